Context: an optimization exercise on an open-source flow, tuned for small area, a short achievable clock period and few clock cycles per item. The choices shown serve that exercise and are no tape-out recipe.
The RTL was checked by simulation tests, not by an equivalence proof against the original design.
Order is by start time. A run may have started before the one above it ended, and the first run may already hold edits.
The series may have gaps, and a smaller design here may also do less where the tests do not look.
Power and IR drop assume default switching activity.

$ cat flow/config.mk
export PLATFORM = sky130hd
export DESIGN_NAME = rational_arithmetic_unit
export DESIGN_NICKNAME = rational_arithmetic_unit
export VERILOG_FILES = /design/flow/design.v
export SDC_FILE = /design/flow/constraint.sdc
export NUM_CORES = 4
export LEC_CHECK = 0
export CAP_MARGIN = 20
export CORE_MARGIN = 2
export CORE_UTILIZATION = 40
export SLEW_MARGIN = 20
$ cat flow/constraint.sdc
create_clock -name core_clock -period 11.0 [get_ports {clk}]
set_input_delay 2.2000 -clock core_clock [delete_from_list [all_inputs] [get_ports {clk}]]
set_output_delay 2.2000 -clock core_clock [all_outputs]
set_load 0.01 [all_outputs]
$ cat flow/design.v
`default_nettype none
package rau_pkg;
  localparam logic [2:0] OP_ADD = 3'd0;
  localparam logic [2:0] OP_SUB = 3'd1;
  localparam logic [2:0] OP_MUL = 3'd2;
  localparam logic [2:0] OP_DIV = 3'd3;
  localparam logic [1:0] ST_OK   = 2'd0;
  localparam logic [1:0] ST_ZDEN = 2'd1;
  localparam logic [1:0] ST_OVF  = 2'd2;
  typedef enum logic [3:0] {
    S_IDLE, S_MUL_L, S_MUL_R, S_MUL_T, S_MUL_S, S_FORM, S_SIGN,
    S_GCD, S_DIVS, S_DIVT, S_FIN
  } state_t;
  typedef enum logic [1:0] {
    MS_LHS, MS_RHS, MS_T, MS_S
  } mul_sel_t;
  typedef struct packed {
    logic     load;
    logic     mul_en;
    mul_sel_t mul_sel;
    logic     form;
    logic     sign;
    logic     gcd_step;
    logic     gcd_fin;
    logic     div_step;
    logic     div_end_s;
    logic     div_end_t;
    logic     out_load;
  } cmd_t;
  typedef struct packed {
    logic arith;
    logic zs;
    logic zt;
    logic gcd_done;
    logic div_last;
    logic out_free;
  } sts_t;
endpackage
`default_nettype wire
`default_nettype none
module rau_datapath #(
  parameter int WORD_BITS = 32
) (
  input  wire logic               clk,
  input  wire logic               rst_n,
  input  wire rau_pkg::cmd_t      cmd,
  output rau_pkg::sts_t           sts,
  input  wire logic [2:0]         in_op,
  input  wire logic signed [31:0] in_a_num,
  input  wire logic [30:0]        in_a_den,
  input  wire logic signed [31:0] in_b_num,
  input  wire logic [30:0]        in_b_den,
  input  wire logic               out_ready,
  output logic                    out_valid,
  output logic signed [31:0]      out_res_num,
  output logic [30:0]             out_res_den,
  output logic                    out_less,
  output logic                    out_equal,
  output logic                    out_greater,
  output logic [1:0]              out_status
);
  localparam logic [63:0] LIM = (64'd1 << (WORD_BITS - 1)) - 64'd1;
  logic [2:0]         op_r;
  logic signed [31:0] an_r, bn_r;
  logic [30:0]        ad_r, bd_r;
  logic signed [63:0] lhs_r, rhs_r, t_r, s_r;
  logic               lt_r, eq_r, gt_r;
  logic [63:0]        ms_r, mt_r, u_r, v_r, g_r, q_r, rem_r;
  logic [5:0]         k_r, cnt_r;
  logic               neg_r, zs_r, zt_r;
  logic               out_valid_r;
  logic signed [31:0] res_num_r;
  logic [30:0]        res_den_r;
  logic               less_r, equal_r, greater_r;
  logic [1:0]         status_r;
  logic signed [32:0] ma, mb;
  logic signed [65:0] prod;
  logic signed [63:0] s_nxt;
  logic               arith;
  logic [64:0]        rtry;
  logic [64:0]        rdif;
  logic [63:0]        q_nxt, rem_nxt;
  logic [63:0]        s_mag, t_mag;
  logic signed [31:0] res_num_nxt;
  logic [30:0]        res_den_nxt;
  logic [1:0]         status_nxt;
  assign arith = (op_r == rau_pkg::OP_ADD) || (op_r == rau_pkg::OP_SUB) ||
                 (op_r == rau_pkg::OP_MUL) || (op_r == rau_pkg::OP_DIV);
  always_comb begin
    unique case (cmd.mul_sel)
      rau_pkg::MS_LHS: begin ma = 33'(an_r); mb = $signed({2'b00, bd_r}); end
      rau_pkg::MS_RHS: begin ma = 33'(bn_r); mb = $signed({2'b00, ad_r}); end
      rau_pkg::MS_T: begin
        ma = $signed({2'b00, ad_r});
        mb = (op_r == rau_pkg::OP_DIV) ? 33'(bn_r) : $signed({2'b00, bd_r});
      end
      rau_pkg::MS_S: begin ma = 33'(an_r); mb = 33'(bn_r); end
      default: begin ma = '0; mb = '0; end
    endcase
    prod = ma * mb;
  end
  always_comb begin
    unique case (op_r)
      rau_pkg::OP_ADD: s_nxt = lhs_r + rhs_r;
      rau_pkg::OP_SUB: s_nxt = lhs_r - rhs_r;
      rau_pkg::OP_MUL: s_nxt = s_r;
      default:         s_nxt = lhs_r;
    endcase
  end
  assign s_mag = s_r[63] ? 64'(-s_r) : 64'(s_r);
  assign t_mag = t_r[63] ? 64'(-t_r) : 64'(t_r);
  assign rtry    = {rem_r, q_r[63]};
  assign rdif    = rtry - {1'b0, g_r};
  assign q_nxt   = {q_r[62:0], ~rdif[64]};
  assign rem_nxt = rdif[64] ? rtry[63:0] : rdif[63:0];
  always_ff @(posedge clk) begin
    if (cmd.load) begin
      op_r <= in_op;
      an_r <= in_a_num;
      ad_r <= in_a_den;
      bn_r <= in_b_num;
      bd_r <= in_b_den;
    end
    if (cmd.mul_en) begin
      unique case (cmd.mul_sel)
        rau_pkg::MS_LHS: lhs_r <= prod[63:0];
        rau_pkg::MS_RHS: rhs_r <= prod[63:0];
        rau_pkg::MS_T:   t_r   <= prod[63:0];
        rau_pkg::MS_S:   s_r   <= prod[63:0];
        default: ;
      endcase
    end
    if (cmd.form) begin
      s_r  <= s_nxt;
      lt_r <= lhs_r < rhs_r;
      eq_r <= lhs_r == rhs_r;
      gt_r <= lhs_r > rhs_r;
    end
    if (cmd.sign) begin
      neg_r <= s_r[63] ^ t_r[63];
      zs_r  <= s_r == 64'sd0;
      zt_r  <= t_r == 64'sd0;
      ms_r  <= s_mag;
      mt_r  <= t_mag;
      u_r   <= s_mag;
      v_r   <= t_mag;
      k_r   <= '0;
    end
    if (cmd.gcd_step) begin
      priority if (!u_r[0] && !v_r[0]) begin
        u_r <= u_r >> 1;
        v_r <= v_r >> 1;
        k_r <= k_r + 6'd1;
      end else if (!u_r[0]) begin
        u_r <= u_r >> 1;
      end else if (!v_r[0]) begin
        v_r <= v_r >> 1;
      end else if (u_r >= v_r) begin
        u_r <= u_r - v_r;
      end else begin
        v_r <= v_r - u_r;
      end
    end
    if (cmd.gcd_fin) begin
      g_r   <= (u_r | v_r) << k_r;
      q_r   <= ms_r;
      rem_r <= '0;
      cnt_r <= '0;
    end
    if (cmd.div_step) begin
      cnt_r <= cnt_r + 6'd1;
      if (cmd.div_end_s) begin
        ms_r  <= q_nxt;
        q_r   <= mt_r;
        rem_r <= '0;
      end else begin
        q_r   <= q_nxt;
        rem_r <= rem_nxt;
      end
      if (cmd.div_end_t) mt_r <= q_nxt;
    end
    if (cmd.out_load) begin
      res_num_r <= res_num_nxt;
      res_den_r <= res_den_nxt;
      status_r  <= status_nxt;
      less_r    <= lt_r;
      equal_r   <= eq_r;
      greater_r <= gt_r;
    end
  end
  always_comb begin
    res_num_nxt = '0;
    res_den_nxt = '0;
    status_nxt  = rau_pkg::ST_OK;
    if (arith) begin
      priority if (zt_r) begin
        status_nxt = rau_pkg::ST_ZDEN;
      end else if (zs_r) begin
        res_den_nxt = 31'd1;
      end else if ((ms_r > LIM) || (mt_r > LIM)) begin
        status_nxt = rau_pkg::ST_OVF;
      end else begin
        res_num_nxt = neg_r ? 32'(-ms_r[31:0]) : ms_r[31:0];
        res_den_nxt = mt_r[30:0];
      end
    end
  end
  always_ff @(posedge clk) begin
    if (!rst_n) begin
      out_valid_r <= 1'b0;
    end else if (cmd.out_load) begin
      out_valid_r <= 1'b1;
    end else if (out_ready) begin
      out_valid_r <= 1'b0;
    end
  end
  always_comb begin
    sts.arith    = arith;
    sts.zs       = s_r == 64'sd0;
    sts.zt       = t_r == 64'sd0;
    sts.gcd_done = (u_r == 64'd0) || (v_r == 64'd0);
    sts.div_last = cnt_r == 6'd63;
    sts.out_free = !out_valid_r || out_ready;
  end
  assign out_valid   = out_valid_r;
  assign out_res_num = res_num_r;
  assign out_res_den = res_den_r;
  assign out_less    = less_r;
  assign out_equal   = equal_r;
  assign out_greater = greater_r;
  assign out_status  = status_r;
endmodule
`default_nettype wire
`default_nettype none
module rau_ctrl (
  input  wire logic          clk,
  input  wire logic          rst_n,
  input  wire logic          in_valid,
  output logic               in_ready,
  input  wire rau_pkg::sts_t sts,
  output rau_pkg::cmd_t      cmd
);
  rau_pkg::state_t state_r, state_nxt;
  always_ff @(posedge clk) begin
    if (!rst_n) state_r <= rau_pkg::S_IDLE;
    else        state_r <= state_nxt;
  end
  always_comb begin
    state_nxt = state_r;
    unique case (state_r)
      rau_pkg::S_IDLE:  if (in_valid) state_nxt = rau_pkg::S_MUL_L;
      rau_pkg::S_MUL_L: state_nxt = rau_pkg::S_MUL_R;
      rau_pkg::S_MUL_R: state_nxt = rau_pkg::S_MUL_T;
      rau_pkg::S_MUL_T: state_nxt = rau_pkg::S_MUL_S;
      rau_pkg::S_MUL_S: state_nxt = rau_pkg::S_FORM;
      rau_pkg::S_FORM:  state_nxt = sts.arith ? rau_pkg::S_SIGN : rau_pkg::S_FIN;
      rau_pkg::S_SIGN:  state_nxt = (sts.zs || sts.zt) ? rau_pkg::S_FIN : rau_pkg::S_GCD;
      rau_pkg::S_GCD:   if (sts.gcd_done) state_nxt = rau_pkg::S_DIVS;
      rau_pkg::S_DIVS:  if (sts.div_last) state_nxt = rau_pkg::S_DIVT;
      rau_pkg::S_DIVT:  if (sts.div_last) state_nxt = rau_pkg::S_FIN;
      rau_pkg::S_FIN:   if (sts.out_free) state_nxt = rau_pkg::S_IDLE;
      default:          state_nxt = rau_pkg::S_IDLE;
    endcase
  end
  always_comb begin
    cmd      = '0;
    in_ready = 1'b0;
    unique case (state_r)
      rau_pkg::S_IDLE: begin
        in_ready = 1'b1;
        cmd.load = in_valid;
      end
      rau_pkg::S_MUL_L: begin cmd.mul_en = 1'b1; cmd.mul_sel = rau_pkg::MS_LHS; end
      rau_pkg::S_MUL_R: begin cmd.mul_en = 1'b1; cmd.mul_sel = rau_pkg::MS_RHS; end
      rau_pkg::S_MUL_T: begin cmd.mul_en = 1'b1; cmd.mul_sel = rau_pkg::MS_T; end
      rau_pkg::S_MUL_S: begin cmd.mul_en = 1'b1; cmd.mul_sel = rau_pkg::MS_S; end
      rau_pkg::S_FORM:  cmd.form = 1'b1;
      rau_pkg::S_SIGN:  cmd.sign = 1'b1;
      rau_pkg::S_GCD: begin
        cmd.gcd_step = !sts.gcd_done;
        cmd.gcd_fin  = sts.gcd_done;
      end
      rau_pkg::S_DIVS: begin
        cmd.div_step  = 1'b1;
        cmd.div_end_s = sts.div_last;
      end
      rau_pkg::S_DIVT: begin
        cmd.div_step  = 1'b1;
        cmd.div_end_t = sts.div_last;
      end
      rau_pkg::S_FIN:   cmd.out_load = sts.out_free;
      default: ;
    endcase
  end
endmodule
`default_nettype wire
`default_nettype none
module rational_arithmetic_unit #(
  parameter int WORD_BITS = 32
) (
  input  wire logic               clk,
  input  wire logic               rst_n,
  input  wire logic               in_valid,
  output logic                    in_ready,
  input  wire logic [2:0]         in_op,
  input  wire logic signed [31:0] in_a_num,
  input  wire logic [30:0]        in_a_den,
  input  wire logic signed [31:0] in_b_num,
  input  wire logic [30:0]        in_b_den,
  output logic                    out_valid,
  input  wire logic               out_ready,
  output logic signed [31:0]      out_res_num,
  output logic [30:0]             out_res_den,
  output logic                    out_less,
  output logic                    out_equal,
  output logic                    out_greater,
  output logic [1:0]              out_status
);
  rau_pkg::cmd_t cmd;
  rau_pkg::sts_t sts;
  rau_ctrl u_ctrl (
    .clk      (clk),
    .rst_n    (rst_n),
    .in_valid (in_valid),
    .in_ready (in_ready),
    .sts      (sts),
    .cmd      (cmd)
  );
  rau_datapath #(.WORD_BITS(WORD_BITS)) u_dp (
    .clk         (clk),
    .rst_n       (rst_n),
    .cmd         (cmd),
    .sts         (sts),
    .in_op       (in_op),
    .in_a_num    (in_a_num),
    .in_a_den    (in_a_den),
    .in_b_num    (in_b_num),
    .in_b_den    (in_b_den),
    .out_ready   (out_ready),
    .out_valid   (out_valid),
    .out_res_num (out_res_num),
    .out_res_den (out_res_den),
    .out_less    (out_less),
    .out_equal   (out_equal),
    .out_greater (out_greater),
    .out_status  (out_status)
  );
endmodule
`default_nettype wire
$ cat flow/run.sh
#!/bin/bash
# synth_recipe.tcl (not shown) runs the flow's synth.tcl, then flattens the netlist and writes it again
# the make line also repeats each setting of config.mk as NAME=value (left out here)
make -C /OpenROAD-flow-scripts/flow DESIGN_CONFIG=/design/flow/config.mk WORK_HOME=/design/flow/orfs CLKGATE_MAP_FILE= SYNTH_SCRIPT=/design/flow/synth_recipe.tcl finish
==> results of run 1 <==
-- sequential cells by signal, indices dropped and copies added (netlist names), 4 cells and up --
| signal | cells |
|---|---|
| u_dp.u_r | 64 |
| u_dp.ms_r | 64 |
| u_dp.bd_r | 31 |
| u_dp.res_num_r | 32 |
| u_dp.mt_r | 64 |
| u_dp.lhs_r | 64 |
| u_dp.q_r | 64 |
| u_dp.t_r | 64 |
| u_dp.bn_r | 32 |
| u_ctrl.state_r | 4 |
| u_dp.k_r | 6 |
| u_dp.v_r | 64 |
| u_dp.rem_r | 64 |
| u_dp.rhs_r | 64 |
| u_dp.s_r | 64 |
| u_dp.res_den_r | 31 |
| u_dp.an_r | 32 |
| u_dp.ad_r | 31 |
| u_dp.cnt_r | 6 |
| u_dp.g_r | 64 |
-- cell usage in the layout (no fill, tap or decap), drive strengths merged, types with 297 or more instances in the layout --
master	n
nand2	1249
o21ai	808
inv	1595
nor2	1179
edfxtp	657
fa	1110
buf	442
ha	605
a21oi	698
xnor2	297
-- layout make-up --
type / count / area share, %
antenna: 12 / 0.0267
timing repair buffer: 644 / 5.07
clock inverter: 89 / 1.04
sequential: 924 / 22.3
tap: 3348 / 3.72
clock buffer: 120 / 2.51
inverter: 1594 / 5.33
multi-input combinational: 8260 / 60.0
-- metal layers --
| metal | routed length, microns | vias up | share of wire (%) |
|---|---|---|---|
| li1 | - | 38404 | - |
| met3 | 26400 | 909 | 6.4 |
| met1 | 162000 | 43351 | 39 |
| met2 | 193000 | 3545 | 47 |
| met5 | 92 | - | 0.022 |
| met4 | 31200 | 14 | 7.6 |
-- critical path: cells and delay by family (launching register included) --
family	cells	cell delay (ps)
flip-flops	1	370
AND/OR/NAND/NOR	7	710
AO/OA/AOI/OAI	11	2500
buffers and inverters	16	1860
adder cells (fa/ha/maj)	10	4660
XOR/XNOR	1	200
-- stage by stage --
stage	std cells	instance area, sq um	hold WS [ps]
3_3_place_gp	14766	108000	410
6_report	14991	113000	419
4_1_cts	14977	112000	420
3_5_place_dp	14768	108000	408
5_1_grt	14985	113000	430
2_1_floorplan	11429	101000	400
-- worst max path at each step --
stage	slack, ps	startpoint	cells past startpoint	endpoint
detailed placement	-80	u_ctrl.state_r[1]$_SDFFE_PN0P_	43	u_dp.s_r[63]$_DFFE_PP_
global route	-110	u_ctrl.state_r[1]$_SDFFE_PN0P_	45	u_dp.s_r[61]$_DFFE_PP_
floorplan	760	u_ctrl.state_r[0]$_SDFFE_PN0P_	42	u_dp.s_r[61]$_DFFE_PP_
finish	380	u_ctrl.state_r[1]$_SDFFE_PN0P_	45	u_dp.s_r[61]$_DFFE_PP_
global placement	-80	u_ctrl.state_r[1]$_SDFFE_PN0P_	44	u_dp.s_r[59]$_DFFE_PP_
CTS	100	u_ctrl.state_r[1]$_SDFFE_PN0P_	45	u_dp.s_r[63]$_DFFE_PP_
-- logic make-up (layout without fill, tap and decap cells) --
family / after synthesis / after routing / share of synthesized area (%)
xor gates and xnor gates: 456 / 456 / 3.96
other: 0 / 12 / 0
muxes: 264 / 264 / 3.33
DFF: 924 / 924 / 24.9
adders and majority gates: 1715 / 1715 / 29.6
AOI/OAI and AO/OA: 2554 / 2554 / 15.7
buffers and inverters: 2245 / 2447 / 8.38
and+or+nand+nor: 3271 / 3271 / 14.2
-- timing repair --
action,CTS,global route
setup buffers,0,1
pin swaps,0,2
setup endpoints to repair,13,40
resized for setup,1,17
==> impl_results.md, run 1 <==
- Outcome: finished clean
- Synth area leader: fa_1
- R2r endpoint: u_dp.s_r[61]$_DFFE_PP_
- Final Hold Fails: 0
- Post-Syn Nets: 13.3k
- Final design utilization: 44.9%
- Reg2reg start: u_ctrl.state_r[1]$_SDFFE_PN0P_
- Worst Min Path Start: u_dp.eq_r$_DFFE_PN_
- DR iter-0 viols: 7725
- Dpl hpwl: 338000 microns
- CP max FO: 24
- Met1 usage: 39.0%
- Number of synthesized flops with an enable pin: 657
- Hold endpoint: u_dp.equal_r$_DFFE_PP_
- Syn Area/Cell: 8.82 sq um
- Startpoint Class: register
- Drt first pass iters: 8
- Slew @ Worst Pin: 1260 ps
- CP Data Arrival Time: 11130 ps
- Total track usage: 31.6%
- Clock buffer depth: 3
- Mapped Area: 101000 sq um
- Fill count: 24.7k
- Final WL: 413000 microns
- Global-route wire length before repair: 600000 microns
- Slew Viols, Final: 0
- Fin Setup TNS: 0 ps
- Worst hold stages: 0
- Core Box Area: 251000 sq um
- # hold bufs at CTS: 0
- Routed vias/inst: 5.75
- Max-cap viol count: 0
- Peak Freq: 94.2 MHz
- Worst Slack Setup Final: 385 ps
- Clock-pin slew on the worst setup and hold paths: 60 ps
- Cts bufs inserted: 111
- Worst Clk Skew: 132 ps
- Ys flop type: edfxtp_1
- Post-route ant nets: 0
- Root Buffer: clkbuf_16
- Grt met2 use: 52.0%
- Via count: 86.2k
- Worst relative slew slack: 16.0%
- Total grt overflow: 0
- CTS tree: built
- GRT Max-Usage Layer: met2
- Post-synth top cells: inv_1 (1589), nand2_1 (1249), nor2_1 (1179)
- Reg2Reg Depth: 45
- Fin crit share: 96.5%
- Largest net degree at the start of global routing: 130
- CP max stage cell: fa_1
- Syn Inst Count: 11.4k
- R2R setup slack: 380 ps
- Chip width: 506 microns
- Final-report setup violation count: 0
- IO buf count: 202
- Worst-Skew Late Latency: 850 ps
- TritonCTS Sinks: 924
- Yosys top cell area share: 22.0%
- DIE AREA: 256000 sq um
- Sequential fraction of the synthesis area: 24.9%
- Post-Place Worst Slack: -78.4 ps
- GR Util met3: 4.67%
- Crit Path Class: register to register
- Yosys warns: 2
- Area Growth Syn to Fin: 11.7%
- H-tree Lvls: 3
- Post-route DRC violation count: 0
- Final period demand of the worst path: 10620 ps
- Vias in the first global route: 87.4k
- Register Area: 25100 sq um
- Synth area leaders: fa_1 (22%), edfxtp_1 (20%), ha_1 (7.5%)
- Crit path largest cell delay: 590 ps
- WP data required: 11520 ps
- Worst hold path type: register to register
- Initial Util: 40.2%
- Ports: 203
- Row count: 184
- Most frequent cell after synthesis: inv_1
- Distinct cell type count after synthesis: 97
- WL per Instance: 27.5 microns
- Die Ht: 506 microns
- Area of the multi-input gates: 67600 sq um
- Yosys reg bits: 924
- Share of cells above drive strength 1: 7.47%
- RD Place Congestion: 1.02
- Asr flop ratio synth: 0%
- Initial antenna violation count: 26
- Nets: 13.4k
- Worst setup EP type: register
- Most numerous cell on the critical path: fa_1
Testbench counts, summed over its fixed seeds: cycles 478,723, items 2,400.
Power of run 1 is not shown: default switching activity piles up to over one toggle a cycle in this logic, so the estimate is an artifact.
==> run 2, diff against run 1 <==
==> flow/design.v (replaced) <==
`default_nettype none
package rau_pkg;
  localparam logic [2:0] OP_ADD = 3'd0;
  localparam logic [2:0] OP_SUB = 3'd1;
  localparam logic [2:0] OP_MUL = 3'd2;
  localparam logic [2:0] OP_DIV = 3'd3;
  localparam logic [1:0] ST_OK   = 2'd0;
  localparam logic [1:0] ST_ZDEN = 2'd1;
  localparam logic [1:0] ST_OVF  = 2'd2;
  localparam logic [1:0] K_GCD  = 2'd0;   
  localparam logic [1:0] K_ZDEN = 2'd1;   
  localparam logic [1:0] K_ZNUM = 2'd2;   
  localparam logic [1:0] K_CMP  = 2'd3;   
  localparam int XW = 63;   
  localparam int MW = 31;   
endpackage
`default_nettype wire
`default_nettype none
module rau_mul_step (
  input  wire logic [31:0] a,
  input  wire logic [7:0]  b8,
  input  wire logic [31:0] acc,
  output logic [39:0]      sum
);
  function automatic logic [79:0] csa(input logic [39:0] x, input logic [39:0] y,
                                      input logic [39:0] z);
    logic [39:0] s, c;
    s = x ^ y ^ z;
    c = ((x & y) | (x & z) | (y & z)) << 1;
    csa = {s, c};
  endfunction
  logic [39:0] pp0, pp1, pp2, pp3, pp4, pp5, pp6, pp7, pa;
  assign pp0 = {8'd0, a & {32{b8[0]}}};
  assign pp1 = {7'd0, a & {32{b8[1]}}, 1'd0};
  assign pp2 = {6'd0, a & {32{b8[2]}}, 2'd0};
  assign pp3 = {5'd0, a & {32{b8[3]}}, 3'd0};
  assign pp4 = {4'd0, a & {32{b8[4]}}, 4'd0};
  assign pp5 = {3'd0, a & {32{b8[5]}}, 5'd0};
  assign pp6 = {2'd0, a & {32{b8[6]}}, 6'd0};
  assign pp7 = {1'd0, a & {32{b8[7]}}, 7'd0};
  assign pa  = {8'd0, acc};
  logic [39:0] s1, c1, s2, c2, s3, c3, s4, c4, s5, c5, s6, c6, s7, c7;
  assign {s1, c1} = csa(pp0, pp1, pp2);
  assign {s2, c2} = csa(pp3, pp4, pp5);
  assign {s3, c3} = csa(pp6, pp7, pa);
  assign {s4, c4} = csa(s1, c1, s2);
  assign {s5, c5} = csa(c2, s3, c3);
  assign {s6, c6} = csa(s4, c4, s5);
  assign {s7, c7} = csa(s6, c6, c5);
  assign sum = s7 + c7;
endmodule
`default_nettype wire
`default_nettype none
module rau_reduce #(
  parameter int K = 3   
) (
  input  wire logic                   clk,
  input  wire logic                   rst_n,
  input  wire logic                   ld,        
  input  wire logic [rau_pkg::XW-1:0] ld_s,      
  input  wire logic [rau_pkg::XW-1:0] ld_t,      
  input  wire logic                   ld_cmp,    
  input  wire logic                   ld_neg,    
  input  wire logic                   ld_lt,
  input  wire logic                   ld_eq,
  input  wire logic                   ld_gt,
  output logic                        can_take,  
  input  wire logic                   out_ready,
  output logic                        out_valid,
  output logic signed [31:0]          out_res_num,
  output logic [30:0]                 out_res_den,
  output logic                        out_less,
  output logic                        out_equal,
  output logic                        out_greater,
  output logic [1:0]                  out_status
);
  logic          busy_r;
  logic [rau_pkg::XW-1:0] x_r, y_r;
  logic [rau_pkg::MW-1:0] c00_r, c01_r, c10_r, c11_r;
  logic          ovf_r, neg_r, lt_r, eq_r, gt_r;
  logic [1:0]    kind_r;
  logic          out_valid_r;
  logic term, fin, out_free;
  assign term     = busy_r && ((kind_r != rau_pkg::K_GCD) || ovf_r || (x_r == y_r));
  assign out_free = !out_valid_r || out_ready;
  assign fin      = term && out_free;
  assign can_take = !busy_r || fin;
  logic [rau_pkg::XW:0]   dxy;
  logic [rau_pkg::XW-1:0] dyx;
  logic [rau_pkg::MW:0]   sum0, sum1;
  assign dxy  = {1'b0, x_r} - {1'b0, y_r};
  assign dyx  = y_r - x_r;
  assign sum0 = {1'b0, c00_r} + {1'b0, c01_r};
  assign sum1 = {1'b0, c10_r} + {1'b0, c11_r};
  function automatic logic [3:0] ctzk(input logic [K-1:0] v);
    logic [3:0] n;
    integer i;
    n = K;
    for (i = K - 1; i >= 0; i = i - 1) if (v[i]) n = i;
    ctzk = n;
  endfunction
  function automatic logic shl_ovf(input logic [rau_pkg::MW-1:0] c, input logic [3:0] j);
    logic o;
    integer i;
    o = 1'b0;
    for (i = 0; i < K; i = i + 1) if (i < j) o = o | c[rau_pkg::MW-1-i];
    shl_ovf = o;
  endfunction
  logic [rau_pkg::XW-1:0] x_n, y_n;
  logic [rau_pkg::MW-1:0] c00_n, c01_n, c10_n, c11_n;
  logic          ovf_n;
  logic [3:0]    jb, jx, jy, jd;
  always_comb begin
    jb = ctzk(x_r[K-1:0] | y_r[K-1:0]);
    jx = ctzk(x_r[K-1:0]);
    jy = ctzk(y_r[K-1:0]);
    jd = ctzk(dxy[K-1:0]);
    x_n   = x_r;
    y_n   = y_r;
    c00_n = c00_r;
    c01_n = c01_r;
    c10_n = c10_r;
    c11_n = c11_r;
    ovf_n = 1'b0;
    if (!x_r[0] && !y_r[0]) begin
      x_n = x_r >> jb;
      y_n = y_r >> jb;
    end else if (!x_r[0]) begin
      x_n   = x_r >> jx;
      c00_n = c00_r << jx;
      c10_n = c10_r << jx;
      ovf_n = shl_ovf(c00_r, jx) || shl_ovf(c10_r, jx);
    end else if (!y_r[0]) begin
      y_n   = y_r >> jy;
      c01_n = c01_r << jy;
      c11_n = c11_r << jy;
      ovf_n = shl_ovf(c01_r, jy) || shl_ovf(c11_r, jy);
    end else if (!dxy[rau_pkg::XW]) begin
      x_n   = dxy[rau_pkg::XW-1:0] >> jd;
      c01_n = sum0[rau_pkg::MW-1:0];
      c11_n = sum1[rau_pkg::MW-1:0];
      c00_n = c00_r << jd;
      c10_n = c10_r << jd;
      ovf_n = sum0[rau_pkg::MW] || sum1[rau_pkg::MW] || shl_ovf(c00_r, jd) || shl_ovf(c10_r, jd);
    end else begin
      y_n   = dyx >> jd;
      c00_n = sum0[rau_pkg::MW-1:0];
      c10_n = sum1[rau_pkg::MW-1:0];
      c01_n = c01_r << jd;
      c11_n = c11_r << jd;
      ovf_n = sum0[rau_pkg::MW] || sum1[rau_pkg::MW] || shl_ovf(c01_r, jd) || shl_ovf(c11_r, jd);
    end
  end
  always_ff @(posedge clk) begin
    if (!rst_n) begin
      busy_r <= 1'b0;
    end else if (ld) begin
      busy_r <= 1'b1;
    end else if (fin) begin
      busy_r <= 1'b0;
    end
  end
  always_ff @(posedge clk) begin
    if (ld) begin
      x_r    <= ld_s;
      y_r    <= ld_t;
      c00_r  <= rau_pkg::MW'(1);
      c01_r  <= '0;
      c10_r  <= '0;
      c11_r  <= rau_pkg::MW'(1);
      ovf_r  <= 1'b0;
      neg_r  <= ld_neg;
      lt_r   <= ld_lt;
      eq_r   <= ld_eq;
      gt_r   <= ld_gt;
      kind_r <= ld_cmp ? rau_pkg::K_CMP : (ld_t == '0) ? rau_pkg::K_ZDEN : (ld_s == '0) ? rau_pkg::K_ZNUM : rau_pkg::K_GCD;
    end else if (busy_r && !term) begin
      x_r   <= x_n;
      y_r   <= y_n;
      c00_r <= c00_n;
      c01_r <= c01_n;
      c10_r <= c10_n;
      c11_r <= c11_n;
      ovf_r <= ovf_n;
    end
  end
  logic signed [31:0] num_n;
  logic [30:0]        den_n;
  logic [1:0]         st_n;
  always_comb begin
    num_n = '0;
    den_n = '0;
    st_n  = rau_pkg::ST_OK;
    unique case (kind_r)
      rau_pkg::K_ZDEN: st_n = rau_pkg::ST_ZDEN;
      rau_pkg::K_ZNUM: den_n = 31'd1;
      rau_pkg::K_CMP:  ;
      default: begin
        if (ovf_r || sum0[rau_pkg::MW] || sum1[rau_pkg::MW]) begin
          st_n = rau_pkg::ST_OVF;
        end else begin
          num_n = neg_r ? -{1'b0, sum0[rau_pkg::MW-1:0]} : {1'b0, sum0[rau_pkg::MW-1:0]};
          den_n = sum1[rau_pkg::MW-1:0];
        end
      end
    endcase
  end
  always_ff @(posedge clk) begin
    if (!rst_n) begin
      out_valid_r <= 1'b0;
    end else if (fin) begin
      out_valid_r <= 1'b1;
    end else if (out_ready) begin
      out_valid_r <= 1'b0;
    end
  end
  always_ff @(posedge clk) begin
    if (fin) begin
      out_res_num <= num_n;
      out_res_den <= den_n;
      out_status  <= st_n;
      out_less    <= lt_r;
      out_equal   <= eq_r;
      out_greater <= gt_r;
    end
  end
  assign out_valid = out_valid_r;
endmodule
`default_nettype wire
`default_nettype none
module rational_arithmetic_unit (
  input  wire logic               clk,
  input  wire logic               rst_n,
  input  wire logic               in_valid,
  output logic                    in_ready,
  input  wire logic [2:0]         in_op,
  input  wire logic signed [31:0] in_a_num,
  input  wire logic [30:0]        in_a_den,
  input  wire logic signed [31:0] in_b_num,
  input  wire logic [30:0]        in_b_den,
  output logic                    out_valid,
  input  wire logic               out_ready,
  output logic signed [31:0]      out_res_num,
  output logic [30:0]             out_res_den,
  output logic                    out_less,
  output logic                    out_equal,
  output logic                    out_greater,
  output logic [1:0]              out_status
);
  localparam logic [1:0] P_L = 2'd0;
  localparam logic [1:0] P_R = 2'd1;
  localparam logic [1:0] P_T = 2'd2;
  localparam logic [1:0] P_S = 2'd3;
  logic        busy_r;          
  logic [1:0]  pr_r;            
  logic [1:0]  cnt_r;           
  logic [2:0]  op_r;
  logic        sa_r, sb_r;      
  logic        nl_r, nr_r;      
  logic start;                  
  logic release_op;             
  assign start    = in_valid && !busy_r;
  assign in_ready = release_op;
  always_ff @(posedge clk) begin
    if (!rst_n) begin
      busy_r <= 1'b0;
    end else if (start) begin
      busy_r <= 1'b1;
    end else if (release_op) begin
      busy_r <= 1'b0;
    end
  end
  always_ff @(posedge clk) begin
    if (start) begin
      op_r <= in_op;
      sa_r <= in_a_num[31];
      sb_r <= in_b_num[31];
      nl_r <= in_a_num[31] && (in_b_den != '0);
      nr_r <= in_b_num[31] && (in_a_den != '0);
    end
  end
  logic is_mul, is_div, is_cmp;
  assign is_mul = (op_r == rau_pkg::OP_MUL);
  assign is_div = (op_r == rau_pkg::OP_DIV);
  assign is_cmp = op_r[2];
  logic [31:0] am_in, bm_in;    
  assign am_in = in_a_num[31] ? 32'(-in_a_num) : 32'(in_a_num);
  assign bm_in = in_b_num[31] ? 32'(-in_b_num) : 32'(in_b_num);
  logic [31:0] hi_r, lo_r;      
  logic [31:0] ma_r, bsh_r;
  logic [39:0] msum;
  rau_mul_step u_mul (
    .a   (ma_r),
    .b8  (bsh_r[7:0]),
    .acc ((cnt_r == 2'd0) ? 32'd0 : hi_r),
    .sum (msum)
  );
  logic [63:0] pfull;           
  assign pfull = {msum, lo_r[31:8]};
  logic [62:0] l_r;             
  logic        st_valid_r;
  logic [62:0] st_s_r, st_t_r;
  logic        st_cmp_r, st_neg_r, st_lt_r, st_eq_r, st_gt_r;
  logic can_take, take;
  assign take = st_valid_r && can_take;
  logic form_now, advance, last_step;
  assign form_now   = (pr_r == P_T) && (cnt_r == 2'd0);
  assign advance    = busy_r && !(form_now && st_valid_r);
  assign last_step  = advance && ((cnt_r == 2'd3) || (form_now && is_cmp));
  assign release_op = last_step && ((pr_r == P_S) || (pr_r == P_T && !is_mul));
  always_ff @(posedge clk) begin
    if (!rst_n || start) begin
      pr_r  <= P_L;
      cnt_r <= 2'd0;
    end else if (advance) begin
      cnt_r <= last_step ? 2'd0 : cnt_r + 2'd1;
      if (last_step) pr_r <= pr_r + 2'd1;
    end
  end
  always_ff @(posedge clk) begin
    if (advance) begin
      hi_r <= msum[39:8];
      lo_r <= {msum[7:0], lo_r[31:8]};
    end
  end
  always_ff @(posedge clk) begin
    if (start) begin
      ma_r  <= am_in;
      bsh_r <= {1'b0, in_b_den};
    end else if (last_step) begin
      unique case (pr_r)
        P_L: begin ma_r <= bm_in;             bsh_r <= {1'b0, in_a_den}; end
        P_R: begin ma_r <= {1'b0, in_a_den};  bsh_r <= is_div ? bm_in : {1'b0, in_b_den}; end
        default: begin ma_r <= am_in;         bsh_r <= bm_in; end
      endcase
    end else if (advance) begin
      bsh_r <= {8'd0, bsh_r[31:8]};
    end
  end
  logic [62:0] r_mag;
  assign r_mag = {hi_r[30:0], lo_r};
  logic        nrr;          
  logic        same;
  logic [63:0] sadd;         
  logic [63:0] rml;          
  logic        l_gt_r, l_eq_r;
  logic [62:0] s_mag;
  logic        s_neg;
  logic        f_lt, f_eq, f_gt;
  assign nrr    = (op_r == rau_pkg::OP_SUB) ? !nr_r : nr_r;
  assign same   = (nl_r == nrr);
  assign sadd   = same ? ({1'b0, l_r} + {1'b0, r_mag}) : ({1'b0, l_r} - {1'b0, r_mag});
  assign rml    = {1'b0, r_mag} - {1'b0, l_r};
  assign l_gt_r = rml[63];
  assign l_eq_r = (l_r == r_mag);
  always_comb begin
    if (same || l_gt_r || l_eq_r) begin
      s_mag = sadd[62:0];
      s_neg = nl_r;
    end else begin
      s_mag = rml[62:0];
      s_neg = nrr;
    end
    if (is_div) begin
      s_mag = l_r;
      s_neg = sa_r;
    end
    if (nl_r && !nr_r) begin
      f_lt = 1'b1; f_eq = 1'b0; f_gt = 1'b0;
    end else if (!nl_r && nr_r) begin
      f_lt = 1'b0; f_eq = 1'b0; f_gt = 1'b1;
    end else begin
      f_eq = l_eq_r;
      f_lt = nl_r ? l_gt_r : !(l_gt_r || l_eq_r);
      f_gt = nl_r ? !(l_gt_r || l_eq_r) : l_gt_r;
    end
  end
  always_ff @(posedge clk) begin
    if (last_step && pr_r == P_L) l_r <= pfull[62:0];
    if (advance && form_now) begin
      st_s_r   <= s_mag;
      st_cmp_r <= is_cmp;
      st_neg_r <= is_mul ? (sa_r ^ sb_r) : (s_neg ^ (is_div && sb_r));
      st_lt_r  <= f_lt;
      st_eq_r  <= f_eq;
      st_gt_r  <= f_gt;
    end
    if (last_step && pr_r == P_T) st_t_r <= pfull[62:0];
    if (last_step && pr_r == P_S) st_s_r <= pfull[62:0];
  end
  always_ff @(posedge clk) begin
    if (!rst_n) begin
      st_valid_r <= 1'b0;
    end else if (release_op) begin
      st_valid_r <= 1'b1;
    end else if (take) begin
      st_valid_r <= 1'b0;
    end
  end
  rau_reduce u_red (
    .clk         (clk),
    .rst_n       (rst_n),
    .ld          (take),
    .ld_s        (st_s_r),
    .ld_t        (st_t_r),
    .ld_cmp      (st_cmp_r),
    .ld_neg      (st_neg_r),
    .ld_lt       (st_lt_r),
    .ld_eq       (st_eq_r),
    .ld_gt       (st_gt_r),
    .can_take    (can_take),
    .out_ready   (out_ready),
    .out_valid   (out_valid),
    .out_res_num (out_res_num),
    .out_res_den (out_res_den),
    .out_less    (out_less),
    .out_equal   (out_equal),
    .out_greater (out_greater),
    .out_status  (out_status)
  );
endmodule
`default_nettype wire
--- a/flow/config.mk
+++ b/flow/config.mk
@@ -9,3 +9,4 @@
 export CORE_MARGIN = 2
 export CORE_UTILIZATION = 40
+export SETUP_SLACK_MARGIN = 5
 export SLEW_MARGIN = 20
==> impl_results.md, run 2 <==
- Outcome: finished clean
- Total grt overflow: 0 (unchanged)
- Final-report setup violation count: 0 (unchanged)
- Fin Setup TNS: 0 ps (unchanged)
- Worst-Skew Late Latency: 770 ps (-80 ps)
- Final cell area excluding filler cells: 81800 sq um (-27%)
- Vias in the first global route: 71.7k (-18%)
- Highest-count cells in the layout ignoring fill and taps: nand2_1 (1178), a21oi_1 (963), nor2_1 (784)
- Seq pwr share: 23.3%
- Adder-cell area share of the yosys netlist: 13.6% (-16 points)
- CP Data Arrival Time: 6510 ps (-4620 ps)
- Reg2Reg Depth: 15 (-67%)
- Most common cell after layout, fill and taps aside: nand2_1
- R2r endpoint: u_red.y_r[41]$_DFFE_PP_
- DIE AREA: 189000 sq um (-26%)
- Dpl hpwl: 229000 microns (-32%)
- Leakage: 32.4 nW
- Core Box Area: 183000 sq um (-27%)
- CTS tree: built
- Net switching power: 7.21 mW
- Fill count: 18.4k (-25%)
- Yosys warns: 3 (+1)
- R2R setup slack: 4980 ps (+4590 ps)
- CP max FO: 52 (+120%)
- IO buf count: 202 (unchanged)
- TritonCTS Sinks: 662 (-28%)
- Mux cell area share after synthesis: 5.57% (+2.2 points)
- Initial antenna violation count: 14 (-46%)
- Xor/xnor share of the synthesized area: 4.01% (+0.044 points)
- Final WL: 312000 microns (-24%)
- Worst relative slew slack: 16.6% (+0.52 points)
- Mapped Area: 74100 sq um (-26%)
- Final period demand of the worst path: 6020 ps (-4590 ps)
- Post-Syn Nets: 10.3k (-22%)
- Maximum vdd drop: 0.000369 V
- Root Buffer: clkbuf_16
- Logic pwr share: 57.2%
- Most frequent cell after synthesis: nand2_1
- Chip width: 434 microns (-14%)
- Synth area leaders: edfxtp_1 (21%), ha_1 (7.7%), a21oi_1 (6.6%)
- Area Growth Syn to Fin: 10.3%
- Cts bufs inserted: 84 (-24%)
- Placed instance area: 77800 sq um (-28%)
- Number of synthesized flops with an enable pin: 528 (-20%)
- Via count: 75.0k (-13%)
- Syn Inst Count: 9487 (-17%)
- Clk pwr share: 19.5%
- Sequential fraction of the synthesis area: 25.0% (+0.14 points)
- Worst Min Path Start: st_gt_r$_SDFFCE_PP0P_
- Peak Freq: 166 MHz (+76%)
- Reg2reg start: u_red.x_r[0]$_DFFE_PP_
- RSZ-0062 raised after global routing: true
- Initial Util: 40.4% (+0.22 points)
- Clock buffer depth: 3 (unchanged)
- Slew @ Worst Pin: 1240 ps (-17.9 ps)
- Global-route wire length before repair: 461000 microns (-23%)
- Post-route ant nets: 0 (unchanged)
- Die Ht: 434 microns (-14%)
- Slew Viols, Final: 0 (unchanged)
- Total track usage: 31.8% (+0.19 points)
- H-tree Lvls: 3 (unchanged)
- Clock-pin slew on the worst setup and hold paths: 70 ps (about the same)
- Worst hold path type: register to register
- Compound-Gate Fraction of Synth Area: 27.4% (+12 points)
- Worst Clk Skew: 49.3 ps (-82.5 ps)
- Largest net degree at the start of global routing: 224 (+72%)
- Switch share: 46.1%
- Max-cap viol count: 0 (unchanged)
- Hold endpoint: u_red.gt_r$_DFFE_PP_
- Area fraction in and, or, nand and nor cells after synthesis: 18.1% (+3.8 points)
- PwrDens: 191 nW/um^2
- WP data required: 11490 ps (-30 ps)
- Post-synth top cells: nand2_1 (1186), a21oi_1 (971), nor2_1 (810)
- Main combinational cell family by area after synthesis: compound AO/OA/AOI/OAI gates
- Share of cells above drive strength 1: 5.53% (-1.9 points)
- Fin crit share: 54.7% (-42 points)
- Ports: 203 (unchanged)
- Final Hold Fails: 0 (unchanged)
- Nets: 10.1k (-25%)
- Worst setup EP type: register
- Ys flop type: edfxtp_1
- Row count: 157 (-15%)
- Crit Path Class: register to register
- Int Power: 8.44 mW
- # hold bufs at CTS: 0 (unchanged)
- Post-route DRC violation count: 0 (unchanged)
- Asr flop ratio synth: 0% (unchanged)
- Yosys reg bits: 662 (-28%)
- Yosys top cell area share: 21.4% (-0.65 points)
- Worst hold stages: 0 (unchanged)
- Syn Area/Cell: 7.81 sq um (-11%)
- RD Place Congestion: 1.03 (+1.7%)
- Drt first pass iters: 6 (-2)
- Synth area leader: edfxtp_1
- WL per Instance: 26.4 microns (-4.0%)
- Hold_ws: 432 ps (+12.7 ps)
- Final design utilization: 44.6% (-0.30 points)
- Routed vias/inst: 6.35 (+10%)
- Startpoint Class: register
- DR iter-0 viols: 8368 (+8.3%)
- Distinct cell type count after synthesis: 104 (+7.2%)
## run 2: worst max-delay path: stages (launching register included)
cell,delay (ps)
edfxtp_1,400
inv_2,70
buf_4,750
ha_4,360
or2_4,480
nor3_1,150
nand4_1,140
o21ai_2,150
a21boi_0,840
nand2b_4,640
inv_16,200
nor2_4,130
buf_4,570
o21ai_0,270
a221oi_1,350
nor2_1,90
## run 2: what timing repair did
item                       in CTS  in global routing
setup endpoints to repair     239                174
pin swaps                       6                 16
setup buffers                  13                 10
gates resized for setup        36                110
gates cloned                    2                  4
## run 2: stage by stage
stage,cells,power (mW),worst slack (ps)
after detailed placement,11615,11.6,4170
after global routing,11801,16.4,4810
after CTS,11784,14.8,4870
after floorplan,9487,8.65,5010
final,11803,15.6,4980
after global placement,11614,11.5,4290
## run 2: worst max path at each step
stage	startpoint	end	slack, ps	cells past startpoint
after detailed placement	bsh_r[7]$_DFFE_PP_	hi_r[30]$_DFFE_PP_	4170	20
after global routing	cnt_r[1]$_SDFFE_PP0P_	st_s_r[62]$_DFFE_PP_	4810	23
after CTS	cnt_r[1]$_SDFFE_PP0P_	in_ready	4870	12
final	u_red.x_r[0]$_DFFE_PP_	u_red.y_r[41]$_DFFE_PP_	4980	15
after floorplan	cnt_r[0]$_SDFFE_PP0P_	st_s_r[0]$_DFFE_PP_	5010	6
after global placement	bsh_r[7]$_DFFE_PP_	st_s_r[59]$_DFFE_PP_	4290	20
## run 2: metal layers
layer,up-vias,GRT usage (%),wire (microns)
met5,-,0,90
met4,12,17.0,18300
met3,767,5.04,24900
met2,3648,51.8,144000
met1,36660,40.5,125000
li1,33911,-,-
## run 2: layout make-up
cell class | instances | area, sq um | area share [%]
multi-input combinational | 7605 | 51600 | 63.1
antenna | 4 | 10.0 | 0.0122
inverter | 572 | 2170 | 2.65
timing repair buffer | 342 | 3420 | 4.18
sequential | 662 | 18500 | 22.7
tap | 2464 | 3080 | 3.77
clock buffer | 97 | 2190 | 2.68
clock inverter | 57 | 737 | 0.901
## run 2: power by group through the flow
stage	registers [mW]	logic, mW	clock network, mW
CTS	3.64	8.11	3.08
global placement	3.70	7.80	0
detailed placement	3.71	7.86	0
floorplan	3.61	5.05	0
finish	3.65	8.95	3.04
global route	3.66	9.55	3.17
## run 2: cells by family (layout without fill, tap and decap cells)
logic type	count (synthesis)	after routing
other cells	0	4
compound gates	3213	3213
simple gates	2972	2973
buf+inv	1221	1068
xor+xnor	339	339
mux	407	407
fa+ha+maj	673	673
flops	662	662
Testbench counts for the RTL of run 2, summed over its fixed seeds: cycles 51,972, items 2,400.
==> run 3, diff against run 2 <==
--- a/flow/design.v
+++ b/flow/design.v
@@ -80,7 +80,11 @@
   logic          ovf_r, neg_r, lt_r, eq_r, gt_r;
   logic [1:0]    kind_r;
+  logic [30:0]   thr_r;
   logic          out_valid_r;
   logic term, fin, out_free;
-  assign term     = busy_r && ((kind_r != rau_pkg::K_GCD) || ovf_r || (x_r == y_r));
+  logic below;     
+  assign below    = (x_r[62:31] == '0 && (x_r[30:0] & ~thr_r) == '0) ||
+                    (y_r[62:31] == '0 && (y_r[30:0] & ~thr_r) == '0);
+  assign term     = busy_r && ((kind_r != rau_pkg::K_GCD) || ovf_r || below || (x_r == y_r));
   assign out_free = !out_valid_r || out_ready;
   assign fin      = term && out_free;
@@ -110,4 +114,6 @@
   logic [rau_pkg::MW-1:0] c00_n, c01_n, c10_n, c11_n;
   logic          ovf_n;
+  logic [30:0]   thr_n;
+  logic [62:0]   ld_or, ld_smear;
   logic [3:0]    jb, jx, jy, jd;
   always_comb begin
@@ -123,7 +129,9 @@
     c11_n = c11_r;
     ovf_n = 1'b0;
+    thr_n = thr_r;
     if (!x_r[0] && !y_r[0]) begin
       x_n = x_r >> jb;
       y_n = y_r >> jb;
+      thr_n = thr_r >> jb;
     end else if (!x_r[0]) begin
       x_n   = x_r >> jx;
@@ -152,4 +160,10 @@
     end
   end
+  assign ld_or = ld_s | ld_t;
+  integer si;
+  always_comb begin
+    ld_smear[62] = ld_or[62];
+    for (si = 61; si >= 0; si = si - 1) ld_smear[si] = ld_smear[si + 1] | ld_or[si];
+  end
   always_ff @(posedge clk) begin
     if (!rst_n) begin
@@ -174,4 +188,5 @@
       eq_r   <= ld_eq;
       gt_r   <= ld_gt;
+      thr_r  <= ld_smear[62:32];
       kind_r <= ld_cmp ? rau_pkg::K_CMP : (ld_t == '0) ? rau_pkg::K_ZDEN : (ld_s == '0) ? rau_pkg::K_ZNUM : rau_pkg::K_GCD;
     end else if (busy_r && !term) begin
@@ -183,4 +198,5 @@
       c11_r <= c11_n;
       ovf_r <= ovf_n;
+      thr_r <= thr_n;
     end
   end
@@ -197,5 +213,5 @@
       rau_pkg::K_CMP:  ;
       default: begin
-        if (ovf_r || sum0[rau_pkg::MW] || sum1[rau_pkg::MW]) begin
+        if (ovf_r || below || sum0[rau_pkg::MW] || sum1[rau_pkg::MW]) begin
           st_n = rau_pkg::ST_OVF;
         end else begin
==> impl_results.md, run 3 <==
- H-tree Lvls: 3 (unchanged)
- Share of cells above drive strength 1: 5.79% (+0.26 points)
- Worst relative slew slack: 11.2% (-5.4 points)
- Main combinational cell family by area after synthesis: compound AO/OA/AOI/OAI gates
- # hold bufs at CTS: 0 (unchanged)
- Final cell area excluding filler cells: 85600 sq um (+4.7%)
- DR iter-0 viols: 11.1k (+32%)
- Leakage: 33.8 nW (+4.4%)
- Area fraction in and, or, nand and nor cells after synthesis: 18.8% (+0.68 points)
- Synth area leader: edfxtp_1
- Adder-cell area share of the yosys netlist: 13.0% (-0.55 points)
- Slew @ Worst Pin: 1330 ps (+92.5 ps)
- Worst-Skew Late Latency: 780 ps (about the same)
- Final WL: 344000 microns (+10%)
- Worst path bufs/invs: 3 (-1)
- Drt first pass iters: 7 (+1)
- Distinct cell type count after synthesis: 87 (-16%)
- Fin Setup TNS: 0 ps (unchanged)
- Via count: 80.4k (+7.2%)
- WL per Instance: 27.8 microns (+5.1%)
- Post-route ant nets: 0 (unchanged)
- Initial antenna violation count: 15 (+1)
- Yosys warns: 3 (unchanged)
- Syn Area/Cell: 7.73 sq um (-1.0%)
- Chip width: 443 microns (+2.1%)
- Final-report setup violation count: 0 (unchanged)
- Nets: 10.6k (+5.2%)
- Ports: 203 (unchanged)
- Mapped Area: 77200 sq um (+4.2%)
- Largest net degree at the start of global routing: 171 (-24%)
- Startpoint Class: register
- CTS tree: built
- Row count: 161 (+2.5%)
- Yosys reg bits: 693 (+4.7%)
- CP Data Arrival Time: 6380 ps (-130 ps)
- Power, Total: 16.8 mW (+7.1%)
- WP data required: 11340 ps (-150 ps)
- Post-Syn Nets: 10.8k (+4.8%)
- CP max stage cell: nor4_1
- Synth area leaders: edfxtp_1 (22%), ha_1 (7.4%), a21oi_1 (6.6%)
- Core Box Area: 192000 sq um (+4.7%)
- Crit-path cells: nor4_1 -> nand4_1 -> nor4_1 -> nand4_1 -> and3b_1 -> nand3_1 -> a21boi_0 -> nand2b_4 -> inv_12 -> nor2_1 -> buf_4 -> a21boi_1 -> o21a_4 -> buf_8
- Mux cell area share after synthesis: 5.84% (+0.27 points)
- Syn Inst Count: 9985 (+5.2%)
- Worst hold path type: register to register
- Clock-pin slew on the worst setup and hold paths: 60 ps (about the same)
- Maximum vdd drop: 0.000529 V (+43%)
- Fin crit share: 54.9% (+0.15 points)
- Initial Util: 40.2% (-0.21 points)
- Final Hold Fails: 0 (unchanged)
- Crit path largest cell delay: 780 ps (-60 ps)
- Die Ht: 443 microns (+2.1%)
- Most common cell after layout, fill and taps aside: nand2_1
- TritonCTS Sinks: 693 (+4.7%)
- Crit Path Class: register to register
- Post-route insts no fill: 12.4k (+5.0%)
- Total track usage: 33.5% (+1.7 points)
- Worst Clk Skew: 95.7 ps (+46.4 ps)
- Dpl hpwl: 253000 microns (+10%)
- Number of synthesized flops with an enable pin: 559 (+5.9%)
- Cts bufs inserted: 86 (+2.4%)
- Routed vias/inst: 6.49 (+2.1%)
- Area of the multi-input gates: 53800 sq um (+4.2%)
- Slew Viols, Final: 0 (unchanged)
- Ys flop type: edfxtp_1
- Reg2Reg Depth: 14 (-1)
- Placed instance area: 81100 sq um (+4.3%)
- Worst hold stages: 0 (unchanged)
- Asr flop ratio synth: 0% (unchanged)
- Clock buffer depth: 3 (unchanged)
- Delay-heaviest family, CP: simple AND/OR/NAND/NOR gates
- RSZ-0062 raised after global routing: true
- Worst setup EP type: register
- Peak Freq: 166 MHz (-0.28%)
- DIE AREA: 197000 sq um (+4.2%)
- CP max FO: 76 (+46%)
- Post-synth top cells: nand2_1 (1266), a21oi_1 (1011), nor2_1 (875)
- IO buf count: 202 (unchanged)
- Root Buffer: clkbuf_16
- Post-route DRC violation count: 0 (unchanged)
- Final design utilization: 44.5% (about the same)
- Highest-count cells in the layout ignoring fill and taps: nand2_1 (1260), a21oi_1 (1001), nor2_1 (852)
- Sequential fraction of the synthesis area: 25.2% (+0.20 points)
- Outcome: finished clean
- RD Place Congestion: 1.04 (+0.63%)
- Vias in the first global route: 74.8k (+4.4%)
- Xor/xnor share of the synthesized area: 3.95% (-0.059 points)
- Stages on the worst setup path: 14 (-1)
- PwrDens: 196 nW/um^2 (+2.4%)
- Total grt overflow: 0 (unchanged)
- Yosys top cell area share: 21.7% (+0.34 points)
- Area Growth Syn to Fin: 10.8%
- Most frequent cell after synthesis: nand2_1
- Global-route wire length before repair: 504000 microns (+9.4%)
- Register Area: 19500 sq um (+5.0%)
- Fill count: 19.2k (+4.4%)
- Final period demand of the worst path: 6040 ps (+16.8 ps)
- Compound-Gate Fraction of Synth Area: 26.8% (-0.63 points)
- DP Cell Count: 12.1k (+4.6%)
- Max-cap viol count: 0 (unchanged)
run 3: changes by cell type after synthesis, sizes merged, moves of 49 or more:
cell	previous run	this run
nand2	1187	1266
nand3	171	240
mux2i	384	437
buf	147	82
a211oi	117	193
a221oi	99	50
nor2	814	876
clkbuf	502	620
run 3: final timing paths:
kind	from	to	slack [ps]
max	u_red.y_r[62]$_DFFE_PP_	u_red.y_r[6]$_DFFE_PP_	4960
min	st_eq_r$_SDFFCE_PP0P_	u_red.eq_r$_DFFE_PP_	420
max reg2reg	u_red.y_r[62]$_DFFE_PP_	u_red.y_r[6]$_DFFE_PP_	4960
min reg2reg	st_eq_r$_SDFFCE_PP0P_	u_red.eq_r$_DFFE_PP_	420
run 3: final cells by class:
type / count / share of cell area (%)
Multi-Input combinational cell: 7972 / 62.8
Sequential cell: 693 / 22.8
Timing Repair Buffer: 413 / 4.59
Tap cell: 2526 / 3.69
Inverter: 620 / 2.73
Clock buffer: 101 / 2.59
Clock inverter: 61 / 0.776
Antenna cell: 13 / 0.0380
run 3: power breakdown:
| group | internal (mW) | switching, mW |
|---|---|---|
| registers | 3.63 | 0.155 |
| logic | 3.57 | 6.40 |
| clock network | 1.64 | 1.36 |
| total | 8.85 | 7.91 |
run 3: cell families after synthesis:
group           Yosys count
fa+ha+maj               673
flops                   693
buf+inv                1322
xor+xnor                348
compound gates         3276
mux                     448
simple gates           3225
run 3: layer usage:
metal | share of wire [%] | up-vias | GRT usage (%)
li1 | - | 35743 | -
met1 | 42 | 39169 | 46.2
met2 | 43 | 4736 | 49.8
met3 | 11 | 767 | 7.48
met4 | 5.1 | 4 | 15.1
met5 | 0.0073 | - | 0
run 3: timing repair:
action,in CTS,in global routing
endpoints found under the hold margin,0,0
endpoints found under the setup margin,348,194
setup buffers,38,32
resized for setup,94,105
pin swaps,23,62
cloned,4,2
run 3: metrics by stage:
step / hold slack (ps) / worst slack, ps
2_1_floorplan: 400 / 5010
3_3_place_gp: 401 / 3890
3_5_place_dp: 406 / 3820
4_1_cts: 419 / 4930
5_1_grt: 424 / 4800
6_report: 419 / 4960
Testbench counts for the RTL of run 3, summed over its fixed seeds: cycles 47,351, items 2,400.
==> run 4, diff against run 3 <==
--- a/flow/design.v
+++ b/flow/design.v
@@ -53,5 +53,6 @@
 `default_nettype none
 module rau_reduce #(
-  parameter int K = 3   
+  parameter int KS = 4,   
+  parameter int KE = 7    
 ) (
   input  wire logic                   clk,
@@ -97,10 +98,17 @@
   assign sum0 = {1'b0, c00_r} + {1'b0, c01_r};
   assign sum1 = {1'b0, c10_r} + {1'b0, c11_r};
-  function automatic logic [3:0] ctzk(input logic [K-1:0] v);
+  function automatic logic [3:0] ctze(input logic [KE-1:0] v);
     logic [3:0] n;
     integer i;
-    n = K;
-    for (i = K - 1; i >= 0; i = i - 1) if (v[i]) n = i;
-    ctzk = n;
+    n = KE;
+    for (i = KE - 1; i >= 0; i = i - 1) if (v[i]) n = i;
+    ctze = n;
+  endfunction
+  function automatic logic [3:0] ctzs(input logic [KS-1:0] v);
+    logic [3:0] n;
+    integer i;
+    n = KS;
+    for (i = KS - 1; i >= 0; i = i - 1) if (v[i]) n = i;
+    ctzs = n;
   endfunction
   function automatic logic shl_ovf(input logic [rau_pkg::MW-1:0] c, input logic [3:0] j);
@@ -108,5 +116,5 @@
     integer i;
     o = 1'b0;
-    for (i = 0; i < K; i = i + 1) if (i < j) o = o | c[rau_pkg::MW-1-i];
+    for (i = 0; i < KE; i = i + 1) if (i < j) o = o | c[rau_pkg::MW-1-i];
     shl_ovf = o;
   endfunction
@@ -116,46 +124,49 @@
   logic [30:0]   thr_n;
   logic [62:0]   ld_or, ld_smear;
-  logic [3:0]    jb, jx, jy, jd;
+  logic [3:0]    jb, jx, jy, jd, jx0, jy0, j0, j1;
+  logic          xe, ye, both_odd, gt;
+  logic [rau_pkg::XW-1:0] x_pre, y_pre, d_sh, e_sh;
+  logic [rau_pkg::MW-1:0] c00_sh, c10_sh, c01_sh, c11_sh;
+  logic          ovf0, ovf1;
   always_comb begin
-    jb = ctzk(x_r[K-1:0] | y_r[K-1:0]);
-    jx = ctzk(x_r[K-1:0]);
-    jy = ctzk(y_r[K-1:0]);
-    jd = ctzk(dxy[K-1:0]);
-    x_n   = x_r;
-    y_n   = y_r;
-    c00_n = c00_r;
-    c01_n = c01_r;
-    c10_n = c10_r;
-    c11_n = c11_r;
-    ovf_n = 1'b0;
-    thr_n = thr_r;
-    if (!x_r[0] && !y_r[0]) begin
-      x_n = x_r >> jb;
-      y_n = y_r >> jb;
-      thr_n = thr_r >> jb;
-    end else if (!x_r[0]) begin
-      x_n   = x_r >> jx;
-      c00_n = c00_r << jx;
-      c10_n = c10_r << jx;
-      ovf_n = shl_ovf(c00_r, jx) || shl_ovf(c10_r, jx);
-    end else if (!y_r[0]) begin
-      y_n   = y_r >> jy;
-      c01_n = c01_r << jy;
-      c11_n = c11_r << jy;
-      ovf_n = shl_ovf(c01_r, jy) || shl_ovf(c11_r, jy);
-    end else if (!dxy[rau_pkg::XW]) begin
-      x_n   = dxy[rau_pkg::XW-1:0] >> jd;
-      c01_n = sum0[rau_pkg::MW-1:0];
-      c11_n = sum1[rau_pkg::MW-1:0];
-      c00_n = c00_r << jd;
-      c10_n = c10_r << jd;
-      ovf_n = sum0[rau_pkg::MW] || sum1[rau_pkg::MW] || shl_ovf(c00_r, jd) || shl_ovf(c10_r, jd);
+    xe       = !x_r[0];
+    ye       = !y_r[0];
+    both_odd = !xe && !ye;
+    gt       = !dxy[rau_pkg::XW];
+    jb = ctze(x_r[KE-1:0] | y_r[KE-1:0]);
+    jx = ctze(x_r[KE-1:0]);
+    jy = ctze(y_r[KE-1:0]);
+    jd = ctzs(dxy[KS-1:0]);
+    jx0 = (xe && ye) ? jb : (xe ? jx : 4'd0);
+    jy0 = (xe && ye) ? jb : ((ye && !xe) ? jy : 4'd0);
+    j0 = both_odd ? jd : ((xe && !ye) ? jx : 4'd0);
+    j1 = both_odd ? jd : ((ye && !xe) ? jy : 4'd0);
+    x_pre  = x_r >> jx0;
+    y_pre  = y_r >> jy0;
+    d_sh   = dxy[rau_pkg::XW-1:0] >> jd;
+    e_sh   = dyx >> jd;
+    c00_sh = c00_r << j0;
+    c10_sh = c10_r << j0;
+    c01_sh = c01_r << j1;
+    c11_sh = c11_r << j1;
+    ovf0   = shl_ovf(c00_r, j0) || shl_ovf(c10_r, j0);
+    ovf1   = shl_ovf(c01_r, j1) || shl_ovf(c11_r, j1);
+    thr_n  = (xe && ye) ? (thr_r >> jb) : thr_r;
+    if (both_odd) begin
+      x_n   = gt ? d_sh : x_pre;
+      y_n   = gt ? y_pre : e_sh;
+      c00_n = gt ? c00_sh : sum0[rau_pkg::MW-1:0];
+      c10_n = gt ? c10_sh : sum1[rau_pkg::MW-1:0];
+      c01_n = gt ? sum0[rau_pkg::MW-1:0] : c01_sh;
+      c11_n = gt ? sum1[rau_pkg::MW-1:0] : c11_sh;
+      ovf_n = sum0[rau_pkg::MW] || sum1[rau_pkg::MW] || (gt ? ovf0 : ovf1);
     end else begin
-      y_n   = dyx >> jd;
-      c00_n = sum0[rau_pkg::MW-1:0];
-      c10_n = sum1[rau_pkg::MW-1:0];
-      c01_n = c01_r << jd;
-      c11_n = c11_r << jd;
-      ovf_n = sum0[rau_pkg::MW] || sum1[rau_pkg::MW] || shl_ovf(c01_r, jd) || shl_ovf(c11_r, jd);
+      x_n   = x_pre;
+      y_n   = y_pre;
+      c00_n = c00_sh;
+      c10_n = c10_sh;
+      c01_n = c01_sh;
+      c11_n = c11_sh;
+      ovf_n = ovf0 || ovf1;
     end
   end
@@ -271,18 +282,24 @@
   logic [1:0]  pr_r;            
   logic [1:0]  cnt_r;           
+  logic        first_r;         
   logic [2:0]  op_r;
   logic        sa_r, sb_r;      
   logic        nl_r, nr_r;      
+  logic        acc_r;           
   logic start;                  
   logic release_op;             
   assign start    = in_valid && !busy_r;
-  assign in_ready = release_op;
+  assign in_ready = acc_r;
   always_ff @(posedge clk) begin
     if (!rst_n) begin
       busy_r <= 1'b0;
-    end else if (start) begin
-      busy_r <= 1'b1;
-    end else if (release_op) begin
-      busy_r <= 1'b0;
+      acc_r  <= 1'b0;
+    end else begin
+      if (start) begin
+        busy_r <= 1'b1;
+      end else if (acc_r) begin
+        busy_r <= 1'b0;
+      end
+      acc_r <= release_op;
     end
   end
@@ -309,5 +326,5 @@
     .a   (ma_r),
     .b8  (bsh_r[7:0]),
-    .acc ((cnt_r == 2'd0) ? 32'd0 : hi_r),
+    .acc (first_r ? 32'd0 : hi_r),
     .sum (msum)
   );
@@ -321,14 +338,16 @@
   assign take = st_valid_r && can_take;
   logic form_now, advance, last_step;
-  assign form_now   = (pr_r == P_T) && (cnt_r == 2'd0);
-  assign advance    = busy_r && !(form_now && st_valid_r);
+  assign form_now   = (pr_r == P_T) && first_r;
+  assign advance    = busy_r && !acc_r && !(form_now && st_valid_r);
   assign last_step  = advance && ((cnt_r == 2'd3) || (form_now && is_cmp));
   assign release_op = last_step && ((pr_r == P_S) || (pr_r == P_T && !is_mul));
   always_ff @(posedge clk) begin
     if (!rst_n || start) begin
-      pr_r  <= P_L;
-      cnt_r <= 2'd0;
+      pr_r    <= P_L;
+      cnt_r   <= 2'd0;
+      first_r <= 1'b1;
     end else if (advance) begin
-      cnt_r <= last_step ? 2'd0 : cnt_r + 2'd1;
+      cnt_r   <= last_step ? 2'd0 : cnt_r + 2'd1;
+      first_r <= last_step;
       if (last_step) pr_r <= pr_r + 2'd1;
     end
==> flow/flow/run.sh (new file) <==
#!/bin/bash
set -euo pipefail
sed -e 's/SETUP_SLACK_MARGIN=[0-9.]*/SETUP_SLACK_MARGIN=6.5/' standard.sh > standard_margin.sh
grep -q 'SETUP_SLACK_MARGIN=6.5' standard_margin.sh
bash standard_margin.sh > flow_make.log 2>&1
==> flow/standard.sh (new file) <==
#!/bin/bash
# synth_recipe.tcl (not shown) runs the flow's synth.tcl, then flattens the netlist and writes it again
# the make line also repeats each setting of config.mk as NAME=value (left out here)
make -C /OpenROAD-flow-scripts/flow DESIGN_CONFIG=/design/flow/config.mk WORK_HOME=/design/flow/orfs CLKGATE_MAP_FILE= SYNTH_SCRIPT=/design/flow/synth_recipe.tcl "${@:-finish}"
--- a/flow/config.mk
+++ b/flow/config.mk
@@ -8,5 +8,5 @@
 export CAP_MARGIN = 20
 export CORE_MARGIN = 2
-export CORE_UTILIZATION = 40
+export CORE_UTILIZATION = 35
 export SETUP_SLACK_MARGIN = 5
 export SLEW_MARGIN = 20
removed: flow/run.sh
==> impl_results.md, run 4 <==
- Die Ht: 465 microns (+4.9%)
- Worst relative slew slack: 10.6% (-0.52 points)
- Worst-Skew Late Latency: 740 ps (-40 ps)
- TritonCTS Sinks: 695 (+0.29%)
- Vias in the first global route: 72.7k (-2.8%)
- IO buf count: 202 (unchanged)
- Worst setup EP type: register
- Most frequent cell after synthesis: nand2_1
- RSZ-0062 raised after global routing: true
- Clock-pin slew on the worst setup and hold paths: 70 ps (about the same)
- Synth area leaders: edfxtp_1 (23%), ha_1 (7.7%), mux2i_1 (7.5%)
- CP Data Arrival Time: 6140 ps (-240 ps)
- Outcome: finished clean
- Chip width: 465 microns (+4.9%)
- Final-report setup violation count: 0 (unchanged)
- Routed vias/inst: 6.26 (-3.5%)
- Post-route DRC violation count: 0 (unchanged)
- R2r endpoint: st_s_r[60]$_DFFE_PP_
- Slew Viols, Final: 0 (unchanged)
- Ys flop type: edfxtp_1
- Crit Path Class: register to register
- Asr flop ratio synth: 0% (unchanged)
- CTS tree: built
- Post-synth top cells: nand2_1 (1215), a21oi_1 (919), o21ai_0 (659)
- Final WL: 341000 microns (-1.0%)
- Core Box Area: 212000 sq um (+10%)
- Worst hold path type: register to register
- Syn Area/Cell: 8.02 sq um (+3.7%)
- # hold bufs at CTS: 0 (unchanged)
- Final Hold Fails: 0 (unchanged)
- Startpoint Class: register
- Max-cap viol count: 0 (unchanged)
- Syn Inst Count: 9281 (-7.1%)
- Post-Syn Nets: 10.1k (-6.5%)
- H-tree Lvls: 3 (unchanged)
- Distinct cell type count after synthesis: 104 (+20%)
- Initial Util: 35.1% (-5.0 points)
- Slew @ Worst Pin: 1340 ps (+5.04 ps)
- RD Place Congestion: 1.05 (+0.36%)
- Maximum vdd drop: 0.000448 V (-15%)
- Peak Freq: 175 MHz (+5.6%)
- Drt first pass iters: 9 (+2)
- Dpl hpwl: 247000 microns (-2.3%)
- Sequential fraction of the synthesis area: 26.2% (+0.99 points)
- Total track usage: 29.6% (-3.8 points)
- Nets: 10.2k (-3.5%)
- Synth area leader: edfxtp_1
- Total grt overflow: 0 (unchanged)
- Ports: 203 (unchanged)
- WP data required: 11430 ps (+90 ps)
- Yosys reg bits: 695 (+0.29%)
- R2R setup slack: 5280 ps (+320 ps)
- Number of synthesized flops with an enable pin: 559 (unchanged)
- Mapped Area: 74500 sq um (-3.6%)
- Yosys top cell area share: 22.5% (+0.80 points)
- Leakage: 36.0 nW (+6.6%)
- Most common cell after layout, fill and taps aside: nand2_1
- Final period demand of the worst path: 5720 ps (-320 ps)
- PwrDens: 223 nW/um^2 (+14%)
- Cts bufs inserted: 85 (-1.2%)
- Initial antenna violation count: 9 (-6)
- Global-route wire length before repair: 489000 microns (-3.0%)
- Highest-count cells in the layout ignoring fill and taps: nand2_1 (1194), a21oi_1 (881), nor2_1 (593)
- Share of cells above drive strength 1: 13.2% (+7.4 points)
- Final design utilization: 41.9% (-2.6 points)
- Worst Min Path Start: u_red.eq_r$_DFFE_PP_
- Worst Clk Skew: 62.7 ps (-33.1 ps)
- Largest net degree at the start of global routing: 94 (-45%)
- Yosys warns: 3 (unchanged)
- Clock buffer depth: 3 (unchanged)
- CP max FO: 4 (-95%)
- Row count: 169 (+5.0%)
- DR iter-0 viols: 9945 (-10%)
- Worst hold stages: 0 (unchanged)
- Via count: 77.1k (-4.2%)
- Hold endpoint: u_red.out_equal$_DFFE_PP_
- WL per Instance: 27.7 microns (-0.28%)
- Fin crit share: 52.0% (-2.9 points)
- Post-route ant nets: 0 (unchanged)
- Area Growth Syn to Fin: 19.3%
- Root Buffer: clkbuf_16
- Fin Setup TNS: 0 ps (unchanged)
- Reg2reg start: bsh_r[7]$_DFFE_PP_
- Reg2Reg Depth: 20 (+6)
- DIE AREA: 216000 sq um (+10%)
run 4: cell count changes in the layout (fill, tap and decap cells not counted), moves of 42 or more:
cell	delta
a211oi_1	-108
a21oi_1	-120
buf_4	+120
buf_6	+45
ha_1	-94
ha_2	+57
ha_4	+42
mux2i_1	+108
nand2_1	-66
nand3_1	-66
nor2_1	-259
o211ai_1	-162
o21ai_0	-138
o21ai_1	+46
run 4: how the worst max path moves through the flow:
stage	start	to	slack, ps	cells after the start
after floorplan	bsh_r[6]$_DFFE_PP_	st_s_r[62]$_DFFE_PP_	5610	20
after global placement	bsh_r[5]$_DFFE_PP_	st_s_r[62]$_DFFE_PP_	4450	19
after detailed placement	bsh_r[6]$_DFFE_PP_	st_s_r[61]$_DFFE_PP_	4430	19
after CTS	ma_r[2]$_DFFE_PP_	st_s_r[60]$_DFFE_PP_	5350	19
after global routing	bsh_r[7]$_DFFE_PP_	st_s_r[60]$_DFFE_PP_	5120	20
final	bsh_r[7]$_DFFE_PP_	st_s_r[60]$_DFFE_PP_	5280	20
run 4: metrics by stage:
stage	power (mW)	std cells	setup WS (ps)	hold WS, ps	area [sq um]
5_1_grt	20.6	12306	5120	396	88900
2_1_floorplan	9.31	9281	5610	400	74900
6_report	19.8	12307	5280	396	88900
4_1_cts	18.5	12191	5350	385	86400
3_5_place_dp	12.7	11827	4430	405	79200
3_3_place_gp	12.6	11823	4450	401	79100
run 4: power by group:
| part | internal [mW] | switching [mW] | leakage (nW) | total, mW |
|---|---|---|---|---|
| combinational | 5.52 | 7.38 | 28.3 | 12.9 |
| clock | 1.79 | 1.32 | 1.46 | 3.11 |
| sequential | 3.63 | 0.167 | 6.28 | 3.80 |
run 4: cell type report:
type	count	area, sq um
Clock buffer	106	2300
Multi-Input combinational cell	7414	54300
Timing Repair inverter	3	26.3
Antenna cell	2	5.00
Tap cell	2821	3530
Timing Repair Buffer	613	6220
Clock inverter	51	703
Sequential cell	695	19500
Fill cell	21136	123000
Inverter	602	2290
run 4: per-layer routing:
metal | track usage (%) | vias up | part of all wire, %
li1 | - | 33812 | -
met4 | 15.3 | 2 | 6.2
met1 | 40.4 | 37646 | 41
met2 | 44.8 | 4742 | 43
met5 | 0 | - | 0.0047
met3 | 5.23 | 862 | 10
run 4: critical path, stage by stage (launching register included):
cell and delay (ps):
edfxtp_1 430, buf_6 160, and2_4 130, fa_1 460, fa_1 540, inv_2 50, fa_1 550, inv_2 40
fa_1 540, ha_4 220, a21o_1 190, o311a_4 380, a221oi_4 290, o21a_1 200, o211ai_1 140, o41a_1 380
a41oi_2 200, nor2b_4 200, xnor2_2 120, o21ai_1 150, a21oi_1 60
run 4: cell families after synthesis:
| family | after synthesis | share of synthesized area, % |
|---|---|---|
| simple gates | 2969 | 18.4 |
| flops | 695 | 26.2 |
| fa+ha+maj | 678 | 13.6 |
| mux | 597 | 8.10 |
| buf+inv | 1189 | 6.20 |
| xor+xnor | 344 | 4.05 |
| compound gates | 2809 | 23.5 |
run 4: timing repair:
| item | CTS | global route |
|---|---|---|
| gates cloned | 27 | 12 |
| setup buffers | 180 | 101 |
| resized for setup | 534 | 316 |
| pin swaps | 109 | 96 |
| setup endpoints to repair | 748 | 618 |
Testbench counts for the RTL of run 4, summed over its fixed seeds: cycles 43,432, items 2,400.
==> run 5, diff against run 4 <==
--- a/flow/design.v
+++ b/flow/design.v
@@ -20,33 +20,45 @@
   input  wire logic [31:0] a,
   input  wire logic [7:0]  b8,
-  input  wire logic [31:0] acc,
-  output logic [39:0]      sum
+  input  wire logic [32:0] as,
+  input  wire logic [32:0] ac,
+  input  wire logic        cin,
+  output logic [7:0]       lo8,
+  output logic [32:0]      ns,
+  output logic [32:0]      nc,
+  output logic             cout
 );
-  function automatic logic [79:0] csa(input logic [39:0] x, input logic [39:0] y,
-                                      input logic [39:0] z);
-    logic [39:0] s, c;
+  function automatic logic [81:0] csa(input logic [40:0] x, input logic [40:0] y,
+                                      input logic [40:0] z);
+    logic [40:0] s, c;
     s = x ^ y ^ z;
     c = ((x & y) | (x & z) | (y & z)) << 1;
     csa = {s, c};
   endfunction
-  logic [39:0] pp0, pp1, pp2, pp3, pp4, pp5, pp6, pp7, pa;
-  assign pp0 = {8'd0, a & {32{b8[0]}}};
-  assign pp1 = {7'd0, a & {32{b8[1]}}, 1'd0};
-  assign pp2 = {6'd0, a & {32{b8[2]}}, 2'd0};
-  assign pp3 = {5'd0, a & {32{b8[3]}}, 3'd0};
-  assign pp4 = {4'd0, a & {32{b8[4]}}, 4'd0};
-  assign pp5 = {3'd0, a & {32{b8[5]}}, 5'd0};
-  assign pp6 = {2'd0, a & {32{b8[6]}}, 6'd0};
-  assign pp7 = {1'd0, a & {32{b8[7]}}, 7'd0};
-  assign pa  = {8'd0, acc};
-  logic [39:0] s1, c1, s2, c2, s3, c3, s4, c4, s5, c5, s6, c6, s7, c7;
+  logic [40:0] pp0, pp1, pp2, pp3, pp4, pp5, pp6, pp7, ra, rc;
+  assign pp0 = {9'd0, a & {32{b8[0]}}};
+  assign pp1 = {8'd0, a & {32{b8[1]}}, 1'd0};
+  assign pp2 = {7'd0, a & {32{b8[2]}}, 2'd0};
+  assign pp3 = {6'd0, a & {32{b8[3]}}, 3'd0};
+  assign pp4 = {5'd0, a & {32{b8[4]}}, 4'd0};
+  assign pp5 = {4'd0, a & {32{b8[5]}}, 5'd0};
+  assign pp6 = {3'd0, a & {32{b8[6]}}, 6'd0};
+  assign pp7 = {2'd0, a & {32{b8[7]}}, 7'd0};
+  assign ra  = {8'd0, as};
+  assign rc  = {8'd0, ac};
+  logic [40:0] s1, c1, s2, c2, s3, c3, s4, c4, s5, c5, s6, c6, s7, c7, s8, c8;
   assign {s1, c1} = csa(pp0, pp1, pp2);
   assign {s2, c2} = csa(pp3, pp4, pp5);
-  assign {s3, c3} = csa(pp6, pp7, pa);
+  assign {s3, c3} = csa(pp6, pp7, ra);
   assign {s4, c4} = csa(s1, c1, s2);
   assign {s5, c5} = csa(c2, s3, c3);
   assign {s6, c6} = csa(s4, c4, s5);
   assign {s7, c7} = csa(s6, c6, c5);
-  assign sum = s7 + c7;
+  assign {s8, c8} = csa(s7, c7, rc);
+  logic [8:0] low;
+  assign low  = {1'b0, s8[7:0]} + {1'b0, c8[7:0]} + {8'd0, cin};
+  assign lo8  = low[7:0];
+  assign cout = low[8];
+  assign ns   = s8[40:8];
+  assign nc   = c8[40:8];
 endmodule
 `default_nettype wire
@@ -83,10 +95,16 @@
   logic [30:0]   thr_r;
   logic          out_valid_r;
+  logic          pboth_r, pgt_r;    
+  logic [3:0]    pj0_r, pj1_r;
+  logic          pact;
+  assign pact = pboth_r || (pj0_r != 4'd0) || (pj1_r != 4'd0);
   logic term, fin, out_free;
   logic below;     
   assign below    = (x_r[62:31] == '0 && (x_r[30:0] & ~thr_r) == '0) ||
                     (y_r[62:31] == '0 && (y_r[30:0] & ~thr_r) == '0);
-  assign term     = busy_r && ((kind_r != rau_pkg::K_GCD) || ovf_r || below || (x_r == y_r));
-  assign out_free = !out_valid_r || out_ready;
+  logic xeq;
+  assign xeq      = (x_r == y_r);
+  assign term     = busy_r && ((kind_r != rau_pkg::K_GCD) || ovf_r || below || (xeq && !pact));
+  assign out_free = !out_valid_r;   
   assign fin      = term && out_free;
   assign can_take = !busy_r || fin;
@@ -146,28 +164,21 @@
     d_sh   = dxy[rau_pkg::XW-1:0] >> jd;
     e_sh   = dyx >> jd;
-    c00_sh = c00_r << j0;
-    c10_sh = c10_r << j0;
-    c01_sh = c01_r << j1;
-    c11_sh = c11_r << j1;
-    ovf0   = shl_ovf(c00_r, j0) || shl_ovf(c10_r, j0);
-    ovf1   = shl_ovf(c01_r, j1) || shl_ovf(c11_r, j1);
     thr_n  = (xe && ye) ? (thr_r >> jb) : thr_r;
-    if (both_odd) begin
-      x_n   = gt ? d_sh : x_pre;
-      y_n   = gt ? y_pre : e_sh;
-      c00_n = gt ? c00_sh : sum0[rau_pkg::MW-1:0];
-      c10_n = gt ? c10_sh : sum1[rau_pkg::MW-1:0];
-      c01_n = gt ? sum0[rau_pkg::MW-1:0] : c01_sh;
-      c11_n = gt ? sum1[rau_pkg::MW-1:0] : c11_sh;
-      ovf_n = sum0[rau_pkg::MW] || sum1[rau_pkg::MW] || (gt ? ovf0 : ovf1);
-    end else begin
-      x_n   = x_pre;
-      y_n   = y_pre;
-      c00_n = c00_sh;
-      c10_n = c10_sh;
-      c01_n = c01_sh;
-      c11_n = c11_sh;
-      ovf_n = ovf0 || ovf1;
-    end
+    x_n = (both_odd && gt) ? d_sh : x_pre;
+    y_n = (both_odd && !gt) ? e_sh : y_pre;
+  end
+  always_comb begin
+    c00_sh = c00_r << pj0_r;
+    c10_sh = c10_r << pj0_r;
+    c01_sh = c01_r << pj1_r;
+    c11_sh = c11_r << pj1_r;
+    ovf0   = shl_ovf(c00_r, pj0_r) || shl_ovf(c10_r, pj0_r);
+    ovf1   = shl_ovf(c01_r, pj1_r) || shl_ovf(c11_r, pj1_r);
+    c00_n  = (pboth_r && !pgt_r) ? sum0[rau_pkg::MW-1:0] : c00_sh;
+    c10_n  = (pboth_r && !pgt_r) ? sum1[rau_pkg::MW-1:0] : c10_sh;
+    c01_n  = (pboth_r && pgt_r)  ? sum0[rau_pkg::MW-1:0] : c01_sh;
+    c11_n  = (pboth_r && pgt_r)  ? sum1[rau_pkg::MW-1:0] : c11_sh;
+    ovf_n  = (pboth_r && (sum0[rau_pkg::MW] || sum1[rau_pkg::MW])) ||
+             (pboth_r ? (pgt_r ? ovf0 : ovf1) : (ovf0 || ovf1));
   end
   assign ld_or = ld_s | ld_t;
@@ -200,8 +211,10 @@
       gt_r   <= ld_gt;
       thr_r  <= ld_smear[62:32];
+      pboth_r <= 1'b0;
+      pgt_r   <= 1'b0;
+      pj0_r   <= 4'd0;
+      pj1_r   <= 4'd0;
       kind_r <= ld_cmp ? rau_pkg::K_CMP : (ld_t == '0) ? rau_pkg::K_ZDEN : (ld_s == '0) ? rau_pkg::K_ZNUM : rau_pkg::K_GCD;
     end else if (busy_r && !term) begin
-      x_r   <= x_n;
-      y_r   <= y_n;
       c00_r <= c00_n;
       c01_r <= c01_n;
@@ -209,5 +222,18 @@
       c11_r <= c11_n;
       ovf_r <= ovf_n;
-      thr_r <= thr_n;
+      if (xeq) begin
+        pboth_r <= 1'b0;
+        pgt_r   <= 1'b0;
+        pj0_r   <= 4'd0;
+        pj1_r   <= 4'd0;
+      end else begin
+        x_r     <= x_n;
+        y_r     <= y_n;
+        thr_r   <= thr_n;
+        pboth_r <= both_odd;
+        pgt_r   <= gt;
+        pj0_r   <= j0;
+        pj1_r   <= j1;
+      end
     end
   end
@@ -275,42 +301,26 @@
   output logic [1:0]              out_status
 );
-  localparam logic [1:0] P_L = 2'd0;
-  localparam logic [1:0] P_R = 2'd1;
-  localparam logic [1:0] P_T = 2'd2;
-  localparam logic [1:0] P_S = 2'd3;
+  localparam logic [2:0] PH_L  = 3'd0;   
+  localparam logic [2:0] PH_R  = 3'd1;   
+  localparam logic [2:0] PH_RR = 3'd2;   
+  localparam logic [2:0] PH_F  = 3'd3;   
+  localparam logic [2:0] PH_T  = 3'd4;   
+  localparam logic [2:0] PH_S  = 3'd5;   
+  localparam logic [2:0] PH_A  = 3'd6;   
+  localparam logic [1:0] RS_NONE = 2'd0;
+  localparam logic [1:0] RS_L    = 2'd1;
+  localparam logic [1:0] RS_T    = 2'd2;
+  localparam logic [1:0] RS_S    = 2'd3;
   logic        busy_r;          
-  logic [1:0]  pr_r;            
+  logic [2:0]  ph_r;
   logic [1:0]  cnt_r;           
   logic        first_r;         
+  logic [1:0]  rs_r;
   logic [2:0]  op_r;
   logic        sa_r, sb_r;      
   logic        nl_r, nr_r;      
-  logic        acc_r;           
   logic start;                  
-  logic release_op;             
   assign start    = in_valid && !busy_r;
-  assign in_ready = acc_r;
-  always_ff @(posedge clk) begin
-    if (!rst_n) begin
-      busy_r <= 1'b0;
-      acc_r  <= 1'b0;
-    end else begin
-      if (start) begin
-        busy_r <= 1'b1;
-      end else if (acc_r) begin
-        busy_r <= 1'b0;
-      end
-      acc_r <= release_op;
-    end
-  end
-  always_ff @(posedge clk) begin
-    if (start) begin
-      op_r <= in_op;
-      sa_r <= in_a_num[31];
-      sb_r <= in_b_num[31];
-      nl_r <= in_a_num[31] && (in_b_den != '0);
-      nr_r <= in_b_num[31] && (in_a_den != '0);
-    end
-  end
+  assign in_ready = busy_r && (ph_r == PH_A);
   logic is_mul, is_div, is_cmp;
   assign is_mul = (op_r == rau_pkg::OP_MUL);
@@ -320,15 +330,25 @@
   assign am_in = in_a_num[31] ? 32'(-in_a_num) : 32'(in_a_num);
   assign bm_in = in_b_num[31] ? 32'(-in_b_num) : 32'(in_b_num);
-  logic [31:0] hi_r, lo_r;      
-  logic [31:0] ma_r, bsh_r;
-  logic [39:0] msum;
+  logic [31:0] lo_r, ma_r;
+  logic [32:0] hs_r, hc_r;
+  logic        cy_r;
+  logic [7:0]  m_lo8;
+  logic [32:0] m_ns, m_nc;
+  logic        m_cout;
   rau_mul_step u_mul (
-    .a   (ma_r),
-    .b8  (bsh_r[7:0]),
-    .acc (first_r ? 32'd0 : hi_r),
-    .sum (msum)
+    .a    (ma_r),
+    .b8   (lo_r[7:0]),
+    .as   (first_r ? 33'd0 : hs_r),
+    .ac   (first_r ? 33'd0 : hc_r),
+    .cin  (!first_r && cy_r),
+    .lo8  (m_lo8),
+    .ns   (m_ns),
+    .nc   (m_nc),
+    .cout (m_cout)
   );
-  logic [63:0] pfull;           
-  assign pfull = {msum, lo_r[31:8]};
+  logic [31:0] lo_fin;          
+  logic [32:0] hres;            
+  assign lo_fin = {m_lo8, lo_r[31:8]};
+  assign hres   = hs_r + hc_r + {32'd0, cy_r};
   logic [62:0] l_r;             
   logic        st_valid_r;
@@ -337,42 +357,95 @@
   logic can_take, take;
   assign take = st_valid_r && can_take;
-  logic form_now, advance, last_step;
-  assign form_now   = (pr_r == P_T) && first_r;
-  assign advance    = busy_r && !acc_r && !(form_now && st_valid_r);
-  assign last_step  = advance && ((cnt_r == 2'd3) || (form_now && is_cmp));
-  assign release_op = last_step && ((pr_r == P_S) || (pr_r == P_T && !is_mul));
-  always_ff @(posedge clk) begin
-    if (!rst_n || start) begin
-      pr_r    <= P_L;
-      cnt_r   <= 2'd0;
-      first_r <= 1'b1;
-    end else if (advance) begin
-      cnt_r   <= last_step ? 2'd0 : cnt_r + 2'd1;
-      first_r <= last_step;
-      if (last_step) pr_r <= pr_r + 2'd1;
+  logic stepping, last, form_now;
+  assign stepping = busy_r && (ph_r == PH_L || ph_r == PH_R || ph_r == PH_T || ph_r == PH_S);
+  assign last     = stepping && (cnt_r == 2'd3);
+  assign form_now = busy_r && (ph_r == PH_F) && !st_valid_r;
+  always_ff @(posedge clk) begin
+    if (!rst_n) begin
+      busy_r <= 1'b0;
+    end else if (start) begin
+      busy_r <= 1'b1;
+    end else if (in_ready) begin
+      busy_r <= 1'b0;
     end
   end
   always_ff @(posedge clk) begin
-    if (advance) begin
-      hi_r <= msum[39:8];
-      lo_r <= {msum[7:0], lo_r[31:8]};
+    if (start) begin
+      op_r <= in_op;
+      sa_r <= in_a_num[31];
+      sb_r <= in_b_num[31];
+      nl_r <= in_a_num[31] && (in_b_den != '0);
+      nr_r <= in_b_num[31] && (in_a_den != '0);
     end
   end
   always_ff @(posedge clk) begin
     if (start) begin
-      ma_r  <= am_in;
-      bsh_r <= {1'b0, in_b_den};
-    end else if (last_step) begin
-      unique case (pr_r)
-        P_L: begin ma_r <= bm_in;             bsh_r <= {1'b0, in_a_den}; end
-        P_R: begin ma_r <= {1'b0, in_a_den};  bsh_r <= is_div ? bm_in : {1'b0, in_b_den}; end
-        default: begin ma_r <= am_in;         bsh_r <= bm_in; end
+      ph_r  <= PH_L;
+      cnt_r <= 2'd0;
+    end else if (stepping) begin
+      cnt_r <= cnt_r + 2'd1;
+      if (last) begin
+        unique case (ph_r)
+          PH_L:    ph_r <= PH_R;
+          PH_R:    ph_r <= PH_RR;
+          PH_T:    ph_r <= is_mul ? PH_S : PH_A;
+          default: ph_r <= PH_A;
+        endcase
+      end
+    end else if (ph_r == PH_RR) begin
+      ph_r <= PH_F;
+    end else if (form_now) begin
+      ph_r <= is_cmp ? PH_A : PH_T;
+    end
+  end
+  always_ff @(posedge clk) begin
+    if (last) begin
+      unique case (ph_r)
+        PH_L:    rs_r <= RS_L;
+        PH_T:    rs_r <= RS_T;
+        PH_S:    rs_r <= RS_S;
+        default: rs_r <= RS_NONE;
       endcase
-    end else if (advance) begin
-      bsh_r <= {8'd0, bsh_r[31:8]};
+    end else begin
+      rs_r <= RS_NONE;
+    end
+  end
+  always_ff @(posedge clk) begin
+    if (start || (last && ph_r == PH_L) || form_now || (last && ph_r == PH_T && is_mul)) begin
+      first_r <= 1'b1;
+    end else if (stepping) begin
+      first_r <= 1'b0;
+    end
+  end
+  always_ff @(posedge clk) begin
+    if (stepping) begin
+      hs_r <= m_ns;
+      hc_r <= m_nc;
+      cy_r <= m_cout;
+    end else if (ph_r == PH_RR) begin
+      hs_r <= hres;
+      hc_r <= '0;
+      cy_r <= 1'b0;
+    end
+  end
+  always_ff @(posedge clk) begin
+    if (start) begin
+      ma_r <= am_in;
+      lo_r <= {1'b0, in_b_den};
+    end else if (last && ph_r == PH_L) begin
+      ma_r <= bm_in;
+      lo_r <= {1'b0, in_a_den};
+    end else if (form_now) begin
+      ma_r <= {1'b0, in_a_den};
+      lo_r <= is_div ? bm_in : {1'b0, in_b_den};
+    end else if (last && ph_r == PH_T && is_mul) begin
+      ma_r <= am_in;
+      lo_r <= bm_in;
+    end else if (stepping) begin
+      lo_r <= lo_fin;
     end
   end
   logic [62:0] r_mag;
-  assign r_mag = {hi_r[30:0], lo_r};
+  assign r_mag = {hs_r[30:0], lo_r};
   logic        nrr;          
   logic        same;
@@ -412,6 +485,7 @@
   end
   always_ff @(posedge clk) begin
-    if (last_step && pr_r == P_L) l_r <= pfull[62:0];
-    if (advance && form_now) begin
+    if (last && ph_r == PH_L) l_r[31:0] <= lo_fin;
+    if (rs_r == RS_L)         l_r[62:32] <= hres[30:0];
+    if (form_now) begin
       st_s_r   <= s_mag;
       st_cmp_r <= is_cmp;
@@ -421,11 +495,13 @@
       st_gt_r  <= f_gt;
     end
-    if (last_step && pr_r == P_T) st_t_r <= pfull[62:0];
-    if (last_step && pr_r == P_S) st_s_r <= pfull[62:0];
+    if (last && ph_r == PH_T) st_t_r[31:0] <= lo_fin;
+    if (rs_r == RS_T)         st_t_r[62:32] <= hres[30:0];
+    if (last && ph_r == PH_S) st_s_r[31:0] <= lo_fin;
+    if (rs_r == RS_S)         st_s_r[62:32] <= hres[30:0];
   end
   always_ff @(posedge clk) begin
     if (!rst_n) begin
       st_valid_r <= 1'b0;
-    end else if (release_op) begin
+    end else if (in_ready) begin
       st_valid_r <= 1'b1;
     end else if (take) begin
==> flow/run.sh (new file) <==
#!/bin/bash
# synth_recipe.tcl (not shown) runs the flow's synth.tcl, then flattens the netlist and writes it again
# the make line also repeats each setting of config.mk as NAME=value (left out here)
make -C /OpenROAD-flow-scripts/flow DESIGN_CONFIG=/design/flow/config.mk WORK_HOME=/design/flow/orfs CLKGATE_MAP_FILE= SYNTH_SCRIPT=/design/flow/synth_recipe.tcl finish
removed: flow/flow/run.sh
removed: flow/standard.sh
==> impl_results.md, run 5 <==
- Outcome: finished clean
- Worst relative slew slack: 11.7% (+1.1 points)
- Post-route ant nets: 0 (unchanged)
- Main combinational cell family by area after synthesis: compound AO/OA/AOI/OAI gates
- Crit path largest cell delay: 640 ps (+90 ps)
- Syn Area/Cell: 8.10 sq um (+0.96%)
- Core Box Area: 217000 sq um (+2.6%)
- Distinct cell type count after synthesis: 93 (-11%)
- Most common cell after layout, fill and taps aside: nand2_1
- Sequential fraction of the synthesis area: 25.8% (-0.38 points)
- Reg2reg start: u_red.y_r[56]$_DFFE_PP_
- Final-report setup violation count: 0 (unchanged)
- Max-cap viol count: 0 (unchanged)
- Final Hold Fails: 0 (unchanged)
- Placed instance area: 81400 sq um (+2.8%)
- Synth area leaders: edfxtp_1 (22%), ha_1 (7.6%), fa_1 (6.6%)
- Global-route wire length before repair: 504000 microns (+3.2%)
- Adder-cell area share of the yosys netlist: 14.2% (+0.64 points)
- CP max stage cell: edfxtp_1
- Xor/xnor share of the synthesized area: 4.03% (-0.014 points)
- Final period demand of the worst path: 6010 ps (+289 ps)
- Synth area leader: edfxtp_1
- Cts bufs inserted: 92 (+8.2%)
- RSZ-0062 raised after global routing: true
- WP data required: 11540 ps (+110 ps)
- Hold endpoint: u_red.out_equal$_DFFE_PP_
- Post-Syn Nets: 10.3k (+2.3%)
- Root Buffer: clkbuf_16
- Worst setup EP type: register
- Reg2Reg Depth: 16 (-20%)
- Yosys warns: 3 (unchanged)
- Nets: 10.2k (-0.61%)
- Leakage: 34.2 nW (-5.1%)
- Fin Setup TNS: 0 ps (unchanged)
- Delay-heaviest family, CP: simple AND/OR/NAND/NOR gates
- Worst Clk Skew: 46.0 ps (-16.7 ps)
- Drt first pass iters: 8 (-1)
- Slew Viols, Final: 0 (unchanged)
- Yosys reg bits: 708 (+1.9%)
- Slew @ Worst Pin: 1310 ps (-23.1 ps)
- # hold bufs at CTS: 0 (unchanged)
- Most frequent cell after synthesis: nand2_1
- R2r endpoint: u_red.y_r[27]$_DFFE_PP_
- Worst path bufs/invs: 4 (+1)
- Mux cell area share after synthesis: 7.73% (-0.36 points)
- IO buf count: 202 (unchanged)
- Syn Inst Count: 9466 (+2.0%)
- Worst Min Path Start: u_red.eq_r$_DFFE_PP_
- DIE AREA: 223000 sq um (+2.9%)
- Maximum vdd drop: 0.000198 V (-56%)
- TritonCTS Sinks: 708 (+1.9%)
- Largest net degree at the start of global routing: 172 (+83%)
- Worst Slack Setup Final: 4990 ps (-289 ps)
- Chip width: 472 microns (+1.5%)
- Worst hold stages: 0 (unchanged)
- Post-Place Worst Slack: 4900 ps (+472 ps)
- Initial Util: 35.3% (+0.13 points)
- Startpoint Class: register
- Total grt overflow: 0 (unchanged)
- Share of cells above drive strength 1: 5.38% (-7.8 points)
- Worst hold path type: register to register
- Peak Freq: 166 MHz (-4.8%)
- RD Place Congestion: 1.06 (+1.5%)
- Worst-Skew Late Latency: 760 ps (+20 ps)
- Clock-pin slew on the worst setup and hold paths: 60 ps (about the same)
- Ports: 203 (unchanged)
- Crit Path Class: register to register
- Dpl hpwl: 269000 microns (+9.0%)
- Total track usage: 29.8% (+0.21 points)
- Crit-path cells: inv_1 -> ha_1 -> nand4_1 -> nor4_1 -> nand4_1 -> nor3_2 -> buf_4 -> a211oi_1 -> o21a_1 -> nand2b_4 -> inv_8 -> nor2_2 -> buf_4 -> nand2_1 -> a21oi_1 -> a311oi_1
- Vias in the first global route: 73.7k (+1.3%)
- Asr flop ratio synth: 0% (unchanged)
- Post-route DRC violation count: 0 (unchanged)
- Row count: 171 (+1.2%)
- Clock buffer depth: 3 (unchanged)
- R2R setup slack: 4990 ps (-290 ps)
- Ys flop type: edfxtp_1
- Fin crit share: 54.6% (+2.6 points)
- Final WL: 347000 microns (+1.7%)
- Via count: 77.8k (+0.94%)
- H-tree Lvls: 3 (unchanged)
- CTS tree: built
- Initial antenna violation count: 23 (+14)
- Final cell area excluding filler cells: 84600 sq um (-4.8%)
- Yosys top cell area share: 22.0% (-0.53 points)
- Highest-count cells in the layout ignoring fill and taps: nand2_1 (993), a21oi_1 (907), nor2_1 (813)
- Post-synth top cells: nand2_1 (1001), a21oi_1 (909), nor2_1 (822)
- Number of synthesized flops with an enable pin: 562 (+0.54%)
- Area Growth Syn to Fin: 10.4%
- Area fraction in and, or, nand and nor cells after synthesis: 18.5% (+0.087 points)
- Die Ht: 472 microns (+1.5%)
- CP Data Arrival Time: 6550 ps (+410 ps)
- Fill count: 22.3k (+5.6%)
- WL per Instance: 28.3 microns (+2.2%)
- Routed vias/inst: 6.35 (+1.4%)
- DR iter-0 viols: 11.2k (+12%)
- Mapped Area: 76700 sq um (+3.0%)
- PwrDens: 194 nW/um^2 (-13%)
- CP max FO: 107 (+103)
- Compound-Gate Fraction of Synth Area: 23.6% (+0.13 points)
[run 5: timing repair]
item                       4_1_cts  5_1_grt
cloned                           0        1
setup buffers                    0        3
pin swaps                        0        1
resized for setup                2        6
setup endpoints to repair       78       34
[run 5: kinds of logic (layout without fill, tap and decap cells)]
| kind of cell | count (synthesis) | count (layout) |
|---|---|---|
| compound gates | 2854 | 2854 |
| xor+xnor | 353 | 353 |
| flops | 708 | 708 |
| mux | 562 | 562 |
| fa+ha+maj | 721 | 721 |
| buf+inv | 1244 | 1163 |
| simple gates | 3024 | 3025 |
| other cells | 0 | 11 |
[run 5: worst reg2reg max path: stages, from the launching register on]
cell,delay (ps)
edfxtp_1,640
inv_1,90
ha_1,560
nand4_1,640
nor4_1,610
nand4_1,190
nor3_2,260
buf_4,250
a211oi_1,200
o21a_1,270
nand2b_4,310
inv_8,540
nor2_2,100
buf_4,290
nand2_1,520
a21oi_1,110
a311oi_1,240
[run 5: worst max path at each step]
| stage | from | endpoint | cells past startpoint | slack, ps |
|---|---|---|---|---|
| 2_1_floorplan | u_red.y_r[48]$_DFFE_PP_ | u_red.x_r[10]$_DFFE_PP_ | 12 | 4950 |
| 3_3_place_gp | u_red.y_r[40]$_DFFE_PP_ | u_red.y_r[38]$_DFFE_PP_ | 16 | 4990 |
| 3_5_place_dp | u_red.y_r[40]$_DFFE_PP_ | u_red.y_r[38]$_DFFE_PP_ | 16 | 4900 |
| 4_1_cts | u_red.y_r[40]$_DFFE_PP_ | u_red.y_r[38]$_DFFE_PP_ | 16 | 5000 |
| 5_1_grt | u_red.y_r[41]$_DFFE_PP_ | u_red.y_r[38]$_DFFE_PP_ | 16 | 4920 |
| 6_report | u_red.y_r[56]$_DFFE_PP_ | u_red.y_r[27]$_DFFE_PP_ | 16 | 4990 |
[run 5: metal layers]
metal	vias up	routed length [microns]	track usage [%]
met5	-	100	0
met4	16	18100	13.7
met3	822	39900	6.60
met2	5114	146000	44.4
met1	37953	143000	41.1
li1	33881	-	-
[run 5: final cells by class]
class	instances	area, sq um	share of cell area (%)
timing repair buffer	345	3160	3.73
inverter	647	2440	2.88
sequential	708	19800	23.4
multi-input combinational	7515	52600	62.1
clock inverter	58	608	0.719
antenna	11	27.5	0.0325
clock buffer	113	2450	2.90
tap	2854	3570	4.22
[run 5: through the flow]
step / util (%) / std cells / hold WS, ps / power (mW)
after floorplan: - / 9466 / 400 / 9.65
after global placement: 37.5 / 12064 / 404 / 12.9
after detailed placement: 37.5 / 12064 / 405 / 13.0
after CTS: 38.9 / 12235 / 418 / 16.2
after global routing: 38.9 / 12247 / 427 / 17.4
final: 38.9 / 12251 / 417 / 16.4
[run 5: report_power, final]
group	total (mW)	internal, mW	leakage (nW)	switching, mW
registers	3.82	3.53	6.30	0.298
clock network	3.14	1.79	1.48	1.36
logic	9.44	3.31	26.4	6.13
Testbench counts for the RTL of run 5, summed over its fixed seeds: cycles 45,488, items 2,400.
==> run 6, diff against run 5 <==
--- a/flow/design.v
+++ b/flow/design.v
@@ -23,4 +23,6 @@
   input  wire logic [32:0] ac,
   input  wire logic        cin,
+  input  wire logic        nega,
+  input  wire logic        corrb,
   output logic [7:0]       lo8,
   output logic [32:0]      ns,
@@ -35,5 +37,5 @@
     csa = {s, c};
   endfunction
-  logic [40:0] pp0, pp1, pp2, pp3, pp4, pp5, pp6, pp7, ra, rc;
+  logic [40:0] pp0, pp1, pp2, pp3, pp4, pp5, pp6, pp7, ra, rc, rna, rnb;
   assign pp0 = {9'd0, a & {32{b8[0]}}};
   assign pp1 = {8'd0, a & {32{b8[1]}}, 1'd0};
@@ -46,13 +48,18 @@
   assign ra  = {8'd0, as};
   assign rc  = {8'd0, ac};
+  assign rna = {33'd0, b8 & {8{nega}}};
+  assign rnb = {9'd0, a & {32{corrb}}};
   logic [40:0] s1, c1, s2, c2, s3, c3, s4, c4, s5, c5, s6, c6, s7, c7, s8, c8;
-  assign {s1, c1} = csa(pp0, pp1, pp2);
-  assign {s2, c2} = csa(pp3, pp4, pp5);
-  assign {s3, c3} = csa(pp6, pp7, ra);
-  assign {s4, c4} = csa(s1, c1, s2);
-  assign {s5, c5} = csa(c2, s3, c3);
-  assign {s6, c6} = csa(s4, c4, s5);
-  assign {s7, c7} = csa(s6, c6, c5);
-  assign {s8, c8} = csa(s7, c7, rc);
+  logic [40:0] s9, c9, s10, c10;
+  assign {s1, c1}   = csa(pp0, pp1, pp2);
+  assign {s2, c2}   = csa(pp3, pp4, pp5);
+  assign {s3, c3}   = csa(pp6, pp7, ra);
+  assign {s4, c4}   = csa(rc, rna, rnb);
+  assign {s5, c5}   = csa(s1, c1, s2);
+  assign {s6, c6}   = csa(c2, s3, c3);
+  assign {s7, c7}   = csa(s4, c4, s5);
+  assign {s9, c9}   = csa(c5, s6, c6);
+  assign {s10, c10} = csa(s7, c7, s9);
+  assign {s8, c8}   = csa(s10, c10, c9);
   logic [8:0] low;
   assign low  = {1'b0, s8[7:0]} + {1'b0, c8[7:0]} + {8'd0, cin};
@@ -327,8 +334,9 @@
   assign is_div = (op_r == rau_pkg::OP_DIV);
   assign is_cmp = op_r[2];
-  logic [31:0] am_in, bm_in;    
-  assign am_in = in_a_num[31] ? 32'(-in_a_num) : 32'(in_a_num);
-  assign bm_in = in_b_num[31] ? 32'(-in_b_num) : 32'(in_b_num);
+  logic [31:0] am_in, bm_in;
+  assign am_in = in_a_num ^ {32{in_a_num[31]}};
+  assign bm_in = in_b_num ^ {32{in_b_num[31]}};
   logic [31:0] lo_r, ma_r;
+  logic        nega_r, negb_r;  
   logic [32:0] hs_r, hc_r;
   logic        cy_r;
@@ -341,5 +349,7 @@
     .as   (first_r ? 33'd0 : hs_r),
     .ac   (first_r ? 33'd0 : hc_r),
-    .cin  (!first_r && cy_r),
+    .cin  (first_r ? (nega_r && negb_r) : cy_r),
+    .nega (nega_r),
+    .corrb(first_r && negb_r),
     .lo8  (m_lo8),
     .ns   (m_ns),
@@ -431,15 +441,23 @@
   always_ff @(posedge clk) begin
     if (start) begin
-      ma_r <= am_in;
-      lo_r <= {1'b0, in_b_den};
+      ma_r   <= am_in;
+      nega_r <= in_a_num[31];
+      lo_r   <= {1'b0, in_b_den};
+      negb_r <= 1'b0;
     end else if (last && ph_r == PH_L) begin
-      ma_r <= bm_in;
-      lo_r <= {1'b0, in_a_den};
+      ma_r   <= bm_in;
+      nega_r <= in_b_num[31];
+      lo_r   <= {1'b0, in_a_den};
+      negb_r <= 1'b0;
     end else if (form_now) begin
-      ma_r <= {1'b0, in_a_den};
-      lo_r <= is_div ? bm_in : {1'b0, in_b_den};
+      ma_r   <= {1'b0, in_a_den};
+      nega_r <= 1'b0;
+      lo_r   <= is_div ? bm_in : {1'b0, in_b_den};
+      negb_r <= is_div && in_b_num[31];
     end else if (last && ph_r == PH_T && is_mul) begin
-      ma_r <= am_in;
-      lo_r <= bm_in;
+      ma_r   <= am_in;
+      nega_r <= in_a_num[31];
+      lo_r   <= bm_in;
+      negb_r <= in_b_num[31];
     end else if (stepping) begin
       lo_r <= lo_fin;
==> flow/flow/run.sh (new file) <==
#!/bin/bash
set -euo pipefail
sed -e 's/SETUP_SLACK_MARGIN=[0-9.]*/SETUP_SLACK_MARGIN=6.5/' standard.sh > standard_margin.sh
grep -q 'SETUP_SLACK_MARGIN=6.5' standard_margin.sh
bash standard_margin.sh > flow_make.log 2>&1
==> flow/standard.sh (new file) <==
#!/bin/bash
# synth_recipe.tcl (not shown) runs the flow's synth.tcl, then flattens the netlist and writes it again
# the make line also repeats each setting of config.mk as NAME=value (left out here)
make -C /OpenROAD-flow-scripts/flow DESIGN_CONFIG=/design/flow/config.mk WORK_HOME=/design/flow/orfs CLKGATE_MAP_FILE= SYNTH_SCRIPT=/design/flow/synth_recipe.tcl "${@:-finish}"
removed: flow/run.sh
==> impl_results.md, run 6 <==
- Sequential fraction of the synthesis area: 25.6% (-0.27 points)
- Most common cell after layout, fill and taps aside: nand2_1
- Crit path largest cell delay: 540 ps (-100 ps)
- Core Box Area: 220000 sq um (+1.1%)
- Fin Setup TNS: 0 ps (unchanged)
- Fill count: 22.0k (-1.5%)
- Worst Slack Setup Final: 6070 ps (+1080 ps)
- Post-Syn Nets: 10.5k (+1.4%)
- Synth area leader: edfxtp_1
- Fin crit share: 44.8% (-9.8 points)
- Nets: 10.6k (+4.5%)
- Post-Place Worst Slack: 4190 ps (-705 ps)
- WP data required: 11530 ps (about the same)
- Row count: 172 (+0.58%)
- Root Buffer: clkbuf_16
- Delay-heaviest family, CP: adder cells
- Power, Total: 19.7 mW (+20%)
- CP max stage cell: fa_1
- Cts bufs inserted: 92 (unchanged)
- Leakage: 37.4 nW (+9.4%)
- Hold_ws: 422 ps (+5.25 ps)
- Max-cap viol count: 0 (unchanged)
- Highest-count cells in the layout ignoring fill and taps: nand2_1 (946), a21oi_1 (877), nor2_1 (819)
- Number of synthesized flops with an enable pin: 561 (-0.18%)
- Via count: 78.6k (+1.1%)
- Crit. Startpoint: ma_r[2]$_DFFE_PP_
- Yosys reg bits: 708 (unchanged)
- Syn Inst Count: 9562 (+1.0%)
- Slew @ Worst Pin: 1100 ps (-211 ps)
- Vias in the first global route: 74.3k (+0.88%)
- Ys flop type: edfxtp_1
- TritonCTS Sinks: 708 (unchanged)
- DIE AREA: 225000 sq um (+0.99%)
- Worst Clk Skew: 79.0 ps (+33.1 ps)
- Worst setup EP type: register
- Final period demand of the worst path: 4930 ps (-1080 ps)
- Final-report setup violation count: 0 (unchanged)
- Mapped Area: 77400 sq um (+1.0%)
- Yosys warns: 3 (unchanged)
- Peak Freq: 203 MHz (+22%)
- H-tree Lvls: 3 (unchanged)
- Yosys top cell area share: 21.8% (-0.26 points)
- CP max FO: 3 (-97%)
- DR iter-0 viols: 10.1k (-9.3%)
- Clock-pin slew on the worst setup and hold paths: 60 ps (about the same)
- Post-route DRC violation count: 0 (unchanged)
- Initial Util: 35.2% (about the same)
- Crit-path cells: buf_4 -> and2_4 -> fa_1 -> fa_1 -> inv_1 -> fa_1 -> fa_1 -> fa_1 -> inv_2 -> ha_4 -> inv_2 -> o21bai_4 -> a21oi_4 -> xnor2_4 -> o211ai_1 -> o211ai_1 -> o21ai_1 -> o21ai_2
- Reg2reg start: ma_r[2]$_DFFE_PP_
- PwrDens: 213 nW/um^2 (+9.8%)
- Asr flop ratio synth: 0% (unchanged)
- Worst path bufs/invs: 4 (unchanged)
- Post-synth top cells: nand2_1 (967), a21oi_1 (914), nor2_1 (856)
- Initial antenna violation count: 13 (-43%)
- Worst relative slew slack: 26.4% (+15 points)
- Worst hold path type: register to register
- Area Growth Syn to Fin: 19.3%
- Ports: 203 (unchanged)
- RD Place Congestion: 1.03 (-3.3%)
- WL per Instance: 28.5 microns (+0.59%)
- Global-route wire length before repair: 514000 microns (+1.9%)
- Drt first pass iters: 9 (+1)
- Total track usage: 30.6% (+0.71 points)
- Synth area leaders: edfxtp_1 (22%), ha_1 (7.8%), fa_1 (7.4%)
- Slew Viols, Final: 0 (unchanged)
- Final WL: 363000 microns (+4.8%)
- Dpl hpwl: 266000 microns (-1.3%)
- # hold bufs at CTS: 0 (unchanged)
- Largest net degree at the start of global routing: 95 (-45%)
- Crit Path Class: register to register
- Most numerous cell on the critical path: fa_1
- Post-route insts no fill: 12.8k (+4.1%)
- Syn Area/Cell: 8.10 sq um (about the same)
- Share of cells above drive strength 1: 12.7% (+7.3 points)
- IO buf count: 202 (unchanged)
- Final Hold Fails: 0 (unchanged)
- Most frequent cell after synthesis: nand2_1
- Die Ht: 474 microns (+0.49%)
- CTS tree: built
- CP Data Arrival Time: 5460 ps (-1090 ps)
- Worst-Skew Late Latency: 760 ps (about the same)
- Outcome: finished clean
- Routed vias/inst: 6.16 (-2.9%)
- Post-route ant nets: 0 (unchanged)
- RSZ-0062 raised after global routing: true
- Worst Min Path Start: u_red.eq_r$_DFFE_PP_
- Maximum vdd drop: 0.000486 V (+150%)
- Clock buffer depth: 3 (unchanged)
- DP Cell Count: 12.2k (+1.5%)
- Chip width: 474 microns (+0.49%)
- Startpoint Class: register
- Distinct cell type count after synthesis: 111 (+19%)
- Total grt overflow: 0 (unchanged)
run 6: kinds of logic (layout without fill, tap and decap cells):
logic type | after synthesis | in the layout | synth area share (%)
AND/OR/NAND/NOR | 3064 | 3068 | 18.6
AO/OA/AOI/OAI | 2753 | 2755 | 22.3
adder cells (fa/ha/maj) | 770 | 770 | 15.2
buffers and inverters | 1322 | 1546 | 6.55
flip-flops | 708 | 708 | 25.6
multiplexers | 571 | 571 | 7.53
XOR/XNOR | 374 | 374 | 4.24
other | 0 | 9 | 0
run 6: metrics by stage:
step	util, %	instance area, sq um
6_report	42.0	92400
5_1_grt	42.0	92300
4_1_cts	40.5	89100
3_5_place_dp	37.4	82200
3_3_place_gp	37.4	82200
2_1_floorplan	-	77600
run 6: final timing paths:
check	depth (start not counted)	end	slack [ps]
worst max-delay path	18	lo_r[30]$_DFFE_PP_	6070
worst min register to register	0	u_red.out_equal$_DFFE_PP_	420
worst max register to register	18	lo_r[30]$_DFFE_PP_	6070
worst min-delay path	0	u_red.out_equal$_DFFE_PP_	420
run 6: layout make-up:
| class | count | area [sq um] | share of cell area, % |
|---|---|---|---|
| multi-input combinational | 7538 | 56000 | 60.7 |
| sequential | 708 | 19800 | 21.5 |
| timing repair buffer | 659 | 6650 | 7.20 |
| tap | 2958 | 3700 | 4.01 |
| inverter | 712 | 2720 | 2.94 |
| clock buffer | 108 | 2440 | 2.65 |
| clock inverter | 65 | 942 | 1.02 |
| antenna | 9 | 22.5 | 0.0244 |
| timing repair inverter | 2 | 17.5 | 0.0190 |
run 6: routing by layer:
| metal | track usage (%) | routed length, microns |
|---|---|---|
| met2 | 45.6 | 155000 |
| met3 | 5.66 | 36100 |
| met4 | 15.6 | 22400 |
| met1 | 41.9 | 150000 |
| met5 | 0 | 68 |
run 6: report_power, final:
group          internal [mW]  switching [mW]  total (mW)  leakage [nW]
registers               3.56           0.261        3.82          6.30
logic                   4.96            7.43        12.4          29.5
clock network           2.07            1.38        3.46          1.64
total                   10.6            9.07        19.7          37.4
run 6: what timing repair did:
action,in CTS,in global routing
setup endpoints to repair,727,496
endpoints found under the hold margin,0,0
setup buffers,132,162
gates resized for setup,419,352
gates cloned,22,12
pin swaps,82,148
Testbench counts for the RTL of run 6, summed over its fixed seeds: cycles 45,488, items 2,400.
==> run 7, diff against run 6 <==
--- a/flow/design.v
+++ b/flow/design.v
@@ -22,11 +22,9 @@
   input  wire logic [32:0] as,
   input  wire logic [32:0] ac,
-  input  wire logic        cin,
-  input  wire logic        nega,
-  input  wire logic        corrb,
-  output logic [7:0]       lo8,
+  input  wire logic        cin,    
+  output logic [7:0]       ls8,
+  output logic [7:0]       lc8,
   output logic [32:0]      ns,
-  output logic [32:0]      nc,
-  output logic             cout
+  output logic [32:0]      nc
 );
   function automatic logic [81:0] csa(input logic [40:0] x, input logic [40:0] y,
@@ -37,7 +35,7 @@
     csa = {s, c};
   endfunction
-  logic [40:0] pp0, pp1, pp2, pp3, pp4, pp5, pp6, pp7, ra, rc, rna, rnb;
+  logic [40:0] pp0, pp1, pp2, pp3, pp4, pp5, pp6, pp7, ra, rc;
   assign pp0 = {9'd0, a & {32{b8[0]}}};
-  assign pp1 = {8'd0, a & {32{b8[1]}}, 1'd0};
+  assign pp1 = {8'd0, a & {32{b8[1]}}, cin};
   assign pp2 = {7'd0, a & {32{b8[2]}}, 2'd0};
   assign pp3 = {6'd0, a & {32{b8[3]}}, 3'd0};
@@ -48,24 +46,17 @@
   assign ra  = {8'd0, as};
   assign rc  = {8'd0, ac};
-  assign rna = {33'd0, b8 & {8{nega}}};
-  assign rnb = {9'd0, a & {32{corrb}}};
   logic [40:0] s1, c1, s2, c2, s3, c3, s4, c4, s5, c5, s6, c6, s7, c7, s8, c8;
-  logic [40:0] s9, c9, s10, c10;
-  assign {s1, c1}   = csa(pp0, pp1, pp2);
-  assign {s2, c2}   = csa(pp3, pp4, pp5);
-  assign {s3, c3}   = csa(pp6, pp7, ra);
-  assign {s4, c4}   = csa(rc, rna, rnb);
-  assign {s5, c5}   = csa(s1, c1, s2);
-  assign {s6, c6}   = csa(c2, s3, c3);
-  assign {s7, c7}   = csa(s4, c4, s5);
-  assign {s9, c9}   = csa(c5, s6, c6);
-  assign {s10, c10} = csa(s7, c7, s9);
-  assign {s8, c8}   = csa(s10, c10, c9);
-  logic [8:0] low;
-  assign low  = {1'b0, s8[7:0]} + {1'b0, c8[7:0]} + {8'd0, cin};
-  assign lo8  = low[7:0];
-  assign cout = low[8];
-  assign ns   = s8[40:8];
-  assign nc   = c8[40:8];
+  assign {s1, c1} = csa(pp0, pp1, pp2);
+  assign {s2, c2} = csa(pp3, pp4, pp5);
+  assign {s3, c3} = csa(pp6, pp7, ra);
+  assign {s4, c4} = csa(s1, c1, s2);
+  assign {s5, c5} = csa(c2, s3, c3);
+  assign {s6, c6} = csa(s4, c4, s5);
+  assign {s7, c7} = csa(s6, c6, c5);
+  assign {s8, c8} = csa(s7, c7, rc);
+  assign ls8 = s8[7:0];
+  assign lc8 = c8[7:0];
+  assign ns  = s8[40:8];
+  assign nc  = c8[40:8];
 endmodule
 `default_nettype wire
@@ -328,6 +319,7 @@
   logic        nl_r, nr_r;      
   logic start;                  
-  assign start    = in_valid && !busy_r;
-  assign in_ready = busy_r && (ph_r == PH_A);
+  logic done_item;              
+  assign done_item = busy_r && (ph_r == PH_A);
+  assign start     = in_valid && (!busy_r || done_item);
   logic is_mul, is_div, is_cmp;
   assign is_mul = (op_r == rau_pkg::OP_MUL);
@@ -337,32 +329,37 @@
   assign am_in = in_a_num ^ {32{in_a_num[31]}};
   assign bm_in = in_b_num ^ {32{in_b_num[31]}};
-  logic [31:0] lo_r, ma_r;
-  logic        nega_r, negb_r;  
+  logic [31:0] lo_r, lc_r, ma_r;
+  logic        nega_r, negb_r;
   logic [32:0] hs_r, hc_r;
-  logic        cy_r;
-  logic [7:0]  m_lo8;
+  logic [7:0]  m_ls8, m_lc8;
   logic [32:0] m_ns, m_nc;
-  logic        m_cout;
   rau_mul_step u_mul (
     .a    (ma_r),
     .b8   (lo_r[7:0]),
-    .as   (first_r ? 33'd0 : hs_r),
-    .ac   (first_r ? 33'd0 : hc_r),
-    .cin  (first_r ? (nega_r && negb_r) : cy_r),
-    .nega (nega_r),
-    .corrb(first_r && negb_r),
-    .lo8  (m_lo8),
+    .as   (first_r ? (negb_r ? {1'b0, ma_r} : 33'd0) : hs_r),
+    .ac   (first_r ? (nega_r ? {1'b0, lo_r} : 33'd0) : hc_r),
+    .cin  (first_r && nega_r && negb_r),
+    .ls8  (m_ls8),
+    .lc8  (m_lc8),
     .ns   (m_ns),
-    .nc   (m_nc),
-    .cout (m_cout)
+    .nc   (m_nc)
   );
   logic [31:0] lo_fin;          
-  logic [32:0] hres;            
-  assign lo_fin = {m_lo8, lo_r[31:8]};
-  assign hres   = hs_r + hc_r + {32'd0, cy_r};
+  logic [31:0] plo;             
+  logic [64:0] pres;            
+  assign lo_fin = {m_ls8, lo_r[31:8]};
   logic [62:0] l_r;             
   logic        st_valid_r;
   logic [62:0] st_s_r, st_t_r;
   logic        st_cmp_r, st_neg_r, st_lt_r, st_eq_r, st_gt_r;
+  always_comb begin
+    unique case (rs_r)
+      RS_L:    plo = l_r[31:0];
+      RS_T:    plo = st_t_r[31:0];
+      RS_S:    plo = st_s_r[31:0];
+      default: plo = lo_r;
+    endcase
+  end
+  assign pres = {hs_r, plo} + {hc_r, lc_r};
   logic can_take, take;
   assign take = st_valid_r && can_take;
@@ -371,4 +368,5 @@
   assign last     = stepping && (cnt_r == 2'd3);
   assign form_now = busy_r && (ph_r == PH_F) && !st_valid_r;
+  assign in_ready = (form_now && !is_mul) || (last && ph_r == PH_T && is_mul);
   always_ff @(posedge clk) begin
     if (!rst_n) begin
@@ -376,5 +374,5 @@
     end else if (start) begin
       busy_r <= 1'b1;
-    end else if (in_ready) begin
+    end else if (done_item) begin
       busy_r <= 1'b0;
     end
@@ -432,9 +430,7 @@
       hs_r <= m_ns;
       hc_r <= m_nc;
-      cy_r <= m_cout;
+      lc_r <= {m_lc8, lc_r[31:8]};
     end else if (ph_r == PH_RR) begin
-      hs_r <= hres;
-      hc_r <= '0;
-      cy_r <= 1'b0;
+      hs_r <= pres[64:32];
     end
   end
@@ -460,4 +456,6 @@
       lo_r   <= bm_in;
       negb_r <= in_b_num[31];
+    end else if (ph_r == PH_RR) begin
+      lo_r <= pres[31:0];
     end else if (stepping) begin
       lo_r <= lo_fin;
@@ -476,5 +474,5 @@
   assign nrr    = (op_r == rau_pkg::OP_SUB) ? !nr_r : nr_r;
   assign same   = (nl_r == nrr);
-  assign sadd   = same ? ({1'b0, l_r} + {1'b0, r_mag}) : ({1'b0, l_r} - {1'b0, r_mag});
+  assign sadd   = {1'b0, l_r} + ({1'b0, r_mag} ^ {64{!same}}) + {63'd0, !same};
   assign rml    = {1'b0, r_mag} - {1'b0, l_r};
   assign l_gt_r = rml[63];
@@ -504,5 +502,5 @@
   always_ff @(posedge clk) begin
     if (last && ph_r == PH_L) l_r[31:0] <= lo_fin;
-    if (rs_r == RS_L)         l_r[62:32] <= hres[30:0];
+    if (rs_r == RS_L)         l_r <= pres[62:0];
     if (form_now) begin
       st_s_r   <= s_mag;
@@ -514,12 +512,12 @@
     end
     if (last && ph_r == PH_T) st_t_r[31:0] <= lo_fin;
-    if (rs_r == RS_T)         st_t_r[62:32] <= hres[30:0];
+    if (rs_r == RS_T)         st_t_r <= pres[62:0];
     if (last && ph_r == PH_S) st_s_r[31:0] <= lo_fin;
-    if (rs_r == RS_S)         st_s_r[62:32] <= hres[30:0];
+    if (rs_r == RS_S)         st_s_r <= pres[62:0];
   end
   always_ff @(posedge clk) begin
     if (!rst_n) begin
       st_valid_r <= 1'b0;
-    end else if (in_ready) begin
+    end else if (done_item) begin
       st_valid_r <= 1'b1;
     end else if (take) begin
==> flow/flow/run.sh (replaced) <==
#!/bin/bash
set -euo pipefail
sed -e 's/SETUP_SLACK_MARGIN=[0-9.]*/SETUP_SLACK_MARGIN=6.0/' standard.sh > standard_margin.sh
grep -q 'SETUP_SLACK_MARGIN=6.0' standard_margin.sh
bash standard_margin.sh > flow_make.log 2>&1
==> impl_results.md, run 7 <==
- Yosys top cell area share: 22.4% (+0.61 points)
- Highest-count cells in the layout ignoring fill and taps: nand2_1 (1128), a21oi_1 (924), nor2_1 (745)
- WP data required: 11580 ps (+50 ps)
- Final-report setup violation count: 0 (unchanged)
- Worst hold stages: 0 (unchanged)
- Syn Area/Cell: 8.06 sq um (-0.44%)
- Most common cell after layout, fill and taps aside: nand2_1
- Die Ht: 479 microns (+0.96%)
- Max-cap viol count: 0 (unchanged)
- Ys flop type: edfxtp_1
- RD Place Congestion: 1.02 (-0.17%)
- Distinct cell type count after synthesis: 102 (-8.1%)
- Clk pwr share: 17.2% (-0.4 points)
- Compound-Gate Fraction of Synth Area: 23.6% (+1.3 points)
- Ports: 203 (unchanged)
- Number of synthesized flops with an enable pin: 588 (+4.8%)
- Total grt overflow: 0 (unchanged)
- Initial Util: 35.2% (-0.073 points)
- DP Cell Count: 12.5k (+1.8%)
- Share of cells above drive strength 1: 7.66% (-5.0 points)
- Post-Syn Nets: 10.6k (+1.2%)
- Metal2 WL: 154000 microns (-0.43%)
- Clock buffer depth: 3 (unchanged)
- Worst hold path type: register to register
- Final period demand of the worst path: 5030 ps (+94.0 ps)
- Adder-cell area share of the yosys netlist: 12.9% (-2.3 points)
- Via count: 78.7k (+0.019%)
- Root Buffer: clkbuf_16
- Yosys reg bits: 735 (+3.8%)
- Worst Min Path Start: u_red.gt_r$_DFFE_PP_
- Fin crit share: 45.7% (+0.85 points)
- Peak Freq: 199 MHz (-1.9%)
- CTS tree: built
- Total track usage: 29.9% (-0.65 points)
- Leakage: 35.6 nW (-4.9%)
- IO buf count: 202 (unchanged)
- Reg2Reg Depth: 12 (-6)
- Syn Inst Count: 9791 (+2.4%)
- Crit Path Class: register to register
- Dpl hpwl: 275000 microns (+3.3%)
- Sequential fraction of the synthesis area: 26.1% (+0.54 points)
- Startpoint Class: register
- Fin Setup TNS: 0 ps (unchanged)
- Post-synth top cells: nand2_1 (1147), a21oi_1 (936), nor2_1 (771)
- Synth area leaders: edfxtp_1 (22%), ha_1 (6.7%), fa_1 (6.2%)
- Slew @ Worst Pin: 1290 ps (+182 ps)
- Worst Clk Skew: 71.4 ps (-7.60 ps)
- Area Growth Syn to Fin: 12.7%
- Yosys warns: 3 (unchanged)
- Reg2reg start: u_red.x_r[10]$_DFFE_PP_
- TritonCTS Sinks: 735 (+3.8%)
- Xor/xnor share of the synthesized area: 5.43% (+1.2 points)
- H-tree Lvls: 3 (unchanged)
- Power, Total: 19.6 mW (-0.45%)
- PwrDens: 220 nW/um^2 (+3.4%)
- Seq pwr share: 21.4% (+2.0 points)
- Met1 WL: 149000 microns (-0.49%)
- Row count: 174 (+1.2%)
- Net switching power: 9.37 mW (+3.3%)
- Synth area leader: edfxtp_1
- DR top layer: met5
- Mux cell area share after synthesis: 7.72% (+0.19 points)
- Switch share: 47.9% (+1.7 points)
- Mapped Area: 78900 sq um (+1.9%)
- Fill count: 22.7k (+3.5%)
- Slew Viols, Final: 0 (unchanged)
- Worst setup EP type: register
- Cts bufs inserted: 95 (+3.3%)
- R2R setup slack: 5970 ps (-90 ps)
- RSZ-0062 raised after global routing: true
- Maximum vdd drop: 0.000182 V (-63%)
- DR iter-0 viols: 9806 (-3.3%)
- DIE AREA: 229000 sq um (+1.9%)
- Chip width: 479 microns (+0.96%)
- WL per Instance: 28.1 microns (-1.3%)
- Drt first pass iters: 7 (-2)
- Int Power: 10.2 mW (-3.6%)
- Area fraction in and, or, nand and nor cells after synthesis: 18.0% (-0.59 points)
- Final Hold Fails: 0 (unchanged)
- Post-route DRC violation count: 0 (unchanged)
- Core Box Area: 224000 sq um (+2.2%)
- CP max FO: 12 (+9)
- WL met3: 36100 microns (-0.12%)
- Worst relative slew slack: 13.4% (-13 points)
- Post-route ant nets: 0 (unchanged)
- Worst-Skew Late Latency: 800 ps (+40 ps)
- Final WL: 357000 microns (-1.6%)
- CP Data Arrival Time: 5600 ps (+140 ps)
- # hold bufs at CTS: 0 (unchanged)
- Vias in the first global route: 74.9k (+0.78%)
- Hold endpoint: u_red.out_greater$_DFFE_PP_
- Main combinational cell family by area after synthesis: compound AO/OA/AOI/OAI gates
- Clock-pin slew on the worst setup and hold paths: 60 ps (about the same)
- Initial antenna violation count: 20 (+7)
- Post-route insts no fill: 12.7k (-0.27%)
- Outcome: finished clean
- Most frequent cell after synthesis: nand2_1
- Asr flop ratio synth: 0% (unchanged)
- Nets: 10.4k (-1.6%)
- Global-route wire length before repair: 516000 microns (+0.50%)
- Routed vias/inst: 6.18 (+0.29%)
- Largest net degree at the start of global routing: 100 (+5.3%)
- R2r endpoint: u_red.y_r[35]$_DFFE_PP_
- Logic pwr share: 61.3% (-1.7 points)
## run 7: cell types whose count changed in the layout (fill, tap and decap cells not counted), sizes merged, moves of 61 or more
cell   previous run  this run
buf             436       209
nand2           969      1147
o21ai           581       749
mux2i           532       432
nor2            859       772
inv             718       637
xor2            107       182
a21o            127       196
and2            342       281
ha              485       424
## run 7: power groups by stage
stage                     Clock (mW)  Sequential (mW)  Combinational, mW
after detailed placement           0             4.27               11.3
after floorplan                    0             4.01               7.72
final                           3.37             4.19               12.0
after CTS                       3.42             4.20               11.6
after global routing            3.52             4.20               13.2
after global placement             0             4.27               11.1
## run 7: worst max-delay path, stage by stage (launching register included)
cell,delay (ps)
edfxtp_1,500
ha_1,570
a21oi_1,270
o21ai_1,270
a21oi_1,820
nor3_1,180
nor2_1,500
o221ai_1,230
nor2_1,280
xnor2_1,230
mux2i_1,400
o221ai_1,250
a311oi_1,290
## run 7: worst max-delay path by stage
| stage | start | endpoint | cells after the start |
|---|---|---|---|
| after CTS | u_red.y_r[1]$_DFFE_PP_ | u_red.x_r[52]$_DFFE_PP_ | 19 |
| after floorplan | u_red.x_r[7]$_DFFE_PP_ | u_red.x_r[10]$_DFFE_PP_ | 13 |
| final | u_red.x_r[10]$_DFFE_PP_ | u_red.y_r[35]$_DFFE_PP_ | 12 |
| after global placement | u_red.y_r[0]$_DFFE_PP_ | u_red.x_r[13]$_DFFE_PP_ | 15 |
| after global routing | rs_r[1]$_SDFF_PN0_ | st_s_r[59]$_DFFE_PP_ | 15 |
| after detailed placement | op_r[2]$_DFFE_PP_ | st_s_r[58]$_DFFE_PP_ | 19 |
## run 7: cells by family (layout without fill, tap and decap cells)
logic type               Yosys count  count (layout)
multiplexers                     533             533
adder cells (fa/ha/maj)          668             668
other                              0               4
XOR/XNOR                         489             489
AND/OR/NAND/NOR                 3080            3081
AO/OA/AOI/OAI                   2987            2987
flip-flops                       735             735
buffers and inverters           1299            1235
## run 7: area by class of cell
cell class / instances / area, sq um / share of cell area (%)
clock buffer: 112 / 2500 / 2.81
multi-input combinational: 7758 / 54700 / 61.6
tap: 2992 / 3740 / 4.21
timing repair buffer: 418 / 4070 / 4.58
inverter: 636 / 2430 / 2.73
sequential: 735 / 20600 / 23.2
clock inverter: 66 / 772 / 0.868
timing repair inverter: 3 / 28.8 / 0.0324
antenna: 4 / 10.0 / 0.0113
## run 7: repair_timing
action,in CTS,in global routing
setup buffers,19,39
pin swaps,12,25
cloned,6,5
endpoints found under the setup margin,619,307
gates resized for setup,156,115
## run 7: through the flow
step	worst slack [ps]	instance area (sq um)	util (%)	hold WS (ps)
6_report	5970	88900	39.6	425
5_1_grt	5900	88900	39.6	429
4_1_cts	5960	88000	39.2	426
3_5_place_dp	4720	83700	37.3	412
3_3_place_gp	4450	83700	37.3	403
2_1_floorplan	6000	79100	-	400
## run 7: per-layer routing
layer | vias to the layer above | GRT usage [%]
met5 | - | 0
met4 | 10 | 13.2
met3 | 720 | 5.53
met2 | 4465 | 45.3
met1 | 38477 | 41.4
li1 | 34979 | -
Testbench counts for the RTL of run 7, summed over its fixed seeds: cycles 45,001, items 2,400.
==> run 8, diff against run 7 <==
==> flow/flow/run.sh (replaced) <==
#!/bin/bash
set -euo pipefail
sed -e 's/SETUP_SLACK_MARGIN=[0-9.]*/SETUP_SLACK_MARGIN=6.5/' standard.sh > standard_margin.sh
grep -q 'SETUP_SLACK_MARGIN=6.5' standard_margin.sh
bash standard_margin.sh > flow_make.log 2>&1
--- a/flow/config.mk
+++ b/flow/config.mk
@@ -11,2 +11,3 @@
 export SETUP_SLACK_MARGIN = 5
 export SLEW_MARGIN = 20
+export TNS_END_PERCENT = 20
==> impl_results.md, run 8 <==
- Yosys top cell area share: 22.4% (unchanged)
- Fill count: 22.5k (-0.91%)
- Clk pwr share: 17.5% (+0.3 points)
- Sequential fraction of the synthesis area: 26.1% (unchanged)
- Clock-pin slew on the worst setup and hold paths: 60 ps (about the same)
- Via count: 80.3k (+2.1%)
- Hold endpoint: u_red.gt_r$_DFFE_PP_
- Final period demand of the worst path: 4670 ps (-358 ps)
- Post-route insts no fill: 12.9k (+1.3%)
- RD Place Congestion: 1.02 (about the same)
- Row count: 174 (unchanged)
- IO buf count: 202 (unchanged)
- Total track usage: 30.5% (+0.58 points)
- Peak Freq: 214 MHz (+7.7%)
- Int Power: 10.9 mW (+7.2%)
- CP Data Arrival Time: 5160 ps (-440 ps)
- Chip width: 479 microns (unchanged)
- Most frequent cell after synthesis: nand2_1
- Synth area leader: edfxtp_1
- Initial Util: 35.2% (unchanged)
- Distinct cell type count after synthesis: 102 (unchanged)
- Seq pwr share: 20.3% (-1.1 points)
- Worst hold path type: register to register
- Maximum vdd drop: 0.000226 V (+24%)
- CP max FO: 4 (-8)
- Number of synthesized flops with an enable pin: 588 (unchanged)
- TritonCTS Sinks: 735 (unchanged)
- Asr flop ratio synth: 0% (unchanged)
- Syn Inst Count: 9791 (unchanged)
- Crit Path Class: register to register
- Final Hold Fails: 0 (unchanged)
- Worst Clk Skew: 61.1 ps (-10.4 ps)
- Ys flop type: edfxtp_1
- Total grt overflow: 0 (unchanged)
- CP max stage cell: nor3_1
- Final cell area excluding filler cells: 92700 sq um (+4.2%)
- Initial antenna violation count: 24 (+20%)
- Worst setup EP type: register
- Ports: 203 (unchanged)
- Post-route DRC violation count: 0 (unchanged)
- Crit-path cells: or4_1 -> nor4_4 -> nand4_2 -> or3_1 -> or3_1 -> nor3_1 -> nor4b_2 -> a31oi_1
- Logic pwr share: 62.2% (+0.9 points)
- Highest-count cells in the layout ignoring fill and taps: nand2_1 (1118), a21oi_1 (889), nor2_1 (740)
- Most numerous cell on the critical path: or3_1
- Die Ht: 479 microns (unchanged)
- Clock buffer depth: 3 (unchanged)
- WP data required: 11490 ps (-90 ps)
- Syn Area/Cell: 8.06 sq um (unchanged)
- Worst-Skew Late Latency: 790 ps (about the same)
- Cts bufs inserted: 99 (+4.2%)
- R2r endpoint: u_red.thr_r[17]$_DFFE_PP_
- Placed instance area: 83700 sq um (about the same)
- Leakage: 36.9 nW (+3.8%)
- Mapped Area: 78900 sq um (unchanged)
- Largest net degree at the start of global routing: 100 (unchanged)
- Reg2Reg Depth: 8 (-4)
- Share of cells above drive strength 1: 12.0% (+4.3 points)
- Final WL: 369000 microns (+3.3%)
- Reg2reg start: st_t_r[59]$_DFFE_PP_
- Post-route ant nets: 0 (unchanged)
- Core Box Area: 224000 sq um (unchanged)
- Global-route wire length before repair: 523000 microns (+1.3%)
- CTS tree: built
- Power, Total: 20.6 mW (+5.4%)
- Routed vias/inst: 6.23 (+0.72%)
- Nets: 10.6k (+1.6%)
- R2R setup slack: 6330 ps (+360 ps)
- Final design utilization: 41.3% (+1.7 points)
- Final-report setup violation count: 0 (unchanged)
- Worst relative slew slack: 16.7% (+3.4 points)
- Startpoint Class: register
- Yosys reg bits: 735 (unchanged)
- Yosys warns: 3 (unchanged)
- Vias in the first global route: 75.4k (+0.64%)
- Switch share: 47.0% (-0.87 points)
- Worst hold stages: 0 (unchanged)
- Delay-heaviest family, CP: simple AND/OR/NAND/NOR gates
- Fin crit share: 42.4% (-3.3 points)
- H-tree Lvls: 3 (unchanged)
- DR iter-0 viols: 10.7k (+8.9%)
- Worst path bufs/invs: 0 (unchanged)
- WL per Instance: 28.6 microns (+2.0%)
- PwrDens: 223 nW/um^2 (+1.1%)
- Drt first pass iters: 9 (+2)
- Fin Setup TNS: 0 ps (unchanged)
- Synth area leaders: edfxtp_1 (22%), ha_1 (6.7%), fa_1 (6.2%)
- Crit path largest cell delay: 920 ps (+100 ps)
- DIE AREA: 229000 sq um (unchanged)
- DP Cell Count: 12.5k (+0.016%)
- Area Growth Syn to Fin: 17.4%
- Most common cell after layout, fill and taps aside: nand2_1
- Slew @ Worst Pin: 1240 ps (-46.4 ps)
- Root Buffer: clkbuf_16
- Dpl hpwl: 277000 microns (+0.71%)
- Post-synth top cells: nand2_1 (1147), a21oi_1 (936), nor2_1 (771)
- Net switching power: 9.70 mW (+3.5%)
- Max-cap viol count: 0 (unchanged)
- RSZ-0062 raised after global routing: true
- Slew Viols, Final: 0 (unchanged)
- Worst Min Path Start: st_gt_r$_SDFFCE_PP0P_
- Outcome: finished clean
- Post-Syn Nets: 10.6k (unchanged)
run 8: cell counts after synthesis:
Identical to the previous run, type by type.
run 8: worst max path at each step:
stage / start / to / cells past startpoint
6_report: st_t_r[59]$_DFFE_PP_ / u_red.thr_r[17]$_DFFE_PP_ / 8
2_1_floorplan: u_red.x_r[30]$_DFFE_PP_ / u_red.x_r[10]$_DFFE_PP_ / 13
3_5_place_dp: u_red.x_r[20]$_DFFE_PP_ / u_red.c11_r[6]$_SDFFE_PP0P_ / 12
5_1_grt: op_r[2]$_DFFE_PP_ / st_s_r[59]$_DFFE_PP_ / 19
3_3_place_gp: u_red.x_r[5]$_DFFE_PP_ / u_red.c11_r[3]$_SDFFE_PP0P_ / 14
4_1_cts: u_red.c01_r[0]$_SDFFE_PP0P_ / u_red.out_res_num[31]$_SDFFCE_PP0P_ / 13
run 8: cell type report:
class	instances	area [sq um]	share of cell area, %
clock inverters	62	837	0.903
flip-flops and latches	735	20600	22.3
inverters	636	2430	2.63
repair buffers	576	5720	6.17
repair inverters	4	33.8	0.0364
clock buffers	121	2700	2.92
diodes	7	17.5	0.0189
multi-input cells	7761	56600	61.0
well taps	2992	3740	4.04
run 8: per-stage QoR:
step	hold WS [ps]	worst slack, ps
global placement	429	4590
floorplan	400	6040
CTS	441	6290
detailed placement	426	4580
global route	441	6340
finish	443	6330
run 8: logic make-up (layout without fill, tap and decap cells):
kind of cell	count (synthesis)	after routing	share of synthesized area, %
buffers and inverters	1299	1399	6.26
other	0	7	0
and+or+nand+nor	3080	3083	18.0
xor gates and xnor gates	489	489	5.43
muxes	533	533	7.72
AOI/OAI and AO/OA	2987	2988	23.6
adders and majority gates	668	668	12.9
DFF	735	735	26.1
run 8: power by group through the flow:
stage | Sequential (mW) | Clock, mW | Combinational [mW]
2_1_floorplan | 4.01 | 0 | 7.72
5_1_grt | 4.21 | 3.73 | 14.0
4_1_cts | 4.18 | 3.64 | 11.9
6_report | 4.20 | 3.61 | 12.8
3_5_place_dp | 4.25 | 0 | 11.3
3_3_place_gp | 4.25 | 0 | 11.1
run 8: metal layers:
layer	GRT usage, %	wire [microns]
met1	42.0	153000
met2	45.6	156000
met3	5.88	38600
met4	14.5	22100
met5	0	84
run 8: repair_timing:
action                     4_1_cts  5_1_grt
hold buffers                     0        0
setup endpoints to repair      791      618
resized for setup              344      363
setup buffers                   90      111
pin swaps                       66      106
cloned                          18       10
run 8: worst register-to-register path: cells and delay by family (launching register included):
family | cells | cell delay, ps
AND/OR/NAND/NOR | 7 | 3710
flip-flops | 1 | 600
AO/OA/AOI/OAI | 1 | 80
==> run 9, diff against run 8 <==
--- a/flow/design.v
+++ b/flow/design.v
@@ -95,13 +95,11 @@
   logic          pboth_r, pgt_r;    
   logic [3:0]    pj0_r, pj1_r;
-  logic          pact;
-  assign pact = pboth_r || (pj0_r != 4'd0) || (pj1_r != 4'd0);
   logic term, fin, out_free;
   logic below;     
-  assign below    = (x_r[62:31] == '0 && (x_r[30:0] & ~thr_r) == '0) ||
+  logic xz;        
+  assign xz       = (x_r == '0);
+  assign below    = (!xz && x_r[62:31] == '0 && (x_r[30:0] & ~thr_r) == '0) ||
                     (y_r[62:31] == '0 && (y_r[30:0] & ~thr_r) == '0);
-  logic xeq;
-  assign xeq      = (x_r == y_r);
-  assign term     = busy_r && ((kind_r != rau_pkg::K_GCD) || ovf_r || below || (xeq && !pact));
+  assign term     = busy_r && ((kind_r != rau_pkg::K_GCD) || ovf_r || below || xz);
   assign out_free = !out_valid_r;   
   assign fin      = term && out_free;
@@ -219,19 +217,12 @@
       c10_r <= c10_n;
       c11_r <= c11_n;
-      ovf_r <= ovf_n;
-      if (xeq) begin
-        pboth_r <= 1'b0;
-        pgt_r   <= 1'b0;
-        pj0_r   <= 4'd0;
-        pj1_r   <= 4'd0;
-      end else begin
-        x_r     <= x_n;
-        y_r     <= y_n;
-        thr_r   <= thr_n;
-        pboth_r <= both_odd;
-        pgt_r   <= gt;
-        pj0_r   <= j0;
-        pj1_r   <= j1;
-      end
+      ovf_r   <= ovf_n;
+      x_r     <= x_n;
+      y_r     <= y_n;
+      thr_r   <= thr_n;
+      pboth_r <= both_odd;
+      pgt_r   <= gt;
+      pj0_r   <= j0;
+      pj1_r   <= j1;
     end
   end
==> flow/flow/run.sh (replaced) <==
#!/bin/bash
set -euo pipefail
sed -e 's/SETUP_SLACK_MARGIN=[0-9.]*/SETUP_SLACK_MARGIN=6.0/' standard.sh > standard_margin.sh
grep -q 'SETUP_SLACK_MARGIN=6.0' standard_margin.sh
bash standard_margin.sh > flow_make.log 2>&1
--- a/flow/config.mk
+++ b/flow/config.mk
@@ -11,3 +11,2 @@
 export SETUP_SLACK_MARGIN = 5
 export SLEW_MARGIN = 20
-export TNS_END_PERCENT = 20
==> impl_results.md, run 9 <==
- Yosys reg bits: 735 (unchanged)
- Yosys top cell area share: 22.3% (-0.093 points)
- Outcome: finished clean
- Compound-Gate Fraction of Synth Area: 23.2% (-0.39 points)
- Initial Util: 35.2% (+0.078 points)
- Xor/xnor share of the synthesized area: 5.37% (-0.054 points)
- Highest-count cells in the layout ignoring fill and taps: nand2_1 (986), a21oi_1 (836), o21ai_0 (694)
- Final Hold Fails: 0 (unchanged)
- Drt first pass iters: 8 (-1)
- Synth area leader: edfxtp_1
- Worst setup EP type: register
- Crit-path cells: inv_1 -> ha_1 -> nor2b_1 -> a211o_1 -> o21a_1 -> nor4b_1 -> o21ai_2 -> o21ai_2 -> a211oi_1 -> a211oi_1 -> a211oi_1 -> a21oi_1 -> a21oi_1
- Area fraction in and, or, nand and nor cells after synthesis: 17.4% (-0.67 points)
- DP Cell Count: 12.4k (-0.98%)
- Maximum vdd drop: 0.000191 V (-16%)
- Clock buffer depth: 3 (unchanged)
- CP Data Arrival Time: 5570 ps (+410 ps)
- Post-route insts no fill: 12.6k (-2.3%)
- Most common cell after layout, fill and taps aside: nand2_1
- Post-synth top cells: nand2_1 (993), a21oi_1 (843), o21ai_0 (710)
- WP data required: 11480 ps (about the same)
- Cts bufs inserted: 94 (-5.1%)
- RSZ-0062 raised after global routing: true
- Worst hold path type: register to register
- WL per Instance: 27.5 microns (-4.2%)
- WL met3: 36700 microns (-4.9%)
- DIE AREA: 230000 sq um (+0.41%)
- H-tree Lvls: 3 (unchanged)
- Main combinational cell family by area after synthesis: compound AO/OA/AOI/OAI gates
- Mapped Area: 79300 sq um (+0.42%)
- Worst Clk Skew: 37.5 ps (-23.6 ps)
- Crit Path Class: register to register
- Worst relative slew slack: 22.0% (+5.2 points)
- IO buf count: 202 (unchanged)
- Slew @ Worst Pin: 1170 ps (-69.2 ps)
- CTS tree: built
- Mux cell area share after synthesis: 8.99% (+1.3 points)
- Asr flop ratio synth: 0% (unchanged)
- Total grt overflow: 0 (unchanged)
- Largest net degree at the start of global routing: 145 (+45%)
- Leakage: 35.3 nW (-4.4%)
- Met1 WL: 145000 microns (-5.2%)
- Sequential fraction of the synthesis area: 26.0% (-0.11 points)
- Delay-heaviest family, CP: compound AO/OA/AOI/OAI gates
- Fin crit share: 46.3% (+3.9 points)
- Share of cells above drive strength 1: 7.55% (-4.4 points)
- RD Place Congestion: 1.02 (+0.11%)
- Post-route ant nets: 0 (unchanged)
- Syn Inst Count: 9655 (-1.4%)
- Worst path bufs/invs: 1 (+1)
- Yosys warns: 3 (unchanged)
- Die Ht: 480 microns (+0.21%)
- Ports: 203 (unchanged)
- Row count: 174 (unchanged)
- PwrDens: 212 nW/um^2 (-4.9%)
- DR top layer: met5
- Final period demand of the worst path: 5090 ps (+424 ps)
- Final WL: 346000 microns (-6.4%)
- Adder-cell area share of the yosys netlist: 12.8% (-0.069 points)
- Startpoint Class: register
- Total track usage: 28.7% (-1.8 points)
- Dpl hpwl: 266000 microns (-3.8%)
- CP max stage cell: a211oi_1
- Metal2 WL: 148000 microns (-5.1%)
- Slew Viols, Final: 0 (unchanged)
- Clock-pin slew on the worst setup and hold paths: 60 ps (about the same)
- Worst-Skew Late Latency: 770 ps (-20 ps)
- Distinct cell type count after synthesis: 100 (-2.0%)
- Most frequent cell after synthesis: nand2_1
- Peak Freq: 196 MHz (-8.3%)
- Chip width: 480 microns (+0.21%)
- Synth area leaders: edfxtp_1 (22%), ha_1 (6.7%), mux2i_1 (6.6%)
- Nets: 10.3k (-2.8%)
- Initial antenna violation count: 13 (-46%)
- Root Buffer: clkbuf_16
- Max-cap viol count: 0 (unchanged)
- Core Box Area: 225000 sq um (+0.19%)
- Number of synthesized flops with an enable pin: 588 (unchanged)
- DR iter-0 viols: 9812 (-8.1%)
- Routed vias/inst: 6.18 (-0.79%)
- Syn Area/Cell: 8.21 sq um (+1.8%)
- Area Growth Syn to Fin: 12.3%
- Post-Syn Nets: 10.5k (-1.3%)
- Via count: 77.8k (-3.1%)
- Vias in the first global route: 74.0k (-1.8%)
- TritonCTS Sinks: 735 (unchanged)
- Global-route wire length before repair: 500000 microns (-4.5%)
- Final-report setup violation count: 0 (unchanged)
- CP max FO: 7 (+3)
- Ys flop type: edfxtp_1
- Post-route DRC violation count: 0 (unchanged)
- Most numerous cell on the critical path: a211oi_1
- Crit path largest cell delay: 720 ps (-200 ps)
- Fin Setup TNS: 0 ps (unchanged)
==> run 9: path summary, 6_finish.rpt <==
| path | from | end | slack, ps | cells after the start |
|---|---|---|---|---|
| worst max-delay path | u_red.y_r[4]$_DFFE_PP_ | u_red.y_r[22]$_DFFE_PP_ | 5910 | 13 |
| worst min-delay path | u_red.lt_r$_DFFE_PP_ | u_red.out_less$_DFFE_PP_ | 430 | 0 |
| worst max register to register | u_red.y_r[4]$_DFFE_PP_ | u_red.y_r[22]$_DFFE_PP_ | 5910 | 13 |
| worst min register to register | u_red.lt_r$_DFFE_PP_ | u_red.out_less$_DFFE_PP_ | 430 | 0 |
==> run 9: stage by stage <==
| stage | setup WS (ps) | hold WS, ps | total power [mW] | instance area [sq um] | utilization, % |
|---|---|---|---|---|---|
| 6_report | 5910 | 434 | 18.8 | 89000 | 39.6 |
| 5_1_grt | 5800 | 448 | 20.2 | 89000 | 39.6 |
| 4_1_cts | 5900 | 440 | 18.5 | 88100 | 39.2 |
| 3_5_place_dp | 4220 | 439 | 14.9 | 84000 | 37.3 |
| 3_3_place_gp | 4250 | 420 | 14.8 | 84000 | 37.3 |
| 2_1_floorplan | 6040 | 400 | 11.3 | 79300 | - |
==> run 9: what timing repair did <==
action,in CTS,in global routing
hold buffers,0,0
hold endpoints to repair,0,0
gates resized for setup,118,100
setup endpoints to repair,475,291
gates cloned,7,3
pin swaps,14,13
setup buffers,18,36
==> run 9: final cells by class <==
cell class              instances  area (sq um)
well taps                    2992          3740
repair buffers                417          3970
inverters                     657          2510
repair inverters                2          13.8
multi-input cells            7615         54800
fillers                     22739        136000
clock buffers                 111          2500
diodes                          2          5.00
flip-flops and latches        735         20600
clock inverters                66           785
==> run 9: power breakdown <==
part	switching, mW	internal [mW]
clock network	1.41	1.96
logic	7.02	4.33
registers	0.320	3.79
total	8.76	10.1
==> run 9: worst register-to-register path: stages, from the launching register on <==
cell      delay, ps
edfxtp_1        510
inv_1           150
ha_1            560
nor2b_1         160
a211o_1         370
o21a_1          260
nor4b_1         550
o21ai_2         260
o21ai_2         430
a211oi_1        140
a211oi_1        720
a211oi_1        180
a21oi_1         390
a21oi_1         130
==> run 9: cell families (layout without fill, tap and decap cells) <==
kind of cell	count (synthesis)	in the layout
buf+inv	1308	1253
mux	631	631
compound gates	2919	2921
other cells	0	2
xor+xnor	484	484
simple gates	2911	2912
fa+ha+maj	667	667
flops	735	735
==> run 9: metal layers <==
layer	global-route usage, %	vias up
met5	0	-
met4	11.7	16
met3	6.02	676
met2	43.3	4391
met1	39.7	38023
li1	-	34701
Testbench counts for the RTL of run 9, summed over its fixed seeds: cycles 45,001, items 2,400.
==> run 10, diff against run 9 <==
==> flow/flow/run.sh (replaced) <==
#!/bin/bash
set -euo pipefail
sed -e 's/SETUP_SLACK_MARGIN=[0-9.]*/SETUP_SLACK_MARGIN=6.5/' standard.sh > standard_margin.sh
grep -q 'SETUP_SLACK_MARGIN=6.5' standard_margin.sh
bash standard_margin.sh > flow_make.log 2>&1
--- a/flow/config.mk
+++ b/flow/config.mk
@@ -11,2 +11,3 @@
 export SETUP_SLACK_MARGIN = 5
 export SLEW_MARGIN = 20
+export TNS_END_PERCENT = 20
==> impl_results.md, run 10 <==
- Clock buffer depth: 3 (unchanged)
- Reg2Reg Depth: 20 (+7)
- Cts bufs inserted: 94 (unchanged)
- Distinct cell type count after synthesis: 100 (unchanged)
- CP max stage cell: or4_4
- Synth area leaders: edfxtp_1 (22%), ha_1 (6.7%), mux2i_1 (6.6%)
- Vias in the first global route: 73.4k (-0.77%)
- Reg2reg start: nl_r$_DFFE_PP_
- Mapped Area: 79300 sq um (unchanged)
- Share of cells above drive strength 1: 10.3% (+2.7 points)
- CP max FO: 7 (unchanged)
- Post-Syn Nets: 10.5k (unchanged)
- Clock-pin slew on the worst setup and hold paths: 60 ps (about the same)
- WL per Instance: 27.2 microns (-0.86%)
- Post-route DRC violation count: 0 (unchanged)
- # hold bufs at CTS: 0 (unchanged)
- Initial Util: 35.2% (unchanged)
- Max-cap viol count: 0 (unchanged)
- Via count: 78.6k (+0.98%)
- Number of synthesized flops with an enable pin: 588 (unchanged)
- Switch share: 46.7% (+0.16 points)
- Global-route wire length before repair: 497000 microns (-0.57%)
- WP data required: 11520 ps (+40 ps)
- Final-report setup violation count: 0 (unchanged)
- Dpl hpwl: 263000 microns (-1.1%)
- Startpoint Class: register
- Largest net degree at the start of global routing: 220 (+52%)
- Row count: 174 (unchanged)
- Core Box Area: 225000 sq um (unchanged)
- Crit Path Class: register to register
- Fin Setup TNS: 0 ps (unchanged)
- Most frequent cell after synthesis: nand2_1
- Maximum vdd drop: 0.000238 V (+25%)
- RD Place Congestion: 1.04 (+1.2%)
- Post-route ant nets: 0 (unchanged)
- Chip width: 480 microns (unchanged)
- CP Data Arrival Time: 5240 ps (-330 ps)
- R2r endpoint: st_s_r[58]$_DFFE_PP_
- Synth area leader: edfxtp_1
- Worst Clk Skew: 60.3 ps (+22.8 ps)
- Nets: 10.4k (+0.98%)
- Crit path largest cell delay: 600 ps (-120 ps)
- Root Buffer: clkbuf_16
- Final period demand of the worst path: 4730 ps (-364 ps)
- Clk pwr share: 17.4% (-0.5 points)
- Ys flop type: edfxtp_1
- PwrDens: 213 nW/um^2 (+0.47%)
- Total grt overflow: 0 (unchanged)
- Crit-path cells: xnor2_4 -> buf_6 -> xor2_4 -> buf_12 -> buf_8 -> buf_4 -> xnor2_1 -> ha_1 -> o21ai_1 -> a211oi_4 -> nor3_4 -> or4_4 -> a211oi_4 -> buf_6 -> o21ai_4 -> a21oi_2 -> xnor2_1 -> nor2_1 -> a211o_1 -> a22o_1
- Leakage: 36.0 nW (+2.1%)
- TritonCTS Sinks: 735 (unchanged)
- Yosys top cell area share: 22.3% (unchanged)
- Drt first pass iters: 6 (-2)
- Final WL: 346000 microns (about the same)
- Worst hold path type: register to register
- Most common cell after layout, fill and taps aside: nand2_1
- Peak Freq: 212 MHz (+7.7%)
- Logic pwr share: 61.3% (+1.0 points)
- Syn Inst Count: 9655 (unchanged)
- IO buf count: 202 (unchanged)
- Outcome: finished clean
- Die Ht: 480 microns (unchanged)
- Int Power: 10.3 mW (+2.6%)
- Hold endpoint: u_red.eq_r$_DFFE_PP_
- Hold_ws: 416 ps (-18.7 ps)
- Asr flop ratio synth: 0% (unchanged)
- Routed vias/inst: 6.19 (+0.14%)
- Worst Min Path Start: st_eq_r$_SDFFCE_PP0P_
- Total track usage: 28.6% (-0.14 points)
- Fill count: 22.4k (-1.5%)
- Slew Viols, Final: 0 (unchanged)
- Final Hold Fails: 0 (unchanged)
- Worst-Skew Late Latency: 780 ps (about the same)
- Slew @ Worst Pin: 1290 ps (+124 ps)
- Yosys reg bits: 735 (unchanged)
- H-tree Lvls: 3 (unchanged)
- Highest-count cells in the layout ignoring fill and taps: nand2_1 (979), a21oi_1 (815), o21ai_0 (670)
- Initial antenna violation count: 19 (+6)
- CTS tree: built
- Post-synth top cells: nand2_1 (993), a21oi_1 (843), o21ai_0 (710)
- RSZ-0062 raised after global routing: true
- Worst setup EP type: register
- Sequential fraction of the synthesis area: 26.0% (unchanged)
- Net switching power: 9.05 mW (+3.3%)
- Yosys warns: 3 (unchanged)
- Fin crit share: 43.0% (-3.3 points)
- DIE AREA: 230000 sq um (unchanged)
- Worst hold stages: 0 (unchanged)
- Seq pwr share: 21.3% (-0.5 points)
- Worst relative slew slack: 12.9% (-9.1 points)
- Crit. Startpoint: nl_r$_DFFE_PP_
- Syn Area/Cell: 8.21 sq um (unchanged)
- Area Growth Syn to Fin: 15.0%
- DR iter-0 viols: 10.5k (+7.5%)
- R2R setup slack: 6270 ps (+360 ps)
- Ports: 203 (unchanged)
-- run 10: cell counts after synthesis --
No cell type changed its count.
-- run 10: final cells by class --
type | instances | area [sq um] | area share (%)
multi-input cells | 7621 | 56100 | 61.6
flip-flops and latches | 735 | 20600 | 22.6
repair buffers | 513 | 4850 | 5.33
well taps | 2992 | 3740 | 4.11
inverters | 657 | 2490 | 2.74
clock buffers | 115 | 2490 | 2.73
clock inverters | 61 | 769 | 0.844
diodes | 7 | 17.5 | 0.0192
repair inverters | 1 | 8.76 | 0.00961
-- run 10: logic make-up after synthesis --
family	count (synthesis)	share of synthesized area, %
adder cells (fa/ha/maj)	667	12.8
buffers and inverters	1308	6.27
XOR/XNOR	484	5.37
AND/OR/NAND/NOR	2911	17.4
multiplexers	631	8.99
AO/OA/AOI/OAI	2919	23.2
flip-flops	735	26.0
-- run 10: metal layers --
metal  share of wire, %  global-route usage (%)  vias to the layer above
li1                   -                       -                    34894
met1                 42                    40.0                    38316
met2                 42                    42.5                     4613
met3                 11                    5.42                      725
met4                5.2                    12.6                       18
met5              0.036                       0                        -
-- run 10: worst max-delay path, delay by kind of cell, from the launching register on --
kind	cells	cell delay [ps]
buf+inv	5	720
compound gates	7	1530
simple gates	3	760
flops	1	490
xor+xnor	4	590
fa+ha+maj	1	380
-- run 10: worst max path at each step --
| stage | to | slack (ps) | cells after the start |
|---|---|---|---|
| floorplan | st_s_r[59]$_DFFE_PP_ | 6260 | 17 |
| global placement | st_s_r[58]$_DFFE_PP_ | 4380 | 16 |
| detailed placement | st_s_r[58]$_DFFE_PP_ | 4560 | 16 |
| CTS | u_red.y_r[25]$_DFFE_PP_ | 6320 | 14 |
| global route | st_s_r[61]$_DFFE_PP_ | 6190 | 20 |
| finish | st_s_r[58]$_DFFE_PP_ | 6270 | 20 |
-- run 10: through the flow --
| stage | power (mW) | setup WS (ps) | util (%) | std cells | cell area, sq um |
|---|---|---|---|---|---|
| 2_1_floorplan | 11.3 | 6260 | - | 9655 | 79300 |
| 3_3_place_gp | 14.8 | 4380 | 37.3 | 12347 | 83900 |
| 3_5_place_dp | 15.0 | 4560 | 37.3 | 12347 | 83900 |
| 4_1_cts | 18.9 | 6320 | 39.8 | 12625 | 89600 |
| 5_1_grt | 20.7 | 6190 | 40.5 | 12696 | 91100 |
| 6_report | 19.4 | 6270 | 40.5 | 12702 | 91100 |
-- run 10: power groups by stage --
stage / Sequential, mW / Combinational (mW) / Clock, mW
floorplan: 3.99 / 7.35 / 0
global placement: 4.17 / 10.7 / 0
detailed placement: 4.17 / 10.8 / 0
CTS: 4.11 / 11.4 / 3.42
global route: 4.14 / 13.0 / 3.51
finish: 4.12 / 11.9 / 3.38
-- run 10: repair_timing --
action                     in CTS  in global routing
pin swaps                      67                 69
gates cloned                    9                  6
setup endpoints to repair     627                385
setup buffers                  93                 63
resized for setup             305                222
==> run 11, diff against run 10 <==
--- a/flow/design.v
+++ b/flow/design.v
@@ -95,11 +95,13 @@
   logic          pboth_r, pgt_r;    
   logic [3:0]    pj0_r, pj1_r;
+  logic          pact;
+  assign pact = pboth_r || (pj0_r != 4'd0) || (pj1_r != 4'd0);
   logic term, fin, out_free;
   logic below;     
-  logic xz;        
-  assign xz       = (x_r == '0);
-  assign below    = (!xz && x_r[62:31] == '0 && (x_r[30:0] & ~thr_r) == '0) ||
+  assign below    = (x_r[62:31] == '0 && (x_r[30:0] & ~thr_r) == '0) ||
                     (y_r[62:31] == '0 && (y_r[30:0] & ~thr_r) == '0);
-  assign term     = busy_r && ((kind_r != rau_pkg::K_GCD) || ovf_r || below || xz);
+  logic xeq;
+  assign xeq      = (x_r == y_r);
+  assign term     = busy_r && ((kind_r != rau_pkg::K_GCD) || ovf_r || below || (xeq && !pact));
   assign out_free = !out_valid_r;   
   assign fin      = term && out_free;
@@ -217,12 +219,19 @@
       c10_r <= c10_n;
       c11_r <= c11_n;
-      ovf_r   <= ovf_n;
-      x_r     <= x_n;
-      y_r     <= y_n;
-      thr_r   <= thr_n;
-      pboth_r <= both_odd;
-      pgt_r   <= gt;
-      pj0_r   <= j0;
-      pj1_r   <= j1;
+      ovf_r <= ovf_n;
+      if (xeq) begin
+        pboth_r <= 1'b0;
+        pgt_r   <= 1'b0;
+        pj0_r   <= 4'd0;
+        pj1_r   <= 4'd0;
+      end else begin
+        x_r     <= x_n;
+        y_r     <= y_n;
+        thr_r   <= thr_n;
+        pboth_r <= both_odd;
+        pgt_r   <= gt;
+        pj0_r   <= j0;
+        pj1_r   <= j1;
+      end
     end
   end
--- a/flow/config.mk
+++ b/flow/config.mk
@@ -8,5 +8,5 @@
 export CAP_MARGIN = 20
 export CORE_MARGIN = 2
-export CORE_UTILIZATION = 35
+export CORE_UTILIZATION = 42
 export SETUP_SLACK_MARGIN = 5
 export SLEW_MARGIN = 20
==> impl_results.md, run 11 <==
- Outcome: finished clean
- Initial Util: 42.2% (+6.9 points)
- Startpoint Class: register
- Main combinational cell family by area after synthesis: compound AO/OA/AOI/OAI gates
- Delay-heaviest family, CP: compound AO/OA/AOI/OAI gates
- Crit path largest cell delay: 430 ps (-170 ps)
- Final Hold Fails: 0 (unchanged)
- Final period demand of the worst path: 4720 ps (-9.41 ps)
- Worst setup EP type: register
- Slew @ Worst Pin: 1170 ps (-128 ps)
- Initial antenna violation count: 12 (-7)
- Routed vias/inst: 6.41 (+3.6%)
- Asr flop ratio synth: 0% (unchanged)
- Yosys reg bits: 735 (unchanged)
- CP Data Arrival Time: 5270 ps (+30 ps)
- CP max stage cell: edfxtp_1
- Crit Path Class: register to register
- Crit. Startpoint: op_r[2]$_DFFE_PP_
- Power, Total: 20.4 mW (+5.2%)
- Ys flop type: edfxtp_1
- Largest net degree at the start of global routing: 95 (-57%)
- Worst Min Path Start: u_red.lt_r$_DFFE_PP_
- WL per Instance: 29.5 microns (+8.2%)
- Adder-cell area share of the yosys netlist: 12.9% (+0.069 points)
- Synth area leader: edfxtp_1
- Slew Viols, Final: 0 (unchanged)
- Compound-Gate Fraction of Synth Area: 23.6% (+0.39 points)
- Mapped Area: 78900 sq um (-0.42%)
- Post-Syn Nets: 10.6k (+1.3%)
- Leakage: 37.0 nW (+2.6%)
- Nets: 10.6k (+2.0%)
- Yosys warns: 3 (unchanged)
- Via count: 79.5k (+1.2%)
- Worst relative slew slack: 21.4% (+8.5 points)
- Dpl hpwl: 278000 microns (+5.5%)
- Reg2reg start: op_r[2]$_DFFE_PP_
- Most common cell after layout, fill and taps aside: nand2_1
- PwrDens: 221 nW/um^2 (+4.0%)
- RSZ-0062 raised after global routing: true
- Area fraction in and, or, nand and nor cells after synthesis: 18.0% (+0.67 points)
- WP data required: 11550 ps (+30 ps)
- Number of synthesized flops with an enable pin: 588 (unchanged)
- Worst-Skew Late Latency: 800 ps (+20 ps)
- Drt first pass iters: 8 (+2)
- Total grt overflow: 0 (unchanged)
- Die Ht: 438 microns (-8.8%)
- Total track usage: 36.6% (+8.0 points)
- Syn Area/Cell: 8.06 sq um (-1.8%)
- Synth area leaders: edfxtp_1 (22%), ha_1 (6.7%), fa_1 (6.2%)
- Ports: 203 (unchanged)
- IO buf count: 202 (unchanged)
- Final WL: 366000 microns (+5.8%)
- Yosys top cell area share: 22.4% (+0.093 points)
- Root Buffer: clkbuf_16
- Most frequent cell after synthesis: nand2_1
- Highest-count cells in the layout ignoring fill and taps: nand2_1 (1115), a21oi_1 (891), nor2_1 (738)
- Post-route DRC violation count: 0 (unchanged)
- Global-route wire length before repair: 523000 microns (+5.2%)
- Post-synth top cells: nand2_1 (1147), a21oi_1 (936), nor2_1 (771)
- Sequential fraction of the synthesis area: 26.1% (+0.11 points)
- # hold bufs at CTS: 0 (unchanged)
- Final-report setup violation count: 0 (unchanged)
- Peak Freq: 212 MHz (+0.20%)
- Row count: 159 (-8.6%)
- RD Place Congestion: 0.983 (-5.2%)
- Worst path bufs/invs: 6 (+1)
- CP max FO: 5 (-2)
- DR iter-0 viols: 10.1k (-3.9%)
- Fin crit share: 42.9% (-0.086 points)
- Fin Setup TNS: 0 ps (unchanged)
- TritonCTS Sinks: 735 (unchanged)
- H-tree Lvls: 3 (unchanged)
- Area Growth Syn to Fin: 16.8%
- Share of cells above drive strength 1: 12.1% (+1.8 points)
- Clock buffer depth: 3 (unchanged)
- Post-route ant nets: 0 (unchanged)
- Mux cell area share after synthesis: 7.72% (-1.3 points)
- Core Box Area: 187000 sq um (-17%)
- Distinct cell type count after synthesis: 102 (+2.0%)
- DIE AREA: 191000 sq um (-17%)
- Max-cap viol count: 0 (unchanged)
- Xor/xnor share of the synthesized area: 5.43% (+0.054 points)
- Cts bufs inserted: 98 (+4.3%)
- Clock-pin slew on the worst setup and hold paths: 60 ps (about the same)
- CTS tree: built
- Syn Inst Count: 9791 (+1.4%)
- Worst Clk Skew: 45.6 ps (-14.7 ps)
- Maximum vdd drop: 0.000216 V (-9.5%)
- Vias in the first global route: 75.2k (+2.4%)
- Crit-path cells: nor3b_4 -> buf_6 -> xnor2_4 -> xnor2_4 -> buf_6 -> buf_12 -> buf_16 -> xnor2_2 -> ha_1 -> o21a_1 -> o211ai_1 -> a31oi_4 -> o211ai_1 -> buf_4 -> a311oi_4 -> nor3b_4 -> buf_4 -> o21ai_2 -> a21o_1 -> a31oi_4 -> xnor2_2 -> mux2i_1 -> a31oi_1
- Chip width: 438 microns (-8.8%)
- Worst hold path type: register to register
-- run 11: area by class of cell --
cell class | instances | area (sq um)
inverters | 636 | 2440
well taps | 2495 | 3120
clock buffers | 124 | 2600
repair buffers | 596 | 5920
repair inverters | 5 | 42.5
diodes | 3 | 7.51
fillers | 18026 | 95000
multi-input cells | 7760 | 56900
flip-flops and latches | 735 | 20600
clock inverters | 57 | 549
-- run 11: cells by family (layout without fill, tap and decap cells) --
kind of cell | after synthesis | count (layout)
multiplexers | 533 | 533
XOR/XNOR | 489 | 489
buffers and inverters | 1299 | 1418
flip-flops | 735 | 735
other | 0 | 3
AND/OR/NAND/NOR | 3080 | 3082
adder cells (fa/ha/maj) | 668 | 668
AO/OA/AOI/OAI | 2987 | 2988
-- run 11: worst paths after layout --
path | endpoint | slack (ps) | cells after the start
setup / recovery | st_s_r[62]$_DFFE_PP_ | 6280 | 23
hold / removal | u_red.out_less$_DFFE_PP_ | 440 | 0
setup reg to reg | st_s_r[62]$_DFFE_PP_ | 6280 | 23
hold reg to reg | u_red.out_less$_DFFE_PP_ | 440 | 0
-- run 11: power by group --
group	internal (mW)	switching, mW
Clock	1.82	1.44
Sequential	3.83	0.376
Combinational	5.09	7.83
-- run 11: through the flow --
stage | std cells | hold slack [ps] | cell area, sq um | util [%] | setup slack [ps]
3_3_place_gp | 11982 | 409 | 83100 | 44.4 | 4090
5_1_grt | 12408 | 449 | 92200 | 49.2 | 6150
6_report | 12411 | 438 | 92200 | 49.2 | 6280
4_1_cts | 12251 | 431 | 88700 | 47.4 | 6320
2_1_floorplan | 9791 | 400 | 79100 | - | 6040
3_5_place_dp | 11983 | 418 | 83200 | 44.4 | 4060
-- run 11: routing by layer --
| metal | routed length, microns | track usage [%] |
|---|---|---|
| met3 | 36600 | 7.83 |
| met2 | 159000 | 56.0 |
| met1 | 150000 | 49.4 |
| met5 | 60 | 0 |
| met4 | 20000 | 16.6 |
-- run 11: repair_timing --
| item | CTS | global route |
|---|---|---|
| endpoints found under the setup margin | 804 | 565 |
| pin swaps | 56 | 154 |
| cloned | 16 | 6 |
| resized for setup | 321 | 447 |
| setup buffers | 71 | 150 |
Testbench counts for the RTL of run 11, summed over its fixed seeds: cycles 45,001, items 2,400.
==> run 12, diff against run 11 <==
==> flow/run.sh (new file) <==
#!/bin/bash
# synth_recipe.tcl (not shown) runs the flow's synth.tcl, then flattens the netlist and writes it again
# the make line also repeats each setting of config.mk as NAME=value (left out here)
make -C /OpenROAD-flow-scripts/flow DESIGN_CONFIG=/design/flow/config.mk WORK_HOME=/design/flow/orfs CLKGATE_MAP_FILE= SYNTH_SCRIPT=/design/flow/synth_recipe.tcl finish
--- a/flow/config.mk
+++ b/flow/config.mk
@@ -8,5 +8,5 @@
 export CAP_MARGIN = 20
 export CORE_MARGIN = 2
-export CORE_UTILIZATION = 42
+export CORE_UTILIZATION = 35
 export SETUP_SLACK_MARGIN = 5
 export SLEW_MARGIN = 20
removed: flow/flow/run.sh
removed: flow/standard.sh
==> impl_results.md, run 12 <==
- Global-route wire length before repair: 516000 microns (-1.2%)
- Maximum vdd drop: 0.000203 V (-5.7%)
- TritonCTS Sinks: 735 (unchanged)
- CP max FO: 33 (+28)
- Yosys warns: 3 (unchanged)
- Worst setup EP type: register
- CP Data Arrival Time: 6550 ps (+1280 ps)
- Core Box Area: 224000 sq um (+20%)
- Hold endpoint: u_red.neg_r$_DFFE_PP_
- Syn Inst Count: 9791 (unchanged)
- Final-report setup violation count: 0 (unchanged)
- Worst Slack Setup Final: 4920 ps (-1360 ps)
- PwrDens: 223 nW/um^2 (+0.97%)
- IO buf count: 202 (unchanged)
- R2r endpoint: u_red.x_r[51]$_DFFE_PP_
- RD Place Congestion: 1.05 (+7.3%)
- Ports: 203 (unchanged)
- Outcome: finished clean
- Die Ht: 479 microns (+9.5%)
- Post-synth top cells: nand2_1 (1147), a21oi_1 (936), nor2_1 (771)
- WL per Instance: 28.2 microns (-4.3%)
- Total track usage: 30.0% (-6.6 points)
- Worst Min Path Start: st_neg_r$_DFFE_PP_
- Worst-Skew Late Latency: 800 ps (about the same)
- Most common cell after layout, fill and taps aside: nand2_1
- Clock-pin slew on the worst setup and hold paths: 60 ps (about the same)
- DP Cell Count: 12.5k (+4.1%)
- Synth area leader: edfxtp_1
- Final WL: 357000 microns (-2.2%)
- Drt first pass iters: 9 (+1)
- Worst hold path type: register to register
- Root Buffer: clkbuf_16
- Max-cap viol count: 0 (unchanged)
- Dpl hpwl: 279000 microns (+0.66%)
- Initial Util: 35.2% (-7.0 points)
- Final Hold Fails: 0 (unchanged)
- Leakage: 35.0 nW (-5.2%)
- Distinct cell type count after synthesis: 102 (unchanged)
- Chip width: 479 microns (+9.5%)
- Fill count: 22.8k (+27%)
- Worst hold stages: 0 (unchanged)
- Post-route ant nets: 0 (unchanged)
- Ys flop type: edfxtp_1
- Routed vias/inst: 6.21 (-3.1%)
- Fin Setup TNS: 0 ps (unchanged)
- Yosys reg bits: 735 (unchanged)
- CTS tree: built
- Mapped Area: 78900 sq um (unchanged)
- Asr flop ratio synth: 0% (unchanged)
- Via count: 78.6k (-1.1%)
- Post-route insts no fill: 12.7k (+2.1%)
- WP data required: 11470 ps (-80 ps)
- Post-Place Worst Slack: 3890 ps (-168 ps)
- RSZ-0062 raised after global routing: true
- Nets: 10.4k (-2.3%)
- Slew Viols, Final: 0 (unchanged)
- Largest net degree at the start of global routing: 153 (+61%)
- Syn Area/Cell: 8.06 sq um (unchanged)
- Cts bufs inserted: 97 (-1.0%)
- Row count: 174 (+9.4%)
- Sequential fraction of the synthesis area: 26.1% (unchanged)
- Highest-count cells in the layout ignoring fill and taps: nand2_1 (1138), a21oi_1 (933), nor2_1 (762)
- Startpoint Class: register
- Peak Freq: 164 MHz (-22%)
- Vias in the first global route: 74.5k (-0.94%)
- Post-Syn Nets: 10.6k (unchanged)
- Area Growth Syn to Fin: 10.7%
- Total grt overflow: 0 (unchanged)
- Crit Path Class: register to register
- Clock buffer depth: 3 (unchanged)
- R2R setup slack: 4920 ps (-1360 ps)
- Final period demand of the worst path: 6080 ps (+1360 ps)
- Fin crit share: 55.3% (+12 points)
- Reg2Reg Depth: 17 (-26%)
- Initial antenna violation count: 16 (+4)
- Number of synthesized flops with an enable pin: 588 (unchanged)
- Worst relative slew slack: 15.9% (-5.5 points)
- Most frequent cell after synthesis: nand2_1
- Share of cells above drive strength 1: 5.79% (-6.3 points)
- Reg2reg start: u_red.y_r[1]$_DFFE_PP_
- H-tree Lvls: 3 (unchanged)
- Yosys top cell area share: 22.4% (unchanged)
- Slew @ Worst Pin: 1250 ps (+81.3 ps)
- Post-route DRC violation count: 0 (unchanged)
- Synth area leaders: edfxtp_1 (22%), ha_1 (6.7%), fa_1 (6.2%)
- # hold bufs at CTS: 0 (unchanged)
- DR iter-0 viols: 10.6k (+4.9%)
- DIE AREA: 229000 sq um (+20%)
- Worst Clk Skew: 72.6 ps (+27.0 ps)
-- run 12: cell types whose count changed in the layout (fill, tap and decap cells not counted), moves of 42 or more --
cell | before | now
ha_4 | 45 | 0
ha_1 | 327 | 423
buf_4 | 312 | 151
o21ai_0 | 685 | 730
a21oi_1 | 891 | 933
ha_2 | 52 | 1
-- run 12: through the flow --
| stage | util, % | instance area, sq um | hold WS [ps] | power [mW] |
|---|---|---|---|---|
| after CTS | 38.9 | 87300 | 422 | 19.2 |
| after global placement | 37.3 | 83600 | 406 | 15.4 |
| after global routing | 38.9 | 87400 | 434 | 20.8 |
| after floorplan | - | 78900 | 400 | 11.7 |
| after detailed placement | 37.3 | 83600 | 407 | 15.6 |
| final | 38.9 | 87400 | 421 | 19.5 |
-- run 12: how the worst max path moves through the flow --
| stage | start | endpoint | slack [ps] | cells past startpoint |
|---|---|---|---|---|
| 4_1_cts | op_r[2]$_DFFE_PP_ | st_s_r[62]$_DFFE_PP_ | 4910 | 18 |
| 3_3_place_gp | u_red.y_r[0]$_DFFE_PP_ | u_red.y_r[41]$_DFFE_PP_ | 3970 | 15 |
| 6_report | u_red.y_r[1]$_DFFE_PP_ | u_red.x_r[51]$_DFFE_PP_ | 4920 | 17 |
| 2_1_floorplan | u_red.x_r[44]$_DFFE_PP_ | u_red.x_r[10]$_DFFE_PP_ | 4860 | 15 |
| 5_1_grt | ph_r[1]$_SDFFE_PP0P_ | in_ready | 4860 | 7 |
| 3_5_place_dp | u_red.y_r[0]$_DFFE_PP_ | u_red.x_r[37]$_DFFE_PP_ | 3890 | 15 |
-- run 12: layout make-up --
cell class | instances | area (sq um) | share of cell area, %
multi-input combinational | 7757 | 53800 | 61.5
timing repair buffer | 361 | 3250 | 3.72
clock buffer | 108 | 2520 | 2.88
antenna | 9 | 22.5 | 0.0258
clock inverter | 74 | 1040 | 1.20
sequential | 735 | 20600 | 23.6
tap | 2992 | 3740 | 4.28
inverter | 636 | 2420 | 2.77
-- run 12: cells by family after synthesis --
group                      Yosys count  synth area share (%)
and+or+nand+nor                   3080                  18.0
AOI/OAI and AO/OA                 2987                  23.6
buffers and inverters             1299                  6.26
DFF                                735                  26.1
adders and majority gates          668                  12.9
muxes                              533                  7.72
xor gates and xnor gates           489                  5.43
-- run 12: metal layers --
metal	vias to the layer above	track usage (%)	share of wire [%]
met5	-	0	0.032
met2	4499	44.6	42
li1	34869	-	-
met4	14	15.0	5.8
met1	38489	41.3	42
met3	760	5.74	9.9
-- run 12: timing repair --
| item | 4_1_cts | 5_1_grt |
|---|---|---|
| endpoints found under the setup margin | 244 | 119 |
| pin swaps | 1 | 1 |
| setup buffers | 2 | 1 |
| gates resized for setup | 12 | 14 |
-- run 12: critical path, cell delays in order, from the launching register on --
cell and delay [ps]:
edfxtp_1 490, inv_1 310, ha_1 350, o21bai_1 210, a21oi_1 90, buf_4 160
o211ai_1 320, a21oi_1 190, buf_4 210, a211o_1 510, a21oi_1 420, o31a_1 430
o21a_1 160, buf_4 420, nand2_1 150, buf_4 290, nor2_1 660, a221oi_1 300
-- run 12: power breakdown --
group,switching [mW],internal (mW)
Clock,1.50,2.10
Sequential,0.378,3.83
Combinational,7.40,4.31
Total,9.28,10.2

afterwards: timing with drivers on the ports:
Ports are ideal in the flow. The routed layouts listed here were re-timed in OpenROAD.
Step 1 (the two cells are an assumption about what drives the block):
set clk [get_ports {clk}]
set_driving_cell -lib_cell sky130_fd_sc_hd__clkbuf_16 $clk
set_driving_cell -lib_cell sky130_fd_sc_hd__buf_2 [delete_from_list [all_inputs] $clk]
Step 2 adds t to the input delays and takes it off the output delays; t is the mean of the earliest and latest rising clock arrival at the registers after step 1. Input paths then give back, and output paths get back, about the clock's delay inside the block.
Three values: ideal, step 1, step 2; two values: the first two.
run	shift t [ns]	slack for setup (ns)	clock arrival spread, ns
run 1	0.893	0.385 / 0.385 / 0.385	0.135 / 0.135
run 2	0.825	4.979 / 4.979 / 4.680	0.052 / 0.053
run 3	0.819	4.962 / 4.962 / 4.862	0.096 / 0.096
run 4	0.781	5.282 / 5.282 / 5.282	0.063 / 0.063
run 5	0.829	4.993 / 4.993 / 4.993	0.046 / 0.046
run 6	0.804	6.069 / 6.069 / 6.069	0.079 / 0.079
run 7	0.869	5.975 / 5.974 / 5.975	0.078 / 0.078
run 8	0.861	6.333 / 6.319 / 5.981	0.065 / 0.066
run 9	0.837	5.909 / 5.909 / 5.768	0.038 / 0.038
run 10	0.845	6.273 / 6.211 / 5.940	0.060 / 0.060
run 11	0.863	6.282 / 6.282 / 5.750	0.047 / 0.047
run 12	0.869	4.918 / 4.906 / 4.918	0.079 / 0.079
After both steps every run listed still meets setup and hold. The setup slack of run 11, which loses most, moves by 0.000 ns with the drivers and by -0.532 ns with both steps.
